This is an optimization exercise on Yosys and OpenROAD, whose aim is a short achievable clock period and few clock cycles, not a production implementation.
Only simulation tests tie the RTL to the original design; equivalence was not proved.
Order is by start time. A run may have started before the one above it ended, and the first run may already hold edits.
Not every run is shown, and edits may drop behaviour that the tests do not exercise.
Power and IR drop assume default switching activity.

File: flow/constraint.sdc
create_clock -name core_clock -period 8.0 [get_ports {clk}]
set_input_delay 1.6000 -clock core_clock [delete_from_list [all_inputs] [get_ports {clk}]]
set_output_delay 1.6000 -clock core_clock [all_outputs]
set_load 0.01 [all_outputs]
File: flow/config.mk
export PLATFORM = sky130hd
export DESIGN_NAME = pyr_core
export DESIGN_NICKNAME = pyr_core
export VERILOG_FILES = /design/flow/design.v
export SDC_FILE = /design/flow/constraint.sdc
export NUM_CORES = 4
export LEC_CHECK = 0
export CAP_MARGIN = 20
export CORE_MARGIN = 2
export CORE_UTILIZATION = 40
export SLEW_MARGIN = 20
File: flow/run.sh
#!/bin/bash
# synth_recipe.tcl (not shown) runs the flow's synth.tcl, then flattens the netlist and writes it again
# the make line also repeats each setting of config.mk as NAME=value (left out here)
make -C /OpenROAD-flow-scripts/flow DESIGN_CONFIG=/design/flow/config.mk WORK_HOME=/design/flow/orfs CLKGATE_MAP_FILE= SYNTH_SCRIPT=/design/flow/synth_recipe.tcl finish
File: flow/design.v
`timescale 1ns/1ps
package pyr_pkg;
	localparam int xlen   = 16;
	localparam int ilen   = 21;
	localparam int palen  = 14;
	localparam int rsel_w = 4;
	localparam int nreg   = 16;
	localparam int op_lsb  = 0;
	localparam int op_msb  = 2;
	localparam int rd_lsb  = 3;
	localparam int rd_msb  = 6;
	localparam int f3_lsb  = 7;
	localparam int f3_msb  = 9;
	localparam int rs1_lsb = 10;
	localparam int rs1_msb = 13;
	localparam int rs2_lsb = 14;
	localparam int rs2_msb = 17;
	localparam int f7_lsb  = 18;
	localparam int f7_msb  = 20;
	typedef logic [palen-1:0]  pc_t;
	typedef logic [xlen-1:0]   word_t;
	typedef logic [ilen-1:0]   instr_t;
	typedef logic [rsel_w-1:0] rsel_t;
	localparam instr_t instr_nop = 21'h000080;
	typedef enum logic [2:0] {
		op_sys   = 3'b000,
		op_imm   = 3'b001,
		op_br    = 3'b010,
		op_reg   = 3'b011,
		op_jalr  = 3'b100,
		op_auipc = 3'b101,
		op_jal   = 3'b110,
		op_lui   = 3'b111
	} opcode_e;
	typedef enum logic [3:0] {
		alu_add  = 4'b0000,
		alu_sll  = 4'b0001,
		alu_slt  = 4'b0010,
		alu_sltu = 4'b0011,
		alu_xor  = 4'b0100,
		alu_srl  = 4'b0101,
		alu_or   = 4'b0110,
		alu_and  = 4'b0111,
		alu_sub  = 4'b1000,
		alu_sra  = 4'b1101
	} alu_op_e;
	typedef enum logic [2:0] {
		br_eq  = 3'b000,
		br_ne  = 3'b001,
		br_lt  = 3'b100,
		br_ge  = 3'b101,
		br_ltu = 3'b110,
		br_geu = 3'b111
	} br_cond_e;
	typedef enum logic [1:0] {
		st_idle    = 2'b00,
		st_running = 2'b01,
		st_halted  = 2'b10
	} ctrl_state_e;
endpackage
`timescale 1ns/1ps
module pyr_pc (
	input  logic clk,
	input  logic rst,
	input  logic advance,
	input  logic jump,
	input  pyr_pkg::pc_t  jump_addr,
	output pyr_pkg::pc_t  fetch_addr,
	output pyr_pkg::pc_t  pc_1
);
	pyr_pkg::pc_t pc_q;
	assign fetch_addr = jump ? jump_addr : pc_q;
	always_ff @(posedge clk) begin
		if (rst) begin
			pc_q <= '0;
			pc_1 <= '0;
		end else if (advance) begin
			if (jump)
				pc_q <= jump_addr;
			else
				pc_q <= pc_q + 1'b1;
			pc_1 <= fetch_addr;
		end
	end
endmodule
`timescale 1ns/1ps
module pyr_pipe_ctrl (
	input  logic clk,
	input  logic rst,
	input  logic run,
	input  logic imem_rdy,
	input  logic jump,
	input  logic is_halt,
	output logic advance,
	output logic valid_1,
	output logic valid_2,
	output logic halt
);
	pyr_pkg::ctrl_state_e state;
	logic        halt_exec;
	assign halt_exec = valid_2 & is_halt;
	assign advance = run & (state == pyr_pkg::st_running) & (imem_rdy | jump);
	assign halt = (state == pyr_pkg::st_halted);
	always_ff @(posedge clk) begin
		if (rst) begin
			state <= pyr_pkg::st_idle;
		end else if (run) begin
			case (state)
				pyr_pkg::st_idle:    state <= pyr_pkg::st_running;
				pyr_pkg::st_running: if (halt_exec) state <= pyr_pkg::st_halted;
				default:    state <= state;
			endcase
		end
	end
	always_ff @(posedge clk) begin
		if (rst) begin
			valid_1 <= 1'b0;
			valid_2 <= 1'b0;
		end else if (run) begin
			if (jump || halt_exec || state != pyr_pkg::st_running) begin
				valid_1 <= 1'b0;
				valid_2 <= 1'b0;
			end else if (advance) begin
				valid_1 <= 1'b1;
				valid_2 <= valid_1;
			end else begin
				valid_2 <= 1'b0;
			end
		end
	end
endmodule
`timescale 1ns/1ps
module pyr_decode (
	input  logic     clk,
	input  logic     rst,
	input  logic     advance,
	input  logic     valid_1,
	input  pyr_pkg::instr_t   imem_dout,
	input  pyr_pkg::pc_t      pc_1,
	output pyr_pkg::pc_t      pc_2,
	output pyr_pkg::opcode_e  opcode,
	output pyr_pkg::alu_op_e  alu_op,
	output pyr_pkg::br_cond_e cond,
	output pyr_pkg::rsel_t    rd,
	output pyr_pkg::rsel_t    rs1,
	output pyr_pkg::rsel_t    rs2,
	output pyr_pkg::word_t    imm,
	output logic     use_imm,
	output logic     is_halt,
	output logic     writes_rd
);
	pyr_pkg::instr_t     instr_1;
	pyr_pkg::instr_t     instr_2;
	logic [2:0] funct3;
	logic [2:0] funct7;
	logic [5:0] imm6;
	logic       sgn;
	logic       itype;
	logic       btype;
	always_ff @(posedge clk) begin
		if (rst) begin
			instr_1 <= pyr_pkg::instr_nop;
			instr_2 <= pyr_pkg::instr_nop;
		end else if (advance) begin
			instr_1 <= imem_dout;
			instr_2 <= valid_1 ? instr_1 : pyr_pkg::instr_nop;
		end
	end
	always_ff @(posedge clk) begin
		if (advance)
			pc_2 <= pc_1;
	end
	assign opcode = pyr_pkg::opcode_e'(instr_2[pyr_pkg::op_msb:pyr_pkg::op_lsb]);
	assign rd     = instr_2[pyr_pkg::rd_msb:pyr_pkg::rd_lsb];
	assign funct3 = instr_2[pyr_pkg::f3_msb:pyr_pkg::f3_lsb];
	assign rs1    = instr_2[pyr_pkg::rs1_msb:pyr_pkg::rs1_lsb];
	assign rs2    = instr_2[pyr_pkg::rs2_msb:pyr_pkg::rs2_lsb];
	assign funct7 = instr_2[pyr_pkg::f7_msb:pyr_pkg::f7_lsb];
	assign cond   = pyr_pkg::br_cond_e'(funct3);
	assign is_halt   = (opcode == pyr_pkg::op_sys) && (funct3 == 3'b000);
	assign use_imm   = (opcode == pyr_pkg::op_imm) || (opcode == pyr_pkg::op_jalr);
	assign writes_rd = (opcode != pyr_pkg::op_sys) && (opcode != pyr_pkg::op_br);
	always_comb begin
		alu_op = pyr_pkg::alu_add;
		if (opcode == pyr_pkg::op_reg || opcode == pyr_pkg::op_imm) begin
			case (funct3)
				3'b000:  alu_op = (opcode == pyr_pkg::op_reg && funct7[1]) ? pyr_pkg::alu_sub : pyr_pkg::alu_add;
				3'b001:  alu_op = pyr_pkg::alu_sll;
				3'b010:  alu_op = pyr_pkg::alu_slt;
				3'b011:  alu_op = pyr_pkg::alu_sltu;
				3'b100:  alu_op = pyr_pkg::alu_xor;
				3'b101:  alu_op = funct7[1] ? pyr_pkg::alu_sra : pyr_pkg::alu_srl;
				3'b110:  alu_op = pyr_pkg::alu_or;
				default: alu_op = pyr_pkg::alu_and;
			endcase
		end
	end
	assign itype = use_imm;
	assign btype = (opcode == pyr_pkg::op_br);
	assign sgn   = instr_2[pyr_pkg::f7_msb];
	always_comb begin
		if (itype)
			imm6 = instr_2[19:14];
		else
			imm6 = {funct7, instr_2[5:3]};
		if (itype || btype)
			imm = {{(pyr_pkg::xlen-6){sgn}}, imm6};
		else
			imm = {{(pyr_pkg::xlen-12){sgn}}, instr_2[18:7]};
	end
endmodule
`timescale 1ns/1ps
module pyr_alu (
	input  logic     valid_2,
	input  pyr_pkg::opcode_e  opcode,
	input  pyr_pkg::alu_op_e  alu_op,
	input  pyr_pkg::br_cond_e cond,
	input  pyr_pkg::word_t    rs1_val,
	input  pyr_pkg::word_t    rs2_val,
	input  pyr_pkg::word_t    imm,
	input  logic     use_imm,
	input  pyr_pkg::pc_t      pc_2,
	output pyr_pkg::word_t    rd_val,
	output logic     jump,
	output pyr_pkg::pc_t      jump_addr
);
	pyr_pkg::word_t         arg0;
	pyr_pkg::word_t         arg1;
	pyr_pkg::word_t         imm_hi;
	pyr_pkg::word_t         pc_word;
	pyr_pkg::word_t         res;
	pyr_pkg::word_t         sra_mask;
	logic [pyr_pkg::xlen:0] diff_u;
	logic [pyr_pkg::xlen:0] diff_s;
	logic [3:0]    shamt;
	logic          cc_zero;
	logic          cc_neg;
	logic          cc_borrow;
	logic          taken;
	assign imm_hi  = {imm[pyr_pkg::xlen-6:0], 5'd0};
	assign pc_word = {{(pyr_pkg::xlen-pyr_pkg::palen){1'b0}}, pc_2};
	always_comb begin
		if (opcode == pyr_pkg::op_auipc) begin
			arg0 = pc_word;
			arg1 = imm_hi;
		end else begin
			arg0 = rs1_val;
			arg1 = use_imm ? imm : rs2_val;
		end
	end
	assign diff_u = {1'b0, arg0} - {1'b0, arg1};
	assign diff_s = {arg0[pyr_pkg::xlen-1], arg0} - {arg1[pyr_pkg::xlen-1], arg1};
	assign cc_zero   = (diff_u[pyr_pkg::xlen-1:0] == '0);
	assign cc_neg    = diff_s[pyr_pkg::xlen];
	assign cc_borrow = diff_u[pyr_pkg::xlen];
	assign shamt = arg1[3:0];
	assign sra_mask = ~({pyr_pkg::xlen{1'b1}} >> shamt) & {pyr_pkg::xlen{arg0[pyr_pkg::xlen-1]}};
	always_comb begin
		case (alu_op)
			pyr_pkg::alu_sub:  res = diff_u[pyr_pkg::xlen-1:0];
			pyr_pkg::alu_sll:  res = arg0 << shamt;
			pyr_pkg::alu_slt:  res = {{(pyr_pkg::xlen-1){1'b0}}, cc_neg};
			pyr_pkg::alu_sltu: res = {{(pyr_pkg::xlen-1){1'b0}}, cc_borrow};
			pyr_pkg::alu_xor:  res = arg0 ^ arg1;
			pyr_pkg::alu_srl:  res = arg0 >> shamt;
			pyr_pkg::alu_sra:  res = (arg0 >> shamt) | sra_mask;
			pyr_pkg::alu_or:   res = arg0 | arg1;
			pyr_pkg::alu_and:  res = arg0 & arg1;
			default:  res = arg0 + arg1;
		endcase
	end
	always_comb begin
		if (opcode == pyr_pkg::op_lui)
			rd_val = imm_hi;
		else if (opcode == pyr_pkg::op_jal || opcode == pyr_pkg::op_jalr)
			rd_val = pc_word;
		else
			rd_val = res;
	end
	always_comb begin
		case (cond)
			pyr_pkg::br_eq:   taken = cc_zero;
			pyr_pkg::br_ne:   taken = ~cc_zero;
			pyr_pkg::br_lt:   taken = cc_neg;
			pyr_pkg::br_ge:   taken = ~cc_neg;
			pyr_pkg::br_ltu:  taken = cc_borrow;
			pyr_pkg::br_geu:  taken = ~cc_borrow;
			default: taken = 1'b0;
		endcase
	end
	assign jump_addr = (opcode == pyr_pkg::op_jalr) ? res[pyr_pkg::palen-1:0] : pc_2 + imm[pyr_pkg::palen-1:0];
	assign jump = valid_2 & (((opcode == pyr_pkg::op_br) & taken)
		| (opcode == pyr_pkg::op_jal) | (opcode == pyr_pkg::op_jalr));
endmodule
`timescale 1ns/1ps
module pyr_regfile (
	input  logic  clk,
	input  logic  rst,
	input  logic  run,
	input  logic  we,
	input  pyr_pkg::rsel_t rd,
	input  pyr_pkg::rsel_t rs1,
	input  pyr_pkg::rsel_t rs2,
	input  pyr_pkg::word_t rd_val,
	input  pyr_pkg::rsel_t dbg_sel,
	output pyr_pkg::word_t rs1_val,
	output pyr_pkg::word_t rs2_val,
	output pyr_pkg::word_t dbg_dout
);
	pyr_pkg::word_t regs [pyr_pkg::nreg];
	always_ff @(posedge clk) begin
		if (rst) begin
			for (int i = 0; i < pyr_pkg::nreg; i++)
				regs[i] <= '0;
		end else if (we && run && rd != '0) begin
			regs[rd] <= rd_val;
		end
	end
	assign rs1_val  = regs[rs1];
	assign rs2_val  = regs[rs2];
	assign dbg_dout = regs[dbg_sel];
endmodule
`timescale 1ns/1ps
module pyr_core (
	input  logic   clk,
	input  logic   rst,
	input  logic   run,
	output pyr_pkg::pc_t    imem_addr,
	input  pyr_pkg::instr_t imem_dout,
	input  logic   imem_rdy,
	output logic   halt,
	input  pyr_pkg::rsel_t  dbg_sel,
	output pyr_pkg::word_t  dbg_dout
);
	logic advance;
	logic valid_1;
	logic valid_2;
	logic jump;
	pyr_pkg::pc_t  jump_addr;
	pyr_pkg::pc_t  pc_1;
	pyr_pkg::pc_t  pc_2;
	pyr_pkg::opcode_e  opcode;
	pyr_pkg::alu_op_e  alu_op;
	pyr_pkg::br_cond_e cond;
	pyr_pkg::rsel_t    rd;
	pyr_pkg::rsel_t    rs1;
	pyr_pkg::rsel_t    rs2;
	pyr_pkg::word_t    imm;
	logic     use_imm;
	logic     is_halt;
	logic     writes_rd;
	pyr_pkg::word_t rs1_val;
	pyr_pkg::word_t rs2_val;
	pyr_pkg::word_t rd_val;
	logic  reg_we;
	assign reg_we = valid_2 & writes_rd & run & ~halt;
	pyr_pc pyr_pc_inst (
		.clk        (clk),
		.rst        (rst),
		.advance    (advance),
		.jump       (jump),
		.jump_addr  (jump_addr),
		.fetch_addr (imem_addr),
		.pc_1       (pc_1)
	);
	pyr_pipe_ctrl pyr_pipe_ctrl_inst (
		.clk      (clk),
		.rst      (rst),
		.run      (run),
		.imem_rdy (imem_rdy),
		.jump     (jump),
		.is_halt  (is_halt),
		.advance  (advance),
		.valid_1  (valid_1),
		.valid_2  (valid_2),
		.halt     (halt)
	);
	pyr_decode pyr_decode_inst (
		.clk       (clk),
		.rst       (rst),
		.advance   (advance),
		.valid_1   (valid_1),
		.imem_dout (imem_dout),
		.pc_1      (pc_1),
		.pc_2      (pc_2),
		.opcode    (opcode),
		.alu_op    (alu_op),
		.cond      (cond),
		.rd        (rd),
		.rs1       (rs1),
		.rs2       (rs2),
		.imm       (imm),
		.use_imm   (use_imm),
		.is_halt   (is_halt),
		.writes_rd (writes_rd)
	);
	pyr_alu pyr_alu_inst (
		.valid_2   (valid_2),
		.opcode    (opcode),
		.alu_op    (alu_op),
		.cond      (cond),
		.rs1_val   (rs1_val),
		.rs2_val   (rs2_val),
		.imm       (imm),
		.use_imm   (use_imm),
		.pc_2      (pc_2),
		.rd_val    (rd_val),
		.jump      (jump),
		.jump_addr (jump_addr)
	);
	pyr_regfile pyr_regfile_inst (
		.clk      (clk),
		.rst      (rst),
		.run      (run),
		.we       (reg_we),
		.rd       (rd),
		.rs1      (rs1),
		.rs2      (rs2),
		.rd_val   (rd_val),
		.dbg_sel  (dbg_sel),
		.rs1_val  (rs1_val),
		.rs2_val  (rs2_val),
		.dbg_dout (dbg_dout)
	);
endmodule
==> results of run 1 <==
[what timing repair did]
action	CTS	global route
gates cloned	0	2
hold endpoints to repair	0	0
setup buffers	5	26
gates resized for setup	11	40
endpoints found under the setup margin	14	14
hold buffers	0	0
pin swaps	0	6
[per-stage QoR]
stage | cells | util | cell area, sq um | hold WS (ps)
floorplan | 2436 | - | 25300 | 408
global placement | 3270 | 0.430 | 26900 | 413
detailed placement | 3270 | 0.430 | 26900 | 419
CTS | 3346 | 0.451 | 28200 | 435
global route | 3374 | 0.457 | 28600 | 445
finish | 3374 | 0.457 | 28600 | 431
[cell usage after synthesis, types with 48 or more instances]
master,number
nor2_1,329
edfxtp_1,270
nand2_1,223
a21oi_1,176
mux4_2,174
mux2i_1,149
clkbuf_1,93
dfxtp_1,82
inv_1,68
nand3_1,67
ha_1,63
o21ai_0,58
buf_2,49
nor3_1,48
[metal layers]
layer  GRT usage  share of wire  up-vias
li1            -              -     9258
met3      0.0596           0.10      290
met1       0.401           0.38    10943
met5           0        0.00027        -
met4       0.143          0.057        4
met2       0.493           0.46     1442
[power groups by stage]
stage | logic [mW] | registers, mW | clock network [mW]
floorplan | 0.655 | 2.09 | 0
detailed placement | 1.03 | 2.12 | 0
CTS | 1.04 | 2.08 | 1.77
global route | 1.13 | 2.08 | 1.84
finish | 1.08 | 2.08 | 1.75
global placement | 1.03 | 2.11 | 0
[cell families (layout without fill, tap and decap cells)]
group                    after synthesis  in the layout
buffers and inverters                272            363
AND/OR/NAND/NOR                      838            839
XOR/XNOR                              37             37
other                                  1             16
multiplexers                         349            349
AO/OA/AOI/OAI                        506            506
flip-flops                           352            352
adder cells (fa/ha/maj)               66             66
[worst max-delay path, cell delays in order (launching register included)]
cell and delay, ps:
dfxtp_4 440, buf_4 240, mux4_2 530, mux4_2 510, a21oi_2 240, a21o_1 200, ha_1 330, a21oi_1 290
o221ai_1 210, a221oi_2 360, buf_4 170, o31ai_2 80, xnor2_1 230, nand4_1 260, or3_4 450, nand3_4 170
buf_12 140, mux2_2 340, clkdlybuf4s50_1 490
[final cells by class]
| type | instances | area, sq um | area share |
|---|---|---|---|
| clock buffer | 60 | 1140 | 0.0398 |
| sequential | 352 | 9770 | 0.341 |
| tap | 846 | 1060 | 0.0370 |
| clock inverter | 11 | 68.8 | 0.00240 |
| inverter | 72 | 280 | 0.00979 |
| multi-input combinational | 1813 | 14400 | 0.503 |
| timing repair buffer | 220 | 1910 | 0.0667 |
[sequential cells by signal, indices dropped and copies added, names as in the netlist, named ones only]
signal / flops
pyr_pc_inst.pc_1: 14
pyr_decode_inst.pc_2: 14
pyr_pipe_ctrl_inst.valid_1: 1
pyr_decode_inst.instr_2: 21
pyr_pipe_ctrl_inst.state: 2
pyr_pc_inst.pc_q: 14
pyr_pipe_ctrl_inst.valid_2: 1
pyr_regfile_inst.regs: 256
pyr_decode_inst.instr_1: 21
[how the worst min path moves through the flow]
stage                                           to                  from  cells after the start  slack [ps]
final                      pyr_decode_inst.pc_2[2]   pyr_pc_inst.pc_1[2]                      0         430
after global routing       pyr_decode_inst.pc_2[8]   pyr_pc_inst.pc_1[8]                      0         440
after CTS                  pyr_decode_inst.pc_2[2]   pyr_pc_inst.pc_1[2]                      0         430
after detailed placement   pyr_decode_inst.pc_2[1]   pyr_pc_inst.pc_1[1]                      0         420
after global placement    pyr_decode_inst.pc_2[13]  pyr_pc_inst.pc_1[13]                      0         410
after floorplan           pyr_decode_inst.pc_2[11]  pyr_pc_inst.pc_1[11]                      0         410
==> results.txt, run 1 <==
outcome=complete, no violations; TNS Setup=0 ps; R2R setup slack=1650 ps; fin nets=2,593; drt total wl=101,000 um; final setup margin=137 ps; synth unique cells=104; internal power=3.40 mW; Setup WS pre-CTS=201 ps; full die area=65,000 sq um; Initial Utilization=0.402; GRT overflow=0; Area contributors post-synth=edfxtp_1 32%, mux4_2 16%, dfxtp_1 6.5%, mux2i_1 5.9%, nor2_1 4.9%; DRT Pass-1 Iters=6; Post-synth EDFFs=270; first-pass GRT wire length=145,000 um; GRT Util Overall=0.307; Fill cells=5,930; mapped cell area=25,200 sq um; Least-Margin Pin Slew=1080 ps; row cnt=92; Worst VDD drop=0.000169 V; clock power share=0.357; Num CTS Buffers=39; CTS H-tree lvls=2; crit-path max FO=9; Switching Fraction=0.308; Vias/cell=6.50; CTS sink cnt=352; Slew Viols, Final=0; compound-gate portion of the synthesized area=0.136; CP startpoint kind=register; initial antenna violation count=2; Avg WL per Cell=30.0 um; die width=255 um; skew final=47.2 ps; Tcrit/Tclk final=0.983; Comb power frac=0.220; CTS tree=built; cell count after synthesis=2,421; endpoint type of the worst setup path=output port; Tmin final=7860 ps; leading cell type in the layout, fill and taps excluded=nor2_1; Net Sw Power=1.51 mW; vias=21.9k; sequential power share=0.424; post-synthesis simple-gate area fraction=0.152; layout cell share with drive strength beyond 1=0.202; mux cell area share after synthesis=0.226; combinational family with the most area after synthesis=multiplexers; leakage=10.0 nW; syn avg cell area=10.4 sq um; # DRC=0; Iter 0 DRT Violations=2,913; Relative slew margins=0.280; fmax=127 MHz; register area share after synthesis=0.387; PnR Total Power=4.91 mW; vias in the first global route=20.8k; core area=62,600 sq um; critical path class=register to output port; GPL Wtd Cong=1.02; Root Driver=clkbuf_16; WP data required=6400 ps; crit path DAT=6260 ps; clk latency of the worst-skew pair=590 ps; number of max-cap violations=0; Synth top area share=0.322; Die Ht=255 um; post-synthesis xor/xnor area fraction=0.0132; Ports=60; adder-cell area share of the yosys netlist=0.0337; P per Cell Area=172 nW/um^2; Post-DRT Antenna Nets=0; Port Buf Inserts=59; Post-synth top flop=edfxtp_1; Syn. warnings=5; hpwl dp=72,500 um; area growth from synthesis to layout=13.6%; highest-count cells in the layout ignoring fill and taps=327 x nor2_1, 270 x edfxtp_1, 221 x nand2_1, 174 x mux4_2, 173 x a21oi_1; Min-Delay Path Class=register to register; Clock transition at path regs=60 ps; clock tree buffer depth=3; # setup viols final=0; Seq cells post-synth=352; Worst setup endpoint=imem_addr[11]; area leader, netlist=edfxtp_1; largest net degree at the start of global routing=70; Antenna diodes=0; hold violation count in the final report=0; R2R depth=20; Post-synth ARST share=0
Testbench counts, summed over its fixed seeds: cycles 25,194.
==> run 2: changes to the inputs <==
==> flow/design.v (replaced) <==
`timescale 1ns/1ps
package pyr_pkg;
	localparam int xlen   = 16;
	localparam int ilen   = 21;
	localparam int palen  = 14;
	localparam int rsel_w = 4;
	localparam int nreg   = 16;
	typedef logic [palen-1:0]  pc_t;
	typedef logic [xlen-1:0]   word_t;
	typedef logic [ilen-1:0]   instr_t;
	typedef logic [rsel_w-1:0] rsel_t;
	localparam logic [2:0] op_sys   = 3'b000;
	localparam logic [2:0] op_imm   = 3'b001;
	localparam logic [2:0] op_br    = 3'b010;
	localparam logic [2:0] op_reg   = 3'b011;
	localparam logic [2:0] op_jalr  = 3'b100;
	localparam logic [2:0] op_auipc = 3'b101;
	localparam logic [2:0] op_jal   = 3'b110;
	localparam logic [2:0] op_lui   = 3'b111;
	localparam int res_add  = 0;
	localparam int res_sll  = 1;
	localparam int res_slt  = 2;
	localparam int res_sltu = 3;
	localparam int res_xor  = 4;
	localparam int res_sr   = 5;
	localparam int res_or   = 6;
	localparam int res_and  = 7;
	localparam int res_link = 8;
	localparam int nres     = 9;
endpackage
`timescale 1ns/1ps
module pyr_pc (
	input  logic clk,
	input  logic rst,
	input  logic advance,
	input  logic redirect,
	input  pyr_pkg::pc_t  redirect_addr,
	output pyr_pkg::pc_t  fetch_addr
);
	pyr_pkg::pc_t pc_q;
	assign fetch_addr = redirect ? redirect_addr : pc_q;
	always_ff @(posedge clk) begin
		if (rst)
			pc_q <= '0;
		else if (advance)
			pc_q <= fetch_addr + 1'b1;
	end
endmodule
`timescale 1ns/1ps
module pyr_pipe_ctrl (
	input  logic clk,
	input  logic rst,
	input  logic run,
	input  logic imem_rdy,
	input  logic fetch_halt,
	output logic advance,
	output logic halt
);
	assign advance = run & imem_rdy & ~halt;
	always_ff @(posedge clk) begin
		if (rst)
			halt <= 1'b0;
		else if (advance && fetch_halt)
			halt <= 1'b1;
	end
endmodule
`timescale 1ns/1ps
module pyr_decode (
	input  pyr_pkg::instr_t  instr,
	input  pyr_pkg::pc_t     pc,
	input  pyr_pkg::word_t   rs1_val,
	input  pyr_pkg::word_t   rs2_val,
	output pyr_pkg::rsel_t   rs1,
	output pyr_pkg::rsel_t   rs2,
	output pyr_pkg::rsel_t   rd,
	output logic             writes_rd,
	output logic             is_halt,
	output pyr_pkg::word_t   arg0,
	output pyr_pkg::word_t   arg1,
	output logic [pyr_pkg::nres-1:0] res_sel,
	output logic             sub,
	output logic             arith,
	output logic             is_br,
	output logic [2:0]       cond,
	output logic             is_jal,
	output logic             is_jalr,
	output pyr_pkg::pc_t     rel_imm
);
	logic [2:0] opcode;
	logic [2:0] funct3;
	logic       sgn;
	pyr_pkg::word_t immi;
	pyr_pkg::word_t immb;
	pyr_pkg::word_t immu;
	pyr_pkg::word_t imm_hi;
	pyr_pkg::word_t pc_word;
	logic       alu_like;
	assign opcode = instr[2:0];
	assign rd     = instr[6:3];
	assign funct3 = instr[9:7];
	assign rs1    = instr[13:10];
	assign rs2    = instr[17:14];
	assign sgn    = instr[20];
	assign cond   = funct3;
	assign immi   = {{10{sgn}}, instr[19:14]};
	assign immb   = {{10{sgn}}, instr[20:18], instr[5:3]};
	assign immu   = {{4{sgn}}, instr[18:7]};
	assign imm_hi = {instr[17:7], 5'd0};
	assign pc_word = {{(pyr_pkg::xlen-pyr_pkg::palen){1'b0}}, pc};
	assign is_halt   = (opcode == pyr_pkg::op_sys) && (funct3 == 3'b000);
	assign writes_rd = (opcode != pyr_pkg::op_sys) && (opcode != pyr_pkg::op_br) && (rd != '0);
	assign is_br     = (opcode == pyr_pkg::op_br);
	assign is_jal    = (opcode == pyr_pkg::op_jal);
	assign is_jalr   = (opcode == pyr_pkg::op_jalr);
	assign alu_like  = (opcode == pyr_pkg::op_imm) || (opcode == pyr_pkg::op_reg);
	assign sub   = (opcode == pyr_pkg::op_reg) && (funct3 == 3'b000) && instr[19];
	assign arith = instr[19];
	assign rel_imm = is_jal ? immu[pyr_pkg::palen-1:0] : immb[pyr_pkg::palen-1:0];
	always_comb begin
		res_sel = '0;
		if (alu_like) begin
			case (funct3)
				3'b000:  res_sel[pyr_pkg::res_add]  = 1'b1;
				3'b001:  res_sel[pyr_pkg::res_sll]  = 1'b1;
				3'b010:  res_sel[pyr_pkg::res_slt]  = 1'b1;
				3'b011:  res_sel[pyr_pkg::res_sltu] = 1'b1;
				3'b100:  res_sel[pyr_pkg::res_xor]  = 1'b1;
				3'b101:  res_sel[pyr_pkg::res_sr]   = 1'b1;
				3'b110:  res_sel[pyr_pkg::res_or]   = 1'b1;
				default: res_sel[pyr_pkg::res_and]  = 1'b1;
			endcase
		end else if (is_jal || is_jalr) begin
			res_sel[pyr_pkg::res_link] = 1'b1;
		end else begin
			res_sel[pyr_pkg::res_add] = 1'b1;
		end
	end
	always_comb begin
		case (opcode)
			pyr_pkg::op_auipc: arg0 = pc_word;
			pyr_pkg::op_lui:   arg0 = '0;
			default:           arg0 = rs1_val;
		endcase
		case (opcode)
			pyr_pkg::op_imm, pyr_pkg::op_jalr:   arg1 = immi;
			pyr_pkg::op_auipc, pyr_pkg::op_lui:  arg1 = imm_hi;
			default:                             arg1 = rs2_val;
		endcase
	end
endmodule
`timescale 1ns/1ps
module pyr_alu (
	input  pyr_pkg::word_t   arg0,
	input  pyr_pkg::word_t   arg1,
	input  logic [pyr_pkg::nres-1:0] res_sel,
	input  logic             sub,
	input  logic             arith,
	input  pyr_pkg::pc_t     pc,
	input  pyr_pkg::pc_t     rel_imm,
	input  logic             is_br,
	input  logic [2:0]       cond,
	input  logic             is_jal,
	input  logic             is_jalr,
	output pyr_pkg::word_t   rd_val,
	output logic             redirect,
	output pyr_pkg::pc_t     redirect_addr
);
	pyr_pkg::word_t         sum;
	logic [pyr_pkg::xlen:0] diff;
	pyr_pkg::word_t         shl;
	pyr_pkg::word_t         shr;
	logic [2*pyr_pkg::xlen-1:0] shr_ext;
	logic [3:0]             shamt;
	logic                   eq;
	logic                   ltu;
	logic                   lt;
	logic                   taken;
	pyr_pkg::pc_t           jalr_addr;
	pyr_pkg::pc_t           rel_addr;
	assign sum  = arg0 + arg1;
	assign diff = {1'b0, arg0} - {1'b0, arg1};
	assign eq   = (arg0 == arg1);
	assign ltu  = diff[pyr_pkg::xlen];
	assign lt   = (arg0[pyr_pkg::xlen-1] ^ arg1[pyr_pkg::xlen-1]) ? arg0[pyr_pkg::xlen-1] : ltu;
	assign shamt = arg1[3:0];
	assign shl   = arg0 << shamt;
	assign shr_ext = {{pyr_pkg::xlen{arith & arg0[pyr_pkg::xlen-1]}}, arg0} >> shamt;
	assign shr     = shr_ext[pyr_pkg::xlen-1:0];
	always_comb begin
		rd_val = '0;
		if (res_sel[pyr_pkg::res_add])  rd_val |= sub ? diff[pyr_pkg::xlen-1:0] : sum;
		if (res_sel[pyr_pkg::res_sll])  rd_val |= shl;
		if (res_sel[pyr_pkg::res_slt])  rd_val |= {{(pyr_pkg::xlen-1){1'b0}}, lt};
		if (res_sel[pyr_pkg::res_sltu]) rd_val |= {{(pyr_pkg::xlen-1){1'b0}}, ltu};
		if (res_sel[pyr_pkg::res_xor])  rd_val |= arg0 ^ arg1;
		if (res_sel[pyr_pkg::res_sr])   rd_val |= shr;
		if (res_sel[pyr_pkg::res_or])   rd_val |= arg0 | arg1;
		if (res_sel[pyr_pkg::res_and])  rd_val |= arg0 & arg1;
		if (res_sel[pyr_pkg::res_link]) rd_val |= {{(pyr_pkg::xlen-pyr_pkg::palen){1'b0}}, pc};
	end
	always_comb begin
		case (cond)
			3'b000:  taken = eq;
			3'b001:  taken = ~eq;
			3'b100:  taken = lt;
			3'b101:  taken = ~lt;
			3'b110:  taken = ltu;
			3'b111:  taken = ~ltu;
			default: taken = 1'b0;
		endcase
	end
	assign jalr_addr = arg0[pyr_pkg::palen-1:0] + arg1[pyr_pkg::palen-1:0];
	assign rel_addr  = pc + rel_imm;
	assign redirect      = is_jalr | is_jal | (is_br & taken);
	assign redirect_addr = is_jalr ? jalr_addr : rel_addr;
endmodule
`timescale 1ns/1ps
module pyr_regfile (
	input  logic  clk,
	input  logic  rst,
	input  logic  we,
	input  pyr_pkg::rsel_t rd,
	input  pyr_pkg::rsel_t rs1,
	input  pyr_pkg::rsel_t rs2,
	input  pyr_pkg::word_t rd_val,
	input  pyr_pkg::rsel_t dbg_sel,
	output pyr_pkg::word_t rs1_val,
	output pyr_pkg::word_t rs2_val,
	output pyr_pkg::word_t dbg_dout
);
	pyr_pkg::word_t regs [pyr_pkg::nreg];
	assign regs[0] = '0;
	for (genvar i = 1; i < pyr_pkg::nreg; i++) begin : g_reg
		always_ff @(posedge clk) begin
			if (rst)
				regs[i] <= '0;
			else if (we && rd == i)
				regs[i] <= rd_val;
		end
	end
	assign rs1_val  = regs[rs1];
	assign rs2_val  = regs[rs2];
	assign dbg_dout = regs[dbg_sel];
endmodule
`timescale 1ns/1ps
module pyr_core (
	input  logic   clk,
	input  logic   rst,
	input  logic   run,
	output pyr_pkg::pc_t    imem_addr,
	input  pyr_pkg::instr_t imem_dout,
	input  logic   imem_rdy,
	output logic   halt,
	input  pyr_pkg::rsel_t  dbg_sel,
	output pyr_pkg::word_t  dbg_dout
);
	logic advance;
	pyr_pkg::rsel_t f_rs1;
	pyr_pkg::rsel_t f_rs2;
	pyr_pkg::rsel_t f_rd;
	logic           f_wr;
	logic           f_halt;
	pyr_pkg::word_t f_arg0;
	pyr_pkg::word_t f_arg1;
	logic [pyr_pkg::nres-1:0] f_res_sel;
	logic           f_sub;
	logic           f_arith;
	logic           f_br;
	logic [2:0]     f_cond;
	logic           f_jal;
	logic           f_jalr;
	pyr_pkg::pc_t   f_rel;
	pyr_pkg::word_t rs1_val;
	pyr_pkg::word_t rs2_val;
	pyr_pkg::word_t rs1_fwd;
	pyr_pkg::word_t rs2_fwd;
	pyr_pkg::rsel_t e_rd;
	logic           e_wr;
	pyr_pkg::word_t e_arg0;
	pyr_pkg::word_t e_arg1;
	logic [pyr_pkg::nres-1:0] e_res_sel;
	logic           e_sub;
	logic           e_arith;
	logic           e_br;
	logic [2:0]     e_cond;
	logic           e_jal;
	logic           e_jalr;
	pyr_pkg::pc_t   e_pc;
	pyr_pkg::pc_t   e_rel;
	pyr_pkg::word_t e_res;
	logic           redirect;
	pyr_pkg::pc_t   redirect_addr;
	pyr_pipe_ctrl pyr_pipe_ctrl_inst (
		.clk        (clk),
		.rst        (rst),
		.run        (run),
		.imem_rdy   (imem_rdy),
		.fetch_halt (f_halt),
		.advance    (advance),
		.halt       (halt)
	);
	pyr_pc pyr_pc_inst (
		.clk           (clk),
		.rst           (rst),
		.advance       (advance),
		.redirect      (redirect),
		.redirect_addr (redirect_addr),
		.fetch_addr    (imem_addr)
	);
	pyr_regfile pyr_regfile_inst (
		.clk      (clk),
		.rst      (rst),
		.we       (advance & e_wr),
		.rd       (e_rd),
		.rs1      (f_rs1),
		.rs2      (f_rs2),
		.rd_val   (e_res),
		.dbg_sel  (dbg_sel),
		.rs1_val  (rs1_val),
		.rs2_val  (rs2_val),
		.dbg_dout (dbg_dout)
	);
	assign rs1_fwd = (e_wr && e_rd == f_rs1) ? e_res : rs1_val;
	assign rs2_fwd = (e_wr && e_rd == f_rs2) ? e_res : rs2_val;
	pyr_decode pyr_decode_inst (
		.instr     (imem_dout),
		.pc        (imem_addr),
		.rs1_val   (rs1_fwd),
		.rs2_val   (rs2_fwd),
		.rs1       (f_rs1),
		.rs2       (f_rs2),
		.rd        (f_rd),
		.writes_rd (f_wr),
		.is_halt   (f_halt),
		.arg0      (f_arg0),
		.arg1      (f_arg1),
		.res_sel   (f_res_sel),
		.sub       (f_sub),
		.arith     (f_arith),
		.is_br     (f_br),
		.cond      (f_cond),
		.is_jal    (f_jal),
		.is_jalr   (f_jalr),
		.rel_imm   (f_rel)
	);
	always_ff @(posedge clk) begin
		if (rst) begin
			e_wr   <= 1'b0;
			e_br   <= 1'b0;
			e_jal  <= 1'b0;
			e_jalr <= 1'b0;
		end else if (advance) begin
			e_wr   <= f_wr & ~f_halt;
			e_br   <= f_br;
			e_jal  <= f_jal;
			e_jalr <= f_jalr;
		end
	end
	always_ff @(posedge clk) begin
		if (advance) begin
			e_rd      <= f_rd;
			e_arg0    <= f_arg0;
			e_arg1    <= f_arg1;
			e_res_sel <= f_res_sel;
			e_sub     <= f_sub;
			e_arith   <= f_arith;
			e_cond    <= f_cond;
			e_pc      <= imem_addr;
			e_rel     <= f_rel;
		end
	end
	pyr_alu pyr_alu_inst (
		.arg0          (e_arg0),
		.arg1          (e_arg1),
		.res_sel       (e_res_sel),
		.sub           (e_sub),
		.arith         (e_arith),
		.pc            (e_pc),
		.rel_imm       (e_rel),
		.is_br         (e_br),
		.cond          (e_cond),
		.is_jal        (e_jal),
		.is_jalr       (e_jalr),
		.rd_val        (e_res),
		.redirect      (redirect),
		.redirect_addr (redirect_addr)
	);
endmodule
--- a/flow/config.mk
+++ b/flow/config.mk
@@ -7,2 +7,3 @@
 export LEC_CHECK = 0
+export ABC_CLOCK_PERIOD_IN_PS = 3500
 export CAP_MARGIN = 20
@@ -10,2 +11,3 @@
 export CORE_UTILIZATION = 40
+export SETUP_SLACK_MARGIN = 4
 export SLEW_MARGIN = 20
==> run 2 against run 1 <==
Compared with the run above:
- flip-flop and latch count is 16 lower
- combinational power is 25% lower
- design area is 6.9% lower
- worst hold slack better by 37 ps
- area after synthesis is 16% lower
- sequential share of layout area is 6.0 points lower
- critical endpoint is now imem_addr[12]
==> results.txt, run 2 <==
Num CTS Buffers=41; WP data required=6400 ps; GRT Util Overall=0.374; Vias/cell=7.02; Post-synth top flop=dfxtp_1; syn avg cell area=8.45 sq um; Seq cells post-synth=336; Switching Fraction=0.304; row cnt=84; mapped cell area=21,200 sq um; Comb power frac=0.177; Synth top area share=0.245; final setup margin=2550 ps; Antenna diodes=0; outcome=complete, no violations; Non-Filler Instances=3,350; endpoint type of the worst setup path=output port; crit path DAT=3850 ps; hold violation count in the final report=0; TNS Setup=0 ps; clock power share=0.427; Net Sw Power=1.39 mW; R2R depth=21; Relative slew margins=0.302; full die area=54,800 sq um; Root Driver=clkbuf_16; GPL Wtd Cong=0.956; vias in the first global route=21.9k; sequential power share=0.396; leading cell type in the layout, fill and taps excluded=nor2_1; CP max stage cell=edfxtp_1; area taken by multi-input logic gates=13,700 sq um; Synth top cells by count=402 x nor2_1, 259 x dfxtp_1, 252 x a211oi_1; clk latency of the worst-skew pair=590 ps; fin util=0.508; largest register by flop count=pyr_regfile_inst.regs; largest stage delay on the critical path=520 ps; leakage=9.28 nW; Slew Viols, Final=0; Largest register FFs=240; area leader, netlist=dfxtp_1; count leader, synth=nor2_1; Worst VDD drop=0.000159 V; P per Cell Area=171 nW/um^2; drt total wl=106,000 um; Avg WL per Cell=31.5 um; first-pass GRT wire length=151,000 um; GRT overflow=0; # DRC=0; biggest regs=pyr_regfile_inst.regs: 240 flops, e_arg0: 16 flops, e_arg1: 16 flops; Tcrit/Tclk final=0.681; crit-path max FO=11; clock tree buffer depth=3; Post-synth ARST share=0; skew final=19.4 ps; internal power=3.18 mW; Fill cells=4,796; hold depth=2; Initial Utilization=0.403; post-route cell area=26,700 sq um; unrepaired setup endpoints after global routing=yes; Port Buf Inserts=59; CTS sink cnt=336; CTS tree=built; hpwl dp=64,000 um; cell count after synthesis=2,505; Tmin final=5450 ps; Ports=60; # setup viols final=0; number of max-cap violations=0; Syn. warnings=7; Iter 0 DRT Violations=4,498; CP startpoint kind=register; Post-DRT Antenna Nets=0; layout cell share with drive strength beyond 1=0.213; core area=52,400 sq um; largest net degree at the start of global routing=94; DRT Pass-1 Iters=13; vias=23.5k; register area share after synthesis=0.354; fin nets=2,726; Post-DP Area=22,800 sq um; Setup WS pre-CTS=1700 ps; area growth from synthesis to layout=26.0%; Die Ht=234 um; register area=7500 sq um; Post-synth EDFFs=77; cell breakdown of the critical path=buf_4, buf_12, ha_2, fa_2, a211oi_4, o21bai_2, a211oi_2, nor2_2, xnor2_2, a21oi_1, mux2_4, inv_4, buf_6; critical path class=register to output port; fmax=184 MHz; synth unique cells=75; CTS H-tree lvls=2; Least-Margin Pin Slew=1050 ps; initial antenna violation count=1; Clock transition at path regs=60 ps; Area contributors post-synth=dfxtp_1 25%, edfxtp_1 11%, a211oi_1 8.9%, a22oi_1 7.7%, nor2_1 7.1%; Min-Delay Path Class=register to register; placed cells=3,104; highest-count cells in the layout ignoring fill and taps=375 x nor2_1, 259 x dfxtp_1, 241 x a211oi_1, 210 x a22oi_1, 173 x buf_4; die width=234 um
-- run 2: cell count changes after synthesis, sizes merged, moves of 110 or more --
cell / delta
clkbuf: +110
mux4: -162
a211oi: +232
edfxtp: -193
a22oi: +174
nand2: -130
dfxtp: +177
-- run 2: through the flow --
stage          power (mW)  hold WS, ps
2_1_floorplan        2.24          436
3_3_place_gp         2.47          446
3_5_place_dp         2.47          457
4_1_cts              4.49          465
5_1_grt              4.67          481
6_report             4.57          468
-- run 2: cell families (layout without fill, tap and decap cells) --
logic type      after synthesis  count (layout)  synth area share
compound gates              927             928             0.326
xor+xnor                     48              48            0.0199
fa+ha+maj                    68              68            0.0413
buf+inv                     288             444            0.0522
flops                       336             336             0.354
mux                          77              77            0.0442
simple gates                761             761             0.162
-- run 2: final timing paths --
path	start	endpoint	slack, ps
worst min register to register	e_jal	e_jal	470
worst min-delay path	e_jal	e_jal	470
worst max register to register	e_arg0[12]	pyr_pc_inst.pc_q[10]	3790
worst max-delay path	e_arg1[0]	imem_addr[12]	2550
-- run 2: layout make-up --
| cell class | instances | area share |
|---|---|---|
| multi-input combinational | 1882 | 0.514 |
| sequential | 336 | 0.281 |
| timing repair buffer | 302 | 0.110 |
| clock buffer | 53 | 0.0429 |
| tap | 688 | 0.0323 |
| inverter | 66 | 0.0104 |
| clock inverter | 23 | 0.00901 |
-- run 2: power groups by stage --
stage	Combinational [mW]	Sequential, mW	Clock (mW)
after global routing	0.841	1.81	2.02
after floorplan	0.415	1.82	0
after CTS	0.729	1.81	1.96
final	0.809	1.81	1.95
after global placement	0.621	1.85	0
after detailed placement	0.625	1.85	0
-- run 2: worst max-delay path, delay by kind of cell (launching register included) --
kind                     cells  cell delay [ps]
buffers and inverters        4              520
AO/OA/AOI/OAI                4              930
adder cells (fa/ha/maj)      2              630
AND/OR/NAND/NOR              1              110
multiplexers                 1              310
flip-flops                   1              520
XOR/XNOR                     1              250
-- run 2: metal layers --
layer	share of wire	track usage	routed length, um	up-vias
met5	0	0	0	-
met4	0.061	0.183	6440	0
met3	0.14	0.132	15000	501
met2	0.41	0.527	42900	1933
met1	0.39	0.505	41100	11139
li1	-	-	-	9932
-- run 2: timing repair --
item | CTS | global route
endpoints found under the setup margin | 171 | 99
hold buffers | 0 | 0
setup buffers | 120 | 43
gates cloned | 4 | 3
pin swaps | 72 | 58
resized for setup | 318 | 87
Testbench counts for the RTL of run 2, summed over its fixed seeds: cycles 18,586.
==> run 3: changes to the inputs <==
--- a/flow/design.v
+++ b/flow/design.v
@@ -35,4 +35,6 @@
 	input  logic advance,
-	input  logic redirect,
-	input  pyr_pkg::pc_t  redirect_addr,
+	input  logic take_rel,
+	input  pyr_pkg::pc_t  rel_addr,
+	input  logic is_jalr,
+	input  pyr_pkg::pc_t  jalr_addr,
 	output pyr_pkg::pc_t  fetch_addr
@@ -40,3 +42,3 @@
 	pyr_pkg::pc_t pc_q;
-	assign fetch_addr = redirect ? redirect_addr : pc_q;
+	assign fetch_addr = take_rel ? rel_addr : (is_jalr ? jalr_addr : pc_q);
 	always_ff @(posedge clk) begin
@@ -164,4 +166,5 @@
 	output pyr_pkg::word_t   rd_val,
-	output logic             redirect,
-	output pyr_pkg::pc_t     redirect_addr
+	output logic             take_rel,
+	output pyr_pkg::pc_t     rel_addr,
+	output pyr_pkg::pc_t     jalr_addr
 );
@@ -177,4 +180,10 @@
 	logic                   taken;
-	pyr_pkg::pc_t           jalr_addr;
-	pyr_pkg::pc_t           rel_addr;
+	logic [7:0]             jalr_lo;
+	logic [6:0]             jalr_hi;
+	logic [6:0]             jalr_hi0;
+	logic [6:0]             jalr_hip;
+	logic [6:0]             jalr_him;
+	logic [7:0]             rel_lo;
+	logic [6:0]             rel_hi0;
+	logic [6:0]             rel_hi1;
 	assign sum  = arg0 + arg1;
@@ -182,3 +191,3 @@
 	assign eq   = (arg0 == arg1);
-	assign ltu  = diff[pyr_pkg::xlen];
+	assign ltu  = (arg0 < arg1);
 	assign lt   = (arg0[pyr_pkg::xlen-1] ^ arg1[pyr_pkg::xlen-1]) ? arg0[pyr_pkg::xlen-1] : ltu;
@@ -211,6 +220,19 @@
 	end
-	assign jalr_addr = arg0[pyr_pkg::palen-1:0] + arg1[pyr_pkg::palen-1:0];
-	assign rel_addr  = pc + rel_imm;
-	assign redirect      = is_jalr | is_jal | (is_br & taken);
-	assign redirect_addr = is_jalr ? jalr_addr : rel_addr;
+	assign jalr_lo  = {1'b0, arg0[6:0]} + {1'b0, arg1[6:0]};
+	assign jalr_hi0 = arg0[pyr_pkg::palen-1:7];
+	assign jalr_hip = arg0[pyr_pkg::palen-1:7] + 1'b1;
+	assign jalr_him = arg0[pyr_pkg::palen-1:7] - 1'b1;
+	always_comb begin
+		case ({arg1[pyr_pkg::xlen-1], jalr_lo[7]})
+			2'b01:   jalr_hi = jalr_hip;
+			2'b10:   jalr_hi = jalr_him;
+			default: jalr_hi = jalr_hi0;
+		endcase
+	end
+	assign jalr_addr = {jalr_hi, jalr_lo[6:0]};
+	assign rel_lo  = {1'b0, pc[6:0]} + {1'b0, rel_imm[6:0]};
+	assign rel_hi0 = pc[pyr_pkg::palen-1:7] + rel_imm[pyr_pkg::palen-1:7];
+	assign rel_hi1 = pc[pyr_pkg::palen-1:7] + rel_imm[pyr_pkg::palen-1:7] + 1'b1;
+	assign rel_addr = {rel_lo[7] ? rel_hi1 : rel_hi0, rel_lo[6:0]};
+	assign take_rel = is_jal | (is_br & taken);
 endmodule
@@ -290,4 +312,5 @@
 	pyr_pkg::word_t e_res;
-	logic           redirect;
-	pyr_pkg::pc_t   redirect_addr;
+	logic           take_rel;
+	pyr_pkg::pc_t   rel_addr;
+	pyr_pkg::pc_t   jalr_addr;
 	pyr_pipe_ctrl pyr_pipe_ctrl_inst (
@@ -305,4 +328,6 @@
 		.advance       (advance),
-		.redirect      (redirect),
-		.redirect_addr (redirect_addr),
+		.take_rel      (take_rel),
+		.rel_addr      (rel_addr),
+		.is_jalr       (e_jalr),
+		.jalr_addr     (jalr_addr),
 		.fetch_addr    (imem_addr)
@@ -384,4 +409,5 @@
 		.rd_val        (e_res),
-		.redirect      (redirect),
-		.redirect_addr (redirect_addr)
+		.take_rel      (take_rel),
+		.rel_addr      (rel_addr),
+		.jalr_addr     (jalr_addr)
 	);
==> run 3 against run 2 <==
Compared with the run above:
- still clean
- via count is 0.82% higher
- first-iteration DRC count down 0.44%
- flip-flop and latch count did not move
- critical endpoint is now imem_addr[13]
==> results.txt, run 3 <==
outcome=complete, no violations; reg2reg end=pyr_pc_inst.pc_q[12]; WHS Endpoint=pyr_pc_inst.pc_q[3]; GRT overflow=0; largest register by flop count=pyr_regfile_inst.regs; Comb power frac=0.169; count leader, synth=nor2_1; Ports=60; hold violation count in the final report=0; M2 GR Usage=0.572; WP data required=6400 ps; Tmin final=5500 ps; Clock transition at path regs=60 ps; TNS Setup=0 ps; full die area=55,300 sq um; Root Driver=clkbuf_16; vias in the first global route=22.5k; Syn. warnings=7; # DRC=0; critical path class=register to output port; R2R setup slack=3830 ps; area leader, netlist=dfxtp_1; Vias/cell=6.93; Switching Fraction=0.292; leakage=9.52 nW; mapped cell area=21,400 sq um; layout cell share with drive strength beyond 1=0.207; Area contributors post-synth=dfxtp_1 24%, edfxtp_1 11%, a211oi_1 7.5%, a22oi_1 7.3%, nor2_1 7.1%; R2R depth=20; GRT Util Overall=0.365; Post-DRT Antenna Nets=0; post-route cell area=27,000 sq um; Largest register FFs=240; Die Ht=235 um; fin nets=2,806; hpwl dp=64,700 um; CP startpoint kind=register; clock tree buffer depth=3; leading cell type in the layout, fill and taps excluded=nor2_1; number of max-cap violations=0; Post-DP Area=23,100 sq um; sequential power share=0.393; Tcrit/Tclk final=0.687; Net Sw Power=1.34 mW; fmax=182 MHz; grt met1 use=0.447; largest net degree at the start of global routing=100; hold depth=2; crit-path max FO=6; CTS tree=built; clock power share=0.437; initial antenna violation count=2; P per Cell Area=170 nW/um^2; Avg WL per Cell=30.6 um; Worst VDD drop=0.000142 V; Port Buf Inserts=59; syn avg cell area=8.42 sq um; Least-Margin Pin Slew=1070 ps; gr busiest metal=met2; GPL Wtd Cong=1.00; unrepaired setup endpoints after global routing=yes; highest-count cells in the layout ignoring fill and taps=372 x nor2_1, 259 x dfxtp_1, 209 x a211oi_1, 202 x a22oi_1, 198 x buf_4; RR Startpoint=e_arg1[0]; GRT met3 Usage=0.0924; Min-Delay Path Class=register to register; first-pass GRT wire length=152,000 um; cell count after synthesis=2,538; row cnt=84; Post-synth EDFFs=77; Synth top area share=0.243; area growth from synthesis to layout=26.3%; internal power=3.26 mW; core area=52,700 sq um; crit path DAT=3900 ps; drt total wl=105,000 um; CTS H-tree lvls=2; hold wc startpoint=pyr_pc_inst.pc_q[3]; vias=23.7k; Slew Viols, Final=0; DRT Pass-1 Iters=13; Num CTS Buffers=41; Iter 0 DRT Violations=4,478; Initial Utilization=0.406; die width=235 um; biggest regs=pyr_regfile_inst.regs: 240 flops, e_arg0: 16 flops, e_arg1: 16 flops; Post-synth top flop=dfxtp_1; # setup viols final=0; clk latency of the worst-skew pair=600 ps; Synth top cells by count=407 x nor2_1, 259 x dfxtp_1, 214 x a211oi_1; Post-CTS Hold Buffers=0; register area share after synthesis=0.351; Post-synth ARST share=0; Seq cells post-synth=336; CTS sink cnt=336; skew final=27.2 ps; synth unique cells=78; endpoint type of the worst setup path=output port; Relative slew margins=0.281
[run 3: logic make-up (layout without fill, tap and decap cells)]
logic type / Yosys count / count (layout) / share of synthesized area
compound gates: 926 / 926 / 0.321
xor+xnor: 55 / 55 / 0.0225
fa+ha+maj: 77 / 77 / 0.0468
buf+inv: 277 / 470 / 0.0504
flops: 336 / 336 / 0.351
mux: 96 / 96 / 0.0485
other cells: 0 / 2 / 0
simple gates: 771 / 771 / 0.160
[run 3: layout make-up]
type                            count  area, sq um
Clock buffer                       57         1190
Timing Repair inverter              1         8.76
Antenna cell                        2         5.00
Inverter                           66          283
Timing Repair Buffer              329         3100
Tap cell                          688          861
Fill cell                        4870        25700
Clock inverter                     17          238
Multi-Input combinational cell   1925        13800
Sequential cell                   336         7500
[run 3: how the worst max path moves through the flow]
stage | startpoint | to | depth (start not counted)
CTS | e_arg1[0] | imem_addr[12] | 15
global placement | dbg_sel[1] | dbg_dout[13] | 8
detailed placement | dbg_sel[1] | dbg_dout[13] | 8
finish | e_arg1[3] | imem_addr[13] | 17
global route | e_arg1[3] | imem_addr[13] | 17
floorplan | e_arg1[1] | imem_addr[11] | 14
[run 3: per-stage QoR]
stage | hold WS [ps] | power [mW] | util | worst slack (ps) | std cells
after global routing | 483 | 4.72 | 0.513 | 2400 | 3419
after floorplan | 428 | 2.24 | - | 3150 | 2538
after detailed placement | 450 | 2.47 | 0.439 | 1680 | 3152
after CTS | 458 | 4.55 | 0.501 | 2520 | 3376
final | 456 | 4.60 | 0.513 | 2500 | 3421
after global placement | 447 | 2.47 | 0.439 | 1740 | 3152
[run 3: power groups by stage]
stage	Clock, mW	Combinational, mW	Sequential (mW)
floorplan	0	0.417	1.82
global placement	0	0.618	1.85
detailed placement	0	0.623	1.85
CTS	2.02	0.721	1.81
global route	2.09	0.818	1.81
finish	2.01	0.779	1.81
[run 3: repair_timing]
item	4_1_cts	5_1_grt
cloned	4	0
resized for setup	275	67
pin swaps	81	56
endpoints found under the setup margin	119	99
setup buffers	146	42
[run 3: critical path: stages, from the launching register on]
cell and delay, ps:
edfxtp_1 400, buf_12 130, clkinvlp_4 100, ha_4 320
o21ai_2 80, o21ai_2 250, a31oi_4 170, ha_4 250
fa_2 390, a21o_1 180, a21oi_2 210, buf_4 160
o311ai_4 80, xnor2_1 150, nand2_1 70, o211ai_1 110
o21ai_2 110, buf_2 150
[run 3: metal layers]
metal / up-vias / part of all wire
met5: - / 0
met4: 0 / 0.083
met3: 597 / 0.10
met2: 1704 / 0.44
met1: 11320 / 0.37
li1: 10076 / -
Testbench counts for the RTL of run 3, summed over its fixed seeds: cycles 18,586.
==> run 4: changes to the inputs <==
--- a/flow/config.mk
+++ b/flow/config.mk
@@ -11,3 +11,3 @@
 export CORE_UTILIZATION = 40
-export SETUP_SLACK_MARGIN = 4
+export SETUP_SLACK_MARGIN = 3
 export SLEW_MARGIN = 20
==> run 4 against run 3 <==
Compared with the run above:
- die area unchanged
- highest routed layer is now met5
- critical path depth decreased by 2
- clock power is 2% higher
- flip-flop and latch count did not move
- sequential share of layout area up 1.0 points
- register-to-register slack got worse by 300 ps
- clock skew increased by 12 ps
- design area fell by 3.6%
- core utilization shrank 1.8 points
==> results.txt, run 4 <==
outcome=complete, no violations; endpoint type of the worst setup path=output port; core area=52,700 sq um; Post-synth top flop=dfxtp_1; CTS sink cnt=336; GRT met3 Usage=0.103; CP max stage cell=edfxtp_1; fin nets=2,746; Least-Margin Pin Slew=1330 ps; clock tree buffer depth=3; Vias/cell=6.97; Crit path depth=15; first-pass GRT wire length=151,000 um; Die Ht=235 um; WP data required=6400 ps; # DRC=0; crit path buf inv count=2; drt total wl=105,000 um; vias in the first global route=22.2k; Iter 0 DRT Violations=4,246; Synth top cells by count=407 x nor2_1, 259 x dfxtp_1, 214 x a211oi_1; Initial Utilization=0.406; Post-DRT Antenna Nets=0; syn avg cell area=8.42 sq um; cell breakdown of the critical path=buf_12, ha_4, a211oi_4, o21ai_4, a31oi_4, ha_4, ha_1, a21o_1, a21oi_2, o21ai_1, xnor2_1, o211ai_1, o21ai_0, mux2i_2, buf_2; crit-path max FO=40; R2R setup slack=3530 ps; GPL Wtd Cong=0.987; die width=235 um; GRT overflow=0; number of max-cap violations=0; Worst setup endpoint=imem_addr[12]; Post-DP Area=22,900 sq um; Tcrit/Tclk final=0.692; Avg WL per Cell=31.2 um; Num CTS Buffers=41; M2 GR Usage=0.570; Largest register FFs=240; Syn. warnings=7; Post-synth ARST share=0; reg2reg end=e_arg0[15]; RR Startpoint=e_arg1[3]; P per Cell Area=177 nW/um^2; leading cell type in the layout, fill and taps excluded=nor2_1; unrepaired setup endpoints after global routing=yes; TNS Setup=0 ps; CP dominant cell by count=ha_4; delay-heaviest family, CP=compound AO/OA/AOI/OAI gates; initial antenna violation count=6; crit path DAT=3940 ps; area growth from synthesis to layout=21.8%; area leader, netlist=dfxtp_1; synth unique cells=78; largest register by flop count=pyr_regfile_inst.regs; Slew Viols, Final=0; Area contributors post-synth=dfxtp_1 24%, edfxtp_1 11%, a211oi_1 7.5%, a22oi_1 7.3%, nor2_1 7.1%; CP startpoint kind=register; R2R depth=15; Tmin final=5540 ps; Clock transition at path regs=60 ps; full die area=55,300 sq um; biggest regs=pyr_regfile_inst.regs: 240 flops, e_arg0: 16 flops, e_arg1: 16 flops; critical path class=register to output port; Relative slew margins=0.108; Port Buf Inserts=59; Seq cells post-synth=336; vias=23.4k; cell count after synthesis=2,538; post-route cell area=26,000 sq um; GRT Util Overall=0.362; # setup viols final=0; grt met1 use=0.438; Min-Delay Path Class=register to register; Post-synth EDFFs=77; Synth top area share=0.243; skew final=39.1 ps; largest net degree at the start of global routing=172; count leader, synth=nor2_1; layout cell share with drive strength beyond 1=0.164; Fill cells=4,911; Worst VDD drop=0.000151 V; fmax=181 MHz; CTS H-tree lvls=2; mapped cell area=21,400 sq um; register area share after synthesis=0.351; DRT Pass-1 Iters=14; Ports=60; CTS tree=built; hpwl dp=65,700 um; gr busiest metal=met2; hold violation count in the final report=0; Crit. Startpoint=e_arg1[2]; leakage=9.11 nW; largest stage delay on the critical path=470 ps; highest-count cells in the layout ignoring fill and taps=390 x nor2_1, 259 x dfxtp_1, 213 x a211oi_1, 207 x a22oi_1, 171 x buf_4; clk latency of the worst-skew pair=610 ps; row cnt=84; Root Driver=clkbuf_16
==> run 4: cell counts after synthesis <==
No cell type changed its count.
==> run 4: repair_timing <==
item	CTS	global route
gates cloned	5	0
pin swaps	24	19
hold buffers	0	0
setup endpoints to repair	31	19
setup buffers	90	21
hold endpoints to repair	0	0
resized for setup	219	32
==> run 4: area by class of cell <==
| cell class | instances | area [sq um] | share of cell area |
|---|---|---|---|
| multi-input cells | 1926 | 13500 | 0.519 |
| flip-flops and latches | 336 | 7500 | 0.288 |
| repair buffers | 268 | 2380 | 0.0914 |
| clock buffers | 61 | 1270 | 0.0490 |
| well taps | 688 | 861 | 0.0331 |
| inverters | 66 | 268 | 0.0103 |
| clock inverters | 14 | 223 | 0.00856 |
| diodes | 2 | 5.00 | 0.000192 |
| repair inverters | 1 | 3.75 | 0.000144 |
==> run 4: kinds of logic (layout without fill, tap and decap cells) <==
| group | after synthesis | in the layout | synth area share |
|---|---|---|---|
| adders and majority gates | 77 | 77 | 0.0468 |
| DFF | 336 | 336 | 0.351 |
| and+or+nand+nor | 771 | 771 | 0.160 |
| muxes | 96 | 96 | 0.0485 |
| buffers and inverters | 277 | 410 | 0.0504 |
| xor gates and xnor gates | 55 | 55 | 0.0225 |
| AOI/OAI and AO/OA | 926 | 927 | 0.321 |
| other | 0 | 2 | 0 |
==> run 4: worst register-to-register path, stage by stage (launching register included) <==
cell and delay (ps):
edfxtp_1 410, buf_12 130, clkinvlp_4 100, ha_4 310, buf_6 110, buf_4 100
nor2_1 40, a221oi_1 380, a21oi_1 210, a2111oi_1 590, nor4_1 120, nor4_1 400
xnor2_1 130, a21oi_2 800, o22ai_1 170, and2_1 190
==> run 4: metal layers <==
metal | share of wire | wire (um)
met5 | 0.00038 | 40
met4 | 0.078 | 8150
met3 | 0.12 | 12300
met2 | 0.44 | 45800
met1 | 0.37 | 38500
==> run 4: worst min-delay path by stage <==
stage	end	cells past startpoint	slack, ps	from
after floorplan	e_br	2	430	e_br
after global placement	pyr_pc_inst.pc_q[3]	2	460	pyr_pc_inst.pc_q[3]
after detailed placement	pyr_pc_inst.pc_q[3]	2	470	pyr_pc_inst.pc_q[3]
after CTS	pyr_pc_inst.pc_q[3]	2	480	pyr_pc_inst.pc_q[3]
after global routing	e_br	2	500	e_br
final	pyr_pc_inst.pc_q[0]	2	500	pyr_pc_inst.pc_q[0]
==> run 4: stage by stage <==
step / hold slack (ps) / instances / util / worst slack (ps) / total power [mW]
after floorplan: 428 / 2538 / - / 3020 / 2.22
after global placement: 461 / 3169 / 0.435 / 1740 / 2.46
after detailed placement: 469 / 3169 / 0.436 / 1750 / 2.46
after CTS: 476 / 3339 / 0.490 / 2470 / 4.57
after global routing: 500 / 3360 / 0.494 / 2360 / 4.72
final: 498 / 3362 / 0.494 / 2460 / 4.62
==> run 4: power by group <==
part	internal, mW	total [mW]	switching (mW)
sequential	1.77	1.81	0.0439
combinational	0.258	0.741	0.484
clock	1.24	2.06	0.823
total	3.27	4.62	1.35
==> run 5: changes to the inputs <==
==> flow/design.v (replaced) <==
`timescale 1ns/1ps
package pyr_pkg;
	localparam int xlen   = 16;
	localparam int ilen   = 21;
	localparam int palen  = 14;
	localparam int rsel_w = 4;
	localparam int nreg   = 16;
	typedef logic [palen-1:0]  pc_t;
	typedef logic [xlen-1:0]   word_t;
	typedef logic [ilen-1:0]   instr_t;
	typedef logic [rsel_w-1:0] rsel_t;
	localparam logic [2:0] op_sys   = 3'b000;
	localparam logic [2:0] op_imm   = 3'b001;
	localparam logic [2:0] op_br    = 3'b010;
	localparam logic [2:0] op_reg   = 3'b011;
	localparam logic [2:0] op_jalr  = 3'b100;
	localparam logic [2:0] op_auipc = 3'b101;
	localparam logic [2:0] op_jal   = 3'b110;
	localparam logic [2:0] op_lui   = 3'b111;
	localparam int res_add  = 0;
	localparam int res_sll  = 1;
	localparam int res_lt   = 2;
	localparam int res_xor  = 3;
	localparam int res_sr   = 4;
	localparam int res_or   = 5;
	localparam int res_and  = 6;
	localparam int nres     = 7;
	localparam int br_eq = 0;
	localparam int br_ne = 1;
	localparam int br_lt = 2;
	localparam int br_ge = 3;
	localparam int nbr   = 4;
endpackage
`timescale 1ns/1ps
module pyr_pc (
	input  logic clk,
	input  logic rst,
	input  logic advance,
	input  logic redirect,
	input  pyr_pkg::pc_t  target,
	output pyr_pkg::pc_t  fetch_addr
);
	pyr_pkg::pc_t pc_q;
	assign fetch_addr = redirect ? target : pc_q;
	always_ff @(posedge clk) begin
		if (rst)
			pc_q <= '0;
		else if (advance)
			pc_q <= fetch_addr + 1'b1;
	end
endmodule
`timescale 1ns/1ps
module pyr_pipe_ctrl (
	input  logic clk,
	input  logic rst,
	input  logic run,
	input  logic imem_rdy,
	input  logic fetch_halt,
	output logic advance,
	output logic halt
);
	assign advance = run & imem_rdy & ~halt;
	always_ff @(posedge clk) begin
		if (rst)
			halt <= 1'b0;
		else if (advance && fetch_halt)
			halt <= 1'b1;
	end
endmodule
`timescale 1ns/1ps
module pyr_decode (
	input  pyr_pkg::instr_t  instr,
	input  pyr_pkg::pc_t     pc,
	input  pyr_pkg::word_t   rs1_val,
	input  pyr_pkg::word_t   rs2_val,
	output pyr_pkg::rsel_t   rs1,
	output pyr_pkg::rsel_t   rs2,
	output pyr_pkg::rsel_t   rd,
	output logic             writes_rd,
	output logic             is_halt,
	output pyr_pkg::word_t   arg0,
	output pyr_pkg::word_t   arg1,
	output pyr_pkg::word_t   add_b,
	output logic             add_cin,
	output pyr_pkg::word_t   cmp_a,
	output pyr_pkg::word_t   cmp_b,
	output logic [pyr_pkg::nres-1:0] res_sel,
	output logic             arith,
	output logic             jump,
	output logic [pyr_pkg::nbr-1:0]  br_sel,
	output pyr_pkg::pc_t     target
);
	logic [2:0] opcode;
	logic [2:0] funct3;
	logic       sgn;
	pyr_pkg::word_t immi;
	pyr_pkg::word_t immb;
	pyr_pkg::word_t immu;
	pyr_pkg::word_t imm_hi;
	pyr_pkg::word_t pc_word;
	logic       alu_like;
	logic       is_br;
	logic       is_jal;
	logic       is_jalr;
	logic       sub;
	logic       cmp_signed;
	pyr_pkg::pc_t rel_imm;
	pyr_pkg::pc_t rel_target;
	pyr_pkg::pc_t jalr_target;
	assign opcode = instr[2:0];
	assign rd     = instr[6:3];
	assign funct3 = instr[9:7];
	assign rs1    = instr[13:10];
	assign rs2    = instr[17:14];
	assign sgn    = instr[20];
	assign immi   = {{10{sgn}}, instr[19:14]};
	assign immb   = {{10{sgn}}, instr[20:18], instr[5:3]};
	assign immu   = {{4{sgn}}, instr[18:7]};
	assign imm_hi = {instr[17:7], 5'd0};
	assign pc_word = {{(pyr_pkg::xlen-pyr_pkg::palen){1'b0}}, pc};
	assign is_halt   = (opcode == pyr_pkg::op_sys) && (funct3 == 3'b000);
	assign writes_rd = (opcode != pyr_pkg::op_sys) && (opcode != pyr_pkg::op_br) && (rd != '0);
	assign is_br     = (opcode == pyr_pkg::op_br);
	assign is_jal    = (opcode == pyr_pkg::op_jal);
	assign is_jalr   = (opcode == pyr_pkg::op_jalr);
	assign alu_like  = (opcode == pyr_pkg::op_imm) || (opcode == pyr_pkg::op_reg);
	assign jump      = is_jal || is_jalr;
	assign sub   = (opcode == pyr_pkg::op_reg) && (funct3 == 3'b000) && instr[19];
	assign arith = instr[19];
	always_comb begin
		res_sel = '0;
		if (alu_like) begin
			case (funct3)
				3'b000:  res_sel[pyr_pkg::res_add] = 1'b1;
				3'b001:  res_sel[pyr_pkg::res_sll] = 1'b1;
				3'b010:  res_sel[pyr_pkg::res_lt]  = 1'b1;
				3'b011:  res_sel[pyr_pkg::res_lt]  = 1'b1;
				3'b100:  res_sel[pyr_pkg::res_xor] = 1'b1;
				3'b101:  res_sel[pyr_pkg::res_sr]  = 1'b1;
				3'b110:  res_sel[pyr_pkg::res_or]  = 1'b1;
				default: res_sel[pyr_pkg::res_and] = 1'b1;
			endcase
		end else begin
			res_sel[pyr_pkg::res_add] = 1'b1;
		end
	end
	always_comb begin
		br_sel = '0;
		if (is_br) begin
			case (funct3)
				3'b000:  br_sel[pyr_pkg::br_eq] = 1'b1;
				3'b001:  br_sel[pyr_pkg::br_ne] = 1'b1;
				3'b100,
				3'b110:  br_sel[pyr_pkg::br_lt] = 1'b1;
				3'b101,
				3'b111:  br_sel[pyr_pkg::br_ge] = 1'b1;
				default: br_sel = '0;
			endcase
		end
	end
	always_comb begin
		case (opcode)
			pyr_pkg::op_auipc,
			pyr_pkg::op_jal,
			pyr_pkg::op_jalr:  arg0 = pc_word;
			pyr_pkg::op_lui:   arg0 = '0;
			default:           arg0 = rs1_val;
		endcase
		case (opcode)
			pyr_pkg::op_imm:                     arg1 = immi;
			pyr_pkg::op_auipc, pyr_pkg::op_lui:  arg1 = imm_hi;
			pyr_pkg::op_jal, pyr_pkg::op_jalr:   arg1 = '0;
			default:                             arg1 = rs2_val;
		endcase
	end
	assign add_b   = sub ? ~arg1 : arg1;
	assign add_cin = sub;
	assign cmp_signed = (is_br && funct3[2:1] == 2'b10) || (alu_like && funct3 == 3'b010);
	assign cmp_a = arg0 ^ {cmp_signed, {(pyr_pkg::xlen-1){1'b0}}};
	assign cmp_b = arg1 ^ {cmp_signed, {(pyr_pkg::xlen-1){1'b0}}};
	assign rel_imm     = is_jal ? immu[pyr_pkg::palen-1:0] : immb[pyr_pkg::palen-1:0];
	assign rel_target  = pc + rel_imm;
	assign jalr_target = rs1_val[pyr_pkg::palen-1:0] + immi[pyr_pkg::palen-1:0];
	assign target      = is_jalr ? jalr_target : rel_target;
endmodule
`timescale 1ns/1ps
module pyr_alu (
	input  pyr_pkg::word_t   arg0,
	input  pyr_pkg::word_t   arg1,
	input  pyr_pkg::word_t   add_b,
	input  logic             add_cin,
	input  pyr_pkg::word_t   cmp_a,
	input  pyr_pkg::word_t   cmp_b,
	input  logic [pyr_pkg::nres-1:0] res_sel,
	input  logic             arith,
	input  logic             jump,
	input  logic [pyr_pkg::nbr-1:0]  br_sel,
	output pyr_pkg::word_t   rd_val,
	output logic             redirect
);
	logic [pyr_pkg::xlen:0]     sum_ext;
	pyr_pkg::word_t             sum;
	pyr_pkg::word_t             shl;
	pyr_pkg::word_t             shr;
	logic [2*pyr_pkg::xlen-1:0] shr_ext;
	logic [3:0]                 shamt;
	logic                       eq;
	logic                       lt;
	assign sum_ext = {arg0, 1'b1} + {add_b, add_cin};
	assign sum     = sum_ext[pyr_pkg::xlen:1];
	assign eq = (cmp_a == cmp_b);
	assign lt = (cmp_a < cmp_b);
	assign shamt = arg1[3:0];
	assign shl   = arg0 << shamt;
	assign shr_ext = {{pyr_pkg::xlen{arith & arg0[pyr_pkg::xlen-1]}}, arg0} >> shamt;
	assign shr     = shr_ext[pyr_pkg::xlen-1:0];
	always_comb begin
		rd_val = '0;
		if (res_sel[pyr_pkg::res_add]) rd_val |= sum;
		if (res_sel[pyr_pkg::res_sll]) rd_val |= shl;
		if (res_sel[pyr_pkg::res_lt])  rd_val |= {{(pyr_pkg::xlen-1){1'b0}}, lt};
		if (res_sel[pyr_pkg::res_xor]) rd_val |= arg0 ^ arg1;
		if (res_sel[pyr_pkg::res_sr])  rd_val |= shr;
		if (res_sel[pyr_pkg::res_or])  rd_val |= arg0 | arg1;
		if (res_sel[pyr_pkg::res_and]) rd_val |= arg0 & arg1;
	end
	assign redirect = jump
		| (br_sel[pyr_pkg::br_eq] & eq)
		| (br_sel[pyr_pkg::br_ne] & ~eq)
		| (br_sel[pyr_pkg::br_lt] & lt)
		| (br_sel[pyr_pkg::br_ge] & ~lt);
endmodule
`timescale 1ns/1ps
module pyr_regfile (
	input  logic  clk,
	input  logic  rst,
	input  logic  we,
	input  pyr_pkg::rsel_t rd,
	input  pyr_pkg::rsel_t rs1,
	input  pyr_pkg::rsel_t rs2,
	input  pyr_pkg::word_t rd_val,
	input  pyr_pkg::rsel_t dbg_sel,
	output pyr_pkg::word_t rs1_val,
	output pyr_pkg::word_t rs2_val,
	output pyr_pkg::word_t dbg_dout
);
	pyr_pkg::word_t regs [pyr_pkg::nreg];
	logic [pyr_pkg::nreg-1:0] dbg_hot;
	assign regs[0] = '0;
	for (genvar i = 1; i < pyr_pkg::nreg; i++) begin : g_reg
		always_ff @(posedge clk) begin
			if (rst)
				regs[i] <= '0;
			else if (we && rd == i)
				regs[i] <= rd_val;
		end
	end
	assign rs1_val = regs[rs1];
	assign rs2_val = regs[rs2];
	always_comb begin
		for (int i = 0; i < pyr_pkg::nreg; i++)
			dbg_hot[i] = (dbg_sel == i);
		dbg_dout = '0;
		for (int i = 1; i < pyr_pkg::nreg; i++)
			dbg_dout |= regs[i] & {pyr_pkg::xlen{dbg_hot[i]}};
	end
endmodule
`timescale 1ns/1ps
module pyr_core (
	input  logic   clk,
	input  logic   rst,
	input  logic   run,
	output pyr_pkg::pc_t    imem_addr,
	input  pyr_pkg::instr_t imem_dout,
	input  logic   imem_rdy,
	output logic   halt,
	input  pyr_pkg::rsel_t  dbg_sel,
	output pyr_pkg::word_t  dbg_dout
);
	logic advance;
	pyr_pkg::rsel_t f_rs1;
	pyr_pkg::rsel_t f_rs2;
	pyr_pkg::rsel_t f_rd;
	logic           f_wr;
	logic           f_halt;
	pyr_pkg::word_t f_arg0;
	pyr_pkg::word_t f_arg1;
	pyr_pkg::word_t f_add_b;
	logic           f_add_cin;
	pyr_pkg::word_t f_cmp_a;
	pyr_pkg::word_t f_cmp_b;
	logic [pyr_pkg::nres-1:0] f_res_sel;
	logic           f_arith;
	logic           f_jump;
	logic [pyr_pkg::nbr-1:0]  f_br_sel;
	pyr_pkg::pc_t   f_target;
	pyr_pkg::word_t rs1_val;
	pyr_pkg::word_t rs2_val;
	pyr_pkg::word_t rs1_fwd;
	pyr_pkg::word_t rs2_fwd;
	pyr_pkg::rsel_t e_rd;
	logic           e_wr;
	pyr_pkg::word_t e_arg0;
	pyr_pkg::word_t e_arg1;
	pyr_pkg::word_t e_add_b;
	logic           e_add_cin;
	pyr_pkg::word_t e_cmp_a;
	pyr_pkg::word_t e_cmp_b;
	logic [pyr_pkg::nres-1:0] e_res_sel;
	logic           e_arith;
	logic           e_jump;
	logic [pyr_pkg::nbr-1:0]  e_br_sel;
	pyr_pkg::pc_t   e_target;
	pyr_pkg::word_t e_res;
	logic           redirect;
	pyr_pipe_ctrl pyr_pipe_ctrl_inst (
		.clk        (clk),
		.rst        (rst),
		.run        (run),
		.imem_rdy   (imem_rdy),
		.fetch_halt (f_halt),
		.advance    (advance),
		.halt       (halt)
	);
	pyr_pc pyr_pc_inst (
		.clk        (clk),
		.rst        (rst),
		.advance    (advance),
		.redirect   (redirect),
		.target     (e_target),
		.fetch_addr (imem_addr)
	);
	pyr_regfile pyr_regfile_inst (
		.clk      (clk),
		.rst      (rst),
		.we       (advance & e_wr),
		.rd       (e_rd),
		.rs1      (f_rs1),
		.rs2      (f_rs2),
		.rd_val   (e_res),
		.dbg_sel  (dbg_sel),
		.rs1_val  (rs1_val),
		.rs2_val  (rs2_val),
		.dbg_dout (dbg_dout)
	);
	assign rs1_fwd = (e_wr && e_rd == f_rs1) ? e_res : rs1_val;
	assign rs2_fwd = (e_wr && e_rd == f_rs2) ? e_res : rs2_val;
	pyr_decode pyr_decode_inst (
		.instr     (imem_dout),
		.pc        (imem_addr),
		.rs1_val   (rs1_fwd),
		.rs2_val   (rs2_fwd),
		.rs1       (f_rs1),
		.rs2       (f_rs2),
		.rd        (f_rd),
		.writes_rd (f_wr),
		.is_halt   (f_halt),
		.arg0      (f_arg0),
		.arg1      (f_arg1),
		.add_b     (f_add_b),
		.add_cin   (f_add_cin),
		.cmp_a     (f_cmp_a),
		.cmp_b     (f_cmp_b),
		.res_sel   (f_res_sel),
		.arith     (f_arith),
		.jump      (f_jump),
		.br_sel    (f_br_sel),
		.target    (f_target)
	);
	always_ff @(posedge clk) begin
		if (rst) begin
			e_wr     <= 1'b0;
			e_jump   <= 1'b0;
			e_br_sel <= '0;
		end else if (advance) begin
			e_wr     <= f_wr;
			e_jump   <= f_jump;
			e_br_sel <= f_br_sel;
		end
	end
	always_ff @(posedge clk) begin
		if (advance) begin
			e_rd      <= f_rd;
			e_arg0    <= f_arg0;
			e_arg1    <= f_arg1;
			e_add_b   <= f_add_b;
			e_add_cin <= f_add_cin;
			e_cmp_a   <= f_cmp_a;
			e_cmp_b   <= f_cmp_b;
			e_res_sel <= f_res_sel;
			e_arith   <= f_arith;
			e_target  <= f_target;
		end
	end
	pyr_alu pyr_alu_inst (
		.arg0     (e_arg0),
		.arg1     (e_arg1),
		.add_b    (e_add_b),
		.add_cin  (e_add_cin),
		.cmp_a    (e_cmp_a),
		.cmp_b    (e_cmp_b),
		.res_sel  (e_res_sel),
		.arith    (e_arith),
		.jump     (e_jump),
		.br_sel   (e_br_sel),
		.rd_val   (e_res),
		.redirect (redirect)
	);
endmodule
--- a/flow/config.mk
+++ b/flow/config.mk
@@ -11,3 +11,3 @@
 export CORE_UTILIZATION = 40
-export SETUP_SLACK_MARGIN = 3
+export SETUP_SLACK_MARGIN = 4
 export SLEW_MARGIN = 20
==> run 5 against run 4 <==
Compared with the run above:
- still clean on timing, DRC and antenna
- synthesized cell count increased by 2.1%
- die area up 1.9%
- final cell count rose by 4.1%
- critical endpoint is now imem_addr[7]
- highest routed layer unchanged
==> results.txt, run 5 <==
outcome=complete, no violations; largest net degree at the start of global routing=165; clk latency of the worst-skew pair=570 ps; compound-gate portion of the synthesized area=0.296; Post-synth EDFFs=77; Post-DRT Antenna Nets=0; Worst VDD drop=0.000130 V; TNS Setup=0 ps; RR Startpoint=e_arg0[12]; # setup viols final=0; fin nets=2,897; Root Driver=clkbuf_16; syn avg cell area=8.41 sq um; Vias/cell=6.79; endpoint type of the worst setup path=output port; GRT Util Overall=0.357; cell count after synthesis=2,592; combinational family with the most area after synthesis=compound AO/OA/AOI/OAI gates; Post-CTS Hold Buffers=0; count leader, synth=nor2_1; register area share after synthesis=0.346; Clock transition at path regs=60 ps; Tcrit/Tclk final=0.670; Least-Margin Pin Slew=1070 ps; vias in the first global route=22.8k; reg2reg end=e_target[12]; core area=53,800 sq um; # DRC=0; Relative slew margins=0.287; Min-Delay Path Class=register to register; crit-path max FO=5; hpwl dp=66,800 um; R2R depth=26; area leader, netlist=dfxtp_1; unrepaired setup endpoints after global routing=yes; CP startpoint kind=register; Post-synth ARST share=0; Ports=60; DRT Pass-1 Iters=11; mux cell area share after synthesis=0.0512; Seq cells post-synth=338; post-synthesis simple-gate area fraction=0.178; post-synthesis xor/xnor area fraction=0.0221; WP data required=6400 ps; Largest register FFs=240; leading cell type in the layout, fill and taps excluded=nor2_1; initial antenna violation count=4; Die Ht=237 um; hold violation count in the final report=0; Syn. warnings=7; full die area=56,400 sq um; Slew Viols, Final=0; layout cell share with drive strength beyond 1=0.230; synth unique cells=79; GPL Wtd Cong=0.979; P per Cell Area=159 nW/um^2; largest register by flop count=pyr_regfile_inst.regs; CTS tree=built; CTS sink cnt=338; Area contributors post-synth=dfxtp_1 24%, edfxtp_1 11%, a22oi_1 7.4%, nor2_1 7.4%, a211oi_1 7.2%; Synth top area share=0.240; hold wc startpoint=e_jump; CTS H-tree lvls=2; fin util=0.521; crit path DAT=3760 ps; Initial Utilization=0.405; number of max-cap violations=0; mapped cell area=21,800 sq um; adder-cell area share of the yosys netlist=0.0556; R2R setup slack=2700 ps; PnR Total Power=4.46 mW; GRT overflow=0; highest-count cells in the layout ignoring fill and taps=388 x nor2_1, 261 x dfxtp_1, 215 x a22oi_1, 206 x a211oi_1, 194 x buf_4; Num CTS Buffers=40; vias=23.7k; clock tree buffer depth=3; Synth top cells by count=427 x nor2_1, 261 x dfxtp_1, 216 x a22oi_1; leakage=10.2 nW; skew final=16.9 ps; die width=237 um; Avg WL per Cell=29.8 um; Tmin final=5360 ps; area growth from synthesis to layout=28.6%; WHS Endpoint=e_jump; critical path class=register to output port; first-pass GRT wire length=151,000 um; drt total wl=104,000 um; fmax=186 MHz; hold depth=2; row cnt=85; Post-synth top flop=dfxtp_1; Iter 0 DRT Violations=4,015; Port Buf Inserts=59
-- run 5: area by class of cell --
cell class,count,area (sq um)
Inverter,75,294
Tap cell,696,871
Sequential cell,338,7540
Multi-Input combinational cell,1969,14500
Clock buffer,57,1190
Timing Repair Buffer,349,3460
Antenna cell,3,7.51
Fill cell,4837,25800
Clock inverter,13,148
-- run 5: worst max-delay path: stages, from the launching register on --
cell and delay, ps:
edfxtp_1 370, buf_6 150, inv_4 50, ha_4 190, or4b_4 560, nor4b_4 210
buf_4 190, nand4_1 260, a21oi_4 260, mux2i_4 110, buf_4 160, buf_6 110
buf_8 120, mux2_4 320, buf_6 130
-- run 5: stage by stage --
stage / setup slack [ps] / hold WS [ps] / cell area, sq um / cells
6_report: 2640 / 478 / 28000 / 3500
5_1_grt: 2510 / 519 / 28000 / 3500
4_1_cts: 2700 / 473 / 27200 / 3451
3_5_place_dp: 1150 / 464 / 23600 / 3210
3_3_place_gp: 1320 / 456 / 23600 / 3209
2_1_floorplan: 3130 / 445 / 22600 / 2592
-- run 5: logic make-up (layout without fill, tap and decap cells) --
logic type	Yosys count	in the layout
and+or+nand+nor	870	870
AOI/OAI and AO/OA	868	868
DFF	338	338
buffers and inverters	286	494
adders and majority gates	95	95
muxes	80	81
xor gates and xnor gates	55	55
other	0	3
-- run 5: what timing repair did --
action                     CTS  global route
gates resized for setup    350           102
setup endpoints to repair  108           139
setup buffers              168            45
pin swaps                   88            64
gates cloned                 3             1
-- run 5: worst max path at each step --
| stage | slack (ps) | cells past startpoint | startpoint | endpoint |
|---|---|---|---|---|
| after floorplan | 3130 | 21 | e_arg0[12] | e_target[12] |
| after global placement | 1320 | 18 | imem_dout[12] | e_target[13] |
| after detailed placement | 1150 | 18 | imem_dout[12] | e_target[13] |
| after CTS | 2700 | 15 | e_arg0[12] | imem_addr[2] |
| after global routing | 2510 | 26 | e_arg0[12] | e_target[12] |
| final | 2640 | 14 | e_arg0[12] | imem_addr[7] |
-- run 5: where the power goes --
group	internal [mW]	switching (mW)
registers	1.78	0.0475
logic	0.295	0.443
clock network	1.13	0.764
total	3.20	1.25
-- run 5: per-layer routing --
layer / vias up / global-route usage / share of wire
met5: - / 0 / 0.000086
met4: 2 / 0.194 / 0.063
met3: 480 / 0.0799 / 0.10
met2: 1678 / 0.567 / 0.45
met1: 11342 / 0.452 / 0.39
li1: 10246 / - / -
Testbench counts for the RTL of run 5, summed over its fixed seeds: cycles 18,586.
==> run 6: changes to the inputs <==
--- a/flow/design.v
+++ b/flow/design.v
@@ -27,7 +27,2 @@
 	localparam int nres     = 7;
-	localparam int br_eq = 0;
-	localparam int br_ne = 1;
-	localparam int br_lt = 2;
-	localparam int br_ge = 3;
-	localparam int nbr   = 4;
 endpackage
@@ -40,12 +35,56 @@
 	input  pyr_pkg::pc_t  target,
-	output pyr_pkg::pc_t  fetch_addr
+	input  logic is_jalr,
+	input  logic [6:0] jalr_base_lo,
+	input  logic [6:0] jalr_imm_lo,
+	input  logic jalr_neg,
+	input  logic [6:0] jalr_hi,
+	input  logic [6:0] jalr_hi_inc,
+	input  logic [6:0] jalr_hi_dec,
+	output pyr_pkg::pc_t  fetch_addr,
+	output pyr_pkg::pc_t  exec_pc
 );
-	pyr_pkg::pc_t pc_q;
-	assign fetch_addr = redirect ? target : pc_q;
+	logic         e_redirect;
+	pyr_pkg::pc_t e_target;
+	logic         e_jalr;
+	logic [6:0]   e_base_lo;
+	logic [6:0]   e_imm_lo;
+	logic         e_neg;
+	logic [6:0]   e_hi;
+	logic [6:0]   e_hi_inc;
+	logic [6:0]   e_hi_dec;
+	logic [7:0]   jalr_lo;
+	logic [6:0]   jalr_hi_sel;
+	pyr_pkg::pc_t jalr_addr;
 	always_ff @(posedge clk) begin
-		if (rst)
-			pc_q <= '0;
-		else if (advance)
-			pc_q <= fetch_addr + 1'b1;
+		if (rst) begin
+			e_redirect <= 1'b0;
+			e_jalr     <= 1'b0;
+			exec_pc    <= '1;
+		end else if (advance) begin
+			e_redirect <= redirect;
+			e_jalr     <= is_jalr;
+			exec_pc    <= fetch_addr;
+		end
+	end
+	always_ff @(posedge clk) begin
+		if (advance) begin
+			e_target  <= target;
+			e_base_lo <= jalr_base_lo;
+			e_imm_lo  <= jalr_imm_lo;
+			e_neg     <= jalr_neg;
+			e_hi      <= jalr_hi;
+			e_hi_inc  <= jalr_hi_inc;
+			e_hi_dec  <= jalr_hi_dec;
+		end
 	end
+	assign jalr_lo = {1'b0, e_base_lo} + {1'b0, e_imm_lo};
+	always_comb begin
+		case ({e_neg, jalr_lo[7]})
+			2'b01:   jalr_hi_sel = e_hi_inc;
+			2'b10:   jalr_hi_sel = e_hi_dec;
+			default: jalr_hi_sel = e_hi;
+		endcase
+	end
+	assign jalr_addr = {jalr_hi_sel, jalr_lo[6:0]};
+	assign fetch_addr = e_jalr ? jalr_addr : (e_redirect ? e_target : exec_pc + 1'b1);
 endmodule
@@ -84,9 +123,14 @@
 	output logic             add_cin,
-	output pyr_pkg::word_t   cmp_a,
-	output pyr_pkg::word_t   cmp_b,
 	output logic [pyr_pkg::nres-1:0] res_sel,
 	output logic             arith,
-	output logic             jump,
-	output logic [pyr_pkg::nbr-1:0]  br_sel,
-	output pyr_pkg::pc_t     target
+	output logic             lt,
+	output logic             redirect,
+	output pyr_pkg::pc_t     target,
+	output logic             is_jalr,
+	output logic [6:0]       jalr_base_lo,
+	output logic [6:0]       jalr_imm_lo,
+	output logic             jalr_neg,
+	output logic [6:0]       jalr_hi,
+	output logic [6:0]       jalr_hi_inc,
+	output logic [6:0]       jalr_hi_dec
 );
@@ -103,8 +147,9 @@
 	logic       is_jal;
-	logic       is_jalr;
 	logic       sub;
 	logic       cmp_signed;
+	pyr_pkg::word_t cmp_a;
+	pyr_pkg::word_t cmp_b;
+	logic       eq;
+	logic       taken;
 	pyr_pkg::pc_t rel_imm;
-	pyr_pkg::pc_t rel_target;
-	pyr_pkg::pc_t jalr_target;
 	assign opcode = instr[2:0];
@@ -126,3 +171,2 @@
 	assign alu_like  = (opcode == pyr_pkg::op_imm) || (opcode == pyr_pkg::op_reg);
-	assign jump      = is_jal || is_jalr;
 	assign sub   = (opcode == pyr_pkg::op_reg) && (funct3 == 3'b000) && instr[19];
@@ -147,16 +191,2 @@
 	always_comb begin
-		br_sel = '0;
-		if (is_br) begin
-			case (funct3)
-				3'b000:  br_sel[pyr_pkg::br_eq] = 1'b1;
-				3'b001:  br_sel[pyr_pkg::br_ne] = 1'b1;
-				3'b100,
-				3'b110:  br_sel[pyr_pkg::br_lt] = 1'b1;
-				3'b101,
-				3'b111:  br_sel[pyr_pkg::br_ge] = 1'b1;
-				default: br_sel = '0;
-			endcase
-		end
-	end
-	always_comb begin
 		case (opcode)
@@ -178,8 +208,26 @@
 	assign cmp_signed = (is_br && funct3[2:1] == 2'b10) || (alu_like && funct3 == 3'b010);
-	assign cmp_a = arg0 ^ {cmp_signed, {(pyr_pkg::xlen-1){1'b0}}};
-	assign cmp_b = arg1 ^ {cmp_signed, {(pyr_pkg::xlen-1){1'b0}}};
-	assign rel_imm     = is_jal ? immu[pyr_pkg::palen-1:0] : immb[pyr_pkg::palen-1:0];
-	assign rel_target  = pc + rel_imm;
-	assign jalr_target = rs1_val[pyr_pkg::palen-1:0] + immi[pyr_pkg::palen-1:0];
-	assign target      = is_jalr ? jalr_target : rel_target;
+	assign cmp_a = rs1_val ^ {cmp_signed, {(pyr_pkg::xlen-1){1'b0}}};
+	assign cmp_b = (opcode == pyr_pkg::op_imm ? immi : rs2_val) ^ {cmp_signed, {(pyr_pkg::xlen-1){1'b0}}};
+	assign eq = (cmp_a == cmp_b);
+	assign lt = (cmp_a < cmp_b);
+	always_comb begin
+		case (funct3)
+			3'b000:  taken = eq;
+			3'b001:  taken = ~eq;
+			3'b100,
+			3'b110:  taken = lt;
+			3'b101,
+			3'b111:  taken = ~lt;
+			default: taken = 1'b0;
+		endcase
+	end
+	assign redirect = is_jal | (is_br & taken);
+	assign rel_imm  = is_jal ? immu[pyr_pkg::palen-1:0] : immb[pyr_pkg::palen-1:0];
+	assign target   = pc + rel_imm;
+	assign jalr_base_lo = rs1_val[6:0];
+	assign jalr_imm_lo  = immi[6:0];
+	assign jalr_neg     = sgn;
+	assign jalr_hi      = rs1_val[pyr_pkg::palen-1:7];
+	assign jalr_hi_inc  = rs1_val[pyr_pkg::palen-1:7] + 1'b1;
+	assign jalr_hi_dec  = rs1_val[pyr_pkg::palen-1:7] - 1'b1;
 endmodule
@@ -191,10 +239,6 @@
 	input  logic             add_cin,
-	input  pyr_pkg::word_t   cmp_a,
-	input  pyr_pkg::word_t   cmp_b,
+	input  logic             lt,
 	input  logic [pyr_pkg::nres-1:0] res_sel,
 	input  logic             arith,
-	input  logic             jump,
-	input  logic [pyr_pkg::nbr-1:0]  br_sel,
-	output pyr_pkg::word_t   rd_val,
-	output logic             redirect
+	output pyr_pkg::word_t   rd_val
 );
@@ -206,8 +250,4 @@
 	logic [3:0]                 shamt;
-	logic                       eq;
-	logic                       lt;
 	assign sum_ext = {arg0, 1'b1} + {add_b, add_cin};
 	assign sum     = sum_ext[pyr_pkg::xlen:1];
-	assign eq = (cmp_a == cmp_b);
-	assign lt = (cmp_a < cmp_b);
 	assign shamt = arg1[3:0];
@@ -226,7 +266,2 @@
 	end
-	assign redirect = jump
-		| (br_sel[pyr_pkg::br_eq] & eq)
-		| (br_sel[pyr_pkg::br_ne] & ~eq)
-		| (br_sel[pyr_pkg::br_lt] & lt)
-		| (br_sel[pyr_pkg::br_ge] & ~lt);
 endmodule
@@ -289,9 +324,14 @@
 	logic           f_add_cin;
-	pyr_pkg::word_t f_cmp_a;
-	pyr_pkg::word_t f_cmp_b;
 	logic [pyr_pkg::nres-1:0] f_res_sel;
 	logic           f_arith;
-	logic           f_jump;
-	logic [pyr_pkg::nbr-1:0]  f_br_sel;
+	logic           f_lt;
+	logic           f_redirect;
 	pyr_pkg::pc_t   f_target;
+	logic           f_jalr;
+	logic [6:0]     f_jalr_base_lo;
+	logic [6:0]     f_jalr_imm_lo;
+	logic           f_jalr_neg;
+	logic [6:0]     f_jalr_hi;
+	logic [6:0]     f_jalr_hi_inc;
+	logic [6:0]     f_jalr_hi_dec;
 	pyr_pkg::word_t rs1_val;
@@ -306,11 +346,7 @@
 	logic           e_add_cin;
-	pyr_pkg::word_t e_cmp_a;
-	pyr_pkg::word_t e_cmp_b;
 	logic [pyr_pkg::nres-1:0] e_res_sel;
 	logic           e_arith;
-	logic           e_jump;
-	logic [pyr_pkg::nbr-1:0]  e_br_sel;
-	pyr_pkg::pc_t   e_target;
+	logic           e_lt;
 	pyr_pkg::word_t e_res;
-	logic           redirect;
+	pyr_pkg::pc_t   e_pc;
 	pyr_pipe_ctrl pyr_pipe_ctrl_inst (
@@ -325,8 +361,16 @@
 	pyr_pc pyr_pc_inst (
-		.clk        (clk),
-		.rst        (rst),
-		.advance    (advance),
-		.redirect   (redirect),
-		.target     (e_target),
-		.fetch_addr (imem_addr)
+		.clk          (clk),
+		.rst          (rst),
+		.advance      (advance),
+		.redirect     (f_redirect),
+		.target       (f_target),
+		.is_jalr      (f_jalr),
+		.jalr_base_lo (f_jalr_base_lo),
+		.jalr_imm_lo  (f_jalr_imm_lo),
+		.jalr_neg     (f_jalr_neg),
+		.jalr_hi      (f_jalr_hi),
+		.jalr_hi_inc  (f_jalr_hi_inc),
+		.jalr_hi_dec  (f_jalr_hi_dec),
+		.fetch_addr   (imem_addr),
+		.exec_pc      (e_pc)
 	);
@@ -348,33 +392,33 @@
 	pyr_decode pyr_decode_inst (
-		.instr     (imem_dout),
-		.pc        (imem_addr),
-		.rs1_val   (rs1_fwd),
-		.rs2_val   (rs2_fwd),
-		.rs1       (f_rs1),
-		.rs2       (f_rs2),
-		.rd        (f_rd),
-		.writes_rd (f_wr),
-		.is_halt   (f_halt),
-		.arg0      (f_arg0),
-		.arg1      (f_arg1),
-		.add_b     (f_add_b),
-		.add_cin   (f_add_cin),
-		.cmp_a     (f_cmp_a),
-		.cmp_b     (f_cmp_b),
-		.res_sel   (f_res_sel),
-		.arith     (f_arith),
-		.jump      (f_jump),
-		.br_sel    (f_br_sel),
-		.target    (f_target)
+		.instr        (imem_dout),
+		.pc           (imem_addr),
+		.rs1_val      (rs1_fwd),
+		.rs2_val      (rs2_fwd),
+		.rs1          (f_rs1),
+		.rs2          (f_rs2),
+		.rd           (f_rd),
+		.writes_rd    (f_wr),
+		.is_halt      (f_halt),
+		.arg0         (f_arg0),
+		.arg1         (f_arg1),
+		.add_b        (f_add_b),
+		.add_cin      (f_add_cin),
+		.res_sel      (f_res_sel),
+		.arith        (f_arith),
+		.lt           (f_lt),
+		.redirect     (f_redirect),
+		.target       (f_target),
+		.is_jalr      (f_jalr),
+		.jalr_base_lo (f_jalr_base_lo),
+		.jalr_imm_lo  (f_jalr_imm_lo),
+		.jalr_neg     (f_jalr_neg),
+		.jalr_hi      (f_jalr_hi),
+		.jalr_hi_inc  (f_jalr_hi_inc),
+		.jalr_hi_dec  (f_jalr_hi_dec)
 	);
 	always_ff @(posedge clk) begin
-		if (rst) begin
-			e_wr     <= 1'b0;
-			e_jump   <= 1'b0;
-			e_br_sel <= '0;
-		end else if (advance) begin
-			e_wr     <= f_wr;
-			e_jump   <= f_jump;
-			e_br_sel <= f_br_sel;
-		end
+		if (rst)
+			e_wr <= 1'b0;
+		else if (advance)
+			e_wr <= f_wr;
 	end
@@ -387,7 +431,5 @@
 			e_add_cin <= f_add_cin;
-			e_cmp_a   <= f_cmp_a;
-			e_cmp_b   <= f_cmp_b;
 			e_res_sel <= f_res_sel;
 			e_arith   <= f_arith;
-			e_target  <= f_target;
+			e_lt      <= f_lt;
 		end
@@ -395,14 +437,10 @@
 	pyr_alu pyr_alu_inst (
-		.arg0     (e_arg0),
-		.arg1     (e_arg1),
-		.add_b    (e_add_b),
-		.add_cin  (e_add_cin),
-		.cmp_a    (e_cmp_a),
-		.cmp_b    (e_cmp_b),
-		.res_sel  (e_res_sel),
-		.arith    (e_arith),
-		.jump     (e_jump),
-		.br_sel   (e_br_sel),
-		.rd_val   (e_res),
-		.redirect (redirect)
+		.arg0    (e_arg0),
+		.arg1    (e_arg1),
+		.add_b   (e_add_b),
+		.add_cin (e_add_cin),
+		.lt      (e_lt),
+		.res_sel (e_res_sel),
+		.arith   (e_arith),
+		.rd_val  (e_res)
 	);
==> run 6 against run 5 <==
Compared with the run above:
- still clean
- critical path depth is 4 lower
- worst setup slack better by 520 ps
- design area is 9.3% higher
- critical path type is now input port to output port
- critical endpoint is now dbg_dout[5]
- largest cell class unchanged
- largest power group unchanged
==> results.txt, run 6 <==
outcome=complete, no violations; fin util=0.530; Min-Delay Path Class=register to register; clk latency of the worst-skew pair=610 ps; row cnt=88; Least-Margin Pin Slew=1030 ps; Relative slew margins=0.312; largest net degree at the start of global routing=174; Root Driver=clkbuf_16; Antenna diodes=0; Post-DRT Antenna Nets=0; crit-path max FO=5; layout cell share with drive strength beyond 1=0.265; hpwl dp=72,200 um; DRT Pass-1 Iters=10; clock tree buffer depth=3; CP dominant cell by count=buf_12; GRT Util Overall=0.363; Syn. warnings=7; initial antenna violation count=0; fmax=207 MHz; die width=246 um; cell breakdown of the critical path=buf_12, nand2b_4, buf_12, nor2_4, buf_12, buf_4, a22oi_1, and3_1, nand4_1, buf_2; first-pass GRT wire length=163,000 um; largest stage delay on the critical path=220 ps; register area share after synthesis=0.360; unrepaired setup endpoints after global routing=yes; Slew Viols, Final=0; CP startpoint kind=input port; CTS sink cnt=367; Tcrit/Tclk final=0.605; Post-synth ARST share=0; Largest register FFs=240; vias=25.3k; Vias/cell=6.89; number of max-cap violations=0; final setup margin=3160 ps; Synth top cells by count=363 x nor2_1, 258 x dfxtp_1, 219 x a211oi_1; syn avg cell area=8.79 sq um; Iter 0 DRT Violations=4,058; GPL Wtd Cong=1.03; synth unique cells=86; GRT met3 Usage=0.0768; grt met1 use=0.452; GRT overflow=0; core area=57,800 sq um; fin nets=3,000; M2 GR Usage=0.570; P per Cell Area=171 nW/um^2; cell count after synthesis=2,664; endpoint type of the worst setup path=output port; vias in the first global route=23.6k; Setup WS pre-CTS=1600 ps; Die Ht=246 um; gr busiest metal=met2; Num CTS Buffers=43; critical path class=input port to output port; area taken by multi-input logic gates=15,400 sq um; Avg WL per Cell=30.8 um; mapped cell area=23,400 sq um; leading cell type in the layout, fill and taps excluded=nor2_1; Post-synth EDFFs=109; Synth top area share=0.220; highest-count cells in the layout ignoring fill and taps=330 x nor2_1, 256 x dfxtp_1, 253 x buf_4, 217 x a211oi_1, 195 x a22oi_1; Clock transition at path regs=60 ps; Initial Utilization=0.405; # setup viols final=0; area leader, netlist=dfxtp_1; CTS tree=built; Tmin final=4840 ps; # DRC=0; Port Buf Inserts=59; area growth from synthesis to layout=30.7%; WP data required=6400 ps; skew final=34.2 ps; CP max stage cell=nor2_4; hold violation count in the final report=0; Fill cells=5,218; largest register by flop count=pyr_regfile_inst.regs; CTS H-tree lvls=2; Worst VDD drop=0.000151 V; register area=8450 sq um; Area contributors post-synth=dfxtp_1 22%, edfxtp_1 14%, a211oi_1 7.0%, a22oi_1 6.6%, nor2_1 5.8%; Post-synth top flop=dfxtp_1; drt total wl=113,000 um; count leader, synth=nor2_1; Ports=60; leakage=11.3 nW; TNS Setup=0 ps; full die area=60,500 sq um; crit path DAT=3240 ps; Seq cells post-synth=367
==> run 6: changes by cell type in the layout (fill, tap and decap cells not counted), moves of 14 or more <==
cell and change:
edfxtp_1 +32, nor2_1 -58, buf_6 -23, nor3_1 -38, mux2i_1 +37, buf_4 +59, a22oi_1 -20, nand2_1 -15
xnor2_1 +14, o21ai_0 -14
==> run 6: report_power, final <==
part	internal [mW]	leakage (nW)	switching [mW]	total, mW
clock network	1.22	0.738	0.870	2.09
logic	0.468	7.44	0.650	1.12
registers	1.98	3.11	0.0492	2.03
total	3.67	11.3	1.57	5.24
==> run 6: cell families (layout without fill, tap and decap cells) <==
group           after synthesis  count (layout)  synth area share
compound gates              907             907             0.290
simple gates                811             814             0.163
flops                       367             367             0.360
buf+inv                     319             565            0.0531
mux                         110             110            0.0622
fa+ha+maj                    92              92            0.0501
xor+xnor                     58              58            0.0217
==> run 6: area by class of cell <==
class | instances | area share
Clock buffer | 58 | 0.0403
Clock inverter | 21 | 0.00854
Inverter | 81 | 0.0101
Multi-Input combinational cell | 1981 | 0.503
Sequential cell | 367 | 0.276
Tap cell | 765 | 0.0313
Timing Repair Buffer | 404 | 0.131
Timing Repair inverter | 1 | 0.000163
==> run 6: final timing paths <==
kind                      startpoint                      end  slack [ps]  depth (start not counted)
max                       dbg_sel[3]              dbg_dout[5]        3160                         10
min          pyr_pc_inst.exec_pc[13]  pyr_pc_inst.exec_pc[13]         500                          2
max reg2reg                e_arg0[6]   pyr_pc_inst.e_redirect        3370                         19
min reg2reg  pyr_pc_inst.exec_pc[13]  pyr_pc_inst.exec_pc[13]         500                          2
==> run 6: routing by layer <==
metal | up-vias | routed length (um) | share of wire
met1 | 12157 | 42300 | 0.37
met2 | 1843 | 50200 | 0.44
met5 | - | 50 | 0.00044
met3 | 612 | 11400 | 0.10
met4 | 2 | 9440 | 0.083
li1 | 10714 | - | -
==> run 6: worst max-delay path, delay by kind of cell <==
kind                   cells  cell delay, ps
buffers and inverters      5             810
AND/OR/NAND/NOR            4             710
AO/OA/AOI/OAI              1             100
==> run 6: per-stage QoR <==
stage / instances / instance area [sq um] / hold slack (ps) / power (mW)
global placement: 3337 / 25300 / 472 / 2.90
CTS: 3621 / 29700 / 495 / 5.16
detailed placement: 3337 / 25300 / 482 / 2.91
finish: 3678 / 30600 / 499 / 5.24
global route: 3678 / 30600 / 540 / 5.40
floorplan: 2664 / 24400 / 462 / 2.63
==> run 6: what timing repair did <==
item | CTS | global route
hold buffers | 0 | 0
endpoints found under the setup margin | 293 | 44
cloned | 9 | 3
pin swaps | 120 | 105
setup buffers | 196 | 53
resized for setup | 402 | 119
Testbench counts for the RTL of run 6, summed over its fixed seeds: cycles 18,586.
==> run 7: changes to the inputs <==
--- a/flow/design.v
+++ b/flow/design.v
@@ -33,7 +33,9 @@
 	input  logic advance,
-	input  logic redirect,
+	input  logic [3:0] grp_eq,
+	input  logic [3:0] grp_lt,
+	input  logic is_jal,
+	input  logic [3:0] br_sel,
 	input  pyr_pkg::pc_t  target,
 	input  logic is_jalr,
-	input  logic [6:0] jalr_base_lo,
-	input  logic [6:0] jalr_imm_lo,
+	input  logic [7:0] jalr_lo,
 	input  logic jalr_neg,
@@ -43,9 +45,12 @@
 	output pyr_pkg::pc_t  fetch_addr,
-	output pyr_pkg::pc_t  exec_pc
+	output pyr_pkg::pc_t  exec_pc,
+	output logic lt
 );
-	logic         e_redirect;
+	logic [3:0]   e_grp_eq;
+	logic [3:0]   e_grp_lt;
+	logic         e_jal;
+	logic [3:0]   e_br_sel;
 	pyr_pkg::pc_t e_target;
 	logic         e_jalr;
-	logic [6:0]   e_base_lo;
-	logic [6:0]   e_imm_lo;
+	logic [7:0]   e_lo;
 	logic         e_neg;
@@ -54,3 +59,4 @@
 	logic [6:0]   e_hi_dec;
-	logic [7:0]   jalr_lo;
+	logic         eq;
+	logic         take_rel;
 	logic [6:0]   jalr_hi_sel;
@@ -59,9 +65,11 @@
 		if (rst) begin
-			e_redirect <= 1'b0;
-			e_jalr     <= 1'b0;
-			exec_pc    <= '1;
+			e_jal    <= 1'b0;
+			e_br_sel <= '0;
+			e_jalr   <= 1'b0;
+			exec_pc  <= '1;
 		end else if (advance) begin
-			e_redirect <= redirect;
-			e_jalr     <= is_jalr;
-			exec_pc    <= fetch_addr;
+			e_jal    <= is_jal;
+			e_br_sel <= br_sel;
+			e_jalr   <= is_jalr;
+			exec_pc  <= fetch_addr;
 		end
@@ -70,14 +78,24 @@
 		if (advance) begin
-			e_target  <= target;
-			e_base_lo <= jalr_base_lo;
-			e_imm_lo  <= jalr_imm_lo;
-			e_neg     <= jalr_neg;
-			e_hi      <= jalr_hi;
-			e_hi_inc  <= jalr_hi_inc;
-			e_hi_dec  <= jalr_hi_dec;
+			e_grp_eq <= grp_eq;
+			e_grp_lt <= grp_lt;
+			e_target <= target;
+			e_lo     <= jalr_lo;
+			e_neg    <= jalr_neg;
+			e_hi     <= jalr_hi;
+			e_hi_inc <= jalr_hi_inc;
+			e_hi_dec <= jalr_hi_dec;
 		end
 	end
-	assign jalr_lo = {1'b0, e_base_lo} + {1'b0, e_imm_lo};
+	assign eq = &e_grp_eq;
+	assign lt = e_grp_lt[3]
+		| (e_grp_eq[3] & e_grp_lt[2])
+		| (e_grp_eq[3] & e_grp_eq[2] & e_grp_lt[1])
+		| (e_grp_eq[3] & e_grp_eq[2] & e_grp_eq[1] & e_grp_lt[0]);
+	assign take_rel = e_jal
+		| (e_br_sel[0] & eq)
+		| (e_br_sel[1] & ~eq)
+		| (e_br_sel[2] & lt)
+		| (e_br_sel[3] & ~lt);
 	always_comb begin
-		case ({e_neg, jalr_lo[7]})
+		case ({e_neg, e_lo[7]})
 			2'b01:   jalr_hi_sel = e_hi_inc;
@@ -87,4 +105,4 @@
 	end
-	assign jalr_addr = {jalr_hi_sel, jalr_lo[6:0]};
-	assign fetch_addr = e_jalr ? jalr_addr : (e_redirect ? e_target : exec_pc + 1'b1);
+	assign jalr_addr = {jalr_hi_sel, e_lo[6:0]};
+	assign fetch_addr = take_rel ? e_target : (e_jalr ? jalr_addr : exec_pc + 1'b1);
 endmodule
@@ -125,8 +143,9 @@
 	output logic             arith,
-	output logic             lt,
-	output logic             redirect,
+	output logic [3:0]       grp_eq,
+	output logic [3:0]       grp_lt,
+	output logic             is_jal,
+	output logic [3:0]       br_sel,
 	output pyr_pkg::pc_t     target,
 	output logic             is_jalr,
-	output logic [6:0]       jalr_base_lo,
-	output logic [6:0]       jalr_imm_lo,
+	output logic [7:0]       jalr_lo,
 	output logic             jalr_neg,
@@ -146,3 +165,2 @@
 	logic       is_br;
-	logic       is_jal;
 	logic       sub;
@@ -151,4 +169,2 @@
 	pyr_pkg::word_t cmp_b;
-	logic       eq;
-	logic       taken;
 	pyr_pkg::pc_t rel_imm;
@@ -210,20 +226,23 @@
 	assign cmp_b = (opcode == pyr_pkg::op_imm ? immi : rs2_val) ^ {cmp_signed, {(pyr_pkg::xlen-1){1'b0}}};
-	assign eq = (cmp_a == cmp_b);
-	assign lt = (cmp_a < cmp_b);
+	for (genvar g = 0; g < 4; g++) begin : g_cmp
+		assign grp_eq[g] = (cmp_a[4*g+3:4*g] == cmp_b[4*g+3:4*g]);
+		assign grp_lt[g] = (cmp_a[4*g+3:4*g] <  cmp_b[4*g+3:4*g]);
+	end
 	always_comb begin
-		case (funct3)
-			3'b000:  taken = eq;
-			3'b001:  taken = ~eq;
-			3'b100,
-			3'b110:  taken = lt;
-			3'b101,
-			3'b111:  taken = ~lt;
-			default: taken = 1'b0;
-		endcase
+		br_sel = '0;
+		if (is_br) begin
+			case (funct3)
+				3'b000:  br_sel[0] = 1'b1;
+				3'b001:  br_sel[1] = 1'b1;
+				3'b100,
+				3'b110:  br_sel[2] = 1'b1;
+				3'b101,
+				3'b111:  br_sel[3] = 1'b1;
+				default: br_sel = '0;
+			endcase
+		end
 	end
-	assign redirect = is_jal | (is_br & taken);
 	assign rel_imm  = is_jal ? immu[pyr_pkg::palen-1:0] : immb[pyr_pkg::palen-1:0];
 	assign target   = pc + rel_imm;
-	assign jalr_base_lo = rs1_val[6:0];
-	assign jalr_imm_lo  = immi[6:0];
+	assign jalr_lo      = {1'b0, rs1_val[6:0]} + {1'b0, immi[6:0]};
 	assign jalr_neg     = sgn;
@@ -326,8 +345,9 @@
 	logic           f_arith;
-	logic           f_lt;
-	logic           f_redirect;
+	logic [3:0]     f_grp_eq;
+	logic [3:0]     f_grp_lt;
+	logic           f_jal;
+	logic [3:0]     f_br_sel;
 	pyr_pkg::pc_t   f_target;
 	logic           f_jalr;
-	logic [6:0]     f_jalr_base_lo;
-	logic [6:0]     f_jalr_imm_lo;
+	logic [7:0]     f_jalr_lo;
 	logic           f_jalr_neg;
@@ -364,7 +384,9 @@
 		.advance      (advance),
-		.redirect     (f_redirect),
+		.grp_eq       (f_grp_eq),
+		.grp_lt       (f_grp_lt),
+		.is_jal       (f_jal),
+		.br_sel       (f_br_sel),
 		.target       (f_target),
 		.is_jalr      (f_jalr),
-		.jalr_base_lo (f_jalr_base_lo),
-		.jalr_imm_lo  (f_jalr_imm_lo),
+		.jalr_lo      (f_jalr_lo),
 		.jalr_neg     (f_jalr_neg),
@@ -374,3 +396,4 @@
 		.fetch_addr   (imem_addr),
-		.exec_pc      (e_pc)
+		.exec_pc      (e_pc),
+		.lt           (e_lt)
 	);
@@ -407,8 +430,9 @@
 		.arith        (f_arith),
-		.lt           (f_lt),
-		.redirect     (f_redirect),
+		.grp_eq       (f_grp_eq),
+		.grp_lt       (f_grp_lt),
+		.is_jal       (f_jal),
+		.br_sel       (f_br_sel),
 		.target       (f_target),
 		.is_jalr      (f_jalr),
-		.jalr_base_lo (f_jalr_base_lo),
-		.jalr_imm_lo  (f_jalr_imm_lo),
+		.jalr_lo      (f_jalr_lo),
 		.jalr_neg     (f_jalr_neg),
@@ -433,3 +457,2 @@
 			e_arith   <= f_arith;
-			e_lt      <= f_lt;
 		end
==> run 7 against run 6 <==
Compared with the run above:
- first-iteration DRC count is 2.6% lower
- global-route usage shrank 0.20 points
- design area rose by 1.4%
- count of clock-buffer cells in the layout stayed put
- worst setup slack better by 150 ps
- largest power group unchanged
- critical path depth decreased by 2
- clock skew rose by 9.9 ps
- routed wire length up 2.2%
- non-clock buffer count rose by 12
- combinational power is 4% higher
==> results.txt, run 7 <==
post-synthesis xor/xnor area fraction=0.0258; Switching Fraction=0.292; Area contributors post-synth=dfxtp_1 22%, edfxtp_1 14%, nor2_1 6.6%, a22oi_1 6.1%, a211oi_1 5.0%; CTS H-tree lvls=2; Largest register FFs=240; hpwl dp=70,600 um; crit-path max FO=6; Clock transition at path regs=60 ps; P per Cell Area=172 nW/um^2; drt total wl=116,000 um; Min-Delay Path Class=register to register; Worst VDD drop=0.000152 V; Post-DRT Antenna Nets=0; Slew Viols, Final=0; full die area=61,300 sq um; Tcrit/Tclk final=0.586; largest register by flop count=pyr_regfile_inst.regs; Antenna diodes=0; compound-gate portion of the synthesized area=0.265; register area share after synthesis=0.363; Initial Utilization=0.404; register area=8610 sq um; Port Buf Inserts=59; synth unique cells=90; endpoint type of the worst setup path=output port; core area=58,800 sq um; leading cell type in the layout, fill and taps excluded=nor2_1; Tmin final=4690 ps; area leader, netlist=dfxtp_1; Die Ht=248 um; combinational family with the most area after synthesis=compound AO/OA/AOI/OAI gates; Non-Filler Instances=3,772; GRT overflow=0; Ports=60; fmax=213 MHz; Least-Margin Pin Slew=1110 ps; row cnt=89; Syn. warnings=7; crit path DAT=3090 ps; # DRC=0; Relative slew margins=0.262; number of max-cap violations=0; highest-count cells in the layout ignoring fill and taps=382 x nor2_1, 262 x dfxtp_1, 243 x buf_4, 189 x a22oi_1, 156 x a211oi_1; GPL Wtd Cong=0.988; adder-cell area share of the yosys netlist=0.0494; hold violation count in the final report=0; internal power=3.79 mW; largest net degree at the start of global routing=106; critical path class=input port to output port; mapped cell area=23,700 sq um; CP startpoint kind=input port; Avg WL per Cell=30.7 um; syn avg cell area=8.70 sq um; final setup margin=3310 ps; DRT Pass-1 Iters=13; outcome=complete, no violations; Num CTS Buffers=42; CTS sink cnt=374; vias=25.7k; TNS Setup=0 ps; WP data required=6400 ps; GRT Util Overall=0.361; first-pass GRT wire length=163,000 um; area growth from synthesis to layout=30.8%; # setup viols final=0; Synth top cells by count=418 x nor2_1, 262 x dfxtp_1, 203 x clkbuf_1; WHS=496 ps; CTS tree=built; vias in the first global route=24.1k; Root Driver=clkbuf_16; sequential power share=0.389; Fill cells=5,318; Net Sw Power=1.56 mW; clock power share=0.393; Post-synth EDFFs=112; Vias/cell=6.81; initial antenna violation count=2; Iter 0 DRT Violations=3,951; clk latency of the worst-skew pair=600 ps; Post-synth ARST share=0; mux cell area share after synthesis=0.0595; layout cell share with drive strength beyond 1=0.250; Synth top area share=0.221; area taken by multi-input logic gates=15,500 sq um; count leader, synth=nor2_1; cell count after synthesis=2,729; post-route cell area=31,000 sq um; skew final=44.1 ps; leakage=11.3 nW; Comb power frac=0.218; die width=248 um; fin nets=3,090; Post-DP Area=25,500 sq um; unrepaired setup endpoints after global routing=yes; Seq cells post-synth=374; clock tree buffer depth=3; Post-CTS Hold Buffers=0; Setup WS pre-CTS=1690 ps; Post-synth top flop=dfxtp_1; placed cells=3,405; post-synthesis simple-gate area fraction=0.186
[run 7: worst paths after layout]
path | start | end | slack (ps) | depth (start not counted)
setup / recovery | dbg_sel[1] | dbg_dout[6] | 3310 | 8
hold / removal | pyr_pipe_ctrl_inst.halt | pyr_pipe_ctrl_inst.halt | 500 | 2
setup reg to reg | pyr_pc_inst.e_grp_eq[1] | pyr_pc_inst.e_target[12] | 3760 | 24
hold reg to reg | pyr_pipe_ctrl_inst.halt | pyr_pipe_ctrl_inst.halt | 500 | 2
[run 7: routing by layer]
| layer | GRT usage | vias up | share of wire |
|---|---|---|---|
| met5 | 0 | - | 0 |
| met4 | 0.227 | 0 | 0.079 |
| met3 | 0.0917 | 567 | 0.12 |
| met2 | 0.552 | 1949 | 0.43 |
| met1 | 0.456 | 12305 | 0.37 |
| li1 | - | 10885 | - |
[run 7: logic make-up after synthesis]
| group | after synthesis |
|---|---|
| AND/OR/NAND/NOR | 938 |
| AO/OA/AOI/OAI | 838 |
| flip-flops | 374 |
| buffers and inverters | 318 |
| multiplexers | 99 |
| adder cells (fa/ha/maj) | 92 |
| XOR/XNOR | 70 |
[run 7: area by class of cell]
| type | instances | share of cell area |
|---|---|---|
| multi-input cells | 2043 | 0.499 |
| flip-flops and latches | 374 | 0.277 |
| repair buffers | 416 | 0.133 |
| clock buffers | 58 | 0.0391 |
| well taps | 773 | 0.0312 |
| inverters | 91 | 0.0121 |
| clock inverters | 16 | 0.00818 |
| repair inverters | 1 | 0.000282 |
[run 7: stage by stage]
| step | power (mW) | util |
|---|---|---|
| 2_1_floorplan | 2.66 | - |
| 3_3_place_gp | 2.93 | 0.434 |
| 3_5_place_dp | 2.95 | 0.434 |
| 4_1_cts | 5.23 | 0.502 |
| 5_1_grt | 5.50 | 0.528 |
| 6_report | 5.35 | 0.528 |
[run 7: power by group through the flow]
stage / sequential, mW / combinational (mW) / clock (mW)
after floorplan: 2.09 / 0.577 / 0
after global placement: 2.12 / 0.809 / 0
final: 2.08 / 1.16 / 2.10
after CTS: 2.08 / 1.03 / 2.12
after detailed placement: 2.12 / 0.825 / 0
after global routing: 2.09 / 1.22 / 2.19
[run 7: what timing repair did]
item	4_1_cts	5_1_grt
cloned	10	9
setup endpoints to repair	283	59
pin swaps	102	75
setup buffers	177	97
resized for setup	402	135
[run 7: critical path: stages]
cell and delay [ps]:
buf_12 100, nand2b_4 190, nor2_4 70, buf_12 150
a222oi_1 310, and3_1 200, nand4_1 230, buf_2 230
Testbench counts for the RTL of run 7, summed over its fixed seeds: cycles 18,586.
==> run 8: changes to the inputs <==
--- a/flow/config.mk
+++ b/flow/config.mk
@@ -11,3 +11,3 @@
 export CORE_UTILIZATION = 40
-export SETUP_SLACK_MARGIN = 4
+export SETUP_SLACK_MARGIN = 3.4
 export SLEW_MARGIN = 20
==> run 8 against run 7 <==
Compared with the run above:
- sequential share of layout area increased by 3.1 points
- total power decreased by 5.4%
- count of clock-buffer cells in the layout increased by 3
- largest cell class unchanged
- largest power group is now registers
- highest routed layer is now met5
==> results.txt, run 8 <==
Root Driver=clkbuf_16; Port Buf Inserts=59; initial antenna violation count=5; largest register by flop count=pyr_regfile_inst.regs; DRT Pass-1 Iters=10; Post-synth top flop=dfxtp_1; Post-synth ARST share=0; full die area=61,300 sq um; Clock transition at path regs=60 ps; number of max-cap violations=0; GPL Wtd Cong=1.02; area leader, netlist=dfxtp_1; WP data required=6400 ps; first-pass GRT wire length=158,000 um; Avg WL per Cell=31.0 um; Die Ht=248 um; hpwl dp=73,500 um; row cnt=89; Comb power frac=0.179; TNS Setup=0 ps; register area share after synthesis=0.363; Post-DRT Antenna Nets=0; hold wc startpoint=pyr_pc_inst.exec_pc[13]; Net Sw Power=1.51 mW; vias=24.6k; RR Startpoint=pyr_pc_inst.e_grp_eq[1]; Crit. Startpoint=dbg_sel[0]; Area contributors post-synth=dfxtp_1 22%, edfxtp_1 14%, nor2_1 6.6%, a22oi_1 6.1%, a211oi_1 5.0%; sequential power share=0.412; endpoint type of the worst setup path=output port; internal power=3.55 mW; crit-path max FO=9; P per Cell Area=181 nW/um^2; Slew Viols, Final=0; Iter 0 DRT Violations=4,489; vias in the first global route=23.5k; Tcrit/Tclk final=0.587; Tmin final=4700 ps; clock power share=0.409; crit path DAT=3100 ps; highest-count cells in the layout ignoring fill and taps=394 x nor2_1, 262 x dfxtp_1, 192 x a22oi_1, 157 x a211oi_1, 147 x nand2_1; layout cell share with drive strength beyond 1=0.152; core area=58,800 sq um; count leader, synth=nor2_1; Initial Utilization=0.404; CP startpoint kind=input port; largest net degree at the start of global routing=118; WHS=495 ps; Vias/cell=6.89; outcome=complete, no violations; synth unique cells=90; Post-synth EDFFs=112; Post-CTS Hold Buffers=0; Worst VDD drop=0.000181 V; area growth from synthesis to layout=17.6%; Seq cells post-synth=374; # setup viols final=0; Syn. warnings=7; # DRC=0; GRT overflow=0; Synth top cells by count=418 x nor2_1, 262 x dfxtp_1, 203 x clkbuf_1; syn avg cell area=8.70 sq um; drt total wl=111,000 um; Synth top area share=0.221; hold violation count in the final report=0; mapped cell area=23,700 sq um; CTS H-tree lvls=2; skew final=63.3 ps; fmax=213 MHz; leading cell type in the layout, fill and taps excluded=nor2_1; Largest register FFs=240; fin nets=2,880; Num CTS Buffers=44; GRT Util Overall=0.346; Ports=60; unrepaired setup endpoints after global routing=yes; Least-Margin Pin Slew=1150 ps; CTS sink cnt=374; cell count after synthesis=2,729; leakage=9.83 nW; critical path class=input port to output port; CTS tree=built; Relative slew margins=0.233; Min-Delay Path Class=register to register; clock tree buffer depth=3; Switching Fraction=0.299; clk latency of the worst-skew pair=630 ps; die width=248 um
## run 8: changes by cell type in the layout (fill, tap and decap cells not counted), sizes merged, moves of 2 or more
cell | previous run | this run
dlygate4sd2 | 2 | 12
diode | 0 | 4
clkinv | 12 | 15
dlymetal6s2s | 0 | 2
clkdlybuf4s50 | 11 | 14
nor2 | 421 | 418
bufinv | 6 | 3
buf | 390 | 173
inv | 87 | 90
## run 8: worst paths after layout
path	slack [ps]	end	cells past startpoint
min	500	pyr_pc_inst.exec_pc[13]	2
max reg2reg	3500	pyr_pc_inst.e_target[13]	16
max	3300	dbg_dout[8]	8
min reg2reg	500	pyr_pc_inst.exec_pc[13]	2
## run 8: power groups by stage
stage,logic [mW],registers [mW],clock network [mW]
after floorplan,0.544,2.09,0
after global placement,0.798,2.12,0
after detailed placement,0.812,2.12,0
after CTS,0.848,2.08,2.09
after global routing,0.961,2.09,2.16
final,0.905,2.09,2.07
## run 8: critical path, stage by stage
cell,delay (ps)
buf_12,90
nand2b_4,190
nor2_4,80
buf_12,160
a222oi_1,300
and3_1,210
nand4_1,230
buf_2,230
## run 8: timing repair
| action | CTS | global route |
|---|---|---|
| endpoints found under the setup margin | 78 | 85 |
| gates resized for setup | 209 | 77 |
| hold endpoints to repair | 0 | 0 |
| cloned | 4 | 4 |
| setup buffers | 32 | 28 |
| pin swaps | 31 | 27 |
## run 8: per-stage QoR
stage          total power, mW  instance area (sq um)  worst slack (ps)  utilization  std cells
4_1_cts                   5.02                  27400              3330        0.466       3535
6_report                  5.06                  27900              3300        0.475       3571
3_3_place_gp              2.92                  25300              1910        0.431       3418
2_1_floorplan             2.63                  23800              3330            -       2729
3_5_place_dp              2.93                  25300              1770        0.431       3418
5_1_grt                   5.21                  27900              3220        0.475       3570
## run 8: routing by layer
layer / track usage / routed length, um / vias up
li1: - / - / 10469
met1: 0.436 / 41700 / 11700
met2: 0.536 / 47100 / 1880
met3: 0.0868 / 12700 / 560
met4: 0.207 / 9000 / 4
met5: 0 / 65 / -
## run 8: cell families (layout without fill, tap and decap cells)
kind of cell	after synthesis	in the layout	share of synthesized area
XOR/XNOR	70	70	0.0258
AO/OA/AOI/OAI	838	840	0.265
adder cells (fa/ha/maj)	92	92	0.0494
multiplexers	99	99	0.0595
buffers and inverters	318	381	0.0516
flip-flops	374	374	0.363
other	0	4	0
AND/OR/NAND/NOR	938	938	0.186
## run 8: cell type report
type                    count  area, sq um
clock inverters            20          236
multi-input cells        2039        14600
flip-flops and latches    374         8610
inverters                  91          350
diodes                      4         10.0
repair buffers            209         1850
fillers                  5610        30900
clock buffers              61         1230
well taps                 773          967
==> run 9: changes to the inputs <==
==> flow/flow/run.sh (new file) <==
#!/bin/bash
# standard layout, logged
cp standard.sh synth_recipe.tcl config.mk constraint.sdc flow/ 2>/dev/null
bash standard.sh > standard.log 2>&1
==> flow/flow/synth_recipe.tcl (new file) <==
proc synth {args} { yosys synth -nofsm -noshare {*}$args }
source $::env(SCRIPTS_DIR)/synth.tcl
# left out here: clear keep_hierarchy, flatten, clean up, hide names made inside functions, write 1_2_yosys.v
==> flow/flow/config.mk (new file) <==
export PLATFORM = sky130hd
export DESIGN_NAME = pyr_core
export DESIGN_NICKNAME = bench
export VERILOG_FILES = /design/flow/design.v
export SDC_FILE = /design/flow/constraint.sdc
export NUM_CORES = 4
export LEC_CHECK = 0
export ABC_CLOCK_PERIOD_IN_PS = 3500
export CAP_MARGIN = 20
export CORE_MARGIN = 2
export CORE_UTILIZATION = 40
export SETUP_SLACK_MARGIN = 4
export SLEW_MARGIN = 20
==> flow/flow/constraint.sdc (new file) <==
create_clock -name core_clock -period 8.0 [get_ports {clk}]
set_input_delay 1.6000 -clock core_clock [delete_from_list [all_inputs] [get_ports {clk}]]
set_output_delay 1.6000 -clock core_clock [all_outputs]
set_load 0.01 [all_outputs]
==> flow/flow/standard.sh (new file) <==
#!/bin/bash
# The standard flow's own layout of this design, on the ORFS make targets given (by default finish). After
# finish it leaves the final layout's DEF at /design/flow/out/final.def.
set -euo pipefail
make -C /OpenROAD-flow-scripts/flow DESIGN_CONFIG=/design/flow/config.mk WORK_HOME=/design/flow/orfs CLKGATE_MAP_FILE= SYNTH_SCRIPT=/design/flow/synth_recipe.tcl ABC_CLOCK_PERIOD_IN_PS=3500 CAP_MARGIN=20 CORE_MARGIN=2 CORE_UTILIZATION=40 SETUP_SLACK_MARGIN=4 SLEW_MARGIN=20 "${@:-finish}"
if [[ -f /design/flow/orfs/results/sky130hd/pyr_core/base/6_final.odb ]]; then
  : # left out here: write the final layout as DEF
fi
==> flow/standard.sh (new file) <==
#!/bin/bash
# synth_recipe.tcl (not shown) runs the flow's synth.tcl, then flattens the netlist and writes it again
# the make line also repeats each setting of config.mk as NAME=value (left out here)
make -C /OpenROAD-flow-scripts/flow DESIGN_CONFIG=/design/flow/config.mk WORK_HOME=/design/flow/orfs CLKGATE_MAP_FILE= SYNTH_SCRIPT=/design/flow/synth_recipe.tcl "${@:-finish}"
--- a/flow/config.mk
+++ b/flow/config.mk
@@ -11,3 +11,3 @@
 export CORE_UTILIZATION = 40
-export SETUP_SLACK_MARGIN = 3.4
+export SETUP_SLACK_MARGIN = 4
 export SLEW_MARGIN = 20
removed: flow/run.sh
==> run 9 against run 8 <==
Compared with the run above:
- register-to-register slack better by 260 ps
- highest routed layer is now met4
- core utilization grew 5.3 points
- synthesized cell count unchanged
- sequential share of layout area shrank 3.1 points
==> results.txt, run 9 <==
internal power=3.79 mW; Area contributors post-synth=dfxtp_1 22%, edfxtp_1 14%, nor2_1 6.6%, a22oi_1 6.1%, a211oi_1 5.0%; GRT overflow=0; Antenna diodes=0; largest net degree at the start of global routing=106; Die Ht=248 um; CP dominant cell by count=buf_12; row cnt=89; Post-synth top flop=dfxtp_1; critical path class=input port to output port; Fill cells=5,318; crit-path max FO=6; Ports=60; fin nets=3,090; # setup viols final=0; hold violation count in the final report=0; endpoint type of the worst setup path=output port; layout cell share with drive strength beyond 1=0.250; Post-CTS Hold Buffers=0; leading cell type in the layout, fill and taps excluded=nor2_1; Synth top cells by count=418 x nor2_1, 262 x dfxtp_1, 203 x clkbuf_1; skew final=44.1 ps; Tcrit/Tclk final=0.586; Root Driver=clkbuf_16; Clock transition at path regs=60 ps; CTS sink cnt=374; fin util=0.528; crit path buf inv count=3; Post-synth ARST share=0; sequential power share=0.389; WP data required=6400 ps; Worst VDD drop=0.000152 V; Initial Utilization=0.404; core area=58,800 sq um; Min-Delay Path Class=register to register; Slew Viols, Final=0; unrepaired setup endpoints after global routing=yes; Synth top area share=0.221; crit path DAT=3090 ps; vias in the first global route=24.1k; CTS tree=built; outcome=complete, no violations; Switching Fraction=0.292; clock power share=0.393; full die area=61,300 sq um; Num CTS Buffers=42; GPL Wtd Cong=0.988; Iter 0 DRT Violations=3,951; number of max-cap violations=0; cell breakdown of the critical path=buf_12, nand2b_4, nor2_4, buf_12, a222oi_1, and3_1, nand4_1, buf_2; largest register by flop count=pyr_regfile_inst.regs; clk latency of the worst-skew pair=600 ps; Post-synth EDFFs=112; register area share after synthesis=0.363; CP startpoint kind=input port; area leader, netlist=dfxtp_1; hpwl dp=70,600 um; vias=25.7k; delay-heaviest family, CP=simple AND/OR/NAND/NOR gates; GRT Util Overall=0.361; Port Buf Inserts=59; Relative slew margins=0.262; Syn. warnings=7; DRT Pass-1 Iters=13; area taken by multi-input logic gates=15,500 sq um; die width=248 um; CTS H-tree lvls=2; Largest register FFs=240; leakage=11.3 nW; fmax=213 MHz; Avg WL per Cell=30.7 um; clock tree buffer depth=3; Net Sw Power=1.56 mW; area growth from synthesis to layout=30.8%; mapped cell area=23,700 sq um; # DRC=0; Comb power frac=0.218; P per Cell Area=172 nW/um^2; Tmin final=4690 ps; first-pass GRT wire length=163,000 um; register area=8610 sq um; cell count after synthesis=2,729; Post-DRT Antenna Nets=0; Vias/cell=6.81; largest stage delay on the critical path=310 ps; Seq cells post-synth=374; initial antenna violation count=2; syn avg cell area=8.70 sq um; TNS Setup=0 ps; Least-Margin Pin Slew=1110 ps; drt total wl=116,000 um; highest-count cells in the layout ignoring fill and taps=382 x nor2_1, 262 x dfxtp_1, 243 x buf_4, 189 x a22oi_1, 156 x a211oi_1; synth unique cells=90; CP max stage cell=a222oi_1; count leader, synth=nor2_1
-- run 9: cell types whose count changed in the layout (fill, tap and decap cells not counted), moves of 8 or more --
cell | before | now
nor2_1 | 394 | 382
inv_1 | 83 | 70
a221oi_2 | 6 | 22
buf_4 | 125 | 243
buf_12 | 15 | 40
o21ai_0 | 65 | 53
ha_1 | 89 | 81
inv_2 | 3 | 15
buf_6 | 10 | 72
nor2_4 | 11 | 27
a221oi_1 | 44 | 26
dlygate4sd2_1 | 12 | 2
-- run 9: worst min-delay path, cell delays in order (launching register included) --
cell     delay, ps
dfxtp_1        340
a31oi_1         50
nor2_1          70
-- run 9: logic make-up after synthesis --
| family | share of synthesized area |
|---|---|
| AND/OR/NAND/NOR | 0.186 |
| AO/OA/AOI/OAI | 0.265 |
| flip-flops | 0.363 |
| adder cells (fa/ha/maj) | 0.0494 |
| buffers and inverters | 0.0516 |
| multiplexers | 0.0595 |
| XOR/XNOR | 0.0258 |
-- run 9: power groups by stage --
stage | Combinational [mW] | Sequential (mW) | Clock (mW)
finish | 1.16 | 2.08 | 2.10
global placement | 0.809 | 2.12 | 0
floorplan | 0.577 | 2.09 | 0
detailed placement | 0.825 | 2.12 | 0
global route | 1.22 | 2.09 | 2.19
CTS | 1.03 | 2.08 | 2.12
-- run 9: cell type report --
type / count / area share
flip-flops and latches: 374 / 0.277
multi-input cells: 2043 / 0.499
clock buffers: 58 / 0.0391
repair inverters: 1 / 0.000282
repair buffers: 416 / 0.133
inverters: 91 / 0.0121
clock inverters: 16 / 0.00818
well taps: 773 / 0.0312
-- run 9: worst paths after layout --
check / start / to / slack (ps) / cells past startpoint
setup / recovery: dbg_sel[1] / dbg_dout[6] / 3310 / 8
hold / removal: pyr_pipe_ctrl_inst.halt / pyr_pipe_ctrl_inst.halt / 500 / 2
setup reg to reg: pyr_pc_inst.e_grp_eq[1] / pyr_pc_inst.e_target[12] / 3760 / 24
hold reg to reg: pyr_pipe_ctrl_inst.halt / pyr_pipe_ctrl_inst.halt / 500 / 2
-- run 9: metal layers --
| metal | global-route usage | vias up | wire (um) |
|---|---|---|---|
| met5 | 0 | - | 0 |
| met4 | 0.227 | 0 | 9190 |
| met3 | 0.0917 | 567 | 14200 |
| met2 | 0.552 | 1949 | 49500 |
| met1 | 0.456 | 12305 | 43000 |
| li1 | - | 10885 | - |
-- run 9: what timing repair did --
action / CTS / global route
endpoints found under the hold margin: 0 / 0
setup buffers: 177 / 97
setup endpoints to repair: 283 / 59
cloned: 10 / 9
resized for setup: 402 / 135
pin swaps: 102 / 75
-- run 9: metrics by stage --
step                      cell area [sq um]  setup WS [ps]  power [mW]  hold WS (ps)  instances
after floorplan                       24500           3630        2.66           436       2729
after global placement                25500           1780        2.93           455       3404
after detailed placement              25500           1690        2.95           452       3405
after CTS                             29500           3340        5.23           493       3666
after global routing                  31000           3240        5.50           526       3772
final                                 31000           3310        5.35           496       3772
==> run 10: changes to the inputs <==
--- a/flow/design.v
+++ b/flow/design.v
@@ -301,2 +301,3 @@
 	pyr_pkg::word_t regs [pyr_pkg::nreg];
+	pyr_pkg::word_t regs_n [pyr_pkg::nreg];
 	logic [pyr_pkg::nreg-1:0] dbg_hot;
@@ -310,3 +311,10 @@
 		end
+		always_ff @(posedge clk) begin
+			if (rst)
+				regs_n[i] <= '1;
+			else if (we && rd == i)
+				regs_n[i] <= ~rd_val;
+		end
 	end
+	assign regs_n[0] = '1;
 	assign rs1_val = regs[rs1];
@@ -318,3 +326,3 @@
 		for (int i = 1; i < pyr_pkg::nreg; i++)
-			dbg_dout |= regs[i] & {pyr_pkg::xlen{dbg_hot[i]}};
+			dbg_dout |= ~regs_n[i] & {pyr_pkg::xlen{dbg_hot[i]}};
 	end
==> flow/run.sh (new file) <==
#!/bin/bash
# synth_recipe.tcl (not shown) runs the flow's synth.tcl, then flattens the netlist and writes it again
# the make line also repeats each setting of config.mk as NAME=value (left out here)
make -C /OpenROAD-flow-scripts/flow DESIGN_CONFIG=/design/flow/config.mk WORK_HOME=/design/flow/orfs CLKGATE_MAP_FILE= SYNTH_SCRIPT=/design/flow/synth_recipe.tcl finish
removed: flow/flow/run.sh
removed: flow/flow/synth_recipe.tcl
removed: flow/flow/config.mk
removed: flow/flow/constraint.sdc
removed: flow/flow/standard.sh
removed: flow/standard.sh
==> run 10 against run 9 <==
Compared with the run above:
- synthesized cell count is 24% higher
- total power increased by 49%
- final cell count rose by 24%
- die area increased by 27%
- combinational power is 5% higher
- critical endpoint is now dbg_dout[11]
- sequential power rose by 57%
- still clean on timing, DRC and antenna
- design area rose by 28%
- core utilization grew 0.33 points
- first-iteration DRC count grew 27%
- maximum frequency is essentially flat
- via count grew 19%
- highest routed layer unchanged
- worst hold slack got worse by 53 ps
==> results.txt, run 10 <==
number of max-cap violations=0; CTS sink cnt=614; Worst VDD drop=0.000169 V; Tmin final=4690 ps; Synth top cells by count=597 x nand2_1, 502 x dfxtp_1, 290 x a21oi_1; GRT overflow=0; TNS Setup=0 ps; syn avg cell area=8.93 sq um; fin nets=3,763; Slew Viols, Final=0; R2R setup slack=3610 ps; CTS H-tree lvls=3; full die area=78,000 sq um; GPL Wtd Cong=1.01; Syn. warnings=9; Seq cells post-synth=614; leakage=16.4 nW; area leader, netlist=dfxtp_1; Worst setup endpoint=dbg_dout[11]; crit path DAT=3090 ps; leading cell type in the layout, fill and taps excluded=nand2_1; row cnt=100; Comb power frac=0.153; Vias/cell=6.55; delay-heaviest family, CP=buffers and inverters; vias=30.6k; highest-count cells in the layout ignoring fill and taps=580 x nand2_1, 502 x dfxtp_1, 249 x o21a_1, 243 x buf_4, 210 x a21oi_1; Fill cells=6,608; internal power=5.79 mW; hold violation count in the final report=0; # setup viols final=0; layout cell share with drive strength beyond 1=0.249; CTS tree=built; clock tree buffer depth=3; crit path buf inv count=6; fmax=213 MHz; # DRC=0; Least-Margin Pin Slew=1150 ps; Clock transition at path regs=60 ps; reg2reg end=pyr_pc_inst.e_target[12]; Post-DRT Antenna Nets=0; register area share after synthesis=0.442; first-pass GRT wire length=194,000 um; synth unique cells=89; CP startpoint kind=input port; Root Driver=clkbuf_16; drt total wl=137,000 um; Post-synth top flop=dfxtp_1; die width=279 um; vias in the first global route=28.3k; clk latency of the worst-skew pair=640 ps; WP data required=6400 ps; Port Buf Inserts=59; Switching Fraction=0.272; unrepaired setup endpoints after global routing=yes; RR Startpoint=pyr_pc_inst.e_grp_eq[1]; cell breakdown of the critical path=buf_12, nor2b_4, buf_6, nand3_4, buf_12, buf_12, buf_6, o22ai_4, nor4_4, nand2_2, buf_6; Post-synth ARST share=0; CP max stage cell=nor2b_4; largest stage delay on the critical path=240 ps; initial antenna violation count=0; R2R depth=20; Avg WL per Cell=29.5 um; Crit. Startpoint=dbg_sel[0]; count leader, synth=nand2_1; clock power share=0.436; Num CTS Buffers=68; Post-synth EDFFs=112; Iter 0 DRT Violations=5,030; Min-Delay Path Class=register to register; Area contributors post-synth=dfxtp_1 33%, edfxtp_1 11%, nand2_1 7.4%, o21a_1 6.2%, a21oi_1 4.8%; outcome=complete, no violations; mapped cell area=30,300 sq um; area growth from synthesis to layout=30.9%; Post-CTS Hold Buffers=0; core area=74,700 sq um; Relative slew margins=0.231; Antenna diodes=0; Net Sw Power=2.17 mW; crit-path max FO=7; Crit path depth=11; critical path class=input port to output port; sequential power share=0.411; largest net degree at the start of global routing=113; WHS=443 ps; Synth top area share=0.331; GRT Util Overall=0.336; cell count after synthesis=3,395; biggest regs=pyr_regfile_inst.regs: 240 flops, pyr_regfile_inst.regs_n: 240 flops; Ports=60; endpoint type of the worst setup path=output port; Initial Utilization=0.406; hpwl dp=84,400 um; skew final=37.0 ps; P per Cell Area=201 nW/um^2; Die Ht=279 um; DRT Pass-1 Iters=12; Tcrit/Tclk final=0.587
-- run 10: cell types whose count changed after synthesis, sizes merged, moves of 32 or more --
cell,delta
dfxtp,+240
a21oi,+212
a22oi,-34
nor3,-63
o22ai,+108
nor4,+32
nand2,+448
nor2,-290
a211oi,-142
o21a,+241
-- run 10: routing by layer --
layer / global-route usage / vias up / part of all wire
met5: 0 / - / 0
met4: 0.193 / 0 / 0.076
met3: 0.0816 / 616 / 0.11
met2: 0.518 / 2167 / 0.43
met1: 0.429 / 14739 / 0.38
li1: - / 13056 / -
-- run 10: tightest hold or removal path, delay by kind of cell (launching register included) --
family,cells,cell delay (ps)
flops,1,310
simple gates,2,90
-- run 10: how the worst min path moves through the flow --
| stage | from | end | slack [ps] | cells after the start |
|---|---|---|---|---|
| floorplan | pyr_regfile_inst.regs_n[2][10] | pyr_regfile_inst.regs_n[2][10] | 420 | 2 |
| global placement | pyr_regfile_inst.regs_n[15][15] | pyr_regfile_inst.regs_n[15][15] | 430 | 2 |
| detailed placement | pyr_regfile_inst.regs_n[12][9] | pyr_regfile_inst.regs_n[12][9] | 430 | 2 |
| CTS | pyr_regfile_inst.regs_n[12][9] | pyr_regfile_inst.regs_n[12][9] | 440 | 2 |
| global route | pyr_regfile_inst.regs_n[15][3] | pyr_regfile_inst.regs_n[15][3] | 450 | 2 |
| finish | pyr_regfile_inst.regs_n[10][12] | pyr_regfile_inst.regs_n[10][12] | 440 | 2 |
-- run 10: timing repair --
action,4_1_cts,5_1_grt
setup buffers,194,70
setup endpoints to repair,340,232
gates cloned,14,4
resized for setup,441,179
pin swaps,99,90
-- run 10: layout make-up --
cell class	count	area (sq um)	share of cell area
Inverter	91	350	0.00883
Tap cell	969	1210	0.0306
Sequential cell	614	13400	0.338
Clock buffer	98	2050	0.0516
Clock inverter	27	428	0.0108
Timing Repair Buffer	426	4400	0.111
Multi-Input combinational cell	2441	17800	0.449
-- run 10: cell families after synthesis --
kind of cell	Yosys count	share of synthesized area
flip-flops	614	0.442
XOR/XNOR	63	0.0182
AO/OA/AOI/OAI	1160	0.263
multiplexers	73	0.0343
buffers and inverters	347	0.0453
adder cells (fa/ha/maj)	92	0.0387
AND/OR/NAND/NOR	1046	0.158
-- run 10: metrics by stage --
stage                     std cells  instance area [sq um]  setup WS, ps  power, mW  utilization
after detailed placement       4259                  32800          1850       4.24        0.439
after global routing           4666                  39700          3270       8.17        0.531
after global placement         4257                  32700          1930       4.23        0.438
final                          4666                  39700          3310       7.96        0.531
after floorplan                3395                  31600          3470       3.93            -
after CTS                      4592                  38300          3350       7.84        0.512
-- run 10: power by group through the flow --
stage | registers, mW | clock network (mW) | logic, mW
2_1_floorplan | 3.31 | 0 | 0.619
3_5_place_dp | 3.34 | 0 | 0.895
3_3_place_gp | 3.34 | 0 | 0.890
4_1_cts | 3.28 | 3.47 | 1.10
6_report | 3.27 | 3.47 | 1.22
5_1_grt | 3.28 | 3.61 | 1.28
Testbench counts for the RTL of run 10, summed over its fixed seeds: cycles 18,586.
==> run 11: changes to the inputs <==
--- a/flow/design.v
+++ b/flow/design.v
@@ -301,3 +301,2 @@
 	pyr_pkg::word_t regs [pyr_pkg::nreg];
-	pyr_pkg::word_t regs_n [pyr_pkg::nreg];
 	logic [pyr_pkg::nreg-1:0] dbg_hot;
@@ -311,10 +310,3 @@
 		end
-		always_ff @(posedge clk) begin
-			if (rst)
-				regs_n[i] <= '1;
-			else if (we && rd == i)
-				regs_n[i] <= ~rd_val;
-		end
 	end
-	assign regs_n[0] = '1;
 	assign rs1_val = regs[rs1];
@@ -326,3 +318,3 @@
 		for (int i = 1; i < pyr_pkg::nreg; i++)
-			dbg_dout |= ~regs_n[i] & {pyr_pkg::xlen{dbg_hot[i]}};
+			dbg_dout |= regs[i] & {pyr_pkg::xlen{dbg_hot[i]}};
 	end
--- a/flow/config.mk
+++ b/flow/config.mk
@@ -10,3 +10,4 @@
 export CORE_MARGIN = 2
-export CORE_UTILIZATION = 40
+export CORE_UTILIZATION = 50
+export PLACE_DENSITY = 0.7
 export SETUP_SLACK_MARGIN = 4
==> run 11 against run 10 <==
Compared with the run above:
- count of clock-buffer cells in the layout is 40 lower
- largest power group is now registers
- highest routed layer is now met5
- core utilization up 12 points
- combinational power shrank 4%
- critical path type unchanged
- worst setup slack worse by 30 ps
- critical endpoint unchanged
- synthesized cell count down 20%
- critical path depth fell by 1
- largest cell class unchanged
- clock skew increased by 2.0 ps
- worst hold slack better by 56 ps
- non-clock buffer count shrank 37
- die area is 37% lower
- sequential share of layout area is 5.6 points lower
==> results.txt, run 11 <==
outcome=complete, no violations; full die area=49,200 sq um; number of max-cap violations=0; area leader, netlist=dfxtp_1; Vias/cell=7.39; Tmin final=4720 ps; crit path DAT=3120 ps; register area share after synthesis=0.363; clock tree buffer depth=3; Initial Utilization=0.509; largest stage delay on the critical path=190 ps; vias=26.5k; CP max stage cell=nand4_1; largest net degree at the start of global routing=107; Relative slew margins=0.329; Fill cells=3,659; Seq cells post-synth=374; syn avg cell area=8.70 sq um; CTS sink cnt=374; drt total wl=119,000 um; Crit path depth=10; GRT Util Overall=0.458; grt met1 use=0.546; CP dominant cell by count=buf_12; highest-count cells in the layout ignoring fill and taps=384 x nor2_1, 262 x dfxtp_1, 230 x buf_4, 188 x a22oi_1, 156 x a211oi_1; Port Buf Inserts=59; final setup margin=3280 ps; hpwl dp=70,300 um; GRT met3 Usage=0.141; Tcrit/Tclk final=0.590; unrepaired setup endpoints after global routing=yes; largest register by flop count=pyr_regfile_inst.regs; PnR Total Power=5.29 mW; count leader, synth=nor2_1; critical path class=input port to output port; P per Cell Area=173 nW/um^2; Post-synth top flop=dfxtp_1; GRT overflow=0; synth unique cells=90; skew final=39.0 ps; Min-Delay Path Class=register to register; leading cell type in the layout, fill and taps excluded=nor2_1; Synth top area share=0.221; Ports=60; Post-synth ARST share=0; Root Driver=clkbuf_16; # setup viols final=0; core area=46,700 sq um; Area contributors post-synth=dfxtp_1 22%, edfxtp_1 14%, nor2_1 6.6%, a22oi_1 6.1%, a211oi_1 5.0%; WP data required=6400 ps; clk latency of the worst-skew pair=610 ps; Slew Viols, Final=0; vias in the first global route=24.7k; Synth top cells by count=418 x nor2_1, 262 x dfxtp_1, 203 x clkbuf_1; Iter 0 DRT Violations=4,850; hold violation count in the final report=0; layout cell share with drive strength beyond 1=0.241; cell count after synthesis=2,729; cell breakdown of the critical path=buf_12, nand2b_4, buf_4, buf_6, nor2_4, buf_12, a22oi_1, and3_1, nand4_1, buf_2; Setup WS pre-CTS=1690 ps; mapped cell area=23,700 sq um; crit-path max FO=10; Num CTS Buffers=43; CTS tree=built; fin nets=3,066; R2R depth=25; area growth from synthesis to layout=28.5%; post-route cell area=30,500 sq um; leakage=11.1 nW; row cnt=79; CP startpoint kind=input port; Post-DRT Antenna Nets=0; fmax=212 MHz; Post-CTS Hold Buffers=0; first-pass GRT wire length=167,000 um; DRT Pass-1 Iters=14; Post-DP Area=25,300 sq um; Post-synth EDFFs=112; WHS=499 ps; gr busiest metal=met2; CTS H-tree lvls=2; # DRC=0; delay-heaviest family, CP=buffers and inverters; GPL Wtd Cong=1.02; endpoint type of the worst setup path=output port; initial antenna violation count=5; Worst VDD drop=0.000168 V; Least-Margin Pin Slew=1000 ps; M2 GR Usage=0.701; TNS Setup=0 ps; Syn. warnings=7; Die Ht=222 um; hold depth=2; Largest register FFs=240; Avg WL per Cell=33.1 um; Clock transition at path regs=60 ps; die width=222 um; crit path buf inv count=5
## run 11: path summary, 6_finish.rpt
path / slack, ps / end / start
max: 3280 / dbg_dout[11] / dbg_sel[3]
max reg2reg: 3600 / pyr_pc_inst.e_target[8] / pyr_pc_inst.e_grp_eq[1]
min: 500 / pyr_pipe_ctrl_inst.halt / pyr_pipe_ctrl_inst.halt
min reg2reg: 500 / pyr_pipe_ctrl_inst.halt / pyr_pipe_ctrl_inst.halt
## run 11: final cells by class
class / count / area (sq um) / share of cell area
multi-input combinational: 2045 / 15400 / 0.505
sequential: 374 / 8610 / 0.282
timing repair buffer: 389 / 3900 / 0.128
clock buffer: 58 / 1220 / 0.0399
tap: 607 / 759 / 0.0249
inverter: 91 / 374 / 0.0123
clock inverter: 20 / 219 / 0.00718
timing repair inverter: 1 / 8.76 / 0.000287
antenna: 3 / 7.51 / 0.000246
## run 11: timing repair
| item | CTS | global route |
|---|---|---|
| resized for setup | 386 | 111 |
| cloned | 11 | 4 |
| endpoints found under the hold margin | 0 | 0 |
| setup endpoints to repair | 297 | 134 |
| setup buffers | 181 | 71 |
| pin swaps | 97 | 60 |
## run 11: where the power goes
| group | switching, mW | leakage [nW] | internal (mW) |
|---|---|---|---|
| Clock | 0.858 | 0.696 | 1.17 |
| Combinational | 0.684 | 7.24 | 0.489 |
| Sequential | 0.0605 | 3.16 | 2.02 |
| Total | 1.60 | 11.1 | 3.69 |
## run 11: per-stage QoR
stage | instances | util
after floorplan | 2729 | -
after global placement | 3240 | 0.543
after detailed placement | 3240 | 0.543
after CTS | 3510 | 0.630
after global routing | 3586 | 0.654
final | 3588 | 0.654
## run 11: metal layers
layer | wire length (um) | up-vias | part of all wire
met4 | 11700 | 4 | 0.099
met2 | 50700 | 2245 | 0.43
met3 | 15200 | 782 | 0.13
met1 | 41100 | 12657 | 0.35
met5 | 25 | - | 0.00021
li1 | - | 10830 | -
## run 11: worst min-delay path, cell delays in order (launching register included)
cell,delay [ps]
dfxtp_1,340
a31oi_1,50
nor2_1,70
## run 11: logic make-up (layout without fill, tap and decap cells)
kind of cell	after synthesis	in the layout	share of synthesized area
buffers and inverters	318	559	0.0516
multiplexers	99	99	0.0595
AO/OA/AOI/OAI	838	840	0.265
other	0	3	0
XOR/XNOR	70	70	0.0258
adder cells (fa/ha/maj)	92	92	0.0494
flip-flops	374	374	0.363
AND/OR/NAND/NOR	938	944	0.186
Testbench counts for the RTL of run 11, summed over its fixed seeds: cycles 18,586.
==> run 12: changes to the inputs <==
--- a/flow/design.v
+++ b/flow/design.v
@@ -33,4 +33,4 @@
 	input  logic advance,
-	input  logic [3:0] grp_eq,
-	input  logic [3:0] grp_lt,
+	input  logic [1:0] grp_eq,
+	input  logic [1:0] grp_lt,
 	input  logic is_jal,
@@ -48,4 +48,4 @@
 );
-	logic [3:0]   e_grp_eq;
-	logic [3:0]   e_grp_lt;
+	logic [1:0]   e_grp_eq;
+	logic [1:0]   e_grp_lt;
 	logic         e_jal;
@@ -89,6 +89,3 @@
 	assign eq = &e_grp_eq;
-	assign lt = e_grp_lt[3]
-		| (e_grp_eq[3] & e_grp_lt[2])
-		| (e_grp_eq[3] & e_grp_eq[2] & e_grp_lt[1])
-		| (e_grp_eq[3] & e_grp_eq[2] & e_grp_eq[1] & e_grp_lt[0]);
+	assign lt = e_grp_lt[1] | (e_grp_eq[1] & e_grp_lt[0]);
 	assign take_rel = e_jal
@@ -143,4 +140,4 @@
 	output logic             arith,
-	output logic [3:0]       grp_eq,
-	output logic [3:0]       grp_lt,
+	output logic [1:0]       grp_eq,
+	output logic [1:0]       grp_lt,
 	output logic             is_jal,
@@ -226,5 +223,5 @@
 	assign cmp_b = (opcode == pyr_pkg::op_imm ? immi : rs2_val) ^ {cmp_signed, {(pyr_pkg::xlen-1){1'b0}}};
-	for (genvar g = 0; g < 4; g++) begin : g_cmp
-		assign grp_eq[g] = (cmp_a[4*g+3:4*g] == cmp_b[4*g+3:4*g]);
-		assign grp_lt[g] = (cmp_a[4*g+3:4*g] <  cmp_b[4*g+3:4*g]);
+	for (genvar g = 0; g < 2; g++) begin : g_cmp
+		assign grp_eq[g] = (cmp_a[8*g+7:8*g] == cmp_b[8*g+7:8*g]);
+		assign grp_lt[g] = (cmp_a[8*g+7:8*g] <  cmp_b[8*g+7:8*g]);
 	end
@@ -345,4 +342,4 @@
 	logic           f_arith;
-	logic [3:0]     f_grp_eq;
-	logic [3:0]     f_grp_lt;
+	logic [1:0]     f_grp_eq;
+	logic [1:0]     f_grp_lt;
 	logic           f_jal;
--- a/flow/config.mk
+++ b/flow/config.mk
@@ -10,4 +10,3 @@
 export CORE_MARGIN = 2
-export CORE_UTILIZATION = 50
-export PLACE_DENSITY = 0.7
+export CORE_UTILIZATION = 40
 export SETUP_SLACK_MARGIN = 4
==> run 12 against run 11 <==
Compared with the run above:
- clock skew grew 21 ps
- combinational power shrank 5%
- total power shrank 2.0%
- maximum frequency shrank 1.3%
- synthesized cell count shrank 0.70%
- critical path type unchanged
- largest cell class unchanged
- highest routed layer unchanged
==> results.txt, run 12 <==
outcome=complete, no violations; Initial Utilization=0.405; Min-Delay Path Class=register to register; core area=57,800 sq um; Least-Margin Pin Slew=1010 ps; CTS H-tree lvls=2; register area share after synthesis=0.362; cell count after synthesis=2,710; Synth top cells by count=447 x nor2_1, 262 x dfxtp_1, 220 x a22oi_1; WHS=472 ps; Die Ht=246 um; Tcrit/Tclk final=0.598; syn avg cell area=8.64 sq um; synth unique cells=95; fmax=209 MHz; critical path class=input port to output port; WP data required=6400 ps; Post-DRT Antenna Nets=0; PnR Total Power=5.18 mW; # DRC=0; Post-CTS Hold Buffers=0; Fill cells=5,103; clock tree buffer depth=3; # setup viols final=0; Non-Filler Instances=3,814; Largest register FFs=240; leading cell type in the layout, fill and taps excluded=nor2_1; Ports=60; CTS sink cnt=370; crit-path max FO=7; largest register by flop count=pyr_regfile_inst.regs; Num CTS Buffers=44; vias=26.4k; Seq cells post-synth=370; Syn. warnings=7; Synth top area share=0.224; first-pass GRT wire length=169,000 um; number of max-cap violations=0; highest-count cells in the layout ignoring fill and taps=411 x nor2_1, 280 x buf_4, 256 x dfxtp_1, 203 x a22oi_1, 154 x a211oi_1; area taken by multi-input logic gates=15,400 sq um; area growth from synthesis to layout=34.6%; row cnt=88; DRT Pass-1 Iters=13; crit path DAT=3180 ps; hold violation count in the final report=0; TNS Setup=0 ps; Slew Viols, Final=0; Post-synth EDFFs=108; full die area=60,500 sq um; P per Cell Area=164 nW/um^2; area leader, netlist=dfxtp_1; Post-synth ARST share=0; vias in the first global route=24.6k; count leader, synth=nor2_1; Port Buf Inserts=59; Antenna diodes=0; clk latency of the worst-skew pair=610 ps; Area contributors post-synth=dfxtp_1 22%, edfxtp_1 14%, nor2_1 7.2%, a22oi_1 7.1%, a211oi_1 5.0%; Relative slew margins=0.320; Post-synth top flop=dfxtp_1; initial antenna violation count=0; GRT Util Overall=0.377; largest net degree at the start of global routing=239; fin nets=3,138; drt total wl=122,000 um; Vias/cell=6.91; endpoint type of the worst setup path=output port; layout cell share with drive strength beyond 1=0.278; Root Driver=clkbuf_16; leakage=11.6 nW; die width=246 um; hpwl dp=70,700 um; Avg WL per Cell=31.9 um; placed cells=3,389; Iter 0 DRT Violations=4,785; skew final=60.2 ps; Tmin final=4780 ps; GPL Wtd Cong=0.985; register area=8500 sq um; CP startpoint kind=input port; Worst VDD drop=0.000163 V; GRT overflow=0; CTS tree=built; unrepaired setup endpoints after global routing=yes; Clock transition at path regs=60 ps; mapped cell area=23,400 sq um
run 12: layout make-up:
class,count,share of cell area
Timing Repair Buffer,473,0.154
Clock buffer,68,0.0413
Timing Repair inverter,1,0.000516
Inverter,85,0.0122
Tap cell,765,0.0304
Multi-Input combinational cell,2042,0.489
Sequential cell,370,0.269
Clock inverter,10,0.00357
run 12: path summary, 6_finish.rpt:
check / start / slack (ps) / cells after the start / to
min: pyr_pc_inst.e_jal / 470 / 2 / pyr_pc_inst.e_jal
max reg2reg: e_arg0[9] / 3800 / 18 / pyr_pc_inst.e_grp_lt[1]
max: dbg_sel[0] / 3220 / 9 / dbg_dout[8]
min reg2reg: pyr_pc_inst.e_jal / 470 / 2 / pyr_pc_inst.e_jal
run 12: metrics by stage:
step	setup WS (ps)	util	cell area [sq um]
2_1_floorplan	3610	-	24300
3_3_place_gp	1620	0.438	25300
3_5_place_dp	1580	0.438	25300
4_1_cts	3310	0.521	30100
5_1_grt	3210	0.545	31500
6_report	3220	0.545	31500
run 12: kinds of logic (layout without fill, tap and decap cells):
kind of cell | after synthesis | count (layout) | share of synthesized area
xor gates and xnor gates | 62 | 62 | 0.0232
buffers and inverters | 309 | 637 | 0.0532
muxes | 83 | 83 | 0.0512
DFF | 370 | 370 | 0.362
adders and majority gates | 92 | 92 | 0.0501
and+or+nand+nor | 960 | 971 | 0.192
AOI/OAI and AO/OA | 834 | 834 | 0.268
run 12: power by group:
group          total (mW)  switching (mW)  internal (mW)
clock                2.02           0.864           1.16
combinational        1.11           0.650          0.460
sequential           2.05          0.0565           2.00
run 12: per-layer routing:
metal	up-vias	track usage	share of wire
met3	685	0.107	0.12
met4	2	0.235	0.084
met2	2047	0.578	0.43
met5	-	0	0.00048
met1	12640	0.466	0.36
li1	10982	-	-
run 12: timing repair:
action / in CTS / in global routing
resized for setup: 443 / 161
gates cloned: 15 / 5
setup buffers: 237 / 89
setup endpoints to repair: 289 / 145
pin swaps: 131 / 104
run 12: worst max-delay path, stage by stage:
cell	delay [ps]
buf_12	90
nand2b_4	160
buf_6	110
nor2_4	40
buf_12	150
a222oi_1	330
and3_1	220
nand4_1	230
buf_2	230
Testbench counts for the RTL of run 12, summed over its fixed seeds: cycles 18,586.
==> run 13: changes to the inputs <==
--- a/flow/design.v
+++ b/flow/design.v
@@ -33,4 +33,4 @@
 	input  logic advance,
-	input  logic [1:0] grp_eq,
-	input  logic [1:0] grp_lt,
+	input  logic [3:0] grp_eq,
+	input  logic [3:0] grp_lt,
 	input  logic is_jal,
@@ -48,4 +48,4 @@
 );
-	logic [1:0]   e_grp_eq;
-	logic [1:0]   e_grp_lt;
+	logic [3:0]   e_grp_eq;
+	logic [3:0]   e_grp_lt;
 	logic         e_jal;
@@ -89,3 +89,6 @@
 	assign eq = &e_grp_eq;
-	assign lt = e_grp_lt[1] | (e_grp_eq[1] & e_grp_lt[0]);
+	assign lt = e_grp_lt[3]
+		| (e_grp_eq[3] & e_grp_lt[2])
+		| (e_grp_eq[3] & e_grp_eq[2] & e_grp_lt[1])
+		| (e_grp_eq[3] & e_grp_eq[2] & e_grp_eq[1] & e_grp_lt[0]);
 	assign take_rel = e_jal
@@ -140,4 +143,4 @@
 	output logic             arith,
-	output logic [1:0]       grp_eq,
-	output logic [1:0]       grp_lt,
+	output logic [3:0]       grp_eq,
+	output logic [3:0]       grp_lt,
 	output logic             is_jal,
@@ -223,5 +226,5 @@
 	assign cmp_b = (opcode == pyr_pkg::op_imm ? immi : rs2_val) ^ {cmp_signed, {(pyr_pkg::xlen-1){1'b0}}};
-	for (genvar g = 0; g < 2; g++) begin : g_cmp
-		assign grp_eq[g] = (cmp_a[8*g+7:8*g] == cmp_b[8*g+7:8*g]);
-		assign grp_lt[g] = (cmp_a[8*g+7:8*g] <  cmp_b[8*g+7:8*g]);
+	for (genvar g = 0; g < 4; g++) begin : g_cmp
+		assign grp_eq[g] = (cmp_a[4*g+3:4*g] == cmp_b[4*g+3:4*g]);
+		assign grp_lt[g] = (cmp_a[4*g+3:4*g] <  cmp_b[4*g+3:4*g]);
 	end
@@ -342,4 +345,4 @@
 	logic           f_arith;
-	logic [1:0]     f_grp_eq;
-	logic [1:0]     f_grp_lt;
+	logic [3:0]     f_grp_eq;
+	logic [3:0]     f_grp_lt;
 	logic           f_jal;
--- a/flow/config.mk
+++ b/flow/config.mk
@@ -7,3 +7,2 @@
 export LEC_CHECK = 0
-export ABC_CLOCK_PERIOD_IN_PS = 3500
 export CAP_MARGIN = 20
@@ -11,3 +10,3 @@
 export CORE_UTILIZATION = 40
-export SETUP_SLACK_MARGIN = 4
+export SETUP_SLACK_MARGIN = 5
 export SLEW_MARGIN = 20
==> run 13 against run 12 <==
Compared with the run above:
- design area grew 19%
- highest routed layer unchanged
- combinational power grew 31%
- via count up 8.1%
- clock skew is 24 ps lower
==> results.txt, run 13 <==
outcome=complete, no violations; GRT Util Overall=0.418; skew final=36.0 ps; PnR Total Power=5.60 mW; fmax=210 MHz; Post-synth EDFFs=112; Post-synth ARST share=0; reg2reg end=pyr_pc_inst.e_target[12]; Largest register FFs=240; largest register by flop count=pyr_regfile_inst.regs; CTS tree=built; CP max stage cell=nand4_1; area leader, netlist=dfxtp_1; endpoint type of the worst setup path=output port; # DRC=0; Setup WS pre-CTS=1680 ps; critical path class=input port to output port; fin nets=3,390; unrepaired setup endpoints after global routing=yes; leading cell type in the layout, fill and taps excluded=nor2_1; initial antenna violation count=5; Synth top area share=0.221; GPL Wtd Cong=0.980; sequential power share=0.371; vias in the first global route=26.4k; Root Driver=clkbuf_16; WHS Endpoint=pyr_pc_inst.exec_pc[13]; Die Ht=248 um; hold depth=2; Num CTS Buffers=43; Post-DRT Antenna Nets=0; Tcrit/Tclk final=0.596; Clock transition at path regs=60 ps; register area=8610 sq um; hold violation count in the final report=0; leakage=14.0 nW; Port Buf Inserts=59; final setup margin=3230 ps; vias=28.5k; DRT Pass-1 Iters=14; Worst VDD drop=0.000187 V; Non-Filler Instances=4,074; R2R depth=21; WP data required=6400 ps; clock tree buffer depth=3; Post-synth top flop=dfxtp_1; R2R setup slack=3650 ps; Relative slew margins=0.198; hold wc startpoint=pyr_pc_inst.exec_pc[13]; synth unique cells=90; count leader, synth=nor2_1; Min-Delay Path Class=register to register; internal power=3.87 mW; drt total wl=138,000 um; Initial Utilization=0.404; highest-count cells in the layout ignoring fill and taps=340 x nor2_1, 322 x buf_4, 262 x dfxtp_1, 191 x buf_6, 165 x a22oi_1; # setup viols final=0; delay-heaviest family, CP=buffers and inverters; cell count after synthesis=2,729; hpwl dp=72,400 um; core area=58,800 sq um; Ports=60; largest stage delay on the critical path=300 ps; crit-path max FO=14; Least-Margin Pin Slew=1200 ps; Vias/cell=6.99; CP dominant cell by count=buf_12; die width=248 um; register area share after synthesis=0.363; mapped cell area=23,700 sq um; clock power share=0.370; Syn. warnings=7; P per Cell Area=149 nW/um^2; Fill cells=4,567; GRT overflow=0; TNS Setup=0 ps; CP startpoint kind=input port; first-pass GRT wire length=186,000 um; number of max-cap violations=0; CTS H-tree lvls=2; Comb power frac=0.258; area taken by multi-input logic gates=17,900 sq um; RR Startpoint=pyr_pc_inst.e_grp_eq[1]; Seq cells post-synth=374; Avg WL per Cell=33.9 um; Synth top cells by count=418 x nor2_1, 262 x dfxtp_1, 203 x clkbuf_1; clk latency of the worst-skew pair=610 ps; Post-CTS Hold Buffers=0; largest net degree at the start of global routing=181; row cnt=89; cell breakdown of the critical path=buf_12, nand2b_4, buf_12, nor3_4, buf_12, a22o_1, a221oi_2, nand4_1, buf_2; crit path buf inv count=4; layout cell share with drive strength beyond 1=0.425; CTS sink cnt=374; placed cells=3,397; Tmin final=4770 ps; area growth from synthesis to layout=58.0%; Slew Viols, Final=0; Net Sw Power=1.73 mW; Area contributors post-synth=dfxtp_1 22%, edfxtp_1 14%, nor2_1 6.6%, a22oi_1 6.1%, a211oi_1 5.0%; full die area=61,300 sq um; syn avg cell area=8.70 sq um; Switching Fraction=0.309; Iter 0 DRT Violations=4,742; crit path DAT=3170 ps
[run 13: logic make-up after synthesis]
family	Yosys count	synth area share
mux	99	0.0595
xor+xnor	70	0.0258
buf+inv	318	0.0516
flops	374	0.363
compound gates	838	0.265
fa+ha+maj	92	0.0494
simple gates	938	0.186
[run 13: area by class of cell]
class / count / area share
antenna: 1 / 0.0000667
clock buffer: 63 / 0.0334
clock inverter: 13 / 0.00430
inverter: 91 / 0.0104
multi-input combinational: 2052 / 0.478
sequential: 374 / 0.230
tap: 773 / 0.0258
timing repair buffer: 704 / 0.218
timing repair inverter: 3 / 0.000701
[run 13: metal layers]
layer,vias to the layer above,share of wire,global-route usage
li1,11526,-,-
met3,885,0.13,0.139
met5,-,0.00077,0.00159
met2,2474,0.42,0.630
met4,8,0.11,0.317
met1,13600,0.34,0.492
[run 13: worst min-delay path, cell delays in order (launching register included)]
cell	delay (ps)
dfxtp_1	320
nand2_1	60
nand3b_1	70
[run 13: power groups by stage]
| stage | registers (mW) | clock network (mW) | logic [mW] |
|---|---|---|---|
| 6_report | 2.08 | 2.07 | 1.45 |
| 5_1_grt | 2.08 | 2.14 | 1.50 |
| 4_1_cts | 2.07 | 2.06 | 1.24 |
| 3_5_place_dp | 2.13 | 0 | 0.874 |
| 3_3_place_gp | 2.13 | 0 | 0.859 |
| 2_1_floorplan | 2.09 | 0 | 0.639 |
[run 13: how the worst max path moves through the flow]
stage,start,to,cells past startpoint
finish,dbg_sel[3],dbg_dout[11],9
global route,dbg_sel[1],dbg_dout[10],9
CTS,dbg_sel[3],dbg_dout[11],8
detailed placement,dbg_sel[0],dbg_dout[8],7
global placement,dbg_sel[0],dbg_dout[8],7
floorplan,imem_dout[11],pyr_pc_inst.e_lo[6],16
[run 13: through the flow]
stage / utilization / hold slack, ps / cell area (sq um)
5_1_grt: 0.638 / 526 / 37500
6_report: 0.638 / 500 / 37500
4_1_cts: 0.585 / 504 / 34400
3_5_place_dp: 0.448 / 464 / 26300
3_3_place_gp: 0.447 / 458 / 26300
2_1_floorplan: - / 436 / 26100
[run 13: timing repair]
| item | 4_1_cts | 5_1_grt |
|---|---|---|
| pin swaps | 269 | 289 |
| setup buffers | 398 | 156 |
| cloned | 36 | 9 |
| endpoints found under the setup margin | 370 | 326 |
| gates resized for setup | 739 | 348 |
| hold endpoints to repair | 0 | 0 |
Testbench counts for the RTL of run 13, summed over its fixed seeds: cycles 18,586.

## static timing again, ports no longer ideal
In the flow no input, the clock included, has a driving cell. The finished layouts below were timed again as built, in two steps. Step 1: set_driving_cell puts a clkbuf_16 on clk and a buf_2 on each other input, an assumption about the parent block. Step 2, shift: input delay + t, output delay - t, t = (earliest + latest rising clock arrival at the registers) / 2. This alone moves slack from input paths to output paths. Three values: no drivers, after step 1, after step 2; two values: the first two.
| run | t (ns) | setup slack, ns | worst setup path at the end |
|---|---|---|---|
| run 1 | 0.631 | 0.137 / 0.076 / 0.707 | register to output |
| run 2 | 0.647 | 2.553 / 2.491 / 3.138 | register to output |
| run 3 | 0.641 | 2.504 / 2.447 / 3.087 | register to output |
| run 4 | 0.650 | 2.464 / 2.404 / 2.805 | input to register |
| run 5 | 0.618 | 2.638 / 2.577 / 2.197 | input to register |
| run 6 | 0.661 | 3.161 / 3.099 / 2.568 | input to register |
| run 7 | 0.640 | 3.312 / 3.242 / 3.242 | input to output |
| run 8 | 0.660 | 3.303 / 3.242 / 2.713 | input to register |
| run 9 | 0.640 | 3.312 / 3.242 / 3.242 | input to output |
| run 10 | 0.688 | 3.308 / 3.246 / 3.061 | input to register |
| run 11 | 0.656 | 3.278 / 3.224 / 3.030 | input to register |
| run 12 | 0.643 | 3.218 / 3.152 / 2.986 | input to register |
| run 13 | 0.655 | 3.234 / 3.170 / 3.170 | input to output |
After both steps setup and hold are still met in every run listed. The setup slack of run 6, which loses most, moves by -0.062 ns with the drivers and by -0.593 ns with both steps.
